Background: an optimization exercise with open tools, aiming at small area. Do not read the settings as production practice. RTL that was checked went through simulation tests only; none was proved equivalent to the original. Runs are listed by start time; runs that overlapped did not see each other's results, and the first one shown may already differ from the original design. Not every run is shown, and edits may drop behaviour that the tests do not exercise. The RTL of runs 2 to 8, 11 and 12 was laid out without a check of its function. No activity file was given, so power comes from the tool's default toggle rates.

### design/flow/run.sh
#!/bin/bash
# synth_recipe.tcl (not shown) runs the flow's synth.tcl, then flattens the netlist and writes it again
# the make line also repeats each setting of config.mk as NAME=value (left out here)
make -C /OpenROAD-flow-scripts/flow DESIGN_CONFIG=/design/flow/config.mk WORK_HOME=/design/flow/orfs CLKGATE_MAP_FILE= SYNTH_SCRIPT=/design/flow/synth_recipe.tcl finish
### design/flow/config.mk
export PLATFORM = sky130hd
export DESIGN_NAME = ex_mem_top
export DESIGN_NICKNAME = ex_mem_top
export VERILOG_FILES = /design/flow/design.v
export SDC_FILE = /design/flow/constraint.sdc
export NUM_CORES = 4
export LEC_CHECK = 0
export CAP_MARGIN = 20
export CORE_MARGIN = 2
export CORE_UTILIZATION = 40
export SLEW_MARGIN = 20
### design/flow/constraint.sdc
create_clock -name core_clock -period 7.5 [get_ports {CLK}]
set_input_delay 1.5000 -clock core_clock [delete_from_list [all_inputs] [get_ports {CLK}]]
set_output_delay 1.5000 -clock core_clock [all_outputs]
set_load 0.01 [all_outputs]
### design/flow/design.v
`timescale 1ns/1ps
module alu_unit (
   input  logic [3:0]  aluop,
   input  logic [31:0] porta,
   input  logic [31:0] portb,
   output logic [31:0] result,
   output logic        zero
);
   localparam logic [3:0] ALU_ADD  = 4'h0;
   localparam logic [3:0] ALU_SUB  = 4'h1;
   localparam logic [3:0] ALU_AND  = 4'h2;
   localparam logic [3:0] ALU_OR   = 4'h3;
   localparam logic [3:0] ALU_XOR  = 4'h4;
   localparam logic [3:0] ALU_NOR  = 4'h5;
   localparam logic [3:0] ALU_SLL  = 4'h6;
   localparam logic [3:0] ALU_SRL  = 4'h7;
   localparam logic [3:0] ALU_SLT  = 4'h8;
   localparam logic [3:0] ALU_SLTU = 4'h9;
   logic [4:0] shamt;
   assign shamt = porta[4:0];  
   always_comb begin
      case (aluop)
         ALU_ADD:  result = porta + portb;
         ALU_SUB:  result = porta - portb;
         ALU_AND:  result = porta & portb;
         ALU_OR:   result = porta | portb;
         ALU_XOR:  result = porta ^ portb;
         ALU_NOR:  result = ~(porta | portb);
         ALU_SLL:  result = portb << shamt;
         ALU_SRL:  result = portb >> shamt;
         ALU_SLT:  result = {31'b0, $signed(porta) < $signed(portb)};
         ALU_SLTU: result = {31'b0, porta < portb};
         default:  result = '0;
      endcase
   end
   assign zero = (result == '0);
endmodule
`timescale 1ns/1ps
module branch_resolve (
   input  logic        CLK,
   input  logic        nRST,
   input  logic        accept,
   input  logic [1:0]  br_kind,
   input  logic [31:0] rs_val,
   input  logic [31:0] rt_val,
   input  logic [31:0] pcn,
   input  logic [31:0] imm,
   output logic        taken,
   output logic [31:0] target,
   output logic        flush
);
   localparam logic [1:0] BR_EQ   = 2'd1;
   localparam logic [1:0] BR_NE   = 2'd2;
   localparam logic [1:0] BR_JUMP = 2'd3;
   logic eq;
   logic cond;
   logic squash_q;
   assign eq = (rs_val == rt_val);  
   always_comb begin
      case (br_kind)
         BR_EQ:   cond = eq;
         BR_NE:   cond = !eq;
         BR_JUMP: cond = 1'b1;
         default: cond = 1'b0;
      endcase
   end
   assign target = pcn + (imm << 2);
   assign taken = accept && cond && !squash_q;  
   always_ff @(posedge CLK, negedge nRST) begin
      if (!nRST) begin
         squash_q <= 1'b0;
      end else if (accept) begin
         squash_q <= taken;
      end
   end
   assign flush = squash_q;
endmodule
`timescale 1ns/1ps
module pl_ex_mem (
   input  logic        CLK,
   input  logic        nRST,
   input  logic        wen,
   input  logic        flush,
   input  logic [1:0]  wb_memtoreg_in,
   input  logic        wb_regwrite_in,
   input  logic        m_branch_in,
   input  logic        m_memread_in,
   input  logic        m_memwrite_in,
   input  logic        alu_zero_in,
   input  logic [31:0] alu_output_in,
   input  logic [31:0] adder_result_in,
   input  logic [31:0] regfile_rdat2_in,
   input  logic [4:0]  reg_instr_in,
   input  logic        halt_in,
   input  logic [31:0] pcn_in,
   output logic [1:0]  wb_memtoreg_out,
   output logic        wb_regwrite_out,
   output logic        m_branch_out,
   output logic        m_memread_out,
   output logic        m_memwrite_out,
   output logic        alu_zero_out,
   output logic [31:0] alu_output_out,
   output logic [31:0] adder_result_out,
   output logic [31:0] regfile_rdat2_out,
   output logic [4:0]  reg_instr_out,
   output logic        halt_out,
   output logic [31:0] pcn_out,
   output logic        entry_valid
);
   localparam logic [1:0]  MTR_ALU  = 2'd0;
   localparam logic [31:0] RESET_PC = 32'h0000_0000;  
   always_ff @(posedge CLK, negedge nRST) begin
      if (!nRST) begin
         wb_memtoreg_out <= MTR_ALU;
         wb_regwrite_out <= 1'b0;
         m_branch_out <= 1'b0;
         m_memread_out <= 1'b0;
         m_memwrite_out <= 1'b0;
         alu_zero_out <= 1'b0;
         alu_output_out <= '0;
         adder_result_out <= '0;
         regfile_rdat2_out <= '0;
         reg_instr_out <= '0;
         halt_out <= 1'b0;
         pcn_out <= RESET_PC;
         entry_valid <= 1'b0;  
      end else if (flush) begin
         m_memread_out <= 1'b0;
         m_memwrite_out <= 1'b0;
         wb_regwrite_out <= 1'b0;
         halt_out <= 1'b0;
         pcn_out <= '0;
         entry_valid <= 1'b0;
      end else if (wen) begin
         wb_memtoreg_out <= wb_memtoreg_in;
         wb_regwrite_out <= wb_regwrite_in;
         m_branch_out <= m_branch_in;
         m_memread_out <= m_memread_in;
         m_memwrite_out <= m_memwrite_in;
         alu_zero_out <= alu_zero_in;
         alu_output_out <= alu_output_in;
         adder_result_out <= adder_result_in;
         regfile_rdat2_out <= regfile_rdat2_in;
         reg_instr_out <= reg_instr_in;
         halt_out <= halt_in;
         pcn_out <= pcn_in;
         entry_valid <= 1'b1;
      end
   end
endmodule
`timescale 1ns/1ps
module mem_access (
   input  logic        CLK,
   input  logic        nRST,
   input  logic [1:0]  wb_memtoreg_out,
   input  logic        wb_regwrite_out,
   input  logic        m_memread_out,
   input  logic        m_memwrite_out,
   input  logic [31:0] alu_output_out,
   input  logic [31:0] regfile_rdat2_out,
   input  logic [4:0]  reg_instr_out,
   input  logic        halt_out,
   input  logic [31:0] pcn_out,
   output logic        wen,
   input  logic        entry_valid,
   output logic        ex_ready,
   output logic        cyc,
   output logic        stb,
   output logic        we,
   output logic [31:0] adr,
   output logic [31:0] wdata,
   output logic [3:0]  sel,
   input  logic [31:0] rdata,
   input  logic        ack,
   output logic        retire_valid,
   output logic        retire_regwrite,
   output logic        retire_halt,
   output logic [4:0]  retire_dest,
   output logic [31:0] retire_data
);
   localparam logic [1:0] MTR_MEM  = 2'd1;
   localparam logic [1:0] MTR_LINK = 2'd2;  
   localparam logic MEM_IDLE = 1'b0;
   localparam logic MEM_BUSY = 1'b1;
   logic        state;
   logic        bubble_q;  
   logic        consumed;  
   logic        is_mem;
   logic        issue;
   logic [31:0] load_q;
   assign is_mem = entry_valid && (m_memread_out || m_memwrite_out);
   assign issue = (state == MEM_IDLE) && is_mem && !consumed && !bubble_q;
   assign cyc = issue || (state == MEM_BUSY);
   assign stb = cyc;
   assign we = cyc && m_memwrite_out;
   assign adr = alu_output_out;
   assign wdata = regfile_rdat2_out;
   assign sel = 4'hf;  
   assign ex_ready = !cyc;
   assign wen = ex_ready;
   always_ff @(posedge CLK, negedge nRST) begin
      if (!nRST) begin
         state <= MEM_IDLE;
         bubble_q <= 1'b1;
         consumed <= 1'b0;
      end else begin
         if (wen) begin
            bubble_q <= 1'b0;  
            consumed <= 1'b0;
         end
         case (state)
            MEM_IDLE: begin
               if (issue && ack) begin
                  consumed <= 1'b1;  
               end else if (issue) begin
                  state <= MEM_BUSY;
               end
            end
            MEM_BUSY: begin
               if (ack) begin
                  state <= MEM_IDLE;
                  consumed <= 1'b1;
               end
            end
            default: state <= MEM_IDLE;
         endcase
      end
   end
   always_ff @(posedge CLK) begin
      if (cyc && ack) begin
         load_q <= rdata;
      end
   end
   assign retire_valid = ex_ready && !bubble_q;
   assign retire_regwrite = retire_valid && entry_valid && wb_regwrite_out;
   assign retire_halt = retire_valid && entry_valid && halt_out;
   assign retire_dest = reg_instr_out;
   always_comb begin
      case (wb_memtoreg_out)
         MTR_MEM:  retire_data = load_q;
         MTR_LINK: retire_data = pcn_out;
         default:  retire_data = alu_output_out;
      endcase
   end
endmodule
`timescale 1ns/1ps
module ex_mem_top (
   input  logic        CLK,
   input  logic        nRST,
   input  logic [3:0]  aluop,
   input  logic [31:0] porta,
   input  logic [31:0] portb,
   input  logic [31:0] imm,
   input  logic [31:0] pcn,
   input  logic [1:0]  br_kind,
   input  logic [1:0]  memtoreg,
   input  logic        regwrite,
   input  logic        memread,
   input  logic        memwrite,
   input  logic        halt,
   input  logic [4:0]  dest,
   output logic        ex_ready,
   output logic        branch_taken,
   output logic [31:0] branch_target,
   output logic        cyc,
   output logic        stb,
   output logic        we,
   output logic [31:0] adr,
   output logic [31:0] wdata,
   output logic [3:0]  sel,
   input  logic [31:0] rdata,
   input  logic        ack,
   output logic        retire_valid,
   output logic        retire_regwrite,
   output logic        retire_halt,
   output logic [4:0]  retire_dest,
   output logic [31:0] retire_data
);
   logic [31:0] alu_b;
   logic        entry_valid;
   logic [31:0] alu_output_in, alu_output_out;
   logic        alu_zero_in, alu_zero_out;
   logic [1:0]  wb_memtoreg_out;
   logic        wb_regwrite_out, m_branch_out, m_memread_out, m_memwrite_out;
   logic [31:0] adder_result_out, regfile_rdat2_out, pcn_out;
   logic [4:0]  reg_instr_out;
   logic        halt_out;
   logic        wen, flush;
   assign alu_b = (memread || memwrite) ? imm : portb;
   alu_unit u_alu (
      .aluop  (aluop),
      .porta  (porta),
      .portb  (alu_b),
      .result (alu_output_in),
      .zero   (alu_zero_in)
   );
   branch_resolve u_branch (
      .CLK     (CLK),
      .nRST    (nRST),
      .accept  (ex_ready),
      .br_kind (br_kind),
      .rs_val  (porta),
      .rt_val  (portb),
      .pcn     (pcn),
      .imm     (imm),
      .taken   (branch_taken),
      .target  (branch_target),
      .flush   (flush)
   );
   pl_ex_mem u_ex_mem (
      .CLK               (CLK),
      .nRST              (nRST),
      .wen               (wen),
      .flush             (flush),
      .wb_memtoreg_in    (memtoreg),
      .wb_regwrite_in    (regwrite),
      .m_branch_in       (branch_taken),
      .m_memread_in      (memread),
      .m_memwrite_in     (memwrite),
      .alu_zero_in       (alu_zero_in),
      .alu_output_in     (alu_output_in),
      .adder_result_in   (branch_target),
      .regfile_rdat2_in  (portb),
      .reg_instr_in      (dest),
      .halt_in           (halt),
      .pcn_in            (pcn),
      .wb_memtoreg_out   (wb_memtoreg_out),
      .wb_regwrite_out   (wb_regwrite_out),
      .m_branch_out      (m_branch_out),
      .m_memread_out     (m_memread_out),
      .m_memwrite_out    (m_memwrite_out),
      .alu_zero_out      (alu_zero_out),
      .alu_output_out    (alu_output_out),
      .adder_result_out  (adder_result_out),
      .regfile_rdat2_out (regfile_rdat2_out),
      .reg_instr_out     (reg_instr_out),
      .halt_out          (halt_out),
      .pcn_out           (pcn_out),
      .entry_valid       (entry_valid)
   );
   mem_access u_mem (
      .CLK               (CLK),
      .nRST              (nRST),
      .wb_memtoreg_out   (wb_memtoreg_out),
      .wb_regwrite_out   (wb_regwrite_out),
      .m_memread_out     (m_memread_out),
      .m_memwrite_out    (m_memwrite_out),
      .alu_output_out    (alu_output_out),
      .regfile_rdat2_out (regfile_rdat2_out),
      .reg_instr_out     (reg_instr_out),
      .halt_out          (halt_out),
      .pcn_out           (pcn_out),
      .wen               (wen),
      .entry_valid       (entry_valid),
      .ex_ready          (ex_ready),
      .cyc               (cyc),
      .stb               (stb),
      .we                (we),
      .adr               (adr),
      .wdata             (wdata),
      .sel               (sel),
      .rdata             (rdata),
      .ack               (ack),
      .retire_valid      (retire_valid),
      .retire_regwrite   (retire_regwrite),
      .retire_halt       (retire_halt),
      .retire_dest       (retire_dest),
      .retire_data       (retire_data)
   );
endmodule
==> flow_metrics.tcl, run 1 <==
set metrics [dict create \
    status "finished clean" \
    rsz0062_at_grt "false" \
    synth_compound_area_share_pct 25.5 \
    nets 2659 \
    clk_latency_ns 0.45 \
    slowest_delay_ns 0.63 \
    pre_cts_ws_ns 0.535 \
    max-slew-margin-rel_pct 30.5 \
    fin_crit_ns 7.06 \
    tightest_slew_ns 1.04 \
    yosys-top-cells-area "dfrtp_1 (17%), ha_1 (9.8%), nand2_1 (8.2%)" \
    vias_per_cell 6.31 \
    cts_tree "built" \
    coreArea_um2 40800 \
    multi_input_area_um2 11800 \
    wl_met1_um 33400 \
    ys_seq_elements 144 \
    ys.flop_type "dfrtp_1" \
    maxCapViolCount 0 \
    synthMuxAreaShare_pct 14.2 \
    power.leakage_nw 8.89 \
    final_cell_mix "nand2_1 (362), clkdlybuf4s50_1 (316), a21oi_1 (173), o21ai_0 (140), nor2_1 (132)" \
    rows 74 \
    met2RoutedLength_um 36800 \
    first_global_vias 17747 \
    synthAdderAreaFrac_pct 10.2 \
    place_area_um2 20300 \
    skew_ns 0.00907 \
    clk_pin_slew_ns 0.06 \
    synth_top_area_share_pct 16.8 \
    die-area_um2 43100 \
    crit_path_cell_trace "clkdlybuf4s50_1, ha_1, a21oi_1, nand2_1, a31oi_1, o21ai_1, a31oi_1, o31ai_1, o41ai_2, o2111ai_1, a21oi_1, xnor2_1, clkdlybuf4s50_1" \
    globalplace.congestion 0.992 \
    antenna_found_initial 6 \
    seq_area_um2 3760 \
    grt_usage_pct 37.1 \
    grt_pass1_wl_um 120000 \
    drcViolationCount 0 \
    synth_edf_count 32 \
    ant_nets 0 \
    cp_top_family "compound AO/OA/AOI/OAI gates" \
    ys_seq_area_share_pct 22.7 \
    overflow 0 \
    worst-path-buf-inv 2 \
    cts_made_buffers 17 \
    startpoint_type "input pin" \
    finalSetupViolCount 0 \
    drtIter0Drc 1894 \
    clock-sinks 144 \
    critical_path_class "input pin to output pin" \
    setup_slack_ns 0.438 \
    peakVddDrop_mv 0.289 \
    io_buffers 320 \
    synth_cell_types 88 \
    area_delta_synth_final_pct 26.4 \
    fmax_mhz 142 \
    post_cts_buffers 0 \
    hold_buffers 0 \
    vias 18272 \
    syn_area_um2 16600 \
    routed-wl-met3_um 7430 \
    crit_fanout 5 \
    ctsResizeCount 0 \
    synthArstFlopShare_pct 77.8 \
    p_sw_share_pct 47.2 \
    syn_avg_cell_area_um2 7.95 \
    yosysTopAreaCell "dfrtp_1" \
    final_hold_viol_count 0 \
    wire_per_inst_um 28.2 \
    p_comb_share_pct 60.4 \
    power_mw 5.66 \
    synth_xor_xnor_area_share_pct 3.91 \
    dieWidth_um 208 \
    setup-tns-final_ns 0 \
    netlist_instances 2084 \
    yosys.area_share.simple_pct 17.0 \
    finalMaxSlewViolations 0 \
    synth_comb_area_leader "compound AO/OA/AOI/OAI gates" \
    endpoint_kind "output pin" \
    hp-class "flip-flop to flip-flop" \
    initial_core_util_pct 40.6 \
    h-tree-depth 4 \
    grt_max_degree 65 \
    fillers 3950 \
    die_h_um 208 \
    drt_pass1_iterations 5 \
    drive_gt1_share_pct 8.35 \
    period_share_pct 94.2 \
    cts.path.max_buffers 2 \
    worst_hold_slack_ns 0.471 \
    net-switching-power_mw 2.67 \
    worst_path_max_delay_cell "a31oi_1" \
    p_int_mw 2.99 \
    wirelength_um 81700 \
    io_pins 325 \
    top_layer_used "met5" \
    final_common_cell "nand2_1" \
    crit_arrival_ns 5.56 \
    power.share.clock_pct 15.3 \
    synth_warnings 4 \
    final_area_um2 20900 \
    pwr-share-seq_pct 24.3 \
    cts-root-buf "clkbuf_16" \
    dp_hpwl_um 62800 \
    p_per_area_nw_per_um2 271 \
    cp.required_ns 6.00 \
]
[state kept, by name (all words and copies together), names as in the netlist]
| name | count |
|---|---|
| u_mem.load_q | 32 |
| u_ex_mem.wb_regwrite_out | 1 |
| u_mem.state | 1 |
| u_ex_mem.pcn_out | 32 |
| u_ex_mem.halt_out | 1 |
| u_ex_mem.m_memwrite_out | 1 |
| u_ex_mem.m_memread_out | 1 |
| u_ex_mem.regfile_rdat2_out | 32 |
| u_mem.bubble_q | 1 |
| u_ex_mem.wb_memtoreg_out | 2 |
| u_ex_mem.reg_instr_out | 5 |
| u_ex_mem.entry_valid | 1 |
| u_ex_mem.alu_output_out | 32 |
| u_mem.consumed | 1 |
| u_branch.squash_q | 1 |
[worst register-to-register path: cells and delay by family (launching register included)]
family,cells,cell delay (ns)
compound gates,5,1.20
buf+inv,2,0.58
flops,1,0.37
simple gates,4,1.12
[cells in the mapped netlist, drive strengths merged, types with 4 or more instances]
cell type / n
a2111oi: 5
a211oi: 29
a21o: 28
a21oi: 174
a221o: 13
a221oi: 33
a22oi: 49
a31oi: 24
a32oi: 6
and2: 12
and3: 14
buf: 38
clkbuf: 104
dfrtp: 111
edfxtp: 32
ha: 130
inv: 111
mux2: 16
mux2i: 120
mux4: 39
nand2: 362
nand2b: 15
nand3: 30
nand4: 9
nor2: 134
nor2b: 7
nor3: 34
nor4: 16
nor4b: 4
o2111ai: 11
o211ai: 19
o21a: 11
o21ai: 147
o21bai: 17
o221ai: 13
o22ai: 16
o311a: 4
o31ai: 11
or3: 8
xnor2: 35
xor2: 39
[path summary, 6_finish.rpt]
check                                         endpoint  cells past startpoint  slack [ns]                   start
max                                  branch_target[31]                     13        0.44                  pcn[6]
min                               u_ex_mem.entry_valid                      1        0.47             u_mem.state
max reg2reg                u_ex_mem.alu_output_out[23]                     11        4.09  u_ex_mem.m_memread_out
min reg2reg                       u_ex_mem.entry_valid                      1        0.47             u_mem.state
max in group asynchronous  u_ex_mem.alu_output_out[23]                      2        4.92                    nRST
min in group asynchronous         u_ex_mem.pcn_out[30]                      1        1.15                    nRST
[metal layers]
layer	up-vias	global-route usage (%)
li1	8140	-
met1	8894	48.9
met2	1043	57.4
met3	191	8.20
met4	4	18.3
met5	-	0
[cell type report]
class                      instances  area share [%]
tap                              532            3.18
clock inverter                    13           0.657
sequential                       144            18.0
antenna                            4          0.0478
clock buffer                      19            2.07
inverter                         114            2.04
multi-input combinational       1687            56.5
timing repair buffer             382            17.5
[power by group through the flow]
stage	Sequential (mW)	Combinational, mW	Clock [mW]
final	1.37	3.42	0.866
after global placement	1.38	3.35	0
after CTS	1.37	3.37	0.879
after detailed placement	1.38	3.35	0
after global routing	1.41	3.65	0.913
after floorplan	1.36	1.69	0
[cells by family after synthesis]
logic type | count (synthesis)
xor+xnor | 74
other cells | 1
compound gates | 644
mux | 175
simple gates | 657
buf+inv | 256
fa+ha+maj | 133
flops | 144
[stage by stage]
step | std cells | utilization (%)
final | 2895 | 51.3
after global routing | 2895 | 51.3
after CTS | 2891 | 51.2
after detailed placement | 2859 | 49.8
after global placement | 2859 | 49.8
after floorplan | 2087 | -
==> run 2: changes to the inputs <==
==> design/flow/design.v (replaced) <==
`timescale 1ns/1ps
module ex_mem_top (
   input  logic        CLK,
   input  logic        nRST,
   input  logic [3:0]  aluop,
   input  logic [31:0] porta,
   input  logic [31:0] portb,
   input  logic [31:0] imm,
   input  logic [31:0] pcn,
   input  logic [1:0]  br_kind,
   input  logic [1:0]  memtoreg,
   input  logic        regwrite,
   input  logic        memread,
   input  logic        memwrite,
   input  logic        halt,
   input  logic [4:0]  dest,
   output logic        ex_ready,
   output logic        branch_taken,
   output logic [31:0] branch_target,
   output logic        cyc,
   output logic        stb,
   output logic        we,
   output logic [31:0] adr,
   output logic [31:0] wdata,
   output logic [3:0]  sel,
   input  logic [31:0] rdata,
   input  logic        ack,
   output logic        retire_valid,
   output logic        retire_regwrite,
   output logic        retire_halt,
   output logic [4:0]  retire_dest,
   output logic [31:0] retire_data
);
   logic        mem_q;      
   logic        squash_q;   
   logic        bubble_q;   
   logic        rw_q, halt_q, we_q;
   logic [1:0]  mtr_q;
   logic [4:0]  dest_q;
   logic [31:0] a_q;        
   logic [31:0] b_q;        
   logic [31:0] p_q;        
   logic        is_mem, eq, cond;
   logic [31:0] alu_b, result;
   assign is_mem = memread | memwrite;
   assign alu_b = is_mem ? imm : portb;
   logic        sub, cout, sltu, slt, left;
   logic [31:0] sum, b_x, sh_in, sh_out, sh_rev, logic_r;
   assign sub = aluop[3] | (aluop[2:0] == 3'd1);
   assign b_x = alu_b ^ {32{sub}};
   assign {cout, sum} = {1'b0, porta} + {1'b0, b_x} + {32'b0, sub};
   assign sltu = !cout;
   assign slt = sltu ^ porta[31] ^ alu_b[31];
   assign left = !aluop[0];
   always_comb for (int i = 0; i < 32; i++) sh_in[i] = left ? alu_b[31-i] : alu_b[i];
   assign sh_out = sh_in >> porta[4:0];
   always_comb for (int i = 0; i < 32; i++) sh_rev[i] = sh_out[31-i];
   always_comb begin
      case (aluop[1:0])
         2'd2: logic_r = porta & alu_b;
         2'd3: logic_r = porta | alu_b;
         2'd0: logic_r = porta ^ alu_b;
         default: logic_r = ~(porta | alu_b);
      endcase
   end
   always_comb begin
      case (aluop)
         4'd0, 4'd1: result = sum;
         4'd2, 4'd3, 4'd4, 4'd5: result = logic_r;
         4'd6: result = sh_rev;
         4'd7: result = sh_out;
         4'd8: result = {31'b0, slt};
         4'd9: result = {31'b0, sltu};
         default: result = 'x;
      endcase
   end
   assign eq = (porta == portb);
   always_comb begin
      case (br_kind)
         2'd1: cond = eq;
         2'd2: cond = !eq;
         2'd3: cond = 1'b1;
         default: cond = 1'b0;
      endcase
   end
   assign ex_ready = !mem_q;
   assign branch_taken = !mem_q && cond && !squash_q;
   assign branch_target = pcn + {imm[29:0], 2'b00};
   always_ff @(posedge CLK, negedge nRST) begin
      if (!nRST) begin
         mem_q <= 1'b0;
         squash_q <= 1'b0;
         bubble_q <= 1'b1;
         rw_q <= 1'b0;
         halt_q <= 1'b0;
      end else if (mem_q) begin
         if (ack) mem_q <= 1'b0;
      end else begin
         mem_q <= is_mem && !squash_q;
         squash_q <= branch_taken;
         bubble_q <= 1'b0;
         rw_q <= regwrite && !squash_q;
         halt_q <= halt && !squash_q;
      end
   end
   always_ff @(posedge CLK) begin
      if (!mem_q) begin
         we_q <= memwrite;
         mtr_q <= memtoreg;
         dest_q <= dest;
         b_q <= portb;
         p_q <= pcn;
      end
   end
   always_ff @(posedge CLK) begin
      if (!mem_q) a_q <= result;
      else if (ack && mtr_q == 2'd1) a_q <= rdata;
   end
   assign cyc = mem_q;
   assign stb = mem_q;
   assign we = we_q;
   assign adr = a_q;
   assign wdata = b_q;
   assign sel = 4'hf;
   assign retire_valid = !mem_q && !bubble_q;
   assign retire_regwrite = !mem_q && rw_q;
   assign retire_halt = !mem_q && halt_q;
   assign retire_dest = dest_q;
   assign retire_data = mtr_q[1] ? p_q : a_q;
endmodule
==> run 2 against run 1 <==
Still clean; sequential share of layout area rose by 1.0 points; global-route usage fell by 4.8 points; total power fell by 29%; sequential power fell by about 20%; critical path depth rose by 1; synthesized cell count fell by 34%; first-iteration DRC count fell by 38%; register-to-register slack improved by 1.3 ns; utilization rose by 1.7 points; wire length fell by 33%.
==> flow_metrics.tcl, run 2 <==
set metrics [dict create \
    wire_per_inst_um 25.8 \
    io_buffers 320 \
    globalplace.congestion 1.01 \
    cts.path.max_buffers 2 \
    yosysMostFrequentCell "ha_1" \
    fin_crit_ns 6.71 \
    drcViolationCount 0 \
    syn_area_um2 13000 \
    ys.flop_type "edfxtp_1" \
    hp-class "flip-flop to flip-flop" \
    pre_cts_ws_ns 0.815 \
    period_share_pct 89.4 \
    ant_nets 0 \
    cp.required_ns 6.00 \
    die-area_um2 34000 \
    final_cell_mix "clkdlybuf4s50_1 (318), ha_1 (124), edfxtp_1 (104), a21oi_1 (94), nand2_1 (94)" \
    dp_hpwl_um 43600 \
    grt_usage_pct 32.3 \
    final_hold_viol_count 0 \
    final_area_um2 17100 \
    clk_pin_slew_ns 0.07 \
    first_global_vias 12366 \
    tightest_slew_ns 0.982 \
    synth_warnings 1 \
    peakVddDrop_mv 0.153 \
    initial_core_util_pct 40.3 \
    final_common_cell "clkdlybuf4s50_1" \
    synth_cell_types 75 \
    yosysTopAreaCell "edfxtp_1" \
    rows 66 \
    setup_slack_ns 0.793 \
    crit_arrival_ns 5.21 \
    ctsResizeCount 0 \
    cts_made_buffers 9 \
    synth_edf_count 104 \
    finalMaxSlewViolations 0 \
    synth_top_area_share_pct 24.0 \
    clk_latency_ns 0.39 \
    crit_fanout 3 \
    skew_ns 0.0106 \
    ys_seq_area_share_pct 25.0 \
    hold_buffers 0 \
    drtIter0Drc 1170 \
    power.leakage_nw 6.86 \
    max-slew-margin-rel_pct 33.7 \
    grt_pass1_wl_um 80600 \
    area_delta_synth_final_pct 31.4 \
    status "finished clean" \
    h-tree-depth 3 \
    vias 12888 \
    p_per_area_nw_per_um2 235 \
    die_h_um 184 \
    clock-sinks 109 \
    endpoint_kind "output pin" \
    fillers 2985 \
    syn_avg_cell_area_um2 9.43 \
    netlist_instances 1379 \
    finalSetupViolCount 0 \
    cts_tree "built" \
    coreArea_um2 32300 \
    ys_seq_elements 109 \
    drive_gt1_share_pct 10.8 \
    io_pins 325 \
    reg2reg_slack_ns 5.34 \
    yosys-top-cells-area "edfxtp_1 (24%), ha_1 (12%), mux4_2 (8.5%)" \
    synthArstFlopShare_pct 4.59 \
    post_cts_buffers 0 \
    overflow 0 \
    vias_per_cell 6.05 \
    grt_max_degree 76 \
    setup-tns-final_ns 0 \
    drt_pass1_iterations 5 \
    wirelength_um 55000 \
    place_area_um2 16800 \
    startpoint_type "input pin" \
    antenna_found_initial 1 \
    final_util_pct 53.0 \
    critical_path_class "input pin to output pin" \
    netlist_top_cells_count "ha_1 (124), edfxtp_1 (104), a21oi_1 (94), nand2_1 (94), inv_1 (82)" \
    fmax_mhz 149 \
    rsz0062_at_grt "false" \
    nets 1987 \
    maxCapViolCount 0 \
    dieWidth_um 184 \
    cts-root-buf "clkbuf_16" \
    top_regs "a_q (32), b_q (32), p_q (32)" \
]
[run 2: changes by cell type after synthesis, moves of 44 or more]
cell,delta
nand2_1,-268
dfrtp_1,-107
a21oi_1,-79
edfxtp_1,+72
nor2_1,-65
o21ai_0,-62
a22oi_1,-44
clkbuf_1,-44
[run 2: logic make-up (layout without fill, tap and decap cells)]
logic type      count (synthesis)  after routing  share of synthesized area, %
compound gates                407            407                          21.1
simple gates                  280            280                          10.3
mux                           173            173                          18.5
buf+inv                       169            473                          5.21
fa+ha+maj                     126            126                          12.2
xor+xnor                      114            114                          7.68
flops                         109            109                          25.0
other cells                     1              5                        0.0288
[run 2: final cells by class]
| type | count | area (um^2) | share of cell area (%) |
|---|---|---|---|
| multi-input cells | 1104 | 9120 | 53.3 |
| repair buffers | 373 | 3590 | 21.0 |
| flip-flops and latches | 109 | 3250 | 19.0 |
| well taps | 442 | 553 | 3.23 |
| inverters | 84 | 318 | 1.86 |
| clock buffers | 10 | 229 | 1.34 |
| clock inverters | 6 | 36.3 | 0.212 |
| diodes | 1 | 2.50 | 0.0146 |
[run 2: path summary, 6_finish.rpt]
kind,cells past startpoint,endpoint,from
max in group asynchronous,1,bubble_q,nRST
min in group asynchronous,1,rw_q,nRST
worst max-delay path,14,branch_target[30],imm[0]
worst min-delay path,2,rw_q,rw_q
worst min register to register,2,rw_q,rw_q
worst max register to register,4,a_q[29],mem_q
[run 2: stage by stage]
stage,hold WS (ns),total power [mW],cells
floorplan,0.446,2.34,1382
global placement,0.462,3.52,2112
detailed placement,0.471,3.53,2112
CTS,0.488,4.01,2128
global route,0.518,4.22,2129
finish,0.485,4.01,2129
[run 2: where the power goes]
group | internal (mW) | leakage, nW | switching [mW]
Combinational | 1.16 | 5.64 | 1.29
Clock | 0.225 | 0.134 | 0.244
Sequential | 0.990 | 1.09 | 0.104
Total | 2.38 | 6.86 | 1.64
[run 2: worst max-delay path: stages]
cell and delay [ns]:
clkdlybuf4s50_1 0.53, ha_1 0.19, inv_1 0.06, fa_1 0.40, nor2b_1 0.16, o31a_1 0.22
o31a_1 0.29, a211oi_1 0.16, or3_1 0.43, a21bo_2 0.24, a21oi_1 0.24, mux2i_1 0.21
nand3_1 0.09, clkdlybuf4s50_1 0.49
[run 2: layer usage]
metal  routed length, um  share of wire (%)  up-vias  GRT usage, %
met5                   0                  0        -             0
met4                1930                3.5        0          11.4
met3                4560                8.3      103          5.12
met2               24700                 45      683          50.8
met1               23800                 43     6267          44.9
li1                    -                  -     5835             -
==> run 3: changes to the inputs <==
==> design/flow/flow/run.sh (new file) <==
#!/bin/bash
# Standard ORFS layout, with the smallest buffer on every input and output port.
set -euo pipefail
export BUFFER_PORTS_ARGS="-buffer_cell sky130_fd_sc_hd__buf_1"
bash standard.sh finish > orfs_make.log 2>&1
==> design/flow/standard.sh (new file) <==
#!/bin/bash
# synth_recipe.tcl (not shown) runs the flow's synth.tcl, then flattens the netlist and writes it again
# the make line also repeats each setting of config.mk as NAME=value (left out here)
make -C /OpenROAD-flow-scripts/flow DESIGN_CONFIG=/design/flow/config.mk WORK_HOME=/design/flow/orfs CLKGATE_MAP_FILE= SYNTH_SCRIPT=/design/flow/synth_recipe.tcl "${@:-finish}"
removed: design/flow/run.sh
==> run 3 against run 2 <==
Sequential share of layout area increased by 2.6 points; critical path depth unchanged; clock power increased by 12%; die area unchanged; sequential power about the same; wire length decreased by 3.1%; final area decreased by 12%; flip-flop and latch count unchanged; hold slack got worse by 0.0029 ns; largest cell class unchanged; highest routed layer unchanged.
==> flow_metrics.tcl, run 3 <==
set metrics [dict create \
    rsz0062_at_grt "false" \
    final_hold_viol_count 0 \
    cts-root-buf "clkbuf_16" \
    yosysTopAreaCell "edfxtp_1" \
    hold_buffers 0 \
    worstHoldStart "rw_q" \
    initial_core_util_pct 40.3 \
    endpoint_kind "output pin" \
    syn_area_um2 13000 \
    p_int_mw 1.99 \
    dieWidth_um 184 \
    grt_max_degree 68 \
    h-tree-depth 3 \
    top_regs "a_q (32), b_q (32), p_q (32)" \
    critical_path_class "input pin to output pin" \
    area_delta_synth_final_pct 15.8 \
    slowest_delay_ns 0.42 \
    max-slew-margin-rel_pct 30.7 \
    syn_avg_cell_area_um2 9.43 \
    post_cts_buffers 0 \
    netlist_instances 1379 \
    first_global_vias 12258 \
    final_common_cell "buf_1" \
    reg2reg_from "mem_q" \
    wirelength_um 53300 \
    vias_per_cell 6.04 \
    rows 66 \
    crit_path_cell_trace "buf_1, ha_1, inv_1, fa_1, nor2b_1, o31a_1, o31a_1, a211oi_1, or3_1, a21bo_2, a21oi_1, mux2i_1, nand3_1, buf_1" \
    die_h_um 184 \
    ys_seq_elements 109 \
    min_path_cells 2 \
    clk_pin_slew_ns 0.07 \
    clk_latency_ns 0.38 \
    antenna_found_initial 0 \
    drt_pass1_iterations 5 \
    yosysMostFrequentCell "ha_1" \
    io_buffers 320 \
    nets 1974 \
    yosys-top-cells-area "edfxtp_1 (24%), ha_1 (12%), mux4_2 (8.5%)" \
    hp-class "flip-flop to flip-flop" \
    p_sw_share_pct 45.1 \
    dp_cells 2099 \
    ys_seq_area_share_pct 25.0 \
    finalSetupViolCount 0 \
    power.share.clock_pct 14.4 \
    grt_pass1_wl_um 78400 \
    power.leakage_nw 5.95 \
    period_share_pct 80.3 \
    fmax_mhz 166 \
    net-switching-power_mw 1.63 \
    ys.flop_type "edfxtp_1" \
    synth_top_area_share_pct 24.0 \
    maxCapViolCount 0 \
    cts.path.max_buffers 2 \
    synth_edf_count 104 \
    finalMaxSlewViolations 0 \
    hold_end "rw_q" \
    die-area_um2 34000 \
    drive_gt1_share_pct 10.3 \
    worst_path_max_delay_cell "or3_1" \
    r2r-end "a_q[0]" \
    netlist_top_cells_count "ha_1 (124), edfxtp_1 (104), a21oi_1 (94), nand2_1 (94), inv_1 (82)" \
    worst_hold_slack_ns 0.482 \
    reg2reg_depth 5 \
    vias 12777 \
    multi_input_area_um2 9120 \
    fillers 3248 \
    cts_made_buffers 9 \
    drtIter0Drc 1213 \
    globalplace.congestion 1.05 \
    cts_tree "built" \
    fin_cells 2115 \
    status "finished clean" \
    synth_warnings 1 \
    p_comb_share_pct 55.5 \
    startpoint_type "input pin" \
    coreArea_um2 32300 \
    crit_arrival_ns 4.53 \
    dp_hpwl_um 42200 \
    peakVddDrop_mv 0.150 \
    ant_nets 0 \
    grt_usage_pct 31.1 \
    synthArstFlopShare_pct 4.59 \
    synth_cell_types 75 \
    p_per_area_nw_per_um2 240 \
    skew_ns 0.0122 \
    cp.required_ns 6.00 \
    clock-sinks 109 \
    setup-tns-final_ns 0 \
    fin_crit_ns 6.03 \
    crit_fanout 5 \
    reg2reg_slack_ns 5.23 \
    overflow 0 \
    seq_area_um2 3250 \
    wire_per_inst_um 25.2 \
    tightest_slew_ns 1.01 \
    pwr-share-seq_pct 30.0 \
    io_pins 325 \
    drcViolationCount 0 \
    final_cell_mix "buf_1 (316), ha_1 (124), edfxtp_1 (104), a21oi_1 (94), nand2_1 (94)" \
    diodes 0 \
    ctsResizeCount 0 \
]
[run 3: cell counts after synthesis]
No cell type changed its count.
[run 3: power by group through the flow]
stage	clock (mW)	sequential, mW	combinational [mW]
after floorplan	0	1.17	1.17
after global placement	0	1.10	1.97
after detailed placement	0	1.10	1.98
after CTS	0.534	1.09	1.99
after global routing	0.556	1.11	2.17
final	0.523	1.09	2.01
[run 3: area by class of cell]
class / instances / area share (%)
Clock buffer: 9 / 1.49
Clock inverter: 7 / 0.598
Inverter: 84 / 2.11
Multi-Input combinational cell: 1104 / 60.6
Sequential cell: 109 / 21.6
Tap cell: 442 / 3.67
Timing Repair Buffer: 360 / 10.0
[run 3: worst max-delay path by stage]
stage	start	end	slack, ns
2_1_floorplan	imm[0]	branch_target[30]	2.27
3_3_place_gp	memwrite	a_q[25]	1.41
3_5_place_dp	memwrite	a_q[25]	1.29
4_1_cts	imm[0]	branch_target[30]	1.47
5_1_grt	imm[0]	branch_target[30]	1.26
6_report	imm[0]	branch_target[30]	1.47
[run 3: critical path: cells and delay by family]
kind,cells,cell delay [ns]
buffers and inverters,3,0.34
AND/OR/NAND/NOR,3,0.67
multiplexers,1,0.20
adder cells (fa/ha/maj),2,0.61
AO/OA/AOI/OAI,5,1.20
[run 3: kinds of logic (layout without fill, tap and decap cells)]
group	Yosys count	after routing	share of synthesized area, %
AO/OA/AOI/OAI	407	407	21.1
XOR/XNOR	114	114	7.68
adder cells (fa/ha/maj)	126	126	12.2
buffers and inverters	169	460	5.21
flip-flops	109	109	25.0
multiplexers	173	173	18.5
other	1	4	0.0288
AND/OR/NAND/NOR	280	280	10.3
[run 3: metal layers]
metal  share of wire (%)  routed length, um  global-route usage (%)  vias up
li1                    -                  -                       -     5782
met1                  42              22400                    41.8     6243
met2                  46              24400                    49.8      642
met3                 8.5               4520                    5.16      110
met4                 3.9               2070                    12.7        0
met5                   0                  0                       0        -
[run 3: metrics by stage]
step / cell area, um^2 / util, % / setup WS, ns / power, mW
3_5_place_dp: 14700 / 45.7 / 1.29 / 3.09
5_1_grt: 15100 / 46.7 / 1.26 / 3.83
2_1_floorplan: 13000 / - / 2.27 / 2.34
3_3_place_gp: 14700 / 45.7 / 1.41 / 3.07
4_1_cts: 15100 / 46.6 / 1.47 / 3.62
6_report: 15100 / 46.7 / 1.47 / 3.62
==> run 4: changes to the inputs <==
--- a/design/flow/design.v
+++ b/design/flow/design.v
@@ -1,3 +1,35 @@
+module add_bk #(parameter int N = 32) (
+   input  logic [N-1:0] a, b,
+   input  logic         ci,
+   output logic [N-1:0] s,
+   output logic         co
+);
+   localparam int K = $clog2(N);
+   localparam int T = 2 * K - 1;           
+   logic [N-1:0] p0, g0;
+   logic [N-1:0] gl [T+1];
+   logic [N-1:0] pl [T+1];
+   assign p0 = a ^ b;
+   assign g0 = a & b;
+   assign gl[0] = {g0[N-1:1], g0[0] | (p0[0] & ci)};
+   assign pl[0] = p0;
+   for (genvar t = 0; t < T; t++) begin : lvl
+      localparam int D = (t < K) ? (1 << t) : (1 << (T - 1 - t));
+      for (genvar i = 0; i < N; i++) begin : node
+         localparam bit UP = (t < K) && ((i + 1) % (2 * D) == 0);
+         localparam bit DN = (t >= K) && ((i + 1) % (2 * D) == D) && (i + 1 >= 3 * D);
+         if (UP || DN) begin : op
+            assign gl[t+1][i] = gl[t][i] | (pl[t][i] & gl[t][i-D]);
+            assign pl[t+1][i] = pl[t][i] & pl[t][i-D];
+         end else begin : pass
+            assign gl[t+1][i] = gl[t][i];
+            assign pl[t+1][i] = pl[t][i];
+         end
+      end
+   end
+   assign s = p0 ^ {gl[T][N-2:0], ci};
+   assign co = gl[T][N-1];
+endmodule
 `timescale 1ns/1ps
 module ex_mem_top (
    input  logic        CLK,
@@ -45,22 +77,26 @@
    assign is_mem = memread | memwrite;
    assign alu_b = is_mem ? imm : portb;
    logic        sub, cout, sltu, slt, left;
-   logic [31:0] sum, b_x, sh_in, sh_out, sh_rev, logic_r;
+   logic [31:0] sum, b_x, p0, g0, sh_in, sh_out, sh_rev, logic_r;
    assign sub = aluop[3] | (aluop[2:0] == 3'd1);
    assign b_x = alu_b ^ {32{sub}};
-   assign {cout, sum} = {1'b0, porta} + {1'b0, b_x} + {32'b0, sub};
+   assign p0 = porta ^ b_x;
+   assign g0 = porta & b_x;
+   add_bk #(32) u_add (.a(porta), .b(b_x), .ci(sub), .s(sum), .co(cout));
    assign sltu = !cout;
    assign slt = sltu ^ porta[31] ^ alu_b[31];
    assign left = !aluop[0];
-   always_comb for (int i = 0; i < 32; i++) sh_in[i] = left ? alu_b[31-i] : alu_b[i];
+   for (genvar i = 0; i < 32; i++) begin : g_rev
+      assign sh_in[i] = left ? alu_b[31-i] : alu_b[i];
+      assign sh_rev[i] = sh_out[31-i];
+   end
    assign sh_out = sh_in >> porta[4:0];
-   always_comb for (int i = 0; i < 32; i++) sh_rev[i] = sh_out[31-i];
    always_comb begin
       case (aluop[1:0])
-         2'd2: logic_r = porta & alu_b;
-         2'd3: logic_r = porta | alu_b;
-         2'd0: logic_r = porta ^ alu_b;
-         default: logic_r = ~(porta | alu_b);
+         2'd2: logic_r = g0;
+         2'd3: logic_r = g0 | p0;
+         2'd0: logic_r = p0;
+         default: logic_r = ~(g0 | p0);
       endcase
    end
    always_comb begin
@@ -74,7 +110,7 @@
          default: result = 'x;
       endcase
    end
-   assign eq = (porta == portb);
+   assign eq = (p0 == {32{sub}});
    always_comb begin
       case (br_kind)
          2'd1: cond = eq;
@@ -85,7 +121,9 @@
    end
    assign ex_ready = !mem_q;
    assign branch_taken = !mem_q && cond && !squash_q;
-   assign branch_target = pcn + {imm[29:0], 2'b00};
+   logic br_co;
+   add_bk #(30) u_br (.a(pcn[31:2]), .b(imm[29:0]), .ci(1'b0), .s(branch_target[31:2]), .co(br_co));
+   assign branch_target[1:0] = pcn[1:0];
    always_ff @(posedge CLK, negedge nRST) begin
       if (!nRST) begin
          mem_q <= 1'b0;
==> design/flow/flow/run.sh (replaced) <==
#!/bin/bash
# Standard ORFS layout, with the smallest buffer on every input and output port.
set -euo pipefail
export BUFFER_PORTS_ARGS="-buffer_cell sky130_fd_sc_hd__buf_1"
export RECOVER_POWER=100
export REMOVE_ABC_BUFFERS=1
bash standard.sh finish > orfs_make.log 2>&1
==> run 4 against run 3 <==
Now fails the layout checks on capacitance limit, slew limit; via count shrank 5.7%; sequential share of layout area is 0.65 points higher; clock power is 8.8% lower; clock skew hardly changed; final cell count shrank 7.0%; final area shrank 2.9%; largest cell class unchanged; highest routed layer unchanged.
==> flow_metrics.tcl, run 4 <==
set metrics [dict create \
    status "failed layout checks" \
    so_faults "capacitance limit, slew limit" \
    wirelength_um 49000 \
    overflow 0 \
    period_share_pct 91.9 \
    top_regs "a_q (32), b_q (32), p_q (32)" \
    antenna_found_initial 0 \
    drive_gt1_share_pct 10.4 \
    wl_met1_um 20400 \
    dieWidth_um 183 \
    crit_path_cell_trace "clkbuf_1, nor2_4, clkbuf_1, mux2i_1, xor2_1, ha_1, nand4_1, or2_2, nor2_1, a31o_2, nand3_1, mux2i_1, nor3_1, buf_1" \
    fin_crit_ns 6.89 \
    netlist_instances 1283 \
    maxCapViolCount 4 \
    finalMaxSlewViolations 191 \
    fmax_mhz 145 \
    p_int_mw 1.92 \
    wire_per_inst_um 24.9 \
    nets 1862 \
    met2RoutedLength_um 22700 \
    drcViolationCount 0 \
    grt_usage_pct 28.9 \
    hp-class "flip-flop to flip-flop" \
    area_delta_synth_final_pct 14.1 \
    rows 65 \
    tightest_slew_ns 2.87 \
    power.share.clock_pct 13.5 \
    die-area_um2 33500 \
    max-slew-margin-rel_pct -91.4 \
    net-switching-power_mw 1.61 \
    yosys-top-cells-area "edfxtp_1 (24%), ha_1 (8.9%), mux2i_1 (8.5%)" \
    netlist_top_cells_count "mux2i_1 (109), a21oi_1 (107), edfxtp_1 (104)" \
    clock-sinks 109 \
    die_h_um 183 \
    worst_path_max_delay_cell "mux2i_1" \
    dp_cells 1951 \
    crit_fanout 15 \
    finalSetupViolCount 0 \
    p_sw_share_pct 45.6 \
    clk_latency_ns 0.38 \
    skew_ns 0.0124 \
    cp.required_ns 6.00 \
    top_layer_used "met4" \
    final_common_cell "buf_1" \
    initial_core_util_pct 40.6 \
    drt_pass1_iterations 7 \
    vias_per_cell 6.13 \
    cts_made_buffers 9 \
    yosysTopAreaCell "edfxtp_1" \
    cts.path.max_buffers 2 \
    ant_nets 0 \
    peakVddDrop_mv 0.140 \
    post_cts_buffers 0 \
    first_global_vias 11335 \
    dp_hpwl_um 38700 \
    syn_avg_cell_area_um2 9.99 \
    vias 12054 \
    p_per_area_nw_per_um2 242 \
    drtIter0Drc 1132 \
    io_pins 325 \
    syn_area_um2 12800 \
    grt_max_degree 67 \
    grt_pass1_wl_um 72100 \
    power.leakage_nw 5.83 \
    clk_pin_slew_ns 0.07 \
    setup-tns-final_ns 0 \
    crit_arrival_ns 5.39 \
    coreArea_um2 31600 \
    synth_top_area_share_pct 24.4 \
    io_buffers 320 \
    pre_cts_ws_ns 0.816 \
    diodes 0 \
    synth_warnings 7 \
    hold_buffers 0 \
    cts-root-buf "clkbuf_16" \
    pwr-share-seq_pct 31.4 \
    rsz0062_at_grt "false" \
    synth_edf_count 104 \
    h-tree-depth 3 \
    synthArstFlopShare_pct 4.59 \
    final_hold_viol_count 0 \
    ys_seq_elements 109 \
    setup_slack_ns 0.607 \
    ys_seq_area_share_pct 25.4 \
    final_cell_mix "buf_1 (303), mux2i_1 (109), a21oi_1 (106), edfxtp_1 (104), ha_1 (91)" \
    p_comb_share_pct 55.1 \
    ctsResizeCount 0 \
    synth_cell_types 81 \
    ys.flop_type "edfxtp_1" \
    yosysMostFrequentCell "mux2i_1" \
    globalplace.congestion 0.992 \
    routed-wl-met3_um 4060 \
    fin_cells 1967 \
    slowest_delay_ns 0.62 \
    cts_tree "built" \
    startpoint_type "input pin" \
    critical_path_class "input pin to output pin" \
    endpoint_kind "output pin" \
]
run 4: cell types whose count changed after synthesis, sizes merged, moves of 14 or more:
cell   before  now
a21oi      94  109
buf        25   42
fa          2   31
ha        124   91
mux2i      76  111
xnor2      74   15
xor2       40   54
run 4: power groups by stage:
stage / Combinational [mW] / Clock [mW] / Sequential (mW)
3_3_place_gp: 1.91 / 0 / 1.11
2_1_floorplan: 1.04 / 0 / 1.21
5_1_grt: 2.11 / 0.500 / 1.13
3_5_place_dp: 1.93 / 0 / 1.11
4_1_cts: 1.94 / 0.486 / 1.10
6_report: 1.95 / 0.477 / 1.11
run 4: cell type report:
| type | count | area [um^2] |
|---|---|---|
| Inverter | 85 | 322 |
| Clock inverter | 3 | 21.3 |
| Tap cell | 402 | 503 |
| Timing Repair Buffer | 354 | 1450 |
| Fill cell | 3126 | 16900 |
| Sequential cell | 109 | 3250 |
| Multi-Input combinational cell | 1001 | 8830 |
| Clock buffer | 13 | 250 |
run 4: routing by layer:
metal / vias up / track usage [%]
li1: 5394 / -
met1: 5930 / 38.9
met2: 648 / 46.3
met3: 82 / 5.26
met4: 0 / 10.8
met5: - / 0
run 4: cells by family after synthesis:
logic type / Yosys count / synth area share (%)
buffers and inverters: 176 / 6.10
muxes: 213 / 23.7
and+or+nand+nor: 258 / 9.49
DFF: 109 / 25.4
other: 1 / 0.0293
xor gates and xnor gates: 69 / 4.72
AOI/OAI and AO/OA: 335 / 16.9
adders and majority gates: 122 / 13.7
run 4: through the flow:
stage          utilization (%)  power [mW]  cell area (um^2)  hold slack, ns
2_1_floorplan                -        2.25             12400           0.471
3_3_place_gp              45.5        3.02             14400           0.488
3_5_place_dp              45.5        3.04             14400           0.496
4_1_cts                   46.4        3.52             14600           0.516
5_1_grt                   46.3        3.74             14600           0.532
6_report                  46.3        3.53             14600           0.508
run 4: critical path: cells and delay by family:
family	cells	cell delay (ns)
AND/OR/NAND/NOR	6	1.54
multiplexers	2	0.80
buffers and inverters	3	0.70
adder cells (fa/ha/maj)	1	0.44
AO/OA/AOI/OAI	1	0.20
XOR/XNOR	1	0.18
run 4: final timing paths:
| path | cells past startpoint | slack, ns | startpoint | to |
|---|---|---|---|---|
| worst max-delay path | 14 | 0.61 | memwrite | branch_taken |
| worst min register to register | 1 | 0.51 | halt_q | halt_q |
| min in group asynchronous | 1 | 0.96 | nRST | rw_q |
| max in group asynchronous | 1 | 6.28 | nRST | bubble_q |
| worst min-delay path | 1 | 0.51 | halt_q | halt_q |
| worst max register to register | 8 | 1.45 | mem_q | a_q[6] |
==> run 5: changes to the inputs <==
==> design/flow/flow/run.sh (replaced) <==
#!/bin/bash
# Standard ORFS layout, with the smallest buffer on every input and output port.
set -euo pipefail
export BUFFER_PORTS_ARGS="-buffer_cell sky130_fd_sc_hd__buf_1"
bash standard.sh finish > orfs_make.log 2>&1
==> run 5 against run 4 <==
Now clean on timing, DRC and antenna; total power grew 3.3%; combinational power is essentially flat; setup slack gained 0.097 ns; sequential share of layout area shrank 0.12 points; die area is the same; critical path depth is the same; highest routed layer is now met5.
==> flow_metrics.tcl, run 5 <==
set metrics [dict create \
    status "finished clean" \
    p_per_area_nw_per_um2 248 \
    netlist_top_cells_count "mux2i_1 (109), a21oi_1 (107), edfxtp_1 (104)" \
    crit_arrival_ns 5.30 \
    synthMuxAreaShare_pct 23.7 \
    antenna_found_initial 2 \
    dp_hpwl_um 43000 \
    ys_seq_elements 109 \
    maxCapViolCount 0 \
    synthAdderAreaFrac_pct 13.7 \
    synth_compound_area_share_pct 16.9 \
    cts-root-buf "clkbuf_16" \
    hold_buffers 0 \
    dieWidth_um 183 \
    final_util_pct 46.6 \
    final_cell_mix "buf_1 (316), mux2i_1 (109), a21oi_1 (106), edfxtp_1 (104), ha_1 (91)" \
    clk_latency_ns 0.39 \
    ys.flop_type "edfxtp_1" \
    dp_cells 1949 \
    syn_area_um2 12800 \
    overflow 0 \
    cp.required_ns 6.00 \
    rows 65 \
    multi_input_area_um2 8830 \
    endpoint_kind "output pin" \
    final_area_um2 14700 \
    max-slew-margin-rel_pct 26.8 \
    critical_path_class "input pin to output pin" \
    peakVddDrop_mv 0.128 \
    io_buffers 320 \
    skew_ns 0.0136 \
    slowest_delay_ns 0.66 \
    seq_area_um2 3250 \
    fmax_mhz 147 \
    synth_warnings 7 \
    coreArea_um2 31600 \
    power.leakage_nw 5.86 \
    cts_made_buffers 9 \
    final_hold_viol_count 0 \
    yosysTopAreaCell "edfxtp_1" \
    globalplace.congestion 1.01 \
    h-tree-depth 3 \
    drt_pass1_iterations 6 \
    clock-sinks 109 \
    startpoint_type "input pin" \
    synth_xor_xnor_area_share_pct 4.72 \
    drive_gt1_share_pct 10.8 \
    first_global_vias 11625 \
    wire_per_inst_um 27.2 \
    drcViolationCount 0 \
    nets 1860 \
    fin_cells 1966 \
    initial_core_util_pct 40.6 \
    worst_path_max_delay_cell "mux2i_1" \
    die_h_um 183 \
    synth_edf_count 104 \
    cts.path.max_buffers 2 \
    grt_usage_pct 31.7 \
    synth_top_area_share_pct 24.4 \
    syn_avg_cell_area_um2 9.99 \
    vias 12062 \
    vias_per_cell 6.14 \
    netlist_instances 1283 \
    period_share_pct 90.6 \
    fillers 3119 \
    die-area_um2 33500 \
    place_area_um2 14400 \
    setup-tns-final_ns 0 \
    yosysMostFrequentCell "mux2i_1" \
    yosys-top-cells-area "edfxtp_1 (24%), ha_1 (8.9%), mux2i_1 (8.5%)" \
    rsz0062_at_grt "false" \
    top_regs "a_q (32), b_q (32), p_q (32)" \
    synthArstFlopShare_pct 4.59 \
    ant_nets 0 \
    io_pins 325 \
    ctsResizeCount 0 \
    finalSetupViolCount 0 \
    crit_fanout 52 \
    synth_cell_types 81 \
    post_cts_buffers 0 \
    wirelength_um 53600 \
    finalMaxSlewViolations 0 \
    drtIter0Drc 1104 \
    grt_max_degree 72 \
    yosys.area_share.simple_pct 9.49 \
    crit_path_cell_trace "buf_1, nor2_4, buf_12, mux2i_1, xor2_1, ha_1, nand4_1, or2_2, nor2_1, a31o_2, nand3_1, mux2i_1, nor3_1, buf_1" \
    cts_tree "built" \
    final_common_cell "buf_1" \
    area_delta_synth_final_pct 14.7 \
    grt_pass1_wl_um 77100 \
    ys_seq_area_share_pct 25.4 \
    tightest_slew_ns 1.10 \
    clk_pin_slew_ns 0.08 \
    fin_crit_ns 6.80 \
    synth_comb_area_leader "multiplexers" \
    hp-class "flip-flop to flip-flop" \
]
[run 5: worst max-delay path, delay by kind of cell]
family	cells	cell delay, ns
and+or+nand+nor	6	1.36
muxes	2	0.83
buffers and inverters	3	0.67
adders and majority gates	1	0.46
AOI/OAI and AO/OA	1	0.21
xor gates and xnor gates	1	0.19
[run 5: layer usage]
metal / share of wire [%] / up-vias / GRT usage (%)
met4: 4.2 / 2 / 13.0
met3: 9.9 / 91 / 8.18
met2: 47 / 735 / 52.0
met1: 39 / 5856 / 39.8
li1: - / 5378 / -
met5: 0.024 / - / 0
[run 5: path summary, 6_finish.rpt]
path / start / endpoint / slack, ns / depth (start not counted)
min reg2reg: halt_q / halt_q / 0.51 / 1
max: memwrite / branch_taken / 0.70 / 14
min in group asynchronous: nRST / squash_q / 0.96 / 1
min: halt_q / halt_q / 0.51 / 1
max reg2reg: mem_q / a_q[3] / 4.51 / 7
max in group asynchronous: nRST / bubble_q / 6.26 / 1
[run 5: logic make-up (layout without fill, tap and decap cells)]
kind of cell,after synthesis,after routing
AOI/OAI and AO/OA,335,335
xor gates and xnor gates,69,69
adders and majority gates,122,122
buffers and inverters,176,453
DFF,109,109
muxes,213,213
other,1,5
and+or+nand+nor,258,258
[run 5: final cells by class]
type / instances / area share [%]
Multi-Input combinational cell: 1001 / 60.1
Sequential cell: 109 / 22.1
Timing Repair Buffer: 352 / 9.94
Tap cell: 402 / 3.42
Inverter: 85 / 2.19
Clock buffer: 9 / 1.53
Clock inverter: 7 / 0.723
Antenna cell: 1 / 0.0170
[run 5: where the power goes]
group	switching (mW)	internal, mW	total [mW]
registers	0.127	0.993	1.12
logic	1.30	0.680	1.98
clock network	0.249	0.297	0.547
[run 5: per-stage QoR]
step | total power, mW | hold WS (ns) | worst slack (ns)
2_1_floorplan | 2.31 | 0.471 | 1.33
3_3_place_gp | 3.08 | 0.488 | 0.857
3_5_place_dp | 3.09 | 0.490 | 0.778
4_1_cts | 3.65 | 0.511 | 0.744
5_1_grt | 3.84 | 0.528 | 0.457
6_report | 3.65 | 0.513 | 0.704
==> run 6: changes to the inputs <==
==> design/flow/flow/run.sh (replaced) <==
#!/bin/bash
# The standard ORFS layout, except:
#  - synthesis maps the logic with an area-oriented ABC script (flow/abc.script);
#    registers, names and all other synthesis steps are the standard flow's own
#  - every input and output port gets the smallest buffer, sky130_fd_sc_hd__buf_1
set -euo pipefail
here=$(pwd)
export MY_ABC_SCRIPT=$here/flow/abc.script
export BUFFER_PORTS_ARGS="-buffer_cell sky130_fd_sc_hd__buf_1"
bash standard.sh SYNTH_SCRIPT=$here/flow/synth.tcl finish > orfs_make.log 2>&1
==> design/flow/flow/abc.script (new file) <==
strash
dc2
dch -f
amap
topo
upsize -c
dnsize -c
stime -c
==> design/flow/flow/synth.tcl (new file) <==
# The standard synthesis (synth_recipe.tcl), with ABC run on this folder's abc.script
proc synth {args} { yosys synth -nofsm -noshare {*}$args }
proc abc {args} {
  set i [lsearch -exact $args -script]
  if {$i >= 0} { lset args [expr {$i + 1}] $::env(MY_ABC_SCRIPT) }
  yosys abc {*}$args
}
source $::env(SCRIPTS_DIR)/synth.tcl
# left out here: clear keep_hierarchy, flatten, clean up, hide names made inside functions, write 1_2_yosys.v
==> run 6 against run 5 <==
The layout now fails its checks (setup timing); non-clock buffer count is 64 higher; global-route usage fell by 1.0 points; clock skew down 0.0058 ns; sequential power fell by 4%; count of clock-buffer cells in the layout rose by 1; highest routed layer is now met4.
==> flow_metrics.tcl, run 6 <==
set metrics [dict create \
    globalplace.congestion 0.963 \
    synth_edf_count 104 \
    seq_area_um2 3250 \
    synth_top_area_share_pct 29.9 \
    cts_tree "built" \
    io_pins 325 \
    coreArea_um2 25800 \
    finalMaxSlewViolations 0 \
    p_int_mw 1.78 \
    h-tree-depth 3 \
    hold_buffers 0 \
    grt_pass1_wl_um 65700 \
    die-area_um2 27400 \
    endpoint_kind "output pin" \
    netlist_instances 1181 \
    so_faults "setup timing" \
    final_common_cell "buf_1" \
    cts.path.max_buffers 2 \
    net-switching-power_mw 1.41 \
    ant_nets 0 \
    power.leakage_nw 4.81 \
    nets 1906 \
    cts_made_buffers 9 \
    p_sw_share_pct 44.3 \
    power.share.clock_pct 15.6 \
    multi_input_area_um2 6820 \
    antenna_found_initial 0 \
    drt_pass1_iterations 5 \
    wirelength_um 43200 \
    fin_cells 1945 \
    vias 11600 \
    synthArstFlopShare_pct 4.59 \
    dieWidth_um 166 \
    final_cell_mix "buf_1 (304), o21ai_0 (126), nand2_1 (115), nor2_1 (110), clkinv_1 (108)" \
    yosysTopAreaCell "edfxtp_1" \
    fin_crit_ns 8.00 \
    cp.required_ns 6.00 \
    pwr-share-seq_pct 33.8 \
    drive_gt1_share_pct 11.4 \
    rows 59 \
    wire_per_inst_um 22.2 \
    ys_seq_area_share_pct 31.1 \
    cts-root-buf "clkbuf_16" \
    ys_seq_elements 109 \
    netlist_top_cells_count "o21ai_0 (128), nand2_1 (119), clkinv_1 (114)" \
    critical_path_class "input pin to output pin" \
    grt_max_degree 65 \
    p_per_area_nw_per_um2 242 \
    clk_latency_ns 0.37 \
    skew_ns 0.00776 \
    clk_pin_slew_ns 0.08 \
    area_delta_synth_final_pct 26.5 \
    fmax_mhz 125 \
    cp_common_cell "a21oi_2" \
    worst_path_max_delay_cell "fa_2" \
    clock-sinks 109 \
    rsz0062_at_grt "true" \
    finalSetupViolCount 7 \
    synth_warnings 7 \
    initial_core_util_pct 40.5 \
    dp_cells 1892 \
    peakVddDrop_mv 0.464 \
    setup_slack_ns -0.502 \
    status "failed layout checks" \
    grt_usage_pct 30.7 \
    crit_fanout 2 \
    dp_hpwl_um 31700 \
    syn_avg_cell_area_um2 8.85 \
    synth_cell_types 60 \
    overflow 0 \
    first_global_vias 11276 \
    hp-class "flip-flop to flip-flop" \
    period_share_pct 107 \
    ys.flop_type "edfxtp_1" \
    p_comb_share_pct 50.7 \
    syn_area_um2 10500 \
    io_buffers 320 \
    drtIter0Drc 1173 \
    crit_arrival_ns 6.50 \
    max-slew-margin-rel_pct 23.7 \
    slowest_delay_ns 0.47 \
    final_util_pct 51.2 \
    final_hold_viol_count 0 \
    drcViolationCount 0 \
    fillers 2568 \
    yosysMostFrequentCell "o21ai_0" \
    startpoint_type "input pin" \
    tightest_slew_ns 1.14 \
    yosys-top-cells-area "edfxtp_1 (30%), ha_1 (11%), o21ai_0 (6.1%)" \
    maxCapViolCount 0 \
    top_regs "a_q (32), b_q (32), p_q (32)" \
    die_h_um 166 \
    vias_per_cell 5.96 \
]
[run 6: cell types whose count changed after synthesis, moves of 39 or more]
cell,before,now
clkbuf_1,49,0
inv_1,82,0
mux2_2,39,0
o22ai_1,9,98
clkinv_1,1,114
mux4_2,47,0
a21oi_1,107,45
xor2_1,54,0
nor2_1,67,113
mux2i_1,109,0
o21ai_0,80,128
o22a_1,1,60
[run 6: path summary, 6_finish.rpt]
check	from	to	slack, ns	cells after the start
setup / recovery	imm[0]	branch_target[30]	-0.50	35
hold / removal	halt_q	halt_q	0.49	1
setup reg to reg	mtr_q[1]	a_q[15]	4.99	5
hold reg to reg	halt_q	halt_q	0.49	1
max in group asynchronous	nRST	bubble_q	6.26	1
min in group asynchronous	nRST	halt_q	0.97	1
[run 6: kinds of logic after synthesis]
| logic type | Yosys count | share of synthesized area, % |
|---|---|---|
| compound gates | 498 | 33.6 |
| fa+ha+maj | 122 | 16.8 |
| buf+inv | 125 | 4.76 |
| flops | 109 | 31.1 |
| other cells | 1 | 0.0359 |
| simple gates | 326 | 13.6 |
[run 6: layout make-up]
type	count	area share [%]
diodes	1	0.0189
clock buffers	10	1.73
clock inverters	6	0.426
inverters	118	3.44
multi-input cells	950	51.5
flip-flops and latches	109	24.6
well taps	335	3.17
repair buffers	416	15.1
[run 6: through the flow]
| step | power (mW) | worst slack [ns] | hold WS, ns | instance area, um^2 | setup TNS, ns |
|---|---|---|---|---|---|
| floorplan | 2.02 | 0.272 | 0.458 | 10500 | 0 |
| global placement | 2.63 | -0.574 | 0.466 | 12500 | -1.91 |
| detailed placement | 2.65 | -0.726 | 0.476 | 12500 | -3.07 |
| CTS | 3.21 | -0.414 | 0.495 | 13200 | -2.99 |
| global route | 3.40 | -0.807 | 0.513 | 13200 | -4.16 |
| finish | 3.20 | -0.502 | 0.492 | 13200 | -1.93 |
[run 6: power groups by stage]
stage | clock [mW] | sequential (mW) | combinational, mW
finish | 0.497 | 1.08 | 1.62
floorplan | 0 | 1.19 | 0.823
CTS | 0.508 | 1.08 | 1.62
global placement | 0 | 1.09 | 1.54
detailed placement | 0 | 1.09 | 1.56
global route | 0.528 | 1.10 | 1.77
[run 6: metal layers]
metal | share of wire [%] | vias to the layer above | track usage (%)
li1 | - | 5441 | -
met1 | 41 | 5485 | 40.0
met2 | 48 | 599 | 52.1
met3 | 8.0 | 75 | 4.71
met4 | 3.2 | 0 | 10.3
met5 | 0 | - | 0
[run 6: what timing repair did]
action,CTS,global route
pin swaps,13,22
endpoints found under the setup margin,8,14
resized for setup,40,20
setup buffers,66,10
[run 6: worst max-delay path: cells and delay by family]
kind                       cells  cell delay, ns
buffers and inverters          6            0.66
AOI/OAI and AO/OA             22            3.00
adders and majority gates      3            0.96
and+or+nand+nor                4            0.39
==> run 7: changes to the inputs <==
==> design/flow/flow/abc.script (replaced) <==
strash
&get -n
&deepsyn -T 40
&put
dch -f
amap
topo
buffer -c
upsize -c
dnsize -c
stime -c
==> run 7 against run 6 <==
The layout still fails its checks (setup timing); synthesized cell count decreased by 0.85%; fmax grew 1.2%; first-iteration DRC count up 7.6%; clock skew grew 0.0095 ns; global-route usage fell by 0.18 points; non-clock buffer count grew 38; largest power group unchanged.
==> flow_metrics.tcl, run 7 <==
set metrics [dict create \
    setup-tns-final_ns -1.18 \
    final_common_cell "buf_1" \
    synth_top_area_share_pct 30.4 \
    clk_latency_ns 0.38 \
    cts.path.max_buffers 2 \
    worst_path_max_delay_cell "fa_1" \
    min_path_cells 1 \
    fmax_mhz 127 \
    coreArea_um2 25200 \
    cp.required_ns 6.00 \
    cts_tree "built" \
    status "failed layout checks" \
    dp_cells 1874 \
    fin_cells 1904 \
    final_area_um2 13200 \
    setup_slack_ns -0.404 \
    ant_nets 0 \
    place_area_um2 12600 \
    power_mw 3.39 \
    synth_edf_count 104 \
    drive_gt1_share_pct 16.3 \
    area_delta_synth_final_pct 28.7 \
    max-slew-margin-rel_pct 32.3 \
    rows 58 \
    dieWidth_um 164 \
    final_hold_viol_count 0 \
    netlist_instances 1171 \
    overflow 0 \
    hold_end "bubble_q" \
    wirelength_um 42700 \
    yosys-top-cells-area "edfxtp_1 (30%), ha_1 (11%), o22ai_1 (7.2%)" \
    reg2reg_depth 5 \
    startpoint_type "input pin" \
    final_cell_mix "buf_1 (312), buf_4 (130), inv_1 (121), nor2_1 (121), o22ai_1 (108)" \
    nets 1871 \
    netlist_top_cells_count "inv_1 (124), nor2_1 (122), o22ai_1 (118)" \
    worstHoldStart "bubble_q" \
    synth_warnings 7 \
    diodes 0 \
    vias_per_cell 5.94 \
    drcViolationCount 0 \
    so_faults "setup timing" \
    rsz0062_at_grt "true" \
    die_h_um 164 \
    io_buffers 320 \
    io_pins 325 \
    endpoint_kind "output pin" \
    crit_fanout 2 \
    cts_made_buffers 9 \
    reg2reg_slack_ns 3.94 \
    reg2reg_from "mem_q" \
    syn_area_um2 10300 \
    finalMaxSlewViolations 0 \
    ys_seq_elements 109 \
    h-tree-depth 3 \
    peakVddDrop_mv 0.179 \
    pre_cts_ws_ns -0.517 \
    initial_core_util_pct 40.8 \
    r2r-end "a_q[9]" \
    ys_seq_area_share_pct 31.6 \
    yosysMostFrequentCell "inv_1" \
    grt_pass1_wl_um 61700 \
    drt_pass1_iterations 7 \
    crit_arrival_ns 6.40 \
    grt_max_degree 65 \
    dp_hpwl_um 34900 \
    cp_common_cell "o21bai_1" \
    skew_ns 0.0173 \
    slowest_delay_ns 0.42 \
    top_regs "a_q (32), b_q (32), p_q (32)" \
    critical_path_class "input pin to output pin" \
    period_share_pct 105 \
    tightest_slew_ns 1.01 \
    synth_cell_types 59 \
    cts-root-buf "clkbuf_16" \
    p_per_area_nw_per_um2 256 \
    globalplace.congestion 1.00 \
    clk_pin_slew_ns 0.09 \
    finalSetupViolCount 4 \
    grt_usage_pct 30.5 \
    maxCapViolCount 0 \
    fin_crit_ns 7.90 \
    first_global_vias 10328 \
    hp-class "flip-flop to flip-flop" \
    yosysTopAreaCell "edfxtp_1" \
    die-area_um2 27000 \
    clock-sinks 109 \
    power.leakage_nw 5.30 \
    hold_buffers 0 \
    synthArstFlopShare_pct 4.59 \
    syn_avg_cell_area_um2 8.78 \
    antenna_found_initial 3 \
    vias 11304 \
    wire_per_inst_um 22.4 \
    ys.flop_type "edfxtp_1" \
    drtIter0Drc 1262 \
]
==> run 7: area by class of cell <==
| type | count | area, um^2 |
|---|---|---|
| Inverter | 164 | 628 |
| Multi-Input combinational cell | 831 | 6370 |
| Sequential cell | 109 | 3250 |
| Timing Repair Buffer | 454 | 2260 |
| Clock inverter | 7 | 77.6 |
| Tap cell | 330 | 413 |
| Fill cell | 2480 | 12000 |
| Clock buffer | 9 | 225 |
==> run 7: timing repair <==
action | CTS | global route
gates cloned | 0 | 0
gates resized for setup | 4 | 48
pin swaps | 0 | 33
endpoints found under the setup margin | 6 | 17
setup buffers | 5 | 9
==> run 7: stage by stage <==
step / utilization, % / hold slack, ns
detailed placement: 50.1 / 0.480
CTS: 51.4 / 0.496
floorplan: - / 0.458
finish: 52.5 / 0.492
global placement: 50.1 / 0.474
global route: 52.5 / 0.504
==> run 7: power breakdown <==
part	internal (mW)	switching, mW
combinational	0.646	1.14
clock	0.238	0.260
sequential	0.988	0.121
==> run 7: routing by layer <==
metal	part of all wire, %	global-route usage (%)	vias up	wire [um]
met3	8.7	4.82	73	3720
met5	0.10	0	-	44
met1	43	43.5	5386	18600
met4	2.6	8.89	6	1100
li1	-	-	5226	-
met2	45	47.6	613	19300
==> run 7: cell families after synthesis <==
family          count (synthesis)  share of synthesized area [%]
flops                         109                           31.6
other cells                     1                         0.0365
compound gates                454                           31.7
buf+inv                       234                           8.92
simple gates                  251                           10.6
fa+ha+maj                     122                           17.1
==> run 7: how the worst max path moves through the flow <==
stage | from | endpoint | slack [ns] | cells after the start
finish | imm[0] | branch_target[30] | -0.40 | 34
global route | imm[0] | branch_target[31] | -0.85 | 36
CTS | imm[0] | branch_target[30] | -0.44 | 34
detailed placement | imm[0] | branch_target[31] | -0.52 | 36
global placement | imm[0] | branch_target[30] | -0.39 | 34
floorplan | aluop[2] | a_q[30] | 0.002 | 43
==> run 7: worst max-delay path, delay by kind of cell <==
kind                     cells  cell delay (ns)
AO/OA/AOI/OAI               26             3.53
buffers and inverters        5             0.49
adder cells (fa/ha/maj)      3             0.87
==> run 8: changes to the inputs <==
--- a/design/flow/design.v
+++ b/design/flow/design.v
@@ -29,6 +29,22 @@
    end
    assign s = p0 ^ {gl[T][N-2:0], ci};
    assign co = gl[T][N-1];
+endmodule
+module adder_alu (
+   input  logic [31:0] a, b,
+   input  logic        ci,
+   output logic [31:0] s,
+   output logic        co
+);
+   add_bk #(32) u (.a(a), .b(b), .ci(ci), .s(s), .co(co));
+endmodule
+module adder_br (
+   input  logic [31:0] pcn, imm,
+   output logic [31:0] target
+);
+   logic co;
+   add_bk #(30) u (.a(pcn[31:2]), .b(imm[29:0]), .ci(1'b0), .s(target[31:2]), .co(co));
+   assign target[1:0] = pcn[1:0];
 endmodule
 `timescale 1ns/1ps
 module ex_mem_top (
@@ -82,7 +98,7 @@
    assign b_x = alu_b ^ {32{sub}};
    assign p0 = porta ^ b_x;
    assign g0 = porta & b_x;
-   add_bk #(32) u_add (.a(porta), .b(b_x), .ci(sub), .s(sum), .co(cout));
+   adder_alu u_add (.a(porta), .b(b_x), .ci(sub), .s(sum), .co(cout));
    assign sltu = !cout;
    assign slt = sltu ^ porta[31] ^ alu_b[31];
    assign left = !aluop[0];
@@ -121,9 +137,7 @@
    end
    assign ex_ready = !mem_q;
    assign branch_taken = !mem_q && cond && !squash_q;
-   logic br_co;
-   add_bk #(30) u_br (.a(pcn[31:2]), .b(imm[29:0]), .ci(1'b0), .s(branch_target[31:2]), .co(br_co));
-   assign branch_target[1:0] = pcn[1:0];
+   adder_br u_br (.pcn(pcn), .imm(imm), .target(branch_target));
    always_ff @(posedge CLK, negedge nRST) begin
       if (!nRST) begin
          mem_q <= 1'b0;
==> design/flow/flow/run.sh (replaced) <==
#!/bin/bash
# The standard ORFS layout, except:
#  - synthesis maps the adders (kept as their own modules until the final flatten) with
#    abc_keep.script and the rest of the logic with the area-oriented abc.script;
#    registers, their names and all other synthesis steps are the standard flow's own
#  - every input and output port gets the smallest buffer, sky130_fd_sc_hd__buf_1
set -euo pipefail
here=$(pwd)
export MY_ABC_SCRIPT=$here/flow/abc.script
export MY_ABC_SCRIPT_KEEP=$here/flow/abc_keep.script
export BUFFER_PORTS_ARGS="-buffer_cell sky130_fd_sc_hd__buf_1"
bash standard.sh SYNTH_SCRIPT=$here/flow/synth.tcl "SYNTH_KEEP_MODULES=adder_alu adder_br" finish > orfs_make.log 2>&1
==> design/flow/flow/abc.script (replaced) <==
strash
dc2
dch -f
amap
topo
upsize -c
dnsize -c
stime -c
==> design/flow/flow/abc_keep.script (new file) <==
strash
&get -n
&nf
&put
topo
stime -c
==> design/flow/flow/synth.tcl (replaced) <==
proc synth {args} { yosys synth -nofsm -noshare {*}$args }
if {[info exists ::env(MY_ABC_SCRIPT)] && $::env(MY_ABC_SCRIPT) ne ""} {
  proc abc {args} {
    set i [lsearch -exact $args -script]
    if {$i >= 0} { lset args [expr {$i + 1}] $::env(MY_ABC_SCRIPT) }
    if {[info exists ::env(SYNTH_KEEP_MODULES)] && $::env(SYNTH_KEEP_MODULES) ne ""} {
      set sargs $args
      if {$i >= 0} { lset sargs [expr {$i + 1}] [expr {[info exists ::env(MY_ABC_SCRIPT_KEEP)] ? $::env(MY_ABC_SCRIPT_KEEP) : "$::env(SCRIPTS_DIR)/abc_speed.script"}] }
      puts "abc speed on $::env(SYNTH_KEEP_MODULES)"
      yosys abc {*}$sargs {*}$::env(SYNTH_KEEP_MODULES)
      puts "abc with script $::env(MY_ABC_SCRIPT) on $::env(DESIGN_NAME)"
      yosys abc {*}$args $::env(DESIGN_NAME)
    } else {
      puts "abc with script $::env(MY_ABC_SCRIPT)"
      yosys abc {*}$args
    }
  }
}
source $::env(SCRIPTS_DIR)/synth.tcl
# left out here: clear keep_hierarchy, flatten, clean up, hide names made inside functions, write 1_2_yosys.v
==> run 8 against run 7 <==
Now clean on timing, DRC and antenna; critical path type unchanged; area after synthesis grew 9.8%; sequential share of layout area fell by 0.59 points; combinational power shrank 8%; register-to-register slack better by 1.2 ns; fmax up 21%; die area grew 9.6%; total power down 3.0%; utilization down 3.7 points; global-route usage is 0.21 points lower; largest power group unchanged; largest cell class unchanged; clock skew is 0.0077 ns lower; flip-flop and latch count did not move.
==> flow_metrics.tcl, run 8 <==
set metrics [dict create \
    tightest_slew_ns 0.861 \
    pwr-share-seq_pct 34.3 \
    cp.required_ns 6.00 \
    power.leakage_nw 4.86 \
    final_cell_mix "buf_1 (319), clkinv_1 (142), o22ai_1 (130), ha_1 (120), nand2_1 (105)" \
    crit_fanout 32 \
    seq_area_um2 3250 \
    period_share_pct 87.2 \
    endpoint_kind "output pin" \
    cts.path.max_buffers 2 \
    cp_common_cell "buf_1" \
    clk_latency_ns 0.38 \
    globalplace.congestion 0.982 \
    vias_per_cell 5.98 \
    worst-path-buf-inv 4 \
    antenna_found_initial 0 \
    clock-sinks 109 \
    netlist_top_cells_count "clkinv_1 (143), o22ai_1 (130), ha_1 (120)" \
    hold_buffers 0 \
    final_common_cell "buf_1" \
    reg2reg_slack_ns 5.11 \
    setup_slack_ns 0.957 \
    synth_cell_types 69 \
    hp-class "flip-flop to flip-flop" \
    io_pins 325 \
    finalMaxSlewViolations 0 \
    p_comb_share_pct 49.4 \
    final_hold_viol_count 0 \
    synth_compound_area_share_pct 32.6 \
    h-tree-depth 3 \
    p_int_mw 1.80 \
    post_cts_buffers 0 \
    p_sw_share_pct 45.4 \
    rsz0062_at_grt "false" \
    synth_top_area_share_pct 27.7 \
    fillers 2736 \
    status "finished clean" \
    rows 61 \
    peakVddDrop_mv 0.117 \
    overflow 0 \
    syn_avg_cell_area_um2 8.92 \
    yosysMostFrequentCell "clkinv_1" \
    die_h_um 172 \
    ctsResizeCount 0 \
    first_global_vias 11015 \
    crit_path_cell_trace "buf_1, nor2_8, inv_6, o22ai_4, inv_2, a222oi_1, o221ai_1, a2111o_1, or4_1, nor3_1, nor2_1, nor3_2, buf_1" \
    clk_pin_slew_ns 0.08 \
    power_mw 3.29 \
    drt_pass1_iterations 8 \
    yosysTopAreaCell "edfxtp_1" \
    diodes 0 \
    max-slew-margin-rel_pct 42.4 \
    synthAdderAreaFrac_pct 19.0 \
    area_delta_synth_final_pct 20.0 \
    multi_input_area_um2 7380 \
    r2r-end "a_q[23]" \
    hold_end "bubble_q" \
    yosys-top-cells-area "edfxtp_1 (28%), ha_1 (13%), o22ai_1 (7.2%)" \
    grt_usage_pct 30.3 \
    ys.flop_type "edfxtp_1" \
    top_regs "a_q (32), b_q (32), p_q (32)" \
    synth_warnings 7 \
    met2RoutedLength_um 21100 \
    ant_nets 0 \
    nets 1962 \
    worst_path_max_delay_cell "a222oi_1" \
    wl_met1_um 19600 \
    top_layer_used "met4" \
    startpoint_type "input pin" \
    final_util_pct 48.8 \
    wire_per_inst_um 22.8 \
    worstHoldStart "bubble_q" \
    min_path_cells 1 \
    dp_hpwl_um 35600 \
    skew_ns 0.00961 \
    io_buffers 320 \
    yosys.area_share.simple_pct 11.4 \
    maxCapViolCount 0 \
    setup-tns-final_ns 0 \
    initial_core_util_pct 40.6 \
    synth_edf_count 104 \
    synthMuxAreaShare_pct 0 \
    ys_seq_area_share_pct 28.8 \
    drtIter0Drc 1313 \
    grt_max_degree 62 \
    ys_seq_elements 109 \
    fmax_mhz 153 \
    reg2reg_depth 5 \
    routed-wl-met3_um 4270 \
    net-switching-power_mw 1.49 \
    fin_crit_ns 6.54 \
    critical_path_class "input pin to output pin" \
    grt_pass1_wl_um 66600 \
    drive_gt1_share_pct 5.08 \
    dieWidth_um 172 \
    syn_area_um2 11300 \
    wirelength_um 45800 \
    crit_arrival_ns 5.04 \
    die-area_um2 29600 \
    reg2reg_from "mtr_q[1]" \
    cts-root-buf "clkbuf_16" \
    finalSetupViolCount 0 \
    drcViolationCount 0 \
    synthArstFlopShare_pct 4.59 \
    netlist_instances 1266 \
    pre_cts_ws_ns 1.02 \
    vias 12030 \
    slowest_delay_ns 0.56 \
    p_per_area_nw_per_um2 243 \
    synth_comb_area_leader "compound AO/OA/AOI/OAI gates" \
    cts_made_buffers 9 \
    synth_xor_xnor_area_share_pct 2.33 \
    cts_tree "built" \
    coreArea_um2 27800 \
    cp_top_family "simple AND/OR/NAND/NOR gates" \
    power.share.clock_pct 16.2 \
]
-- run 8: cell count changes after synthesis, moves of 15 or more --
cell / delta
clkinv_1: +137
inv_1: -124
clkbuf_1: -56
o22a_1: +49
o21ai_0: +47
nand2_1: +44
ha_1: +29
nor2_1: -29
inv_2: -27
o221ai_1: -23
or3_1: +18
xnor2_1: +16
o2111a_1: +15
-- run 8: worst max path at each step --
| stage | from | to | slack, ns | depth (start not counted) |
|---|---|---|---|---|
| 2_1_floorplan | memwrite | a_q[30] | 1.61 | 19 |
| 3_3_place_gp | memwrite | a_q[30] | 1.11 | 21 |
| 3_5_place_dp | memwrite | a_q[30] | 1.02 | 21 |
| 4_1_cts | memwrite | branch_taken | 1.02 | 13 |
| 5_1_grt | memwrite | branch_taken | 0.86 | 13 |
| 6_report | memwrite | branch_taken | 0.96 | 13 |
-- run 8: final cells by class --
class,instances,share of cell area (%)
multi-input cells,998,54.5
clock inverters,7,0.683
flip-flops and latches,109,24.0
inverters,154,4.57
clock buffers,9,1.66
well taps,378,3.49
repair buffers,358,11.1
-- run 8: per-layer routing --
metal,up-vias,GRT usage (%)
met5,-,0
met4,0,8.33
met3,52,5.72
met2,600,48.5
met1,5733,41.8
li1,5645,-
-- run 8: power by group through the flow --
| stage | clock, mW | combinational, mW | sequential [mW] |
|---|---|---|---|
| final | 0.534 | 1.63 | 1.13 |
| after global routing | 0.560 | 1.79 | 1.15 |
| after CTS | 0.540 | 1.61 | 1.13 |
| after detailed placement | 0 | 1.61 | 1.14 |
| after global placement | 0 | 1.60 | 1.14 |
| after floorplan | 0 | 0.866 | 1.19 |
-- run 8: Yosys stat by module, one instance, submodules excluded --
module      flip-flops and latches  cell area (um^2)
adder_br                         0              1170
ex_mem_top                     109              8840
adder_alu                        0              1280
-- run 8: kinds of logic (layout without fill, tap and decap cells) --
| group | Yosys count | in the layout |
|---|---|---|
| AOI/OAI and AO/OA | 530 | 530 |
| and+or+nand+nor | 282 | 282 |
| buffers and inverters | 162 | 528 |
| adders and majority gates | 152 | 152 |
| DFF | 109 | 109 |
| xor gates and xnor gates | 30 | 30 |
| other | 1 | 4 |
-- run 8: through the flow --
step / hold WS, ns / cells / area, um^2
2_1_floorplan: 0.458 / 1269 / 11300
3_3_place_gp: 0.475 / 1996 / 13200
3_5_place_dp: 0.476 / 1996 / 13200
4_1_cts: 0.490 / 2012 / 13500
5_1_grt: 0.507 / 2013 / 13600
6_report: 0.489 / 2013 / 13600
==> run 9: changes to the inputs <==
--- a/design/flow/design.v
+++ b/design/flow/design.v
@@ -1,18 +1,16 @@
-module add_bk #(parameter int N = 32) (
-   input  logic [N-1:0] a, b,
+`timescale 1ns/1ps
+module prefix_bk #(parameter int N = 32) (
+   input  logic [N-1:0] g,
+   input  logic [N-1:0] p,
    input  logic         ci,
-   output logic [N-1:0] s,
-   output logic         co
+   output logic [N-1:0] c
 );
-   localparam int K = $clog2(N);
+   localparam int K = (N > 16) ? 5 : (N > 8) ? 4 : (N > 4) ? 3 : (N > 2) ? 2 : 1;
    localparam int T = 2 * K - 1;           
-   logic [N-1:0] p0, g0;
    logic [N-1:0] gl [T+1];
    logic [N-1:0] pl [T+1];
-   assign p0 = a ^ b;
-   assign g0 = a & b;
-   assign gl[0] = {g0[N-1:1], g0[0] | (p0[0] & ci)};
-   assign pl[0] = p0;
+   assign gl[0] = {g[N-1:1], g[0] | (p[0] & ci)};
+   assign pl[0] = p;
    for (genvar t = 0; t < T; t++) begin : lvl
       localparam int D = (t < K) ? (1 << t) : (1 << (T - 1 - t));
       for (genvar i = 0; i < N; i++) begin : node
@@ -27,24 +25,30 @@
          end
       end
    end
-   assign s = p0 ^ {gl[T][N-2:0], ci};
-   assign co = gl[T][N-1];
+   assign c = gl[T];
 endmodule
 module adder_alu (
-   input  logic [31:0] a, b,
+   input  logic [31:0] p,
+   input  logic [31:0] g,
    input  logic        ci,
    output logic [31:0] s,
    output logic        co
 );
-   add_bk #(32) u (.a(a), .b(b), .ci(ci), .s(s), .co(co));
+   logic [31:0] c;
+   prefix_bk #(32) u (.g(g), .p(p), .ci(ci), .c(c));
+   assign s = p ^ {c[30:0], ci};
+   assign co = c[31];
 endmodule
 module adder_br (
-   input  logic [31:0] pcn, imm,
+   input  logic [31:0] pcn,
+   input  logic [31:0] imm,
    output logic [31:0] target
 );
-   logic co;
-   add_bk #(30) u (.a(pcn[31:2]), .b(imm[29:0]), .ci(1'b0), .s(target[31:2]), .co(co));
-   assign target[1:0] = pcn[1:0];
+   logic [29:0] p, g, c;
+   assign p = pcn[31:2] ^ imm[29:0];
+   assign g = pcn[31:2] & imm[29:0];
+   prefix_bk #(30) u (.g(g), .p(p), .ci(1'b0), .c(c));
+   assign target = {p ^ {c[28:0], 1'b0}, pcn[1:0]};
 endmodule
 `timescale 1ns/1ps
 module ex_mem_top (
@@ -82,59 +86,40 @@
    logic        mem_q;      
    logic        squash_q;   
    logic        bubble_q;   
-   logic        rw_q, halt_q, we_q;
-   logic [1:0]  mtr_q;
+   logic        rw_q;       
+   logic        halt_q;     
+   logic        we_q;       
+   logic [1:0]  mtr_q;      
    logic [4:0]  dest_q;
    logic [31:0] a_q;        
    logic [31:0] b_q;        
    logic [31:0] p_q;        
-   logic        is_mem, eq, cond;
-   logic [31:0] alu_b, result;
+   logic        is_mem, sub, cout, slt, sltu, left;
+   logic [31:0] alu_b, b_x, p0, g0, sum, logic_r, sh_in, sh_out, sh_res, result;
    assign is_mem = memread | memwrite;
    assign alu_b = is_mem ? imm : portb;
-   logic        sub, cout, sltu, slt, left;
-   logic [31:0] sum, b_x, p0, g0, sh_in, sh_out, sh_rev, logic_r;
    assign sub = aluop[3] | (aluop[2:0] == 3'd1);
    assign b_x = alu_b ^ {32{sub}};
    assign p0 = porta ^ b_x;
    assign g0 = porta & b_x;
-   adder_alu u_add (.a(porta), .b(b_x), .ci(sub), .s(sum), .co(cout));
+   adder_alu u_add (.p(p0), .g(g0), .ci(sub), .s(sum), .co(cout));
    assign sltu = !cout;
    assign slt = sltu ^ porta[31] ^ alu_b[31];
+   assign logic_r = (aluop[1:0] == 2'd2) ? g0 :
+                    (aluop[1:0] == 2'd3) ? (g0 | p0) :
+                    (aluop[1:0] == 2'd0) ? p0 : ~(g0 | p0);
    assign left = !aluop[0];
    for (genvar i = 0; i < 32; i++) begin : g_rev
       assign sh_in[i] = left ? alu_b[31-i] : alu_b[i];
-      assign sh_rev[i] = sh_out[31-i];
+      assign sh_res[i] = left ? sh_out[31-i] : sh_out[i];
    end
    assign sh_out = sh_in >> porta[4:0];
-   always_comb begin
-      case (aluop[1:0])
-         2'd2: logic_r = g0;
-         2'd3: logic_r = g0 | p0;
-         2'd0: logic_r = p0;
-         default: logic_r = ~(g0 | p0);
-      endcase
-   end
-   always_comb begin
-      case (aluop)
-         4'd0, 4'd1: result = sum;
-         4'd2, 4'd3, 4'd4, 4'd5: result = logic_r;
-         4'd6: result = sh_rev;
-         4'd7: result = sh_out;
-         4'd8: result = {31'b0, slt};
-         4'd9: result = {31'b0, sltu};
-         default: result = 'x;
-      endcase
-   end
+   assign result = aluop[3] ? {31'b0, aluop[0] ? sltu : slt} :
+                   (aluop[2:1] == 2'd0) ? sum :
+                   (aluop[2:1] == 2'd3) ? sh_res : logic_r;
+   logic eq, cond;
    assign eq = (p0 == {32{sub}});
-   always_comb begin
-      case (br_kind)
-         2'd1: cond = eq;
-         2'd2: cond = !eq;
-         2'd3: cond = 1'b1;
-         default: cond = 1'b0;
-      endcase
-   end
+   assign cond = (br_kind == 2'd3) || (br_kind == 2'd1 && eq) || (br_kind == 2'd2 && !eq);
    assign ex_ready = !mem_q;
    assign branch_taken = !mem_q && cond && !squash_q;
    adder_br u_br (.pcn(pcn), .imm(imm), .target(branch_target));
==> run 9 against run 8 <==
Setup slack worse by 0.36 ns; critical path depth is the same; synthesized cell count grew 4.2%; area after synthesis fell by 3.9%; wire length down 6.5%; via count fell by 0.43%; combinational power shrank 5%.
==> flow_metrics.tcl, run 9 <==
set metrics [dict create \
    status "finished clean" \
    critical_path_class "input pin to output pin" \
    synth_xor_xnor_area_share_pct 2.42 \
    final_cell_mix "buf_1 (318), o22ai_1 (173), nand2_1 (160), clkinv_1 (146), nor2_1 (128)" \
    synth_cell_types 59 \
    power.leakage_nw 4.70 \
    dieWidth_um 169 \
    die-area_um2 28500 \
    worst_path_max_delay_cell "a2111oi_0" \
    ys_seq_elements 109 \
    netlist_instances 1319 \
    startpoint_type "input pin" \
    synth_compound_area_share_pct 32.8 \
    yosysMostFrequentCell "o22ai_1" \
    p_comb_share_pct 49.4 \
    tightest_slew_ns 1.10 \
    rows 60 \
    p_int_mw 1.73 \
    drtIter0Drc 1203 \
    fmax_mhz 145 \
    grt_use_met1_pct 39.6 \
    synthAdderAreaFrac_pct 15.1 \
    pwr-share-seq_pct 34.0 \
    setup-tns-final_ns 0 \
    grt_use_met2_pct 47.3 \
    cts.path.max_buffers 2 \
    yosys.area_share.simple_pct 13.4 \
    synth_top_area_share_pct 28.8 \
    post_cts_buffers 0 \
    skew_ns 0.0125 \
    p_sw_share_pct 44.8 \
    drcViolationCount 0 \
    endpoint_kind "output pin" \
    cts_tree "built" \
    crit_fanout 23 \
    ctsResizeCount 0 \
    yosysTopAreaCell "edfxtp_1" \
    nets 1974 \
    hold_buffers 0 \
    synth_edf_count 104 \
    grt_usage_pct 29.1 \
    crit_arrival_ns 5.41 \
    finalMaxSlewViolations 0 \
    antenna_found_initial 2 \
    cts_made_buffers 9 \
    coreArea_um2 26800 \
    h-tree-depth 3 \
    overflow 0 \
    area_delta_synth_final_pct 19.6 \
    wire_per_inst_um 21.2 \
    grt_max_degree 85 \
    ys.flop_type "edfxtp_1" \
    wirelength_um 42900 \
    io_buffers 320 \
    pre_cts_ws_ns 0.561 \
    cp.required_ns 6.00 \
    clk_latency_ns 0.37 \
    power.share.clock_pct 16.5 \
    slowest_delay_ns 0.68 \
    p_per_area_nw_per_um2 242 \
    top_regs "a_q (32), b_q (32), p_q (32)" \
    busiest_layer "met2" \
    vias 11978 \
    rsz0062_at_grt "false" \
    drive_gt1_share_pct 3.64 \
    period_share_pct 92.1 \
    globalplace.congestion 0.949 \
    drt_pass1_iterations 6 \
    final_hold_viol_count 0 \
    yosys-top-cells-area "edfxtp_1 (29%), ha_1 (12%), o22ai_1 (10%)" \
    netlist_top_cells_count "o22ai_1 (173), nand2_1 (161), clkinv_1 (148)" \
    fin_crit_ns 6.91 \
    final_common_cell "buf_1" \
    power_mw 3.14 \
    crit_path_cell_trace "buf_1, nor2_8, clkinv_1, buf_12, o22ai_1, clkinv_1, a221o_1, a2111oi_0, nand3_1, a2111oi_0, a21oi_1, nor3_1, buf_1" \
    synthArstFlopShare_pct 4.59 \
    grt_use_met3_pct 5.26 \
    first_global_vias 11073 \
    syn_avg_cell_area_um2 8.23 \
    clk_pin_slew_ns 0.09 \
    die_h_um 169 \
    net-switching-power_mw 1.40 \
    synthMuxAreaShare_pct 0 \
    initial_core_util_pct 40.5 \
    dp_hpwl_um 32400 \
    io_pins 325 \
    maxCapViolCount 0 \
    cp_top_family "compound AO/OA/AOI/OAI gates" \
    peakVddDrop_mv 0.134 \
    ant_nets 0 \
    syn_area_um2 10900 \
    synth_warnings 7 \
    setup_slack_ns 0.592 \
    worst-path-buf-inv 5 \
    hp-class "flip-flop to flip-flop" \
    max-slew-margin-rel_pct 26.2 \
    ys_seq_area_share_pct 29.9 \
    finalSetupViolCount 0 \
    synth_comb_area_leader "compound AO/OA/AOI/OAI gates" \
    grt_pass1_wl_um 63900 \
    clock-sinks 109 \
    vias_per_cell 5.93 \
    cts-root-buf "clkbuf_16" \
]
==> run 9: layer usage <==
metal / part of all wire [%] / wire [um] / vias to the layer above
met3: 7.9 / 3390 / 58
met1: 44 / 18900 / 5621
li1: - / - / 5734
met5: 0.028 / 12 / -
met4: 2.4 / 1040 / 2
met2: 45 / 19500 / 563
==> run 9: cell families (layout without fill, tap and decap cells) <==
kind of cell	after synthesis	after routing
flip-flops	109	109
AO/OA/AOI/OAI	544	544
AND/OR/NAND/NOR	351	351
other	1	6
buffers and inverters	162	517
XOR/XNOR	30	30
adder cells (fa/ha/maj)	122	122
==> run 9: area by class of cell <==
cell class	count	area [um^2]
well taps	341	427
diodes	2	5.00
fillers	2770	13800
clock buffers	9	225
flip-flops and latches	109	3250
inverters	155	637
clock inverters	7	81.3
multi-input cells	1051	6940
repair buffers	346	1410
==> run 9: Yosys stat by module (local to each module, per instance) <==
module,cell area [um^2],flip-flops and latches,cells inside,copies in the design
adder_alu,772,0,116,1
ex_mem_top,8910,109,1061,1
adder_br,1170,0,142,1
==> run 9: path summary, 6_finish.rpt <==
path                           from           end  slack, ns  cells past startpoint
max in group asynchronous      nRST      bubble_q       6.23                      1
min in group asynchronous      nRST          rw_q       0.98                      1
hold reg to reg            bubble_q      bubble_q       0.49                      1
setup reg to reg           mtr_q[1]       a_q[10]       4.42                      5
hold / removal             bubble_q      bubble_q       0.49                      1
setup / recovery           memwrite  branch_taken       0.59                     13
==> run 9: power groups by stage <==
stage / combinational (mW) / sequential, mW / clock (mW)
global route: 1.70 / 1.09 / 0.539
floorplan: 0.837 / 1.18 / 0
global placement: 1.53 / 1.08 / 0
detailed placement: 1.54 / 1.08 / 0
finish: 1.55 / 1.07 / 0.519
CTS: 1.55 / 1.07 / 0.528
==> run 9: through the flow <==
| stage | area [um^2] | cells | utilization (%) | hold slack (ns) |
|---|---|---|---|---|
| final | 13000 | 2020 | 48.4 | 0.492 |
| after floorplan | 10900 | 1322 | - | 0.458 |
| after CTS | 13000 | 2018 | 48.4 | 0.492 |
| after global routing | 13000 | 2018 | 48.4 | 0.496 |
| after global placement | 12700 | 2002 | 47.3 | 0.467 |
| after detailed placement | 12700 | 2002 | 47.3 | 0.477 |
==> run 10: changes to the inputs <==
==> design/flow/flow/abc.script (replaced) <==
strash
&get -n
&deepsyn -T 30
&put
dch -f
amap
topo
upsize -c
dnsize -c
stime -c
==> run 10 against run 9 <==
Total power up 0.54%; utilization up 1.0 points; setup slack better by 0.49 ns; synthesized cell count down 13%; via count down 3.2%; count of clock-buffer cells in the layout unchanged; final cell count down 8.9%; combinational power about the same; hold slack worse by 0.0019 ns; critical path depth down 1.
==> flow_metrics.tcl, run 10 <==
set metrics [dict create \
    status "finished clean" \
    pwr-share-seq_pct 34.0 \
    rows 58 \
    area_delta_synth_final_pct 20.5 \
    cp.required_ns 6.00 \
    antenna_found_initial 1 \
    yosysMostFrequentCell "o22ai_1" \
    startpoint "imm[0]" \
    worstHoldStart "rw_q" \
    clock-sinks 109 \
    netlist_instances 1149 \
    maxCapViolCount 0 \
    final_common_cell "buf_1" \
    clk_pin_slew_ns 0.09 \
    fmax_mhz 156 \
    max-slew-margin-rel_pct 38.2 \
    vias 11592 \
    top_regs "a_q (32), b_q (32), p_q (32)" \
    drtIter0Drc 1248 \
    finalSetupViolCount 0 \
    synth_top_area_share_pct 30.1 \
    fin_crit_ns 6.41 \
    clk_latency_ns 0.37 \
    grt_usage_pct 32.7 \
    yosys-top-cells-area "edfxtp_1 (30%), ha_1 (13%), o22ai_1 (10%)" \
    peakVddDrop_mv 0.379 \
    power_mw 3.15 \
    fin_cells 1841 \
    cts_tree "built" \
    setup_slack_ns 1.09 \
    die-area_um2 27300 \
    syn_area_um2 10400 \
    cts-root-buf "clkbuf_16" \
    grt_max_degree 44 \
    crit_fanout 4 \
    ys.flop_type "edfxtp_1" \
    overflow 0 \
    synth_warnings 7 \
    synth_cell_types 69 \
    dp_cells 1824 \
    finalMaxSlewViolations 0 \
    first_global_vias 10642 \
    skew_ns 0.0119 \
    p_sw_share_pct 44.9 \
    grt_pass1_wl_um 66200 \
    dieWidth_um 165 \
    startpoint_type "input pin" \
    p_per_area_nw_per_um2 252 \
    reg2reg_from "mem_q" \
    cts_made_buffers 9 \
    yosysTopAreaCell "edfxtp_1" \
    final_hold_viol_count 0 \
    drt_pass1_iterations 8 \
    hold_buffers 0 \
    final_util_pct 49.4 \
    setup-tns-final_ns 0 \
    power.leakage_nw 4.50 \
    nets 1807 \
    syn_avg_cell_area_um2 9.04 \
    ctsResizeCount 0 \
    wirelength_um 45900 \
    period_share_pct 85.5 \
    h-tree-depth 3 \
    rsz0062_at_grt "false" \
    slowest_delay_ns 0.65 \
    globalplace.congestion 1.05 \
    post_cts_buffers 0 \
    final_cell_mix "buf_1 (320), o22ai_1 (168), clkinv_1 (134), nor2_1 (112), ha_1 (107)" \
    coreArea_um2 25300 \
    drcViolationCount 0 \
    netlist_top_cells_count "o22ai_1 (168), clkinv_1 (134), nor2_1 (113)" \
    net-switching-power_mw 1.41 \
    p_int_mw 1.74 \
    dp_hpwl_um 36900 \
    hp-class "flip-flop to flip-flop" \
    tightest_slew_ns 0.927 \
    ys_seq_area_share_pct 31.3 \
    drive_gt1_share_pct 6.69 \
    p_comb_share_pct 49.6 \
    ant_nets 0 \
    initial_core_util_pct 41.0 \
    io_buffers 320 \
    worst_path_max_delay_cell "a21oi_1" \
    cts.path.max_buffers 2 \
    wire_per_inst_um 24.9 \
    vias_per_cell 6.30 \
    crit_arrival_ns 4.91 \
    pre_cts_ws_ns 0.881 \
    synthArstFlopShare_pct 4.59 \
    power.share.clock_pct 16.3 \
    ys_seq_elements 109 \
    crit_path_cell_trace "buf_1, ha_1, fa_1, nand3_1, nand2_1, a21oi_1, o41ai_1, a31oi_1, o21ai_0, fa_1, xor2_1, buf_1" \
    die_h_um 165 \
    synth_edf_count 104 \
    endpoint_kind "output pin" \
    critical_path_class "input pin to output pin" \
    io_pins 325 \
]
-- run 10: kinds of logic after synthesis --
group	share of synthesized area [%]
compound gates	33.9
simple gates	9.73
buf+inv	6.79
fa+ha+maj	15.8
flops	31.3
xor+xnor	2.53
other cells	0.0361
-- run 10: worst paths after layout --
kind | endpoint | slack, ns | cells past startpoint
min in group asynchronous | squash_q | 0.97 | 1
setup reg to reg | a_q[1] | 4.54 | 6
setup / recovery | branch_target[29] | 1.09 | 12
hold / removal | rw_q | 0.49 | 1
hold reg to reg | rw_q | 0.49 | 1
max in group asynchronous | bubble_q | 6.26 | 1
-- run 10: cell type report --
| cell class | count | area [um^2] |
|---|---|---|
| tap | 330 | 413 |
| timing repair buffer | 349 | 1440 |
| sequential | 109 | 3250 |
| inverter | 172 | 654 |
| clock inverter | 7 | 77.6 |
| clock buffer | 9 | 225 |
| multi-input combinational | 864 | 6460 |
| antenna | 1 | 2.50 |
| fill | 2508 | 12800 |
-- run 10: modules after synthesis, one instance, submodules excluded --
module      times used  cell area (um^2)  flops+latches
ex_mem_top           1              8450            109
adder_br             1              1170              0
adder_alu            1               772              0
-- run 10: through the flow --
stage / instance area, um^2 / hold WS [ns]
global route: 12500 / 0.497
floorplan: 10400 / 0.454
finish: 12500 / 0.490
global placement: 12200 / 0.468
detailed placement: 12200 / 0.474
CTS: 12500 / 0.493
-- run 10: power by group through the flow --
stage	Sequential [mW]	Combinational, mW	Clock, mW
3_5_place_dp	1.09	1.55	0
2_1_floorplan	1.18	0.833	0
5_1_grt	1.10	1.71	0.541
6_report	1.07	1.56	0.514
4_1_cts	1.08	1.56	0.524
3_3_place_gp	1.09	1.54	0
-- run 10: critical path: cells and delay by family --
family,cells,cell delay (ns)
AO/OA/AOI/OAI,4,1.77
adder cells (fa/ha/maj),3,1.03
buffers and inverters,2,0.28
AND/OR/NAND/NOR,2,0.19
XOR/XNOR,1,0.15
-- run 10: metal layers --
metal  part of all wire [%]  track usage [%]  up-vias
li1                       -                -     5267
met1                     43             45.5     5550
met2                     44             49.7      666
met3                    9.4             6.12      107
met4                    4.0             13.3        2
met5                  0.037                0        -
==> run 11: changes to the inputs <==
--- a/design/flow/design.v
+++ b/design/flow/design.v
@@ -31,12 +31,12 @@
    input  logic [31:0] p,
    input  logic [31:0] g,
    input  logic        ci,
-   output logic [31:0] s,
+   output logic [31:0] ca,
    output logic        co
 );
    logic [31:0] c;
    prefix_bk #(32) u (.g(g), .p(p), .ci(ci), .c(c));
-   assign s = p ^ {c[30:0], ci};
+   assign ca = {c[30:0], ci};
    assign co = c[31];
 endmodule
 module adder_br (
@@ -95,19 +95,23 @@
    logic [31:0] b_q;        
    logic [31:0] p_q;        
    logic        is_mem, sub, cout, slt, sltu, left;
-   logic [31:0] alu_b, b_x, p0, g0, sum, logic_r, sh_in, sh_out, sh_res, result;
+   logic [31:0] alu_b, b_x, p0, g0, carry, x_mix, pre, sh_in, sh_out, sh_res, result;
    assign is_mem = memread | memwrite;
    assign alu_b = is_mem ? imm : portb;
    assign sub = aluop[3] | (aluop[2:0] == 3'd1);
    assign b_x = alu_b ^ {32{sub}};
    assign p0 = porta ^ b_x;
    assign g0 = porta & b_x;
-   adder_alu u_add (.p(p0), .g(g0), .ci(sub), .s(sum), .co(cout));
+   adder_alu u_add (.p(p0), .g(g0), .ci(sub), .ca(carry), .co(cout));
    assign sltu = !cout;
    assign slt = sltu ^ porta[31] ^ alu_b[31];
-   assign logic_r = (aluop[1:0] == 2'd2) ? g0 :
-                    (aluop[1:0] == 2'd3) ? (g0 | p0) :
-                    (aluop[1:0] == 2'd0) ? p0 : ~(g0 | p0);
+   logic en_a, en_g, en_p, en_n;
+   assign en_a = !aluop[2] & !aluop[1];
+   assign en_g = !aluop[2] & aluop[1];
+   assign en_p = !aluop[2] & aluop[1] & !aluop[0];
+   assign en_n = aluop[2] & aluop[0];
+   assign x_mix = (carry & {32{en_a}}) | (g0 & {32{en_g}}) | (p0 & {32{en_p}}) | (~g0 & {32{en_n}});
+   assign pre = p0 ^ x_mix;
    assign left = !aluop[0];
    for (genvar i = 0; i < 32; i++) begin : g_rev
       assign sh_in[i] = left ? alu_b[31-i] : alu_b[i];
@@ -115,8 +119,7 @@
    end
    assign sh_out = sh_in >> porta[4:0];
    assign result = aluop[3] ? {31'b0, aluop[0] ? sltu : slt} :
-                   (aluop[2:1] == 2'd0) ? sum :
-                   (aluop[2:1] == 2'd3) ? sh_res : logic_r;
+                   (aluop[2:1] == 2'd3) ? sh_res : pre;
    logic eq, cond;
    assign eq = (p0 == {32{sub}});
    assign cond = (br_kind == 2'd3) || (br_kind == 2'd1 && eq) || (br_kind == 2'd2 && !eq);
==> run 11 against run 10 <==
Critical path depth down 1; still clean; hold slack about the same; critical endpoint is now branch_target[30]; sequential power about the same; critical path type unchanged.
==> flow_metrics.tcl, run 11 <==
set metrics [dict create \
    drcViolationCount 0 \
    netlist_instances 1097 \
    overflow 0 \
    netlist_top_cells_count "o22ai_1 (132), nor2_1 (122), nand2_1 (110)" \
    skew_ns 0.0184 \
    max-slew-margin-rel_pct 34.9 \
    nets 1703 \
    syn_avg_cell_area_um2 8.87 \
    yosys-top-cells-area "edfxtp_1 (32%), o22ai_1 (8.5%), ha_1 (7.6%)" \
    startpoint_type "input pin" \
    drt_pass1_iterations 9 \
    vias 11061 \
    h-tree-depth 3 \
    globalplace.congestion 1.04 \
    maxCapViolCount 0 \
    synth_compound_area_share_pct 35.2 \
    cts_tree "built" \
    synthMuxAreaShare_pct 0 \
    clk_latency_ns 0.37 \
    synth_edf_count 104 \
    die_h_um 160 \
    synthAdderAreaFrac_pct 10.7 \
    reg2reg_slack_ns 5.27 \
    ys_seq_elements 109 \
    final_common_cell "buf_1" \
    multi_input_area_um2 6050 \
    final_hold_viol_count 0 \
    cts-root-buf "clkbuf_16" \
    initial_core_util_pct 40.4 \
    hp-class "flip-flop to flip-flop" \
    post_cts_buffers 0 \
    synthArstFlopShare_pct 4.59 \
    period_share_pct 86.7 \
    wirelength_um 41000 \
    clk_pin_slew_ns 0.09 \
    io_pins 325 \
    top_regs "a_q (32), b_q (32), p_q (32)" \
    coreArea_um2 24100 \
    peakVddDrop_mv 0.237 \
    synth_comb_area_leader "compound AO/OA/AOI/OAI gates" \
    cts_made_buffers 9 \
    setup-tns-final_ns 0 \
    power.leakage_nw 4.16 \
    hold_buffers 0 \
    yosysMostFrequentCell "o22ai_1" \
    dieWidth_um 160 \
    clock-sinks 109 \
    grt_max_degree 57 \
    die-area_um2 25600 \
    finalMaxSlewViolations 0 \
    rows 57 \
    fillers 2486 \
    status "finished clean" \
    endpoint_kind "output pin" \
    dp_hpwl_um 31900 \
    tightest_slew_ns 0.964 \
    rsz0062_at_grt "false" \
    final_cell_mix "buf_1 (320), o22ai_1 (132), nor2_1 (122), nand2_1 (110), edfxtp_1 (104)" \
    wire_per_inst_um 23.1 \
    fmax_mhz 154 \
    first_global_vias 10143 \
    p_per_area_nw_per_um2 255 \
    io_buffers 320 \
    grt_usage_pct 30.7 \
    cp.required_ns 6.00 \
    ctsResizeCount 0 \
    seq_area_um2 3250 \
    finalSetupViolCount 0 \
    worst_hold_slack_ns 0.490 \
    fin_crit_ns 6.50 \
    ys.flop_type "edfxtp_1" \
    synth_top_area_share_pct 32.1 \
    antenna_found_initial 1 \
    syn_area_um2 9730 \
    yosys.area_share.simple_pct 14.9 \
    synth_warnings 7 \
    diodes 0 \
    crit_fanout 4 \
    grt_pass1_wl_um 60500 \
    critical_path_class "input pin to output pin" \
    drtIter0Drc 1210 \
    synth_cell_types 58 \
    crit_arrival_ns 5.00 \
    ys_seq_area_share_pct 33.4 \
    cts.path.max_buffers 2 \
    ant_nets 0 \
    drive_gt1_share_pct 4.26 \
    vias_per_cell 6.22 \
    synth_xor_xnor_area_share_pct 1.35 \
    yosysTopAreaCell "edfxtp_1" \
    area_delta_synth_final_pct 20.9 \
]
## run 11: cell types whose count changed in the layout (fill, tap and decap cells not counted), sizes merged, moves of 23 or more
cell and change:
inv -26, a221o -29, o221a +27, nand3 +23, nand2 +52, clkinv -57, o22ai -42, ha -48
a31o +24, a221oi +27
## run 11: logic make-up (layout without fill, tap and decap cells)
group / Yosys count / count (layout)
compound gates: 474 / 474
simple gates: 323 / 323
flops: 109 / 109
buf+inv: 101 / 455
fa+ha+maj: 74 / 74
xor+xnor: 15 / 15
other cells: 1 / 4
## run 11: stage by stage
stage          cells  cell area, um^2  util (%)  total power, mW  worst slack, ns
6_report        1778            11800      48.8             3.00             1.00
3_3_place_gp    1762            11500      47.6             2.51            0.991
3_5_place_dp    1762            11500      47.6             2.52             1.03
5_1_grt         1778            11800      48.8             3.18            0.904
4_1_cts         1778            11800      48.8             3.01             1.02
2_1_floorplan   1100             9740         -             1.96             1.14
## run 11: layout make-up
type / count / area share [%]
clock inverter: 6 / 0.447
inverter: 93 / 3.22
clock buffer: 10 / 1.95
multi-input combinational: 890 / 51.5
timing repair buffer: 346 / 11.9
tap: 324 / 3.45
sequential: 109 / 27.6
## run 11: critical path: stages
cell     delay [ns]
buf_1          0.14
ha_1           0.18
fa_1           0.25
nand3_1        0.10
nand2_1        0.17
a21oi_1        0.21
o41ai_1        0.82
a31oi_1        0.51
o31ai_1        0.49
fa_1           0.48
buf_1          0.14
## run 11: modules after synthesis (local to each module, per instance)
| module | flops+latches | cell area [um^2] |
|---|---|---|
| ex_mem_top | 109 | 8070 |
| adder_br | 0 | 1170 |
| adder_alu | 0 | 487 |
## run 11: path summary, 6_finish.rpt
kind | startpoint | end | depth (start not counted)
worst max-delay path | imm[0] | branch_target[30] | 11
worst min-delay path | bubble_q | bubble_q | 1
worst max register to register | mtr_q[1] | a_q[10] | 6
worst min register to register | bubble_q | bubble_q | 1
max in group asynchronous | nRST | bubble_q | 1
min in group asynchronous | nRST | halt_q | 1
## run 11: routing by layer
metal	track usage (%)	wire, um	vias up
li1	-	-	5106
met1	42.6	17600	5304
met2	49.5	18900	585
met3	5.64	3500	66
met4	8.44	937	0
met5	0	0	-
## run 11: where the power goes
part           leakage [nW]  total (mW)  internal [mW]  switching [mW]
Sequential             1.10        1.07          0.976          0.0940
Clock                 0.132       0.483          0.232           0.251
Combinational          2.93        1.45          0.478           0.971
Total                  4.16        3.00           1.69            1.32
==> run 12: changes to the inputs <==
--- a/design/flow/design.v
+++ b/design/flow/design.v
@@ -95,7 +95,7 @@
    logic [31:0] b_q;        
    logic [31:0] p_q;        
    logic        is_mem, sub, cout, slt, sltu, left;
-   logic [31:0] alu_b, b_x, p0, g0, carry, x_mix, pre, sh_in, sh_out, sh_res, result;
+   logic [31:0] alu_b, b_x, p0, g0, carry, x_mix, pre, sh_in, sh_out, result;
    assign is_mem = memread | memwrite;
    assign alu_b = is_mem ? imm : portb;
    assign sub = aluop[3] | (aluop[2:0] == 3'd1);
@@ -115,11 +115,20 @@
    assign left = !aluop[0];
    for (genvar i = 0; i < 32; i++) begin : g_rev
       assign sh_in[i] = left ? alu_b[31-i] : alu_b[i];
-      assign sh_res[i] = left ? sh_out[31-i] : sh_out[i];
    end
    assign sh_out = sh_in >> porta[4:0];
-   assign result = aluop[3] ? {31'b0, aluop[0] ? sltu : slt} :
-                   (aluop[2:1] == 2'd3) ? sh_res : pre;
+   logic en_pre, en_sll, en_srl;
+   assign en_pre = !aluop[3] & !(aluop[2] & aluop[1]);
+   assign en_sll = !aluop[3] & aluop[2] & aluop[1] & !aluop[0];
+   assign en_srl = !aluop[3] & aluop[2] & aluop[1] & aluop[0];
+   for (genvar i = 0; i < 32; i++) begin : g_res
+      if (i == 0) begin : lsb
+         assign result[i] = (pre[i] & en_pre) | (sh_out[31-i] & en_sll) | (sh_out[i] & en_srl) |
+                            (aluop[3] & (aluop[0] ? sltu : slt));
+      end else begin : msb
+         assign result[i] = (pre[i] & en_pre) | (sh_out[31-i] & en_sll) | (sh_out[i] & en_srl);
+      end
+   end
    logic eq, cond;
    assign eq = (p0 == {32{sub}});
    assign cond = (br_kind == 2'd3) || (br_kind == 2'd1 && eq) || (br_kind == 2'd2 && !eq);
==> run 12 against run 11 <==
Still clean on timing, DRC and antenna; total power is 2.3% higher; clock power is 1% higher; area after synthesis is 3.5% lower; first-iteration DRC count is 16% higher; clock skew is 0.0041 ns higher; fmax is 4.1% lower.
==> flow_metrics.tcl, run 12 <==
set metrics [dict create \
    drtIter0Drc 1404 \
    cts.path.max_buffers 2 \
    finalSetupViolCount 0 \
    coreArea_um2 23300 \
    peakVddDrop_mv 0.149 \
    final_cell_mix "buf_1 (320), o22ai_1 (117), nor2_1 (115), edfxtp_1 (104), clkinv_1 (94)" \
    yosys-top-cells-area "edfxtp_1 (33%), ha_1 (7.9%), o22ai_1 (7.8%)" \
    endpoint_kind "output pin" \
    h-tree-depth 3 \
    vias_per_cell 6.26 \
    grt_pass1_wl_um 58400 \
    p_per_area_nw_per_um2 269 \
    power_mw 3.07 \
    top_regs "a_q (32), b_q (32), p_q (32)" \
    crit_fanout 33 \
    ys.flop_type "edfxtp_1" \
    syn_area_um2 9390 \
    period_share_pct 90.4 \
    max-slew-margin-rel_pct 29.4 \
    setup-tns-final_ns 0 \
    antenna_found_initial 0 \
    post_cts_buffers 0 \
    synthArstFlopShare_pct 4.59 \
    final_hold_viol_count 0 \
    cts_made_buffers 9 \
    startpoint_type "input pin" \
    ctsResizeCount 0 \
    drive_gt1_share_pct 3.77 \
    fin_crit_ns 6.78 \
    nets 1656 \
    diodes 0 \
    startpoint "memwrite" \
    place_area_um2 11100 \
    synth_top_area_share_pct 33.3 \
    hp-class "flip-flop to flip-flop" \
    globalplace.congestion 1.05 \
    wirelength_um 40100 \
    wire_per_inst_um 23.2 \
    io_buffers 320 \
    io_pins 325 \
    drt_pass1_iterations 8 \
    overflow 0 \
    worstHoldStart "bubble_q" \
    skew_ns 0.0225 \
    rsz0062_at_grt "false" \
    yosysMostFrequentCell "o22ai_1" \
    ys_seq_area_share_pct 34.6 \
    status "finished clean" \
    power.leakage_nw 3.93 \
    cts_tree "built" \
    dieWidth_um 157 \
    die-area_um2 24700 \
    clk_pin_slew_ns 0.09 \
    yosysTopAreaCell "edfxtp_1" \
    ys_seq_elements 109 \
    vias 10803 \
    hold_buffers 0 \
    worst_hold_slack_ns 0.493 \
    synth_warnings 7 \
    reg2reg_from "mem_q" \
    finalMaxSlewViolations 0 \
    maxCapViolCount 0 \
    fillers 2357 \
    rows 56 \
    syn_avg_cell_area_um2 8.90 \
    dp_hpwl_um 31700 \
    synth_edf_count 104 \
    clk_latency_ns 0.37 \
    grt_max_degree 43 \
    die_h_um 157 \
    initial_core_util_pct 40.4 \
    first_global_vias 9693 \
    fmax_mhz 147 \
    ant_nets 0 \
    area_delta_synth_final_pct 21.6 \
    seq_area_um2 3250 \
    critical_path_class "input pin to output pin" \
    netlist_instances 1055 \
    crit_arrival_ns 5.28 \
    cp.required_ns 6.00 \
    clock-sinks 109 \
    tightest_slew_ns 1.06 \
    multi_input_area_um2 5690 \
    netlist_top_cells_count "o22ai_1 (117), nor2_1 (115), edfxtp_1 (104)" \
    synth_cell_types 62 \
    cts-root-buf "clkbuf_16" \
    final_common_cell "buf_1" \
    grt_usage_pct 31.2 \
    drcViolationCount 0 \
    final_area_um2 11400 \
]
## run 12: changes by cell type in the layout (fill, tap and decap cells not counted), sizes merged, moves of 18 or more
cell	change
a31o	-23
nand2	-51
nor3	+32
o21ai	-24
o221a	-33
or2	-18
or3	+18
## run 12: layer usage
metal  vias to the layer above  part of all wire (%)  global-route usage (%)
met2                       733                    44                    47.9
met1                      5060                    42                    43.9
met3                        64                    12                    8.48
met5                         -                     0                       0
met4                         0                   2.0                    7.01
li1                       4946                     -                       -
## run 12: cell families (layout without fill, tap and decap cells)
kind of cell | after synthesis | in the layout | synth area share (%)
fa+ha+maj | 74 | 74 | 11.1
simple gates | 316 | 316 | 16.0
flops | 109 | 109 | 34.6
buf+inv | 109 | 458 | 4.86
compound gates | 431 | 431 | 32.1
other cells | 1 | 4 | 0.0399
xor+xnor | 15 | 15 | 1.40
## run 12: final timing paths
| path | slack [ns] | to | cells past startpoint |
|---|---|---|---|
| worst max register to register | 4.53 | a_q[19] | 6 |
| max in group asynchronous | 6.25 | bubble_q | 1 |
| worst max-delay path | 0.72 | branch_taken | 14 |
| worst min register to register | 0.49 | bubble_q | 1 |
| min in group asynchronous | 0.97 | rw_q | 1 |
| worst min-delay path | 0.49 | bubble_q | 1 |
## run 12: per-stage QoR
step	cells	utilization (%)	setup WS, ns
after floorplan	1058	-	1.53
after global placement	1709	47.7	0.823
after detailed placement	1709	47.7	0.789
after CTS	1725	49.0	0.790
after global routing	1726	49.1	0.467
final	1726	49.1	0.719
## run 12: Yosys stat by module, one instance, submodules excluded
module / flops+latches / cells
ex_mem_top: 109 / 823
adder_br: 0 / 142
adder_alu: 0 / 90
## run 12: final cells by class
| type | count | area share (%) |
|---|---|---|
| Sequential cell | 109 | 28.5 |
| Clock buffer | 9 | 1.97 |
| Tap cell | 319 | 3.50 |
| Inverter | 101 | 3.48 |
| Clock inverter | 7 | 0.690 |
| Timing Repair Buffer | 341 | 12.1 |
| Multi-Input combinational cell | 840 | 49.9 |
## run 12: where the power goes
group / switching, mW / leakage (nW) / internal, mW / total (mW)
logic: 1.03 / 2.69 / 0.476 / 1.50
clock network: 0.251 / 0.141 / 0.237 / 0.488
registers: 0.106 / 1.10 / 0.975 / 1.08
total: 1.38 / 3.93 / 1.69 / 3.07
## run 12: critical path, stage by stage
cell,delay [ns]
buf_1,0.14
nor2_4,0.07
buf_4,0.26
o22ai_1,0.59
clkinv_1,0.38
o22ai_1,0.27
ha_1,0.31
nand3_1,0.13
or4_1,0.53
or3_1,0.36
a221oi_2,0.32
nor2_1,0.09
nor3_2,0.15
buf_1,0.17
==> run 13: changes to the inputs <==
--- a/design/flow/design.v
+++ b/design/flow/design.v
@@ -163,7 +163,7 @@
    end
    always_ff @(posedge CLK) begin
       if (!mem_q) a_q <= result;
-      else if (ack && mtr_q == 2'd1) a_q <= rdata;
+      else if (ack && mtr_q[0]) a_q <= rdata;
    end
    assign cyc = mem_q;
    assign stb = mem_q;
==> design/flow/flow/abc.script (replaced) <==
strash
&get -n
&deepsyn -J 100
&put
dch -f
amap
topo
upsize -c
dnsize -c
stime -c
==> run 13 against run 12 <==
Combinational power is essentially flat; die area grew 0.13%; utilization grew 0.070 points; synthesized cell count shrank 0.19%.
==> flow_metrics.tcl, run 13 <==
set metrics [dict create \
    clk_pin_slew_ns 0.08 \
    synth_top_area_share_pct 33.2 \
    ys.flop_type "edfxtp_1" \
    ys_seq_elements 109 \
    power.leakage_nw 3.98 \
    p_comb_share_pct 48.7 \
    syn_avg_cell_area_um2 8.93 \
    cts-root-buf "clkbuf_16" \
    dieWidth_um 157 \
    pwr-share-seq_pct 35.5 \
    diodes 0 \
    die_h_um 157 \
    grt_usage_pct 30.9 \
    synth_warnings 7 \
    vias 10675 \
    crit_arrival_ns 5.46 \
    cts_made_buffers 9 \
    clk_latency_ns 0.36 \
    coreArea_um2 23300 \
    die-area_um2 24700 \
    setup-tns-final_ns 0 \
    yosysTopAreaCell "edfxtp_1" \
    synthArstFlopShare_pct 4.59 \
    yosysMostFrequentCell "nor2_1" \
    drcViolationCount 0 \
    dp_hpwl_um 31300 \
    post_cts_buffers 0 \
    crit_path_cell_trace "buf_1, nor2_8, inv_6, o22ai_1, clkinv_1, o22ai_1, ha_1, or4_1, nor4_4, nand4_1, a221oi_2, nor2_1, nor3_2, buf_1" \
    overflow 0 \
    final_cell_mix "buf_1 (320), nor2_1 (115), o22ai_1 (106), clkinv_1 (104), edfxtp_1 (104)" \
    tightest_slew_ns 0.967 \
    globalplace.congestion 0.988 \
    syn_area_um2 9400 \
    io_pins 325 \
    peakVddDrop_mv 0.130 \
    finalMaxSlewViolations 0 \
    grt_max_degree 73 \
    netlist_instances 1053 \
    final_hold_viol_count 0 \
    endpoint_kind "output pin" \
    initial_core_util_pct 40.4 \
    critical_path_class "input pin to output pin" \
    crit_fanout 32 \
    max-slew-margin-rel_pct 35.5 \
    maxCapViolCount 0 \
    p_int_mw 1.69 \
    synth_cell_types 64 \
    drtIter0Drc 1160 \
    hp-class "flip-flop to flip-flop" \
    synth_edf_count 104 \
    skew_ns 0.0120 \
    clock-sinks 109 \
    netlist_top_cells_count "nor2_1 (115), o22ai_1 (106), clkinv_1 (105)" \
    multi_input_area_um2 5670 \
    grt_pass1_wl_um 57900 \
    pre_cts_ws_ns 0.637 \
    yosys-top-cells-area "edfxtp_1 (33%), ha_1 (7.9%), o22ai_1 (7.1%)" \
    fin_crit_ns 6.96 \
    wire_per_inst_um 22.9 \
    place_area_um2 11100 \
    ctsResizeCount 0 \
    final_common_cell "buf_1" \
    p_sw_share_pct 44.8 \
    period_share_pct 92.8 \
    final_area_um2 11400 \
    cp_top_family "simple AND/OR/NAND/NOR gates" \
    drt_pass1_iterations 6 \
    power.share.clock_pct 15.8 \
    startpoint_type "input pin" \
    worst_path_max_delay_cell "or4_1" \
    hold_buffers 0 \
    h-tree-depth 3 \
    io_buffers 320 \
    ant_nets 0 \
    p_per_area_nw_per_um2 267 \
    area_delta_synth_final_pct 21.7 \
    finalSetupViolCount 0 \
    cts.path.max_buffers 2 \
    cp.required_ns 6.00 \
    drive_gt1_share_pct 4.12 \
    top_regs "a_q (32), b_q (32), p_q (32)" \
    slowest_delay_ns 0.58 \
    wirelength_um 39400 \
    fillers 2386 \
    ys_seq_area_share_pct 34.6 \
    cts_tree "built" \
    worst-path-buf-inv 4 \
    rsz0062_at_grt "false" \
    net-switching-power_mw 1.37 \
    seq_area_um2 3250 \
    fmax_mhz 144 \
    antenna_found_initial 1 \
    rows 56 \
    first_global_vias 9618 \
    setup_slack_ns 0.539 \
    vias_per_cell 6.18 \
    status "finished clean" \
    nets 1656 \
]
==> run 13: worst paths after layout <==
path / slack [ns] / start / depth (start not counted) / endpoint
max reg2reg: 4.56 / mem_q / 5 / a_q[7]
max: 0.54 / memwrite / 14 / branch_taken
min: 0.49 / bubble_q / 1 / bubble_q
min reg2reg: 0.49 / bubble_q / 1 / bubble_q
max in group asynchronous: 6.24 / nRST / 1 / bubble_q
min in group asynchronous: 0.98 / nRST / 1 / mem_q
==> run 13: final cells by class <==
class                   instances  area share, %
multi-input cells             828           49.6
clock buffers                   9           1.97
repair buffers                343           12.2
inverters                     111           3.76
flip-flops and latches        109           28.4
clock inverters                 7          0.569
well taps                     319           3.49
==> run 13: per-module statistics from Yosys, one instance, submodules excluded <==
module	copies in the design	cells inside	flops+latches	area, um^2
adder_alu	1	90	0	487
adder_br	1	142	0	1170
ex_mem_top	1	821	109	7740
==> run 13: logic make-up (layout without fill, tap and decap cells) <==
| logic type | count (synthesis) | after routing | synth area share [%] |
|---|---|---|---|
| AO/OA/AOI/OAI | 452 | 452 | 33.7 |
| XOR/XNOR | 15 | 15 | 1.40 |
| adder cells (fa/ha/maj) | 74 | 74 | 11.0 |
| buffers and inverters | 119 | 470 | 5.20 |
| flip-flops | 109 | 109 | 34.6 |
| other | 1 | 4 | 0.0399 |
| AND/OR/NAND/NOR | 283 | 283 | 14.0 |
==> run 13: metal layers <==
metal	part of all wire [%]	up-vias	track usage [%]	routed length (um)
met5	0.033	-	0	13
met4	1.7	2	6.75	677
met3	9.2	40	5.62	3620
met2	44	579	47.1	17300
met1	45	5126	45.6	17800
li1	-	4928	-	-
==> run 13: metrics by stage <==
stage          std cells  utilization, %  power (mW)  hold slack, ns
2_1_floorplan       1056               -        1.95           0.458
3_3_place_gp        1709            47.8        2.56           0.476
3_5_place_dp        1709            47.8        2.57           0.477
4_1_cts             1725            49.0        3.05           0.491
5_1_grt             1726            49.2        3.24           0.501
6_report            1726            49.2        3.06           0.489
==> run 13: power by group through the flow <==
| stage | clock, mW | sequential [mW] | combinational (mW) |
|---|---|---|---|
| global route | 0.511 | 1.11 | 1.62 |
| global placement | 0 | 1.10 | 1.46 |
| finish | 0.482 | 1.09 | 1.49 |
| detailed placement | 0 | 1.10 | 1.46 |
| floorplan | 0 | 1.18 | 0.774 |
| CTS | 0.490 | 1.09 | 1.47 |
==> run 13: worst register-to-register path: stages (launching register included) <==
cell	delay, ns
dfrtp_1	0.40
nor2_1	0.59
clkinv_1	0.95
nor3_1	0.42
a21oi_1	0.12
o2111ai_1	0.23
==> run 14: changes to the inputs <==
--- a/design/flow/config.mk
+++ b/design/flow/config.mk
@@ -8,4 +8,5 @@
 export CAP_MARGIN = 20
 export CORE_MARGIN = 2
 export CORE_UTILIZATION = 40
+export CTS_BUF_LIST = sky130_fd_sc_hd__clkbuf_8 sky130_fd_sc_hd__clkbuf_16
 export SLEW_MARGIN = 20
==> run 14 against run 13 <==
Still clean on timing, DRC and antenna; area after synthesis stayed put; sequential power hardly changed; flip-flop and latch count stayed put; clock power hardly changed; setup slack stayed put; sequential share of layout area stayed put; clock skew stayed put; register-to-register slack hardly changed; combinational power hardly changed; count of clock-buffer cells in the layout stayed put; first-iteration DRC count stayed put; global-route usage stayed put.
==> flow_metrics.tcl, run 14 <==
set metrics [dict create \
    io_buffers 320 \
    p_per_area_nw_per_um2 267 \
    synthArstFlopShare_pct 4.59 \
    initial_core_util_pct 40.4 \
    endpoint_kind "output pin" \
    netlist_instances 1053 \
    multi_input_area_um2 5670 \
    clock-sinks 109 \
    fillers 2386 \
    coreArea_um2 23300 \
    crit_fanout 32 \
    ant_nets 0 \
    ys_seq_area_share_pct 34.6 \
    clk_pin_slew_ns 0.08 \
    ctsResizeCount 0 \
    syn_avg_cell_area_um2 8.93 \
    antenna_found_initial 1 \
    peakVddDrop_mv 0.130 \
    wire_per_inst_um 22.9 \
    drt_pass1_iterations 6 \
    reg2reg_depth 5 \
    fin_crit_ns 6.96 \
    seq_area_um2 3250 \
    syn_area_um2 9400 \
    fmax_mhz 144 \
    final_area_um2 11400 \
    hp-class "flip-flop to flip-flop" \
    die-area_um2 24700 \
    cts_made_buffers 9 \
    rsz0062_at_grt "false" \
    yosys-top-cells-area "edfxtp_1 (33%), ha_1 (7.9%), o22ai_1 (7.1%)" \
    period_share_pct 92.8 \
    post_cts_buffers 0 \
    maxCapViolCount 0 \
    drtIter0Drc 1160 \
    ys.flop_type "edfxtp_1" \
    final_common_cell "buf_1" \
    wirelength_um 39400 \
    nets 1656 \
    drcViolationCount 0 \
    vias_per_cell 6.18 \
    synth_warnings 7 \
    final_hold_viol_count 0 \
    synth_cell_types 64 \
    power_mw 3.06 \
    cts_tree "built" \
    skew_ns 0.0120 \
    yosysTopAreaCell "edfxtp_1" \
    cts-root-buf "clkbuf_16" \
    critical_path_class "input pin to output pin" \
    setup-tns-final_ns 0 \
    dieWidth_um 157 \
    grt_usage_pct 30.9 \
    crit_arrival_ns 5.46 \
    status "finished clean" \
    worst_hold_slack_ns 0.489 \
    synth_edf_count 104 \
    cts.path.max_buffers 2 \
    final_cell_mix "buf_1 (320), nor2_1 (115), o22ai_1 (106), clkinv_1 (104), edfxtp_1 (104)" \
    io_pins 325 \
    grt_pass1_wl_um 57900 \
    finalMaxSlewViolations 0 \
    dp_hpwl_um 31300 \
    tightest_slew_ns 0.967 \
    rows 56 \
    first_global_vias 9618 \
    clk_latency_ns 0.36 \
    finalSetupViolCount 0 \
    place_area_um2 11100 \
    synth_top_area_share_pct 33.2 \
    cp.required_ns 6.00 \
    grt_max_degree 73 \
    overflow 0 \
    die_h_um 157 \
    vias 10675 \
    netlist_top_cells_count "nor2_1 (115), o22ai_1 (106), clkinv_1 (105)" \
    area_delta_synth_final_pct 21.7 \
    max-slew-margin-rel_pct 35.5 \
    startpoint_type "input pin" \
    globalplace.congestion 0.988 \
    yosysMostFrequentCell "nor2_1" \
    ys_seq_elements 109 \
    top_regs "a_q (32), b_q (32), p_q (32)" \
    min_path_cells 1 \
    h-tree-depth 3 \
    drive_gt1_share_pct 4.12 \
    power.leakage_nw 3.98 \
    diodes 0 \
    hold_buffers 0 \
]
run 14: cell counts in the layout (fill, tap and decap cells not counted):
Identical to the previous run, type by type.
run 14: Yosys stat by module, one instance, submodules excluded:
module	cell area, um^2	cells inside
adder_br	1170	142
adder_alu	487	90
ex_mem_top	7740	821
run 14: routing by layer:
| layer | part of all wire (%) | wire, um | track usage (%) |
|---|---|---|---|
| met5 | 0.033 | 13 | 0 |
| met4 | 1.7 | 677 | 6.75 |
| met3 | 9.2 | 3620 | 5.62 |
| met2 | 44 | 17300 | 47.1 |
| met1 | 45 | 17800 | 45.6 |
run 14: metrics by stage:
stage | setup WS, ns | cells | utilization [%]
detailed placement | 0.637 | 1709 | 47.8
CTS | 0.643 | 1725 | 49.0
finish | 0.539 | 1726 | 49.2
floorplan | 1.68 | 1056 | -
global route | 0.293 | 1726 | 49.2
global placement | 0.736 | 1709 | 47.8
run 14: critical path, cell delays in order:
cell	delay, ns
buf_1	0.14
nor2_8	0.40
inv_6	0.20
o22ai_1	0.34
clkinv_1	0.19
o22ai_1	0.41
ha_1	0.40
or4_1	0.58
nor4_4	0.31
nand4_1	0.14
a221oi_2	0.38
nor2_1	0.09
nor3_2	0.20
buf_1	0.17
run 14: kinds of logic after synthesis:
family	after synthesis	share of synthesized area, %
compound gates	452	33.7
fa+ha+maj	74	11.0
flops	109	34.6
other cells	1	0.0399
xor+xnor	15	1.40
buf+inv	119	5.20
simple gates	283	14.0
run 14: power breakdown:
part / total [mW] / switching [mW] / internal [mW]
Combinational: 1.49 / 1.01 / 0.481
Clock: 0.482 / 0.248 / 0.234
Sequential: 1.09 / 0.112 / 0.974
run 14: path summary, 6_finish.rpt:
check	start	end	slack (ns)
worst max-delay path	memwrite	branch_taken	0.54
worst min-delay path	bubble_q	bubble_q	0.49
worst max register to register	mem_q	a_q[7]	4.56
worst min register to register	bubble_q	bubble_q	0.49
max in group asynchronous	nRST	bubble_q	6.24
min in group asynchronous	nRST	mem_q	0.98
run 14: final cells by class:
| cell class | count | share of cell area, % |
|---|---|---|
| multi-input combinational | 828 | 49.6 |
| clock inverter | 7 | 0.569 |
| clock buffer | 9 | 1.97 |
| timing repair buffer | 343 | 12.2 |
| inverter | 111 | 3.76 |
| tap | 319 | 3.49 |
| sequential | 109 | 28.4 |
==> run 15: changes to the inputs <==
==> design/flow/config.mk (replaced) <==
export PLATFORM = sky130hd
export DESIGN_NAME = ex_mem_top
export DESIGN_NICKNAME = ex_mem_top
export VERILOG_FILES = /design/flow/design.v
export SDC_FILE = /design/flow/constraint.sdc
export NUM_CORES = 4
export LEC_CHECK = 0
export CAP_MARGIN = 0
export CORE_MARGIN = 2
export CORE_UTILIZATION = 40
export SLEW_MARGIN = 0
==> run 15 against run 14 <==
Clock power about the same; wire length about the same; critical path depth unchanged; sequential share of layout area increased by 0.069 points; count of clock-buffer cells in the layout unchanged; utilization decreased by 0.12 points; hold slack improved by 0.00074 ns; sequential power about the same; fmax increased by 0.67%; total power decreased by 0.28%; critical path type unchanged; still clean on timing, DRC and antenna; area after synthesis unchanged; setup slack improved by 0.047 ns; critical endpoint unchanged.
==> flow_metrics.tcl, run 15 <==
set metrics [dict create \
    slowest_delay_ns 0.58 \
    yosysMostFrequentCell "nor2_1" \
    grt_usage_pct 30.9 \
    cts-root-buf "clkbuf_16" \
    final_util_pct 49.0 \
    dp_hpwl_um 31300 \
    grt_pass1_wl_um 57900 \
    ant_nets 0 \
    maxCapViolCount 0 \
    antenna_found_initial 1 \
    fin_cells 1725 \
    power.leakage_nw 3.96 \
    final_hold_viol_count 0 \
    drt_pass1_iterations 6 \
    worst_hold_slack_ns 0.490 \
    yosysTopAreaCell "edfxtp_1" \
    drtIter0Drc 1106 \
    netlist_top_cells_count "nor2_1 (115), o22ai_1 (106), clkinv_1 (105)" \
    wirelength_um 39400 \
    clk_latency_ns 0.37 \
    worst_path_max_delay_cell "or4_1" \
    cp.required_ns 6.00 \
    reg2reg_depth 5 \
    period_share_pct 92.2 \
    ys_seq_area_share_pct 34.6 \
    diodes 0 \
    max-slew-margin-rel_pct 27.3 \
    overflow 0 \
    yosys-top-cells-area "edfxtp_1 (33%), ha_1 (7.9%), o22ai_1 (7.1%)" \
    syn_area_um2 9400 \
    fin_crit_ns 6.91 \
    netlist_instances 1053 \
    io_buffers 320 \
    vias 10604 \
    cts.path.max_buffers 2 \
    power_mw 3.05 \
    top_regs "a_q (32), b_q (32), p_q (32)" \
    fillers 2389 \
    crit_fanout 32 \
    final_common_cell "buf_1" \
    coreArea_um2 23300 \
    wire_per_inst_um 22.9 \
    drive_gt1_share_pct 4.05 \
    first_global_vias 9618 \
    hold_buffers 0 \
    globalplace.congestion 0.988 \
    drcViolationCount 0 \
    area_delta_synth_final_pct 21.4 \
    endpoint_kind "output pin" \
    ys.flop_type "edfxtp_1" \
    startpoint "memwrite" \
    dieWidth_um 157 \
    h-tree-depth 3 \
    crit_arrival_ns 5.41 \
    reg2reg_from "mem_q" \
    reg2reg_slack_ns 4.57 \
    finalMaxSlewViolations 0 \
    cts_made_buffers 9 \
    final_cell_mix "buf_1 (320), nor2_1 (115), o22ai_1 (106), clkinv_1 (104), edfxtp_1 (104)" \
    die-area_um2 24700 \
    synth_top_area_share_pct 33.2 \
    grt_max_degree 73 \
    peakVddDrop_mv 0.131 \
    endpoint "branch_taken" \
    synth_warnings 7 \
    critical_path_class "input pin to output pin" \
    rows 56 \
    die_h_um 157 \
    synth_cell_types 64 \
    cts_tree "built" \
    initial_core_util_pct 40.4 \
    status "finished clean" \
    vias_per_cell 6.15 \
    nets 1655 \
    crit_path_cell_trace "buf_1, nor2_8, inv_6, o22ai_1, clkinv_1, o22ai_1, ha_1, or4_1, nor4_4, nand4_1, a221oi_2, nor2_1, nor3_2, buf_1" \
    synthArstFlopShare_pct 4.59 \
    clock-sinks 109 \
    skew_ns 0.0160 \
    syn_avg_cell_area_um2 8.93 \
    rsz0062_at_grt "false" \
    ys_seq_elements 109 \
    dp_cells 1709 \
    p_per_area_nw_per_um2 267 \
    hp-class "flip-flop to flip-flop" \
    startpoint_type "input pin" \
    finalSetupViolCount 0 \
    clk_pin_slew_ns 0.08 \
    r2r-end "a_q[7]" \
    post_cts_buffers 0 \
    setup-tns-final_ns 0 \
    ctsResizeCount 0 \
    synth_edf_count 104 \
    tightest_slew_ns 1.08 \
    fmax_mhz 145 \
    io_pins 325 \
]
-- run 15: worst min path at each step --
stage / start / end / slack, ns / cells after the start
global placement: bubble_q / bubble_q / 0.48 / 1
global route: bubble_q / bubble_q / 0.50 / 1
detailed placement: bubble_q / bubble_q / 0.48 / 1
finish: bubble_q / bubble_q / 0.49 / 1
floorplan: halt_q / halt_q / 0.46 / 1
CTS: bubble_q / bubble_q / 0.49 / 1
-- run 15: final cells by class --
cell class                 count  area [um^2]  share of cell area [%]
clock inverter                 7         65.1                   0.570
clock buffer                   9          225                    1.97
inverter                     111          430                    3.77
timing repair buffer         342         1370                    12.0
multi-input combinational    828         5670                    49.7
sequential                   109         3250                    28.5
tap                          319          399                    3.50
-- run 15: through the flow --
stage | area [um^2] | setup WS (ns)
finish | 11400 | 0.585
global route | 11400 | 0.293
CTS | 11400 | 0.643
detailed placement | 11100 | 0.637
global placement | 11100 | 0.736
floorplan | 9410 | 1.68
-- run 15: cells by family after synthesis --
group | share of synthesized area (%)
and+or+nand+nor | 14.0
xor gates and xnor gates | 1.40
DFF | 34.6
buffers and inverters | 5.20
adders and majority gates | 11.0
AOI/OAI and AO/OA | 33.7
other | 0.0399
-- run 15: metal layers --
metal  GRT usage (%)  vias to the layer above  part of all wire, %
met3            5.62                       42                  9.1
met5               0                        -                0.033
li1                -                     4924                    -
met4            6.75                        2                  1.7
met1            45.6                     5062                   45
met2            47.1                      574                   44
-- run 15: power by group --
| part | switching, mW | internal, mW | leakage (nW) | total (mW) |
|---|---|---|---|---|
| Combinational | 1.01 | 0.473 | 2.72 | 1.48 |
| Sequential | 0.112 | 0.974 | 1.11 | 1.09 |
| Clock | 0.249 | 0.234 | 0.140 | 0.483 |
| Total | 1.37 | 1.68 | 3.96 | 3.05 |
-- run 15: per-module statistics from Yosys (local to each module, per instance) --
module,flip-flops and latches,times used
adder_br,0,1
ex_mem_top,109,1
adder_alu,0,1
-- run 15: critical path, delay by kind of cell --
family                     cells  cell delay, ns
buffers and inverters          4            0.70
adders and majority gates      1            0.40
and+or+nand+nor                6            1.71
AOI/OAI and AO/OA              3            1.10
==> run 16: changes to the inputs <==
--- a/design/flow/config.mk
+++ b/design/flow/config.mk
@@ -5,7 +5,8 @@
 export SDC_FILE = /design/flow/constraint.sdc
 export NUM_CORES = 4
 export LEC_CHECK = 0
-export CAP_MARGIN = 0
+export CAP_MARGIN = 5
 export CORE_MARGIN = 2
 export CORE_UTILIZATION = 40
-export SLEW_MARGIN = 0
+export GPL_TIMING_DRIVEN = 0
+export SLEW_MARGIN = 5
==> run 16 against run 15 <==
Fmax fell by 3.4%; still clean; count of clock-buffer cells in the layout did not move; total power fell by 0.33%.
==> flow_metrics.tcl, run 16 <==
set metrics [dict create \
    status "finished clean" \
    peakVddDrop_mv 0.163 \
    vias_per_cell 6.12 \
    cts-root-buf "clkbuf_16" \
    ant_nets 0 \
    critical_path_class "input pin to output pin" \
    endpoint_kind "output pin" \
    final_hold_viol_count 0 \
    final_cell_mix "buf_1 (319), nor2_1 (115), o22ai_1 (105), clkinv_1 (104), edfxtp_1 (104)" \
    synth_warnings 7 \
    reg2reg_depth 5 \
    cts_tree "built" \
    rsz0062_at_grt "false" \
    globalplace.congestion 0.967 \
    wire_per_inst_um 22.0 \
    yosysTopAreaCell "edfxtp_1" \
    reg2reg_from "mem_q" \
    overflow 0 \
    period_share_pct 95.5 \
    max-slew-margin-rel_pct 14.4 \
    netlist_instances 1053 \
    power.leakage_nw 3.94 \
    drcViolationCount 0 \
    dp_cells 1695 \
    crit_arrival_ns 5.66 \
    coreArea_um2 23300 \
    seq_area_um2 3250 \
    yosys-top-cells-area "edfxtp_1 (33%), ha_1 (7.9%), o22ai_1 (7.1%)" \
    netlist_top_cells_count "nor2_1 (115), o22ai_1 (106), clkinv_1 (105)" \
    first_global_vias 9207 \
    die_h_um 157 \
    synth_edf_count 104 \
    synth_top_area_share_pct 33.2 \
    final_common_cell "buf_1" \
    grt_pass1_wl_um 54300 \
    synth_cell_types 64 \
    yosysMostFrequentCell "nor2_1" \
    syn_avg_cell_area_um2 8.93 \
    r2r-end "a_q[22]" \
    dieWidth_um 157 \
    hold_end "rw_q" \
    reg2reg_slack_ns 3.51 \
    dp_hpwl_um 29000 \
    cts.path.max_buffers 2 \
    diodes 0 \
    die-area_um2 24700 \
    clock-sinks 109 \
    worstHoldStart "rw_q" \
    antenna_found_initial 0 \
    drive_gt1_share_pct 3.72 \
    area_delta_synth_final_pct 21.4 \
    drt_pass1_iterations 6 \
    multi_input_area_um2 5710 \
    fin_cells 1716 \
    h-tree-depth 3 \
    initial_core_util_pct 40.4 \
    synthArstFlopShare_pct 4.59 \
    io_pins 325 \
    finalMaxSlewViolations 0 \
    startpoint_type "input pin" \
    nets 1646 \
    hold_buffers 0 \
    fin_crit_ns 7.16 \
    rows 56 \
    clk_pin_slew_ns 0.08 \
    p_per_area_nw_per_um2 266 \
    tightest_slew_ns 1.28 \
    final_util_pct 49.1 \
    fillers 2398 \
    ys_seq_elements 109 \
    top_regs "a_q (32), b_q (32), p_q (32)" \
    wirelength_um 37800 \
    io_buffers 320 \
    ys_seq_area_share_pct 34.6 \
    drtIter0Drc 1078 \
    fmax_mhz 140 \
    ys.flop_type "edfxtp_1" \
    hp-class "flip-flop to flip-flop" \
    clk_latency_ns 0.36 \
    min_path_cells 1 \
    maxCapViolCount 0 \
    grt_max_degree 83 \
    grt_usage_pct 29.0 \
    finalSetupViolCount 0 \
    cp.required_ns 6.00 \
    syn_area_um2 9400 \
    skew_ns 0.00745 \
    crit_fanout 32 \
    cts_made_buffers 9 \
    vias 10502 \
]
## run 16: cell counts after synthesis
Identical to the previous run, type by type.
## run 16: timing repair
item	CTS	global route
setup buffers	0	2
resized for setup	1	1
setup endpoints to repair	1	1
hold endpoints to repair	0	0
gates cloned	1	1
pin swaps	1	2
## run 16: routing by layer
layer	GRT usage [%]	vias up	wire, um
met5	0	-	0
met4	5.89	0	423
met3	6.31	34	4120
met2	45.1	591	17300
met1	41.5	4968	15900
li1	-	4909	-
## run 16: modules after synthesis, one instance, submodules excluded
module,cells,flip-flops and latches,copies in the design,cell area [um^2]
adder_br,142,0,1,1170
adder_alu,90,0,1,487
ex_mem_top,821,109,1,7740
## run 16: final cells by class
cell class	instances	area share, %
Clock inverter	7	0.669
Timing Repair Buffer	323	11.0
Sequential cell	109	28.5
Inverter	111	3.80
Buffer	8	0.526
Multi-Input combinational cell	830	50.0
Tap cell	319	3.50
Clock buffer	9	1.97
## run 16: kinds of logic (layout without fill, tap and decap cells)
family | after synthesis | after routing | synth area share (%)
AOI/OAI and AO/OA | 452 | 453 | 33.7
and+or+nand+nor | 283 | 284 | 14.0
buffers and inverters | 119 | 458 | 5.20
DFF | 109 | 109 | 34.6
adders and majority gates | 74 | 74 | 11.0
xor gates and xnor gates | 15 | 15 | 1.40
other | 1 | 4 | 0.0399
## run 16: worst max-delay path by stage
| stage | depth (start not counted) | slack, ns | start | to |
|---|---|---|---|---|
| 2_1_floorplan | 12 | 1.68 | memwrite | branch_taken |
| 3_3_place_gp | 13 | -1.23 | aluop[1] | branch_taken |
| 3_5_place_dp | 13 | -0.36 | aluop[1] | branch_taken |
| 4_1_cts | 14 | 0.19 | memwrite | branch_taken |
| 5_1_grt | 14 | 0.13 | memwrite | branch_taken |
| 6_report | 14 | 0.34 | memread | branch_taken |
## run 16: worst max-delay path, stage by stage
cell and delay, ns:
buf_1 0.23, nor2_8 0.41, inv_6 0.20, o22ai_1 0.41
clkinv_1 0.21, o22ai_1 0.35, ha_1 0.37, or4_1 0.59
nor4_4 0.34, nand4_1 0.15, a221oi_2 0.38, nor2_1 0.09
nor3_2 0.20, buf_1 0.18
## run 16: report_power, final
part	switching, mW	leakage [nW]	internal, mW
sequential	0.148	1.11	0.976
clock	0.248	0.149	0.239
combinational	0.957	2.69	0.472
## run 16: through the flow
stage          hold WS, ns  TNS, ns  worst slack [ns]  power, mW  area (um^2)
2_1_floorplan        0.458        0              1.68       1.95         9410
3_3_place_gp         0.469   -11.97             -1.23       2.53        11000
3_5_place_dp         0.474   -0.430            -0.358       2.54        11000
4_1_cts              0.493        0             0.191       3.03        11300
5_1_grt              0.510        0             0.129       3.22        11400
6_report             0.489        0             0.339       3.04        11400
==> run 17: changes to the inputs <==
==> design/flow/config.mk (replaced) <==
export PLATFORM = sky130hd
export DESIGN_NAME = ex_mem_top
export DESIGN_NICKNAME = ex_mem_top
export VERILOG_FILES = /design/flow/design.v
export SDC_FILE = /design/flow/constraint.sdc
export NUM_CORES = 4
export LEC_CHECK = 0
export CAP_MARGIN = 20
export CORE_MARGIN = 2
export CORE_UTILIZATION = 40
export CTS_CLUSTER_DIAMETER = 60
export CTS_CLUSTER_SIZE = 24
export SLEW_MARGIN = 20
==> run 17 against run 16 <==
Fmax up 2.9%; via count up 1.6%; wire length up 4.3%; critical path depth unchanged; total power up 0.61%; largest power group unchanged; highest routed layer is now met5.
==> flow_metrics.tcl, run 17 <==
set metrics [dict create \
    top_regs "a_q (32), b_q (32), p_q (32)" \
    synth_top_area_share_pct 33.2 \
    place_area_um2 11100 \
    clk_pin_slew_ns 0.08 \
    ant_nets 0 \
    final_cell_mix "buf_1 (320), nor2_1 (115), o22ai_1 (106), clkinv_1 (104), edfxtp_1 (104)" \
    die_h_um 157 \
    status "finished clean" \
    globalplace.congestion 0.988 \
    cts.path.max_buffers 2 \
    ys_seq_elements 109 \
    netlist_instances 1053 \
    nets 1656 \
    rsz0062_at_grt "false" \
    drtIter0Drc 1160 \
    overflow 0 \
    power.leakage_nw 3.98 \
    reg2reg_slack_ns 4.56 \
    final_common_cell "buf_1" \
    fin_crit_ns 6.96 \
    setup_slack_ns 0.539 \
    netlist_top_cells_count "nor2_1 (115), o22ai_1 (106), clkinv_1 (105)" \
    p_sw_share_pct 44.8 \
    vias 10675 \
    ys.flop_type "edfxtp_1" \
    maxCapViolCount 0 \
    clock-sinks 109 \
    cts-root-buf "clkbuf_16" \
    hp-class "flip-flop to flip-flop" \
    max-slew-margin-rel_pct 35.5 \
    setup-tns-final_ns 0 \
    p_per_area_nw_per_um2 267 \
    cts_made_buffers 9 \
    grt_pass1_wl_um 57900 \
    drt_pass1_iterations 6 \
    yosys-top-cells-area "edfxtp_1 (33%), ha_1 (7.9%), o22ai_1 (7.1%)" \
    grt_usage_pct 30.9 \
    drcViolationCount 0 \
    endpoint_kind "output pin" \
    final_area_um2 11400 \
    p_int_mw 1.69 \
    synth_edf_count 104 \
    ys_seq_area_share_pct 34.6 \
    critical_path_class "input pin to output pin" \
    drive_gt1_share_pct 4.12 \
    dp_hpwl_um 31300 \
    syn_avg_cell_area_um2 8.93 \
    finalSetupViolCount 0 \
    fmax_mhz 144 \
    post_cts_buffers 0 \
    coreArea_um2 23300 \
    peakVddDrop_mv 0.130 \
    wire_per_inst_um 22.9 \
    area_delta_synth_final_pct 21.7 \
    io_buffers 320 \
    clk_latency_ns 0.36 \
    synth_warnings 7 \
    ctsResizeCount 0 \
    io_pins 325 \
    grt_max_degree 73 \
    fillers 2386 \
    crit_arrival_ns 5.46 \
    vias_per_cell 6.18 \
    skew_ns 0.0120 \
    die-area_um2 24700 \
    final_hold_viol_count 0 \
    startpoint_type "input pin" \
    hold_buffers 0 \
    period_share_pct 92.8 \
    cts_tree "built" \
    first_global_vias 9618 \
    synthArstFlopShare_pct 4.59 \
    diodes 0 \
    yosysMostFrequentCell "nor2_1" \
    syn_area_um2 9400 \
    rows 56 \
    tightest_slew_ns 0.967 \
    antenna_found_initial 1 \
    synth_cell_types 64 \
    p_comb_share_pct 48.7 \
    h-tree-depth 3 \
    pwr-share-seq_pct 35.5 \
    pre_cts_ws_ns 0.637 \
    cp.required_ns 6.00 \
    finalMaxSlewViolations 0 \
    worst_hold_slack_ns 0.489 \
    crit_fanout 32 \
    yosysTopAreaCell "edfxtp_1" \
    power.share.clock_pct 15.8 \
    dieWidth_um 157 \
    power_mw 3.06 \
    wirelength_um 39400 \
    net-switching-power_mw 1.37 \
    initial_core_util_pct 40.4 \
]
run 17: layout make-up:
cell class	instances	area, um^2	area share [%]
multi-input combinational	828	5670	49.6
sequential	109	3250	28.4
timing repair buffer	343	1390	12.2
inverter	111	430	3.76
tap	319	399	3.49
clock buffer	9	225	1.97
clock inverter	7	65.1	0.569
run 17: modules after synthesis (local to each module, per instance):
module | area [um^2] | cells inside | copies in the design
adder_br | 1170 | 142 | 1
ex_mem_top | 7740 | 821 | 1
adder_alu | 487 | 90 | 1
run 17: path summary, 6_finish.rpt:
kind / from / to / cells after the start
worst min-delay path: bubble_q / bubble_q / 1
worst max-delay path: memwrite / branch_taken / 14
worst max register to register: mem_q / a_q[7] / 5
min in group asynchronous: nRST / mem_q / 1
worst min register to register: bubble_q / bubble_q / 1
max in group asynchronous: nRST / bubble_q / 1
run 17: cell families (layout without fill, tap and decap cells):
| logic type | count (synthesis) | in the layout | synth area share [%] |
|---|---|---|---|
| buffers and inverters | 119 | 470 | 5.20 |
| AOI/OAI and AO/OA | 452 | 452 | 33.7 |
| adders and majority gates | 74 | 74 | 11.0 |
| and+or+nand+nor | 283 | 283 | 14.0 |
| DFF | 109 | 109 | 34.6 |
| other | 1 | 4 | 0.0399 |
| xor gates and xnor gates | 15 | 15 | 1.40 |
run 17: per-stage QoR:
stage	util [%]	std cells
after floorplan	-	1056
after global placement	47.8	1709
after detailed placement	47.8	1709
after CTS	49.0	1725
after global routing	49.2	1726
final	49.2	1726
run 17: power by group through the flow:
stage,Sequential (mW),Combinational (mW),Clock [mW]
2_1_floorplan,1.18,0.774,0
3_3_place_gp,1.10,1.46,0
3_5_place_dp,1.10,1.46,0
4_1_cts,1.09,1.47,0.490
5_1_grt,1.11,1.62,0.511
6_report,1.09,1.49,0.482
run 17: worst max-delay path: stages:
cell and delay (ns):
buf_1 0.14, nor2_8 0.40, inv_6 0.20, o22ai_1 0.34
clkinv_1 0.19, o22ai_1 0.41, ha_1 0.40, or4_1 0.58
nor4_4 0.31, nand4_1 0.14, a221oi_2 0.38, nor2_1 0.09
nor3_2 0.20, buf_1 0.17
run 17: routing by layer:
| layer | share of wire, % | track usage (%) |
|---|---|---|
| met2 | 44 | 47.1 |
| met1 | 45 | 45.6 |
| met3 | 9.2 | 5.62 |
| met4 | 1.7 | 6.75 |
| met5 | 0.033 | 0 |
==> run 18: changes to the inputs <==
--- a/design/flow/config.mk
+++ b/design/flow/config.mk
@@ -8,6 +8,6 @@
 export CAP_MARGIN = 20
 export CORE_MARGIN = 2
 export CORE_UTILIZATION = 40
-export CTS_CLUSTER_DIAMETER = 60
-export CTS_CLUSTER_SIZE = 24
+export CTS_CLUSTER_DIAMETER = 100
+export CTS_CLUSTER_SIZE = 30
 export SLEW_MARGIN = 20
==> run 18 against run 17 <==
Still clean on timing, DRC and antenna; sequential share of layout area did not move; non-clock buffer count did not move; utilization did not move; largest cell class unchanged; largest power group unchanged.
==> flow_metrics.tcl, run 18 <==
set metrics [dict create \
    startpoint_type "input pin" \
    slowest_delay_ns 0.58 \
    drcViolationCount 0 \
    initial_core_util_pct 40.4 \
    final_cell_mix "buf_1 (320), nor2_1 (115), o22ai_1 (106), clkinv_1 (104), edfxtp_1 (104)" \
    fmax_mhz 144 \
    dp_hpwl_um 31300 \
    yosys-top-cells-area "edfxtp_1 (33%), ha_1 (7.9%), o22ai_1 (7.1%)" \
    clock-sinks 109 \
    post_cts_buffers 0 \
    cts_made_buffers 9 \
    synth_cell_types 64 \
    syn_area_um2 9400 \
    antenna_found_initial 1 \
    power.leakage_nw 3.98 \
    h-tree-depth 3 \
    synth_top_area_share_pct 33.2 \
    nets 1656 \
    p_per_area_nw_per_um2 267 \
    fin_crit_ns 6.96 \
    globalplace.congestion 0.988 \
    ys_seq_elements 109 \
    coreArea_um2 23300 \
    dieWidth_um 157 \
    crit_path_cell_trace "buf_1, nor2_8, inv_6, o22ai_1, clkinv_1, o22ai_1, ha_1, or4_1, nor4_4, nand4_1, a221oi_2, nor2_1, nor3_2, buf_1" \
    peakVddDrop_mv 0.130 \
    met2RoutedLength_um 17300 \
    tightest_slew_ns 0.967 \
    max-slew-margin-rel_pct 35.5 \
    grt_pass1_wl_um 57900 \
    diodes 0 \
    drive_gt1_share_pct 4.12 \
    power_mw 3.06 \
    top_regs "a_q (32), b_q (32), p_q (32)" \
    skew_ns 0.0120 \
    wirelength_um 39400 \
    cp.required_ns 6.00 \
    area_delta_synth_final_pct 21.7 \
    grt_usage_pct 30.9 \
    top_layer_used "met5" \
    clk_latency_ns 0.36 \
    finalMaxSlewViolations 0 \
    synthArstFlopShare_pct 4.59 \
    ys.flop_type "edfxtp_1" \
    final_common_cell "buf_1" \
    final_hold_viol_count 0 \
    wl_met1_um 17800 \
    clk_pin_slew_ns 0.08 \
    io_buffers 320 \
    final_util_pct 49.2 \
    setup-tns-final_ns 0 \
    vias 10675 \
    io_pins 325 \
    grt_max_degree 73 \
    die_h_um 157 \
    maxCapViolCount 0 \
    syn_avg_cell_area_um2 8.93 \
    synth_edf_count 104 \
    status "finished clean" \
    ys_seq_area_share_pct 34.6 \
    worst_path_max_delay_cell "or4_1" \
    finalSetupViolCount 0 \
    die-area_um2 24700 \
    cts_tree "built" \
    setup_slack_ns 0.539 \
    rows 56 \
    cts.path.max_buffers 2 \
    crit_arrival_ns 5.46 \
    cts-root-buf "clkbuf_16" \
    rsz0062_at_grt "false" \
    critical_path_class "input pin to output pin" \
    period_share_pct 92.8 \
    overflow 0 \
    netlist_top_cells_count "nor2_1 (115), o22ai_1 (106), clkinv_1 (105)" \
    endpoint_kind "output pin" \
    hp-class "flip-flop to flip-flop" \
    first_global_vias 9618 \
    pre_cts_ws_ns 0.637 \
    ctsResizeCount 0 \
    drtIter0Drc 1160 \
    ant_nets 0 \
    wire_per_inst_um 22.9 \
    yosysTopAreaCell "edfxtp_1" \
    crit_fanout 32 \
    synth_warnings 7 \
    vias_per_cell 6.18 \
    routed-wl-met3_um 3620 \
    fin_cells 1726 \
    drt_pass1_iterations 6 \
    netlist_instances 1053 \
    dp_cells 1709 \
    yosysMostFrequentCell "nor2_1" \
    hold_buffers 0 \
]
## run 18: cell counts in the layout (fill, tap and decap cells not counted)
Identical to the previous run, type by type.
## run 18: report_power, final
part | switching (mW) | internal, mW | leakage (nW)
registers | 0.112 | 0.974 | 1.11
clock network | 0.248 | 0.234 | 0.140
logic | 1.01 | 0.481 | 2.73
total | 1.37 | 1.69 | 3.98
## run 18: final timing paths
kind,from,end,slack (ns),cells after the start
min in group asynchronous,nRST,mem_q,0.98,1
max reg2reg,mem_q,a_q[7],4.56,5
max in group asynchronous,nRST,bubble_q,6.24,1
min,bubble_q,bubble_q,0.49,1
max,memwrite,branch_taken,0.54,14
min reg2reg,bubble_q,bubble_q,0.49,1
## run 18: metal layers
| metal | vias up | global-route usage [%] |
|---|---|---|
| met5 | - | 0 |
| met4 | 2 | 6.75 |
| met3 | 40 | 5.62 |
| met2 | 579 | 47.1 |
| met1 | 5126 | 45.6 |
| li1 | 4928 | - |
## run 18: cells by family after synthesis
logic type               count (synthesis)  share of synthesized area, %
AO/OA/AOI/OAI                          452                          33.7
XOR/XNOR                                15                          1.40
adder cells (fa/ha/maj)                 74                          11.0
buffers and inverters                  119                          5.20
flip-flops                             109                          34.6
other                                    1                        0.0399
AND/OR/NAND/NOR                        283                          14.0
## run 18: stage by stage
step | hold WS (ns) | area [um^2]
floorplan | 0.458 | 9410
global placement | 0.476 | 11100
detailed placement | 0.477 | 11100
CTS | 0.491 | 11400
global route | 0.501 | 11400
finish | 0.489 | 11400
## run 18: worst max-delay path, delay by kind of cell
family | cells | cell delay [ns]
adders and majority gates | 1 | 0.40
AOI/OAI and AO/OA | 3 | 1.13
and+or+nand+nor | 6 | 1.72
buffers and inverters | 4 | 0.70
## run 18: cell type report
cell class / instances / area (um^2)
well taps: 319 / 399
inverters: 111 / 430
multi-input cells: 828 / 5670
clock buffers: 9 / 225
repair buffers: 343 / 1390
clock inverters: 7 / 65.1
fillers: 2386 / 11800
flip-flops and latches: 109 / 3250
## run 18: Yosys stat by module (local to each module, per instance)
module      area (um^2)  times used  flops+latches  cells
ex_mem_top         7740           1            109    821
adder_br           1170           1              0    142
adder_alu           487           1              0     90
==> run 19: changes to the inputs <==
--- a/design/flow/design.v
+++ b/design/flow/design.v
@@ -3,7 +3,8 @@
    input  logic [N-1:0] g,
    input  logic [N-1:0] p,
    input  logic         ci,
-   output logic [N-1:0] c
+   output logic [N-1:0] c,
+   output logic         pa              
 );
    localparam int K = (N > 16) ? 5 : (N > 8) ? 4 : (N > 4) ? 3 : (N > 2) ? 2 : 1;
    localparam int T = 2 * K - 1;           
@@ -26,16 +27,18 @@
       end
    end
    assign c = gl[T];
+   assign pa = pl[K][N-1];
 endmodule
 module adder_alu (
    input  logic [31:0] p,
    input  logic [31:0] g,
    input  logic        ci,
    output logic [31:0] ca,
-   output logic        co
+   output logic        co,
+   output logic        pa
 );
    logic [31:0] c;
-   prefix_bk #(32) u (.g(g), .p(p), .ci(ci), .c(c));
+   prefix_bk #(32) u (.g(g), .p(p), .ci(ci), .c(c), .pa(pa));
    assign ca = {c[30:0], ci};
    assign co = c[31];
 endmodule
@@ -47,7 +50,7 @@
    logic [29:0] p, g, c;
    assign p = pcn[31:2] ^ imm[29:0];
    assign g = pcn[31:2] & imm[29:0];
-   prefix_bk #(30) u (.g(g), .p(p), .ci(1'b0), .c(c));
+   prefix_bk #(30) u (.g(g), .p(p), .ci(1'b0), .c(c), .pa());
    assign target = {p ^ {c[28:0], 1'b0}, pcn[1:0]};
 endmodule
 `timescale 1ns/1ps
@@ -94,7 +97,7 @@
    logic [31:0] a_q;        
    logic [31:0] b_q;        
    logic [31:0] p_q;        
-   logic        is_mem, sub, cout, slt, sltu, left;
+   logic        is_mem, sub, cout, p_all, slt, sltu, left;
    logic [31:0] alu_b, b_x, p0, g0, carry, x_mix, pre, sh_in, sh_out, result;
    assign is_mem = memread | memwrite;
    assign alu_b = is_mem ? imm : portb;
@@ -102,7 +105,7 @@
    assign b_x = alu_b ^ {32{sub}};
    assign p0 = porta ^ b_x;
    assign g0 = porta & b_x;
-   adder_alu u_add (.p(p0), .g(g0), .ci(sub), .ca(carry), .co(cout));
+   adder_alu u_add (.p(p0), .g(g0), .ci(sub), .ca(carry), .co(cout), .pa(p_all));
    assign sltu = !cout;
    assign slt = sltu ^ porta[31] ^ alu_b[31];
    logic en_a, en_g, en_p, en_n;
@@ -130,7 +133,7 @@
       end
    end
    logic eq, cond;
-   assign eq = (p0 == {32{sub}});
+   assign eq = sub ? p_all : (p0 == 32'b0);
    assign cond = (br_kind == 2'd3) || (br_kind == 2'd1 && eq) || (br_kind == 2'd2 && !eq);
    assign ex_ready = !mem_q;
    assign branch_taken = !mem_q && cond && !squash_q;
--- a/design/flow/config.mk
+++ b/design/flow/config.mk
@@ -8,6 +8,4 @@
 export CAP_MARGIN = 20
 export CORE_MARGIN = 2
 export CORE_UTILIZATION = 40
-export CTS_CLUSTER_DIAMETER = 100
-export CTS_CLUSTER_SIZE = 30
 export SLEW_MARGIN = 20
==> run 19 against run 18 <==
Final area shrank 2.0%; area after synthesis down 2.0%; wire length decreased by 2.3%; critical endpoint unchanged; fmax rose by 0.91%; sequential power is essentially flat; highest routed layer unchanged; total power grew 0.71%; still clean; critical path type unchanged; global-route usage about the same; sequential share of layout area is 0.59 points higher; setup slack gained 0.063 ns; synthesized cell count is 3.7% lower.
==> flow_metrics.tcl, run 19 <==
set metrics [dict create \
    status "finished clean" \
    diodes 0 \
    synth_warnings 7 \
    globalplace.congestion 0.966 \
    cts-root-buf "clkbuf_16" \
    power.leakage_nw 3.92 \
    io_buffers 320 \
    io_pins 325 \
    p_per_area_nw_per_um2 275 \
    critical_path_class "input pin to output pin" \
    clk_latency_ns 0.37 \
    clock-sinks 109 \
    yosysTopAreaCell "edfxtp_1" \
    net-switching-power_mw 1.36 \
    p_comb_share_pct 47.8 \
    coreArea_um2 22600 \
    final_area_um2 11200 \
    synthArstFlopShare_pct 4.59 \
    fin_crit_ns 6.90 \
    worst_path_max_delay_cell "or4_1" \
    reg2reg_slack_ns 3.90 \
    synth_edf_count 104 \
    die_h_um 156 \
    crit_path_cell_trace "buf_1, nor2_8, inv_4, o22ai_1, clkinv_1, o22ai_1, ha_1, or4_1, or4_1, nor4_1, o22ai_2, nor2b_1, nor3_2, buf_1" \
    dp_hpwl_um 30500 \
    initial_core_util_pct 40.7 \
    grt_pass1_wl_um 57100 \
    critical_path_depth 14 \
    p_int_mw 1.72 \
    cp_top_family "simple AND/OR/NAND/NOR gates" \
    period_share_pct 92.0 \
    first_global_vias 9517 \
    drt_pass1_iterations 7 \
    fmax_mhz 145 \
    hp-class "flip-flop to flip-flop" \
    tightest_slew_ns 0.960 \
    h-tree-depth 3 \
    cts_made_buffers 9 \
    endpoint "branch_taken" \
    synth_top_area_share_pct 33.9 \
    crit_fanout 32 \
    antenna_found_initial 1 \
    nets 1615 \
    endpoint_kind "output pin" \
    r2r-end "a_q[28]" \
    reg2reg_depth 8 \
    die-area_um2 24300 \
    finalSetupViolCount 0 \
    final_cell_mix "buf_1 (320), o22ai_1 (119), nor2_1 (112), edfxtp_1 (104), clkinv_1 (83)" \
    rsz0062_at_grt "false" \
    syn_area_um2 9210 \
    startpoint_type "input pin" \
    cts_tree "built" \
    cts.path.max_buffers 2 \
    skew_ns 0.0172 \
    top_regs "a_q (32), b_q (32), p_q (32)" \
    final_common_cell "buf_1" \
    ys_seq_area_share_pct 35.3 \
    cp.required_ns 6.00 \
    final_util_pct 49.5 \
    synth_cell_types 64 \
    maxCapViolCount 0 \
    pwr-share-seq_pct 35.5 \
    vias 10274 \
    netlist_top_cells_count "o22ai_1 (119), nor2_1 (112), edfxtp_1 (104)" \
    netlist_instances 1014 \
    finalMaxSlewViolations 0 \
    overflow 0 \
    ys_seq_elements 109 \
    reg2reg_from "mem_q" \
    yosysMostFrequentCell "o22ai_1" \
    yosys-top-cells-area "edfxtp_1 (34%), o22ai_1 (8.1%), ha_1 (8.0%)" \
    crit_arrival_ns 5.40 \
    worst-path-buf-inv 4 \
    setup-tns-final_ns 0 \
    hold_buffers 0 \
    ant_nets 0 \
    min_path_cells 1 \
    drtIter0Drc 1182 \
    p_sw_share_pct 44.1 \
    power.share.clock_pct 16.7 \
    grt_max_degree 69 \
    grt_usage_pct 31.0 \
    clk_pin_slew_ns 0.09 \
    ys.flop_type "edfxtp_1" \
    dieWidth_um 156 \
    drcViolationCount 0 \
    drive_gt1_share_pct 4.17 \
    wire_per_inst_um 23.3 \
    syn_avg_cell_area_um2 9.08 \
    area_delta_synth_final_pct 21.7 \
    wirelength_um 38500 \
    rows 55 \
    slowest_delay_ns 0.54 \
    peakVddDrop_mv 0.174 \
    final_hold_viol_count 0 \
    max-slew-margin-rel_pct 35.2 \
    startpoint "memwrite" \
    ctsResizeCount 0 \
    vias_per_cell 6.22 \
    place_area_um2 10900 \
    post_cts_buffers 0 \
]
==> run 19: cell types whose count changed after synthesis, moves of 6 or more <==
cell / delta
nor3_1: -9
nand2_1: -7
a22oi_1: -6
o2111ai_1: -6
clkinv_1: -21
o22ai_1: +13
nand4_1: -13
==> run 19: layer usage <==
metal  up-vias  GRT usage (%)  share of wire (%)
met5         -              0              0.034
met4         2           5.77                1.2
met3        35           7.25                9.9
met2       534           49.5                 45
met1      4907           43.3                 43
li1       4796              -                  -
==> run 19: how the worst min path moves through the flow <==
stage	startpoint	endpoint	slack, ns
final	halt_q	halt_q	0.49
after floorplan	halt_q	halt_q	0.46
after global routing	bubble_q	bubble_q	0.51
after global placement	halt_q	halt_q	0.47
after detailed placement	rw_q	rw_q	0.48
after CTS	rw_q	rw_q	0.50
==> run 19: kinds of logic (layout without fill, tap and decap cells) <==
| kind of cell | Yosys count | count (layout) | synth area share, % |
|---|---|---|---|
| xor gates and xnor gates | 15 | 15 | 1.43 |
| and+or+nand+nor | 262 | 262 | 13.2 |
| buffers and inverters | 100 | 449 | 4.48 |
| DFF | 109 | 109 | 35.3 |
| other | 1 | 4 | 0.0407 |
| adders and majority gates | 74 | 74 | 11.3 |
| AOI/OAI and AO/OA | 453 | 453 | 34.3 |
==> run 19: Yosys stat by module, one instance, submodules excluded <==
module | flip-flops and latches | cells inside | cell area [um^2]
adder_alu | 0 | 93 | 493
ex_mem_top | 109 | 779 | 7550
adder_br | 0 | 142 | 1170
==> run 19: area by class of cell <==
class | count | area, um^2
Inverter | 92 | 354
Tap cell | 285 | 357
Fill cell | 2256 | 11400
Sequential cell | 109 | 3250
Clock buffer | 10 | 229
Clock inverter | 6 | 77.6
Timing Repair Buffer | 341 | 1380
Multi-Input combinational cell | 808 | 5560
==> run 19: power groups by stage <==
stage	clock, mW	sequential, mW	combinational, mW
final	0.514	1.09	1.47
after global routing	0.545	1.11	1.60
after CTS	0.524	1.09	1.45
after detailed placement	0	1.11	1.44
after global placement	0	1.10	1.44
after floorplan	0	1.17	0.767
==> run 19: metrics by stage <==
stage	worst slack, ns	instances	total power [mW]	hold slack, ns
6_report	0.602	1651	3.08	0.491
4_1_cts	0.669	1650	3.06	0.498
2_1_floorplan	1.42	1017	1.94	0.458
5_1_grt	0.374	1651	3.26	0.507
3_3_place_gp	0.794	1634	2.54	0.470
3_5_place_dp	0.674	1634	2.55	0.479
==> run 20: changes to the inputs <==
--- a/design/flow/config.mk
+++ b/design/flow/config.mk
@@ -8,4 +8,6 @@
 export CAP_MARGIN = 20
 export CORE_MARGIN = 2
 export CORE_UTILIZATION = 40
+export CTS_CLUSTER_DIAMETER = 100
+export CTS_CLUSTER_SIZE = 30
 export SLEW_MARGIN = 20
==> run 20 against run 19 <==
Die area is the same; critical path type unchanged; critical path depth unchanged; utilization unchanged; largest power group unchanged; still clean.
==> flow_metrics.tcl, run 20 <==
set metrics [dict create \
    coreArea_um2 22600 \
    drive_gt1_share_pct 4.17 \
    fillers 2256 \
    min_path_cells 1 \
    hp-class "flip-flop to flip-flop" \
    finalSetupViolCount 0 \
    period_share_pct 92.0 \
    setup-tns-final_ns 0 \
    power.leakage_nw 3.92 \
    cp_top_family "simple AND/OR/NAND/NOR gates" \
    overflow 0 \
    synth_cell_types 64 \
    final_area_um2 11200 \
    clk_pin_slew_ns 0.09 \
    reg2reg_depth 8 \
    drtIter0Drc 1182 \
    cp.required_ns 6.00 \
    critical_path_class "input pin to output pin" \
    multi_input_area_um2 5560 \
    fin_cells 1651 \
    diodes 0 \
    initial_core_util_pct 40.7 \
    cts_tree "built" \
    fmax_mhz 145 \
    first_global_vias 9517 \
    place_area_um2 10900 \
    io_buffers 320 \
    ctsResizeCount 0 \
    cts-root-buf "clkbuf_16" \
    netlist_top_cells_count "o22ai_1 (119), nor2_1 (112), edfxtp_1 (104)" \
    die-area_um2 24300 \
    startpoint_type "input pin" \
    finalMaxSlewViolations 0 \
    ys_seq_area_share_pct 35.3 \
    maxCapViolCount 0 \
    synthArstFlopShare_pct 4.59 \
    final_util_pct 49.5 \
    crit_path_cell_trace "buf_1, nor2_8, inv_4, o22ai_1, clkinv_1, o22ai_1, ha_1, or4_1, or4_1, nor4_1, o22ai_2, nor2b_1, nor3_2, buf_1" \
    drt_pass1_iterations 7 \
    rsz0062_at_grt "false" \
    wire_per_inst_um 23.3 \
    seq_area_um2 3250 \
    clk_latency_ns 0.37 \
    grt_pass1_wl_um 57100 \
    crit_arrival_ns 5.40 \
    dieWidth_um 156 \
    wirelength_um 38500 \
    post_cts_buffers 0 \
    io_pins 325 \
    synth_top_area_share_pct 33.9 \
    pre_cts_ws_ns 0.674 \
    final_cell_mix "buf_1 (320), o22ai_1 (119), nor2_1 (112), edfxtp_1 (104), clkinv_1 (83)" \
    setup_slack_ns 0.602 \
    yosys-top-cells-area "edfxtp_1 (34%), o22ai_1 (8.1%), ha_1 (8.0%)" \
    top_regs "a_q (32), b_q (32), p_q (32)" \
    crit_fanout 32 \
    p_per_area_nw_per_um2 275 \
    cts.path.max_buffers 2 \
    reg2reg_slack_ns 3.90 \
    h-tree-depth 3 \
    yosysTopAreaCell "edfxtp_1" \
    skew_ns 0.0172 \
    slowest_delay_ns 0.54 \
    vias_per_cell 6.22 \
    nets 1615 \
    syn_area_um2 9210 \
    clock-sinks 109 \
    power_mw 3.08 \
    dp_hpwl_um 30500 \
    ys_seq_elements 109 \
    ys.flop_type "edfxtp_1" \
    antenna_found_initial 1 \
    die_h_um 156 \
    vias 10274 \
    hold_buffers 0 \
    dp_cells 1634 \
    worst-path-buf-inv 4 \
    synth_edf_count 104 \
    grt_max_degree 69 \
    max-slew-margin-rel_pct 35.2 \
    synth_warnings 7 \
    final_common_cell "buf_1" \
    netlist_instances 1014 \
    final_hold_viol_count 0 \
    drcViolationCount 0 \
    endpoint_kind "output pin" \
    worst_hold_slack_ns 0.491 \
    yosysMostFrequentCell "o22ai_1" \
    peakVddDrop_mv 0.174 \
    worst_path_max_delay_cell "or4_1" \
    grt_usage_pct 31.0 \
    tightest_slew_ns 0.960 \
    status "finished clean" \
    critical_path_depth 14 \
    syn_avg_cell_area_um2 9.08 \
    rows 55 \
    fin_crit_ns 6.90 \
    ant_nets 0 \
    globalplace.congestion 0.966 \
    cts_made_buffers 9 \
    area_delta_synth_final_pct 21.7 \
]
## run 20: cell counts in the layout (fill, tap and decap cells not counted)
Identical to the previous run, type by type.
## run 20: per-module statistics from Yosys, one instance, submodules excluded
| module | times used | flip-flops and latches | area, um^2 |
|---|---|---|---|
| adder_br | 1 | 0 | 1170 |
| adder_alu | 1 | 0 | 493 |
| ex_mem_top | 1 | 109 | 7550 |
## run 20: final timing paths
kind | endpoint | startpoint
setup reg to reg | a_q[28] | mem_q
setup / recovery | branch_taken | memwrite
hold / removal | halt_q | halt_q
max in group asynchronous | bubble_q | nRST
hold reg to reg | halt_q | halt_q
min in group asynchronous | rw_q | nRST
## run 20: per-layer routing
layer  up-vias  wire [um]  share of wire [%]  track usage [%]
met5         -         13              0.034                0
met4         2        452                1.2             5.77
met3        35       3820                9.9             7.25
met2       534      17500                 45             49.5
met1      4907      16700                 43             43.3
li1       4796          -                  -                -
## run 20: cell families (layout without fill, tap and decap cells)
family | after synthesis | after routing | share of synthesized area, %
flops | 109 | 109 | 35.3
xor+xnor | 15 | 15 | 1.43
fa+ha+maj | 74 | 74 | 11.3
simple gates | 262 | 262 | 13.2
other cells | 1 | 4 | 0.0407
buf+inv | 100 | 449 | 4.48
compound gates | 453 | 453 | 34.3
## run 20: final cells by class
cell class              instances  share of cell area [%]
clock buffers                  10                    2.04
clock inverters                 6                   0.692
inverters                      92                    3.16
multi-input cells             808                    49.6
flip-flops and latches        109                    29.0
well taps                     285                    3.18
repair buffers                341                    12.3
## run 20: power breakdown
| part | leakage [nW] | internal [mW] | switching, mW |
|---|---|---|---|
| Clock | 0.148 | 0.267 | 0.247 |
| Combinational | 2.66 | 0.483 | 0.991 |
| Sequential | 1.11 | 0.973 | 0.119 |
| Total | 3.92 | 1.72 | 1.36 |
==> run 21: changes to the inputs <==
--- a/design/flow/design.v
+++ b/design/flow/design.v
@@ -47,11 +47,26 @@
    input  logic [31:0] imm,
    output logic [31:0] target
 );
-   logic [29:0] p, g, c;
+   localparam int N = 30;
+   localparam int G = 3;
+   localparam int NG = N / G;
+   logic [N-1:0] p, g;
+   logic [N:0]   c;
+   logic [NG-1:0] gg, gp, gc;
    assign p = pcn[31:2] ^ imm[29:0];
    assign g = pcn[31:2] & imm[29:0];
-   prefix_bk #(30) u (.g(g), .p(p), .ci(1'b0), .c(c), .pa());
-   assign target = {p ^ {c[28:0], 1'b0}, pcn[1:0]};
+   for (genvar k = 0; k < NG; k++) begin : grp
+      assign gg[k] = g[G*k+2] | (p[G*k+2] & (g[G*k+1] | (p[G*k+1] & g[G*k])));
+      assign gp[k] = p[G*k+2] & p[G*k+1] & p[G*k];
+   end
+   prefix_bk #(NG) u (.g(gg), .p(gp), .ci(1'b0), .c(gc), .pa());
+   for (genvar k = 0; k < NG; k++) begin : grc
+      assign c[G*k] = (k == 0) ? 1'b0 : gc[k-1];
+      assign c[G*k+1] = g[G*k] | (p[G*k] & c[G*k]);
+      assign c[G*k+2] = g[G*k+1] | (p[G*k+1] & c[G*k+1]);
+   end
+   assign c[N] = gc[NG-1];
+   assign target = {p ^ c[N-1:0], pcn[1:0]};
 endmodule
 `timescale 1ns/1ps
 module ex_mem_top (
--- a/design/flow/config.mk
+++ b/design/flow/config.mk
@@ -8,6 +8,4 @@
 export CAP_MARGIN = 20
 export CORE_MARGIN = 2
 export CORE_UTILIZATION = 40
-export CTS_CLUSTER_DIAMETER = 100
-export CTS_CLUSTER_SIZE = 30
 export SLEW_MARGIN = 20
==> run 21 against run 20 <==
Critical path type unchanged; final area shrank 0.58%; largest power group unchanged; sequential power is essentially flat; flip-flop and latch count is the same; fmax shrank 1.9%; critical path depth shrank 2; global-route usage shrank 0.94 points; via count shrank 0.14%; die area shrank 0.41%; synthesized cell count shrank 2.0%; wire length shrank 2.5%.
==> flow_metrics.tcl, run 21 <==
set metrics [dict create \
    peakVddDrop_mv 0.113 \
    cp.required_ns 6.00 \
    clk_pin_slew_ns 0.08 \
    power.leakage_nw 3.99 \
    grt_use_met3_pct 5.32 \
    cts_tree "built" \
    busiest_layer "met2" \
    synth_cell_types 65 \
    yosys-top-cells-area "edfxtp_1 (34%), o22ai_1 (8.0%), ha_1 (7.8%)" \
    dieWidth_um 155 \
    syn_area_um2 9170 \
    area_delta_synth_final_pct 21.5 \
    skew_ns 0.0153 \
    rsz0062_at_grt "false" \
    setup-tns-final_ns 0 \
    vias 10260 \
    dp_hpwl_um 29800 \
    io_buffers 320 \
    max-slew-margin-rel_pct 33.2 \
    coreArea_um2 22600 \
    ys_seq_area_share_pct 35.4 \
    post_cts_buffers 0 \
    syn_avg_cell_area_um2 9.23 \
    worst_path_max_delay_cell "a221oi_1" \
    synth_warnings 7 \
    clk_latency_ns 0.37 \
    ys.flop_type "edfxtp_1" \
    nets 1596 \
    grt_max_degree 62 \
    maxCapViolCount 0 \
    grt_use_met1_pct 43.2 \
    top_regs "a_q (32), b_q (32), p_q (32)" \
    status "finished clean" \
    final_common_cell "buf_1" \
    globalplace.congestion 0.993 \
    synth_edf_count 104 \
    initial_core_util_pct 40.6 \
    io_pins 325 \
    vias_per_cell 6.30 \
    fin_crit_ns 7.03 \
    tightest_slew_ns 1.00 \
    first_global_vias 9370 \
    yosysTopAreaCell "edfxtp_1" \
    die-area_um2 24200 \
    final_hold_viol_count 0 \
    final_util_pct 49.4 \
    finalSetupViolCount 0 \
    drtIter0Drc 981 \
    hp-class "flip-flop to flip-flop" \
    crit_arrival_ns 5.53 \
    final_cell_mix "buf_1 (320), o22ai_1 (118), nor2_1 (115), edfxtp_1 (104), a21oi_1 (60)" \
    cp_common_cell "fa_1" \
    wire_per_inst_um 23.1 \
    cts-root-buf "clkbuf_16" \
    clock-sinks 109 \
    ys_seq_elements 109 \
    period_share_pct 93.8 \
    antenna_found_initial 0 \
    cts_made_buffers 9 \
    fmax_mhz 142 \
    diodes 0 \
    finalMaxSlewViolations 0 \
    synthArstFlopShare_pct 4.59 \
    ant_nets 0 \
    overflow 0 \
    rows 55 \
    crit_fanout 4 \
    drcViolationCount 0 \
    hold_buffers 0 \
    grt_pass1_wl_um 55300 \
    endpoint_kind "output pin" \
    p_per_area_nw_per_um2 276 \
    h-tree-depth 3 \
    grt_usage_pct 30.0 \
    slowest_delay_ns 0.53 \
    power_mw 3.08 \
    cts.path.max_buffers 2 \
    drt_pass1_iterations 5 \
    startpoint_type "input pin" \
    yosysMostFrequentCell "o22ai_1" \
    netlist_top_cells_count "o22ai_1 (118), nor2_1 (115), edfxtp_1 (104)" \
    critical_path_class "input pin to output pin" \
    netlist_instances 994 \
    synth_top_area_share_pct 34.1 \
    wirelength_um 37600 \
    die_h_um 155 \
    drive_gt1_share_pct 5.43 \
    crit_path_cell_trace "buf_1, ha_1, fa_1, fa_1, a221oi_1, o221ai_1, a221o_1, a221o_1, fa_1, fa_1, xnor2_1, buf_1" \
    ctsResizeCount 0 \
    grt_use_met2_pct 47.6 \
]
## run 21: changes by cell type after synthesis, sizes merged, moves of 10 or more
cell / before / now
a21oi: 71 / 61
a221oi: 27 / 52
a22o: 32 / 2
a22oi: 10 / 0
clkinv: 84 / 45
inv: 8 / 37
nand3: 15 / 25
o21ai: 55 / 35
o22a: 11 / 37
o31ai: 6 / 16
## run 21: modules after synthesis (local to each module, per instance)
module,cells inside,times used,area [um^2],flip-flops and latches
ex_mem_top,789,1,7570,109
adder_br,112,1,1110,0
adder_alu,93,1,493,0
## run 21: where the power goes
group	internal [mW]	switching (mW)	total [mW]
clock	0.269	0.257	0.525
combinational	0.471	0.998	1.47
sequential	0.973	0.111	1.08
## run 21: layout make-up
cell class                 instances  area (um^2)
tap                              285          357
multi-input combinational        798         5550
inverter                          82          323
clock buffer                       9          225
sequential                       109         3250
fill                            2253        11400
clock inverter                     7         91.3
timing repair buffer             339         1340
## run 21: final timing paths
path | from | end | slack, ns | depth (start not counted)
worst max-delay path | pcn[2] | branch_target[31] | 0.47 | 12
worst min-delay path | bubble_q | bubble_q | 0.49 | 1
worst max register to register | mem_q | a_q[0] | 4.82 | 8
worst min register to register | bubble_q | bubble_q | 0.49 | 1
max in group asynchronous | nRST | bubble_q | 6.26 | 1
min in group asynchronous | nRST | rw_q | 0.96 | 1
## run 21: metal layers
layer  vias to the layer above  wire (um)
met3                        39       3310
met2                       550      17200
met5                         -          0
li1                       4762          -
met1                      4909      16500
met4                         0        591
## run 21: worst max-delay path, delay by kind of cell
kind / cells / cell delay, ns
XOR/XNOR: 1 / 0.16
AO/OA/AOI/OAI: 4 / 1.74
adder cells (fa/ha/maj): 5 / 1.87
buffers and inverters: 2 / 0.25
## run 21: cell families (layout without fill, tap and decap cells)
group / count (synthesis) / in the layout / share of synthesized area (%)
buffers and inverters: 90 / 437 / 4.17
xor gates and xnor gates: 10 / 10 / 0.955
adders and majority gates: 77 / 77 / 12.1
and+or+nand+nor: 273 / 273 / 13.9
other: 1 / 4 / 0.0409
AOI/OAI and AO/OA: 434 / 434 / 33.3
DFF: 109 / 109 / 35.4
## run 21: through the flow
stage	worst slack, ns	instances	hold WS, ns	instance area [um^2]
floorplan	1.19	997	0.458	9180
global placement	0.408	1613	0.471	10800
detailed placement	0.371	1613	0.479	10800
CTS	0.365	1629	0.493	11100
global route	0.250	1629	0.498	11100
finish	0.469	1629	0.492	11100

==> port drivers added, routing unchanged <==
In the flow no input, the clock included, has a driving cell. The finished layouts below were timed again as built, in two steps. Step 1 (the two cells are an assumption about what drives the block):
set clk [get_ports {CLK}]
set_driving_cell -lib_cell sky130_fd_sc_hd__clkbuf_16 $clk
set_driving_cell -lib_cell sky130_fd_sc_hd__buf_2 [delete_from_list [all_inputs] $clk]
Step 2, shift: input delay + t, output delay - t, t = (earliest + latest rising clock arrival at the registers) / 2. This alone moves slack from input paths to output paths. Slacks: no drivers / after step 1 / after step 2; pairs: no drivers / after step 1.
run | shift t [ns] | slack for setup (ns) | worst register clock-pin slew, ns
run 1 | 0.504 | 0.438 / 0.415 / 0.415 | 0.07 / 0.07
run 2 | 0.433 | 0.793 / 0.771 / 0.771 | 0.08 / 0.08
run 3 | 0.430 | 1.475 / 1.451 / 1.084 | 0.08 / 0.08
run 4 | 0.424 | 0.607 / 0.582 / 0.582 | 0.08 / 0.08
run 5 | 0.430 | 0.704 / 0.681 / 0.681 | 0.08 / 0.08
run 6 | 0.416 | -0.502 / -0.553 / -0.553 | 0.09 / 0.09
run 7 | 0.419 | -0.404 / -0.463 / -0.463 | 0.09 / 0.09
run 8 | 0.417 | 0.957 / 0.935 / 0.935 | 0.09 / 0.09
run 9 | 0.417 | 0.592 / 0.572 / 0.558 | 0.09 / 0.09
run 10 | 0.420 | 1.086 / 1.062 / 0.781 | 0.09 / 0.09
run 11 | 0.411 | 1.001 / 0.979 / 0.896 | 0.09 / 0.09
run 12 | 0.401 | 0.719 / 0.698 / 0.698 | 0.09 / 0.09
run 13 | 0.408 | 0.539 / 0.516 / 0.516 | 0.09 / 0.09
run 14 | 0.408 | 0.539 / 0.516 / 0.516 | 0.09 / 0.09
run 15 | 0.409 | 0.585 / 0.563 / 0.563 | 0.09 / 0.09
run 16 | 0.401 | 0.339 / 0.317 / 0.317 | 0.09 / 0.09
run 17 | 0.408 | 0.539 / 0.516 / 0.516 | 0.09 / 0.09
run 18 | 0.408 | 0.539 / 0.516 / 0.516 | 0.09 / 0.09
run 19 | 0.406 | 0.602 / 0.580 / 0.580 | 0.09 / 0.09
run 20 | 0.406 | 0.602 / 0.580 / 0.580 | 0.09 / 0.09
run 21 | 0.409 | 0.469 / 0.447 / 0.447 | 0.09 / 0.09
For run 3, which loses most, drivers alone change the setup slack by -0.024 ns; drivers and shift together by -0.391 ns.
